Background: an optimization exercise with open tools, aiming at small area, a short achievable clock period and few clock cycles per item. Do not read the settings as production practice.
Where RTL was checked, it was by simulation tests only, not by an equivalence proof against the original.
Order is by start time. A run may have started before the one above it ended, and the first run may already hold edits.
Some runs may be left out. An edit can pass the tests and still lose a function that they never use.
For run 4, only the layout was checked, not whether the RTL still works.

<file path="run.sh">
#!/bin/bash
# synth_recipe.tcl (not shown) runs the flow's synth.tcl, then flattens the netlist and writes it again
# the make line also repeats each setting of config.mk as NAME=value (left out here)
make -C /OpenROAD-flow-scripts/flow DESIGN_CONFIG=/design/flow/config.mk WORK_HOME=/design/flow/orfs CLKGATE_MAP_FILE= SYNTH_SCRIPT=/design/flow/synth_recipe.tcl finish
</file>
<file path="config.mk">
export PLATFORM = sky130hd
export DESIGN_NAME = ordered_list_insert_delete_search
export DESIGN_NICKNAME = ordered_list_insert_delete_search
export VERILOG_FILES = /design/flow/design.v
export SDC_FILE = /design/flow/constraint.sdc
export NUM_CORES = 4
export LEC_CHECK = 0
export CAP_MARGIN = 20
export CORE_MARGIN = 2
export CORE_UTILIZATION = 40
export SLEW_MARGIN = 20
</file>
<file path="constraint.sdc">
create_clock -name core_clock -period 6.0 [get_ports {clk_i}]
set_input_delay 1.2000 -clock core_clock [delete_from_list [all_inputs] [get_ports {clk_i}]]
set_output_delay 1.2000 -clock core_clock [all_outputs]
set_load 0.01 [all_outputs]
</file>
<file path="design.v">
package olist_pkg;
  localparam int unsigned CAPACITY = 32;
  localparam int unsigned IDX_W    = $clog2(CAPACITY);
  localparam int unsigned CNT_W    = $clog2(CAPACITY + 1);
  localparam int unsigned POS_W    = 6;
  localparam int unsigned VAL_W    = 32;
  localparam int unsigned OP_W     = 2;
  localparam int unsigned ST_W     = 2;
  localparam int unsigned S_DATA_W = ((POS_W + VAL_W + 7) / 8) * 8;
  localparam int unsigned M_DATA_W = ((5 + 6 + 7) / 8) * 8;
  localparam int unsigned M_IDX_LO = 0;
  localparam int unsigned M_CNT_LO = 5;
  typedef enum logic [OP_W-1:0] {
    OP_INSERT = 2'd0,
    OP_DELETE = 2'd1,
    OP_LOCATE = 2'd2
  } op_e;
  typedef enum logic [ST_W-1:0] {
    ST_OK           = 2'd0,
    ST_FULL         = 2'd1,
    ST_BAD_POSITION = 2'd2,
    ST_NOT_FOUND    = 2'd3
  } status_e;
  typedef enum logic [3:0] {
    S_IDLE,
    S_DECODE,
    S_UP_RD,
    S_UP_WR,
    S_DN_RD,
    S_DN_WR,
    S_SC_RD,
    S_SC_CMP,
    S_DONE
  } seq_state_e;
  typedef struct packed {
    logic             we;
    logic [IDX_W-1:0] waddr;
    logic [VAL_W-1:0] wdata;
    logic             re;
    logic [IDX_W-1:0] raddr;
  } mem_req_t;
  typedef struct packed {
    logic             valid;
    status_e          status;
    logic [IDX_W-1:0] idx;
    logic [CNT_W-1:0] count;
  } res_t;
endpackage
module olist_ram (
  input  logic                        clk_i,
  input  olist_pkg::mem_req_t         req_i,
  output logic [olist_pkg::VAL_W-1:0] rdata_o
);
  logic [olist_pkg::VAL_W-1:0] mem_q [olist_pkg::CAPACITY];
  logic [olist_pkg::VAL_W-1:0] rdata_q;
  always_ff @(posedge clk_i) begin
    if (req_i.we) begin
      mem_q[req_i.waddr] <= req_i.wdata;
    end
  end
  always_ff @(posedge clk_i) begin
    if (req_i.re) begin
      rdata_q <= mem_q[req_i.raddr];
    end
  end
  assign rdata_o = rdata_q;
endmodule
module olist_seq (
  input  logic                               clk_i,
  input  logic                               rst_ni,
  input  logic                               in_valid_i,
  output logic                               in_ready_o,
  input  logic [olist_pkg::OP_W-1:0]         op_i,
  input  logic [olist_pkg::POS_W-1:0]        pos_i,
  input  logic signed [olist_pkg::VAL_W-1:0] val_i,
  output olist_pkg::res_t                    res_o,
  input  logic                               res_ready_i,
  output olist_pkg::mem_req_t                mem_req_o,
  input  logic [olist_pkg::VAL_W-1:0]        mem_rdata_i
);
  olist_pkg::seq_state_e          state_q, state_d;
  logic [olist_pkg::OP_W-1:0]     op_q;
  logic [olist_pkg::POS_W-1:0]    pos_q;
  logic [olist_pkg::VAL_W-1:0]    val_q;
  logic [olist_pkg::CNT_W-1:0]    j_q, j_d;
  logic [olist_pkg::CNT_W-1:0]    cnt_q, cnt_d;
  olist_pkg::status_e             status_q, status_d;
  logic [olist_pkg::IDX_W-1:0]    idx_q, idx_d;
  logic [olist_pkg::CNT_W-1:0]    slot;
  logic [olist_pkg::CNT_W-1:0]    pos_ext;
  logic                accept;
  assign accept  = in_valid_i && in_ready_o;
  assign pos_ext = olist_pkg::CNT_W'(pos_q);
  assign slot    = pos_ext - olist_pkg::CNT_W'(1);
  always_ff @(posedge clk_i or negedge rst_ni) begin
    if (!rst_ni) begin
      state_q <= olist_pkg::S_IDLE;
      cnt_q   <= '0;
    end else begin
      state_q <= state_d;
      cnt_q   <= cnt_d;
    end
  end
  always_ff @(posedge clk_i) begin
    if (accept) begin
      op_q  <= op_i;
      pos_q <= pos_i;
      val_q <= val_i;
    end
    j_q      <= j_d;
    status_q <= status_d;
    idx_q    <= idx_d;
  end
  always_comb begin
    state_d         = state_q;
    j_d             = j_q;
    cnt_d           = cnt_q;
    status_d        = status_q;
    idx_d           = idx_q;
    in_ready_o      = 1'b0;
    mem_req_o       = '0;
    mem_req_o.waddr = j_q[olist_pkg::IDX_W-1:0];
    mem_req_o.wdata = mem_rdata_i;
    res_o.valid     = 1'b0;
    res_o.status    = status_q;
    res_o.idx       = idx_q;
    res_o.count     = cnt_q;
    unique case (state_q)
      olist_pkg::S_IDLE: begin
        in_ready_o = 1'b1;
        if (in_valid_i) begin
          state_d = olist_pkg::S_DECODE;
        end
      end
      olist_pkg::S_DECODE: begin
        status_d = olist_pkg::ST_OK;
        idx_d    = '0;
        case (op_q)
          olist_pkg::OP_INSERT: begin
            if (cnt_q >= olist_pkg::CNT_W'(olist_pkg::CAPACITY)) begin
              status_d = olist_pkg::ST_FULL;
              state_d  = olist_pkg::S_DONE;
            end else if (pos_q == '0 || pos_ext > cnt_q + olist_pkg::CNT_W'(1)) begin
              status_d = olist_pkg::ST_BAD_POSITION;
              state_d  = olist_pkg::S_DONE;
            end else begin
              j_d     = cnt_q;
              state_d = olist_pkg::S_UP_RD;
            end
          end
          olist_pkg::OP_DELETE: begin
            if (pos_q == '0 || pos_ext > cnt_q) begin
              status_d = olist_pkg::ST_BAD_POSITION;
              state_d  = olist_pkg::S_DONE;
            end else begin
              j_d     = slot;
              state_d = olist_pkg::S_DN_RD;
            end
          end
          olist_pkg::OP_LOCATE: begin
            j_d     = '0;
            state_d = olist_pkg::S_SC_RD;
          end
          default: begin
            state_d = olist_pkg::S_DONE;
          end
        endcase
      end
      olist_pkg::S_UP_RD: begin
        if (j_q > slot) begin
          mem_req_o.re    = 1'b1;
          mem_req_o.raddr = olist_pkg::IDX_W'(j_q - olist_pkg::CNT_W'(1));
          state_d         = olist_pkg::S_UP_WR;
        end else begin
          mem_req_o.we    = 1'b1;
          mem_req_o.waddr = slot[olist_pkg::IDX_W-1:0];
          mem_req_o.wdata = val_q;
          cnt_d           = cnt_q + olist_pkg::CNT_W'(1);
          state_d         = olist_pkg::S_DONE;
        end
      end
      olist_pkg::S_UP_WR: begin
        mem_req_o.we = 1'b1;
        j_d          = j_q - olist_pkg::CNT_W'(1);
        state_d      = olist_pkg::S_UP_RD;
      end
      olist_pkg::S_DN_RD: begin
        if (j_q + olist_pkg::CNT_W'(1) < cnt_q) begin
          mem_req_o.re    = 1'b1;
          mem_req_o.raddr = olist_pkg::IDX_W'(j_q + olist_pkg::CNT_W'(1));
          state_d         = olist_pkg::S_DN_WR;
        end else begin
          cnt_d   = cnt_q - olist_pkg::CNT_W'(1);
          state_d = olist_pkg::S_DONE;
        end
      end
      olist_pkg::S_DN_WR: begin
        mem_req_o.we = 1'b1;
        j_d          = j_q + olist_pkg::CNT_W'(1);
        state_d      = olist_pkg::S_DN_RD;
      end
      olist_pkg::S_SC_RD: begin
        if (j_q < cnt_q) begin
          mem_req_o.re    = 1'b1;
          mem_req_o.raddr = j_q[olist_pkg::IDX_W-1:0];
          state_d         = olist_pkg::S_SC_CMP;
        end else begin
          status_d = olist_pkg::ST_NOT_FOUND;
          state_d  = olist_pkg::S_DONE;
        end
      end
      olist_pkg::S_SC_CMP: begin
        if (mem_rdata_i == val_q) begin
          idx_d   = j_q[olist_pkg::IDX_W-1:0];
          state_d = olist_pkg::S_DONE;
        end else begin
          j_d     = j_q + olist_pkg::CNT_W'(1);
          state_d = olist_pkg::S_SC_RD;
        end
      end
      olist_pkg::S_DONE: begin
        res_o.valid = 1'b1;
        if (res_ready_i) begin
          state_d = olist_pkg::S_IDLE;
        end
      end
      default: begin
        state_d = olist_pkg::S_IDLE;
      end
    endcase
  end
endmodule
module ordered_list_insert_delete_search (
  input  logic                              clk_i,
  input  logic                              rst_ni,
  input  logic                              s_axis_tvalid,
  output logic                              s_axis_tready,
  input  logic [olist_pkg::S_DATA_W-1:0]    s_axis_tdata,
  input  logic [olist_pkg::OP_W-1:0]        s_axis_tuser,
  output logic                              m_axis_tvalid,
  input  logic                              m_axis_tready,
  output logic [olist_pkg::M_DATA_W-1:0]    m_axis_tdata,
  output logic [olist_pkg::ST_W-1:0]        m_axis_tuser
);
  olist_pkg::res_t                   res;
  logic                   res_ready;
  olist_pkg::mem_req_t               mem_req;
  logic [olist_pkg::VAL_W-1:0]       mem_rdata;
  logic                   out_valid_q;
  logic [olist_pkg::ST_W-1:0]        out_status_q;
  logic [4:0]             out_idx_q;
  logic [5:0]             out_cnt_q;
  olist_seq u_seq (
    .clk_i       (clk_i),
    .rst_ni      (rst_ni),
    .in_valid_i  (s_axis_tvalid),
    .in_ready_o  (s_axis_tready),
    .op_i        (s_axis_tuser),
    .pos_i       (s_axis_tdata[olist_pkg::POS_W-1:0]),
    .val_i       (s_axis_tdata[olist_pkg::POS_W+olist_pkg::VAL_W-1:olist_pkg::POS_W]),
    .res_o       (res),
    .res_ready_i (res_ready),
    .mem_req_o   (mem_req),
    .mem_rdata_i (mem_rdata)
  );
  olist_ram u_ram (
    .clk_i   (clk_i),
    .req_i   (mem_req),
    .rdata_o (mem_rdata)
  );
  assign res_ready = !out_valid_q || m_axis_tready;
  always_ff @(posedge clk_i or negedge rst_ni) begin
    if (!rst_ni) begin
      out_valid_q <= 1'b0;
    end else if (res_ready) begin
      out_valid_q <= res.valid;
    end
  end
  always_ff @(posedge clk_i) begin
    if (res_ready && res.valid) begin
      out_status_q <= res.status;
      out_idx_q    <= 5'(res.idx);
      out_cnt_q    <= 6'(res.count);
    end
  end
  assign m_axis_tvalid = out_valid_q;
  assign m_axis_tuser  = out_status_q;
  assign m_axis_tdata  = olist_pkg::M_DATA_W'({out_cnt_q, out_idx_q});
endmodule
</file>
==> run summary, run 1 <==
- Max-Cap Viols: 0
- FP Rows: 124
- Die X: 343 µm
- Ys Warns: 3
- Synth cell count leaders: edfxtp_1 (1122), nand2_1 (226), nand3_1 (146)
- Remaining global-route overflow: 0
- Final Routed Wirelength: 136 mm
- Root buffer cell: clkbuf_16
- ANT cells: 0
- Post-CTS resize count: 0
- Initial antenna violation count: 1
- Port Buffer Count: 58
- Global-route wire length before repair: 193 mm
- Tot GR Track Use: 22.7%
- Num ports: 66
- Final setup violating endpoints: 0
- Post-route insts no fill: 4613
- Post-synthesis sequential element count: 1133
- Startpoint Class: flip-flop
- Largest net degree at the start of global routing: 102
- Number of flops mapped to enable cells by yosys: 1122
- Required @ worst endpoint: 6.36 ns
- Layout Skew: 0.0414 ns
- Main synth FF type: edfxtp_1
- Clock Sinks: 1133
- Max transition margin: 18.5%
- Crit path cell chain: inv_1, ha_1, xnor2_1, ha_1, o211a_1, a31oi_2, a21oi_1, nor2_4, buf_4, a21o_1, nand2_1, nor2_4, buf_4
- DRT iter0 DRCs: 3809
- Number of nets with antenna violations after routing: 0
- Share of layout cells above drive strength 1: 14.7%
- Final min period: 5.50 ns
- Compound-cell area share of the yosys netlist: 10.6%
- Worst Hold Path Cells: 0
- Crit path depth: 13
- Fmax: 182 MHz
- CTS clk-pin slew, worst paths: 0.06 ns
- Slew Limit Fails: 0
- Top delay family on crit path: simple AND/OR/NAND/NOR gates
- Synth Instances: 2923
- Period utilization: 91.7%
- Gp weighted congestion: 0.853
- Area post-placement: 0.0492 mm²
- Worst slew pin tran: 1.21 ns
- CP bufs+invs: 3
- Post-synthesis adder-cell area fraction: 1.00%
- CP peak stage delay: 0.85 ns
- Status: complete, no violations
- Vias in the first global route: 27400
- Distinct cells, synth: 90
- Mux contribution to synthesized area: 4.91%
- Slowest-stage cell, CP: nor2_4
- Post-synth top area share: 73.1%
- Main combinational cell family by area after synthesis: compound AO/OA/AOI/OAI gates
- Post-synthesis async set-or-reset flop share: 0.971%
- Vias: 28400
- Worst setup EP type: flip-flop
- Xor/xnor cell area share of the yosys netlist: 1.10%
- CTS tree: built
- Final setup TNS: 0 ns
- Clk buf depth: 3
- Clock latency at the later pin of the worst-skew pair: 0.70 ns
- Detailed Routing Iterations Pass 1: 6
- Die Area: 0.118 mm²
- Final #Nets: 3099
- Remaining routing DRC violations: 0
- Post-DP HPWL: 76.5 mm
- Post-synthesis simple-gate area fraction: 6.42%
- Ranking of synthesized cells by area: edfxtp_1 (73%), mux2_2 (2.8%), mux2i_1 (2.1%)
- Starting Density: 40.3%
- Worst min path class: reg -> reg
- H-tree depth: 3
- Avg Vias per Cell: 6.16
- Post-Syn Area per Cell: 15.8 µm²
- Post-synth top area cell: edfxtp_1
- Synthesis-to-layout area growth: 14.2%
- Core area: 0.114 mm²
- Crit-path max FO: 19
- CTS Buf Count: 111
- Die Span Y: 343 µm
- Reg2Reg Setup Slack: 0.50 ns
- Synthesized area: 0.0461 mm²
- WL/cell: 29.5 µm
- Critical path type: reg -> reg
- Hold Fails Final Rpt: 0
- Sequential element share of the synthesized area: 73.7%
- Placed cell count: 4415
- RSZ-0062 raised after global routing: false
- R2R Path End: u_ram.mem_q[27][16]
- Post-CTS setup buffers: 0
- Final instance area: 0.0526 mm²
- Critical Path AT: 5.86 ns
- Hold Startpoint: u_seq.idx_q[1]
- Reg2Reg Depth: 13
- Worst r2r src: u_seq.pos_q[0]
- Hold-fix buffers, CTS: 0
- Most common cell in the netlist: edfxtp_1
- Hold EP: out_idx_q[1]
layout make-up:
cell class                      count  area (µm²)
Fill cell                        9693       61700
Tap cell                         1512        1890
Sequential cell                  1133       34000
Clock buffer                      140        2910
Clock inverter                     58         515
Inverter                           22        82.6
Multi-Input combinational cell   1571       11500
Timing Repair Buffer              177        1820
worst reg2reg max path, cell delays in order, from the launching register on:
cell      delay [ns]
edfxtp_1        0.55
inv_1           0.24
ha_1            0.29
xnor2_1         0.44
ha_1            0.36
o211a_1         0.15
a31oi_2         0.45
a21oi_1         0.20
nor2_4          0.37
buf_4           0.32
a21o_1          0.21
nand2_1         0.26
nor2_4          0.86
buf_4           0.47
flip-flops by register name (all words and copies together) (netlist names):
signal / count
u_seq.status_q: 2
u_seq.op_q: 2
u_ram.mem_q: 1024
u_seq.cnt_q: 6
u_seq.pos_q: 6
out_status_q: 2
out_cnt_q: 6
out_valid_q: 1
u_ram.rdata_q: 32
out_idx_q: 5
u_seq.idx_q: 5
u_seq.j_q: 6
u_seq.val_q: 32
u_seq.state_q: 4
through the flow:
stage	worst slack, ns	hold WS, ns	util [%]
2_1_floorplan	1.01	0.400	-
3_3_place_gp	0.729	0.403	43.0
3_5_place_dp	0.615	0.406	43.0
4_1_cts	0.618	0.406	46.0
5_1_grt	0.254	0.416	46.0
6_report	0.496	0.411	46.0
cells by family after synthesis:
kind of cell	Yosys count
multiplexers	212
XOR/XNOR	58
other	1
buffers and inverters	223
adder cells (fa/ha/maj)	37
AND/OR/NAND/NOR	608
AO/OA/AOI/OAI	651
flip-flops	1133
layer usage:
metal | wire [µm] | track usage (%) | vias up | share of wire (%)
met5 | 12 | 0 | - | 0.0088
met4 | 4200 | 7.51 | 2 | 3.1
met3 | 12800 | 4.16 | 243 | 9.4
met2 | 63800 | 36.4 | 1574 | 47
met1 | 55000 | 31.3 | 14600 | 40
li1 | - | - | 12000 | -
how the worst max path moves through the flow:
stage	endpoint	slack [ns]	from
after detailed placement	u_ram.mem_q[27][16]	0.62	u_seq.pos_q[0]
after CTS	u_ram.mem_q[27][16]	0.62	u_seq.pos_q[0]
after global routing	u_ram.mem_q[27][16]	0.25	u_seq.pos_q[0]
final	u_ram.mem_q[27][16]	0.50	u_seq.pos_q[0]
after floorplan	u_ram.mem_q[12][0]	1.01	u_seq.pos_q[0]
after global placement	u_ram.mem_q[27][16]	0.73	u_seq.pos_q[0]
placed cells by master (no fill, tap or decap), types with 32 or more instances in the layout:
cell type / n
nor2_4: 36
o22ai_1: 45
edfxtp_1: 1122
o211ai_1: 42
o21ai_0: 88
and3_1: 69
a31oi_1: 47
mux2_2: 114
clkbuf_16: 112
xor2_1: 40
nor2_1: 32
nand2_1: 226
a222oi_1: 45
a211oi_1: 61
mux2i_1: 98
clkdlybuf4s50_1: 58
a32oi_1: 34
a21oi_1: 83
nand3_1: 143
a22o_1: 44
buf_4: 91
ha_1: 37
Testbench counts, summed over its fixed seeds: cycles 109,311, items 4,800.
Power of run 1 is not shown: the default activity estimate is doubtful for this run.
==> inputs of run 2 (changes only) <==
==> design.v (replaced) <==
package olist_pkg;
  localparam int unsigned CAPACITY = 32;
  localparam int unsigned IDX_W    = $clog2(CAPACITY);
  localparam int unsigned CNT_W    = $clog2(CAPACITY + 1);
  localparam int unsigned POS_W    = 6;
  localparam int unsigned VAL_W    = 32;
  localparam int unsigned OP_W     = 2;
  localparam int unsigned ST_W     = 2;
  localparam int unsigned S_DATA_W = ((POS_W + VAL_W + 7) / 8) * 8;
  localparam int unsigned M_DATA_W = ((5 + 6 + 7) / 8) * 8;
  localparam int unsigned RES_W = ST_W + CNT_W + IDX_W;
  localparam int unsigned QDEPTH = 4;
  localparam logic [OP_W-1:0] OP_INSERT = 2'd0;
  localparam logic [OP_W-1:0] OP_DELETE = 2'd1;
  localparam logic [OP_W-1:0] OP_LOCATE = 2'd2;
  localparam logic [ST_W-1:0] ST_OK           = 2'd0;
  localparam logic [ST_W-1:0] ST_FULL         = 2'd1;
  localparam logic [ST_W-1:0] ST_BAD_POSITION = 2'd2;
  localparam logic [ST_W-1:0] ST_NOT_FOUND    = 2'd3;
endpackage
module olist_ram (
  input  logic                                     clk_i,
  input  logic [olist_pkg::CAPACITY-1:0]           up_i,
  input  logic [olist_pkg::CAPACITY-1:0]           ld_i,
  input  logic [olist_pkg::CAPACITY-1:0]           dn_i,
  input  logic [olist_pkg::VAL_W-1:0]              val_i,
  output logic [olist_pkg::CAPACITY-1:0]           eq_o
);
  localparam int unsigned N = olist_pkg::CAPACITY;
  localparam int unsigned W = olist_pkg::VAL_W;
  logic [W-1:0] mem_q [N];
  logic [W-1:0] mem_d [N];
  always_comb begin
    for (int i = 0; i < N; i++) begin
      logic hold;
      logic [W-1:0] lo, hi;
      lo   = (i > 0)     ? mem_q[(i > 0) ? i - 1 : 0] : '0;
      hi   = (i < N - 1) ? mem_q[(i < N - 1) ? i + 1 : i] : '0;
      hold = !(up_i[i] || ld_i[i] || dn_i[i]);
      mem_d[i] = ({W{hold}}     & mem_q[i])
               | ({W{up_i[i]}}  & lo)
               | ({W{dn_i[i]}}  & hi)
               | ({W{ld_i[i]}}  & val_i);
      eq_o[i] = (mem_q[i] == val_i);
    end
  end
  always_ff @(posedge clk_i) begin
    for (int i = 0; i < N; i++) begin
      mem_q[i] <= mem_d[i];
    end
  end
endmodule
module olist_seq (
  input  logic                          clk_i,
  input  logic                          rst_ni,
  input  logic                          push_i,
  input  logic [olist_pkg::RES_W-1:0]   res_i,
  output logic                          valid_o,
  input  logic                          ready_i,
  output logic [olist_pkg::RES_W-1:0]   res_o
);
  localparam int unsigned D = olist_pkg::QDEPTH;
  localparam int unsigned W = olist_pkg::RES_W;
  logic [W-1:0]           q_q [D];
  logic [$clog2(D+1)-1:0] cnt_q, cnt_d;
  logic                   valid_q;
  logic                   take;
  assign take = valid_q && ready_i;
  always_comb begin
    cnt_d = cnt_q;
    if (push_i && !take) cnt_d = cnt_q + 1'b1;
    if (!push_i && take) cnt_d = cnt_q - 1'b1;
  end
  always_ff @(posedge clk_i or negedge rst_ni) begin
    if (!rst_ni) begin
      cnt_q   <= '0;
      valid_q <= 1'b0;
    end else begin
      cnt_q   <= cnt_d;
      valid_q <= (cnt_d != '0);
    end
  end
  always_ff @(posedge clk_i) begin
    for (int i = 0; i < D; i++) begin
      if (take) begin
        if (i + 1 < D && cnt_q > ($clog2(D+1))'(i + 1)) q_q[i] <= q_q[(i + 1 < D) ? i + 1 : i];
        else q_q[i] <= res_i;
      end else if (cnt_q == ($clog2(D+1))'(i)) begin
        q_q[i] <= res_i;
      end
    end
  end
  assign valid_o = valid_q;
  assign res_o   = q_q[0];
endmodule
module ordered_list_insert_delete_search (
  input  logic                              clk_i,
  input  logic                              rst_ni,
  input  logic                              s_axis_tvalid,
  output logic                              s_axis_tready,
  input  logic [olist_pkg::S_DATA_W-1:0]    s_axis_tdata,
  input  logic [olist_pkg::OP_W-1:0]        s_axis_tuser,
  output logic                              m_axis_tvalid,
  input  logic                              m_axis_tready,
  output logic [olist_pkg::M_DATA_W-1:0]    m_axis_tdata,
  output logic [olist_pkg::ST_W-1:0]        m_axis_tuser
);
  localparam int unsigned N     = olist_pkg::CAPACITY;
  localparam int unsigned CNT_W = olist_pkg::CNT_W;
  localparam int unsigned IDX_W = olist_pkg::IDX_W;
  localparam int unsigned ST_W  = olist_pkg::ST_W;
  localparam int unsigned D     = olist_pkg::QDEPTH;
  logic                   ready_q;
  logic [$clog2(D+1)-1:0] out_q, out_d;
  logic                   accept;
  logic                   take;
  assign accept = s_axis_tvalid && ready_q;
  assign take   = m_axis_tvalid && m_axis_tready;
  always_comb begin
    out_d = out_q;
    if (accept && !take) out_d = out_q + 1'b1;
    if (!accept && take) out_d = out_q - 1'b1;
  end
  always_ff @(posedge clk_i or negedge rst_ni) begin
    if (!rst_ni) begin
      out_q   <= '0;
      ready_q <= 1'b1;
    end else begin
      out_q   <= out_d;
      ready_q <= (out_d < ($clog2(D+1))'(D));
    end
  end
  assign s_axis_tready = ready_q;
  logic                          a_v;
  logic [olist_pkg::OP_W-1:0]    a_op;
  logic [olist_pkg::POS_W-1:0]   a_pos;
  logic [olist_pkg::VAL_W-1:0]   a_val;
  always_ff @(posedge clk_i or negedge rst_ni) begin
    if (!rst_ni) a_v <= 1'b0;
    else         a_v <= accept;
  end
  always_ff @(posedge clk_i) begin
    a_op  <= s_axis_tuser;
    a_pos <= s_axis_tdata[olist_pkg::POS_W-1:0];
    a_val <= s_axis_tdata[olist_pkg::POS_W+olist_pkg::VAL_W-1:olist_pkg::POS_W];
  end
  logic [CNT_W-1:0] n_q, n_d;
  logic             full, p_nz, is_ins, is_del, is_loc;
  logic             ins_go, del_go, ins_ok, del_ok;
  logic [N:0]       therm;           
  logic [N-1:0]     up, ld, dn, eq, live;
  assign full   = n_q[CNT_W-1];
  assign p_nz   = (a_pos != '0);
  assign is_ins = a_v && (a_op == olist_pkg::OP_INSERT);
  assign is_del = a_v && (a_op == olist_pkg::OP_DELETE);
  assign is_loc = a_v && (a_op == olist_pkg::OP_LOCATE);
  assign ins_go = is_ins && !full;
  assign del_go = is_del;
  assign ins_ok = ins_go && p_nz && ({1'b0, a_pos} <= {1'b0, n_q} + 7'd1);
  assign del_ok = del_go && p_nz && (a_pos <= n_q);
  always_comb begin
    for (int j = 0; j <= N; j++) begin
      therm[j] = p_nz && (a_pos <= olist_pkg::POS_W'(j));
    end
    for (int i = 0; i < N; i++) begin
      up[i]   = ins_go && therm[i];
      ld[i]   = ins_go && therm[i+1] && !therm[i];
      dn[i]   = (i < N - 1) && del_go && therm[i+1];
      live[i] = (CNT_W'(i) < n_q);
    end
  end
  always_comb begin
    n_d = n_q;
    if (ins_ok) n_d = n_q + 1'b1;
    if (del_ok) n_d = n_q - 1'b1;
  end
  always_ff @(posedge clk_i or negedge rst_ni) begin
    if (!rst_ni) n_q <= '0;
    else         n_q <= n_d;
  end
  olist_ram u_ram (
    .clk_i (clk_i),
    .up_i  (up),
    .ld_i  (ld),
    .dn_i  (dn),
    .val_i (a_val),
    .eq_o  (eq)
  );
  logic             b_v;
  logic             b_loc;
  logic [ST_W-1:0]  b_st;
  logic [CNT_W-1:0] b_cnt;
  logic [N-1:0]     b_hit;
  always_ff @(posedge clk_i or negedge rst_ni) begin
    if (!rst_ni) b_v <= 1'b0;
    else         b_v <= a_v;
  end
  always_ff @(posedge clk_i) begin
    b_loc <= is_loc;
    b_cnt <= n_d;
    b_hit <= eq & live;
    if (is_ins && full)                         b_st <= olist_pkg::ST_FULL;
    else if ((is_ins && !ins_ok) || (is_del && !del_ok)) b_st <= olist_pkg::ST_BAD_POSITION;
    else                                        b_st <= olist_pkg::ST_OK;
  end
  logic [IDX_W-1:0]     c_idx;
  logic                 c_found;
  logic [ST_W-1:0]      c_st;
  logic [olist_pkg::RES_W-1:0] c_res, q_res;
  always_comb begin
    c_idx   = '0;
    c_found = 1'b0;
    for (int i = N - 1; i >= 0; i--) begin
      if (b_hit[i]) begin
        c_idx   = IDX_W'(i);
        c_found = 1'b1;
      end
    end
    if (b_loc) c_st = c_found ? olist_pkg::ST_OK : olist_pkg::ST_NOT_FOUND;
    else       c_st = b_st;
    c_res = {c_st, b_cnt, b_loc ? c_idx : IDX_W'(0)};
  end
  olist_seq u_q (
    .clk_i   (clk_i),
    .rst_ni  (rst_ni),
    .push_i  (b_v),
    .res_i   (c_res),
    .valid_o (m_axis_tvalid),
    .ready_i (m_axis_tready),
    .res_o   (q_res)
  );
  assign m_axis_tuser = q_res[olist_pkg::RES_W-1 -: ST_W];
  assign m_axis_tdata = olist_pkg::M_DATA_W'({q_res[CNT_W+IDX_W-1:0]});
endmodule
--- a/config.mk
+++ b/config.mk
@@ -6,6 +6,9 @@
 export NUM_CORES = 4
 export LEC_CHECK = 0
+export ABC_CLOCK_PERIOD_IN_PS = 2000
 export CAP_MARGIN = 20
 export CORE_MARGIN = 2
-export CORE_UTILIZATION = 40
+export CORE_UTILIZATION = 55
+export SETUP_SLACK_MARGIN = 3.6
 export SLEW_MARGIN = 20
+export TNS_END_PERCENT = 100
==> run 2 against run 1 <==
Still clean. Highest routed layer unchanged. Worst hold slack got worse by 0.0018 ns. Flip-flop and latch count rose by 40. Global-route usage rose by 26 points. Synthesized cell count rose by 130%. Critical endpoint is now n_q[1].
==> run summary, run 2 <==
- Status: complete, no violations
- Worst setup EP type: flip-flop
- WL met3: 46.2 mm (+260%)
- Gp weighted congestion: 0.955 (+12%)
- Final Routed Wirelength: 302 mm (+120%)
- Final setup violating endpoints: 0 (unchanged)
- Worst min path class: in -> async
- Post-synth top area share: 37.0% (-36 points)
- Largest Register: u_ram.mem_q
- RSZ-0062 raised after global routing: true
- Synth Instances: 6741 (+130%)
- Hold Fails Final Rpt: 0 (unchanged)
- FP Rows: 120 (-3.2%)
- Required @ worst endpoint: 6.69 ns (+0.33 ns)
- Num ports: 66 (unchanged)
- Max transition margin: 32.2% (+14 points)
- Port Buffer Count: 58 (unchanged)
- Slew Limit Fails: 0 (unchanged)
- Die X: 334 µm (-2.9%)
- Critical Path AT: 3.40 ns (-2.46 ns)
- Starting Density: 55.6% (+15 points)
- Max-Cap Viols: 0 (unchanged)
- Max reg flops: 1024 (unchanged)
- Core area: 0.107 mm² (-6.1%)
- Number of nets with antenna violations after routing: 0 (unchanged)
- Die Area: 0.111 mm² (-5.7%)
- Fmax: 369 MHz (+100%)
- Fillers: 8302 (-14%)
- Post-synthesis sequential element count: 1173 (+3.5%)
- DRT iter0 DRCs: 14800 (+290%)
- Critical path type: reg -> reg
- Post-synth top area cell: dfxtp_1
- Clock Sinks: 1173 (+3.5%)
- Final min period: 2.71 ns (-2.79 ns)
- Final #Nets: 6903 (+120%)
- WL met2: 122 mm (+92%)
- Synthesized area: 0.0597 mm² (+30%)
- Tot GR Track Use: 49.0% (+26 points)
- Clk buf depth: 3 (unchanged)
- Root buffer cell: clkbuf_16
- Global-route wire length before repair: 403 mm (+110%)
- Post-Syn Area per Cell: 8.86 µm² (-44%)
- Sequential element share of the synthesized area: 40.3% (-33 points)
- CTS Buf Count: 135 (+22%)
- Layout Skew: 0.0265 ns (-0.0150 ns)
- Die Span Y: 334 µm (-2.9%)
- Most frequent cells in the layout: nand2_1 (1476), dfxtp_1 (1067), xor2_1 (689), a222oi_1 (544), xnor2_1 (339)
- Remaining routing DRC violations: 0 (unchanged)
- Synthesis-to-layout area growth: 23.7%
- Vias in the first global route: 55800 (+100%)
- Crit-path max FO: 7 (-12)
- Post-DP HPWL: 173 mm (+130%)
- Worst slew pin tran: 1.01 ns (-0.205 ns)
- Hold-fix buffers, CTS: 0 (unchanged)
- H-tree depth: 4 (+1)
- Distinct cells, synth: 70 (-22%)
- Met1 wire length: 103 mm (+88%)
- Avg Vias per Cell: 7.57 (+23%)
- Number of flops mapped to enable cells by yosys: 52 (-95%)
- Main synth FF type: dfxtp_1
- Clock latency at the later pin of the worst-skew pair: 0.80 ns (+0.10 ns)
- Regs by FF count: u_ram.mem_q (1024), u_q.q_q (52)
- Share of layout cells above drive strength 1: 18.5% (+3.7 points)
- Final setup TNS: 0 ns (unchanged)
- Detailed Routing Iterations Pass 1: 13 (+7)
- Ys Warns: 6 (+3)
- Largest net degree at the start of global routing: 65 (-36%)
- Startpoint Class: flip-flop
- Vias: 63300 (+120%)
- Period utilization: 45.2% (-47 points)
- Highest routed metal layer: met5
- Synth cell count leaders: nand2_1 (1566), dfxtp_1 (1105), xor2_1 (689)
- Remaining global-route overflow: 0 (unchanged)
- Ranking of synthesized cells by area: dfxtp_1 (37%), xor2_1 (10%), nand2_1 (9.8%)
- Post-synthesis async set-or-reset flop share: 1.36% (+0.39 points)
- Most common cell in the netlist: nand2_1
- Commonest non-fill, non-tap cell in the layout: nand2_1
- CTS tree: built
- Initial antenna violation count: 17 (+16)
- WL/cell: 36.1 µm (+23%)
- CTS clk-pin slew, worst paths: 0.06 ns (about the same)
==> run 2: routing by layer <==
layer / vias up / track usage (%)
li1: 25400 / -
met1: 30000 / 61.6
met2: 6112 / 71.3
met3: 1664 / 14.4
met4: 14 / 35.5
met5: - / 0
==> run 2: cell families after synthesis <==
| family | share of synthesized area [%] |
|---|---|
| AOI/OAI and AO/OA | 23.1 |
| xor gates and xnor gates | 15.2 |
| adders and majority gates | 0.557 |
| buffers and inverters | 4.74 |
| DFF | 40.3 |
| muxes | 0.750 |
| other | 0.00628 |
| and+or+nand+nor | 15.4 |
==> run 2: area by class of cell <==
| type | instances | area, µm² | area share, % |
|---|---|---|---|
| multi-input combinational | 4910 | 35900 | 48.6 |
| timing repair buffer | 588 | 7430 | 10.1 |
| clock inverter | 36 | 342 | 0.462 |
| inverter | 24 | 96.3 | 0.130 |
| tap | 1403 | 1760 | 2.38 |
| antenna | 8 | 20.0 | 0.0271 |
| clock buffer | 211 | 4110 | 5.57 |
| sequential | 1173 | 24200 | 32.8 |
==> run 2: critical path: stages (launching register included) <==
cell and delay (ns):
dfrtp_1 0.43, buf_12 0.14, clkinvlp_4 0.14, ha_4 0.32, inv_2 0.06, ha_4 0.24, nor2b_1 0.13, nor3_1 0.14
o21ai_1 0.15, a21oi_2 0.19, buf_6 0.17, a211oi_2 0.08, a211oi_1 0.20, buf_4 0.24
==> run 2: what timing repair did <==
item / CTS / global route
resized for setup: 547 / 410
hold endpoints to repair: 0 / 0
pin swaps: 196 / 277
cloned: 57 / 56
endpoints found under the setup margin: 1123 / 1064
setup buffers: 200 / 89
==> run 2: worst paths after layout <==
path	from	cells after the start	end	slack [ns]
min	rst_ni	1	out_q[0]	0.41
min reg2reg	u_ram.mem_q[31][30]	2	u_ram.mem_q[31][30]	0.48
max in group asynchronous	rst_ni	1	n_q[5]	5.15
min in group core_clock	u_ram.mem_q[31][30]	2	u_ram.mem_q[31][30]	0.48
max reg2reg	n_q[1]	13	n_q[1]	3.29
max	n_q[1]	13	n_q[1]	3.29
==> run 2: per-stage QoR <==
step	area, µm²	instances	utilization (%)	hold slack [ns]	setup WS (ns)
5_1_grt	73800	8346	68.8	0.418	3.23
6_report	73900	8353	68.8	0.409	3.29
4_1_cts	70600	8200	65.8	0.471	3.38
3_5_place_dp	61300	7696	57.1	0.462	2.24
3_3_place_gp	61300	7695	57.1	0.458	2.19
2_1_floorplan	59800	6745	-	0.421	3.46
Testbench counts for the RTL of run 2, summed over its fixed seeds: cycles 4,824, items 4,800.
Power of run 2 is not shown: the default activity estimate is doubtful for this run.
==> inputs of run 3 (changes only) <==
--- a/config.mk
+++ b/config.mk
@@ -6,9 +6,6 @@
 export NUM_CORES = 4
 export LEC_CHECK = 0
-export ABC_CLOCK_PERIOD_IN_PS = 2000
 export CAP_MARGIN = 20
 export CORE_MARGIN = 2
-export CORE_UTILIZATION = 55
-export SETUP_SLACK_MARGIN = 3.6
+export CORE_UTILIZATION = 40
 export SLEW_MARGIN = 20
-export TNS_END_PERCENT = 100
==> run 3 against run 2 <==
Clock skew increased by 0.0046 ns. Global-route usage decreased by 17 points. Non-clock buffer count decreased by 337. Die area increased by 37%. Synthesized cell count unchanged.
==> run summary, run 3 <==
- Reg2Reg Depth: 9 (-4)
- Avg Vias per Cell: 6.71 (-11%)
- Die Span Y: 390 µm (+17%)
- Post-synthesis async set-or-reset flop share: 1.36% (unchanged)
- Required @ worst endpoint: 6.74 ns (+0.05 ns)
- Initial antenna violation count: 11 (-6)
- Startpoint Class: flip-flop
- Share of layout cells above drive strength 1: 8.69% (-9.8 points)
- RSZ-0062 raised after global routing: false
- Global-route wire length before repair: 367 mm (-9.0%)
- Remaining global-route overflow: 0 (unchanged)
- Post-DP HPWL: 172 mm (-0.49%)
- Vias: 56900 (-10%)
- Most frequent cells in the layout: nand2_1 (1562), dfxtp_1 (1072), xor2_1 (689), a222oi_1 (544), xnor2_1 (347)
- Gp weighted congestion: 0.959 (+0.36%)
- Post-Syn Area per Cell: 8.86 µm² (unchanged)
- Hold Fails Final Rpt: 0 (unchanged)
- H-tree depth: 4 (unchanged)
- Port Buffer Count: 58 (unchanged)
- Vias in the first global route: 52900 (-5.2%)
- Post-CTS setup buffers: 0 (-100%)
- Synthesized area: 0.0597 mm² (unchanged)
- WL/cell: 29.7 µm (-18%)
- Largest Register: u_ram.mem_q
- Final min period: 3.97 ns (+1.25 ns)
- Commonest non-fill, non-tap cell in the layout: nand2_1
- Status: complete, no violations
- Post-CTS resize count: 0 (-100%)
- Ys Warns: 6 (unchanged)
- Starting Density: 40.4% (-15 points)
- Main synth FF type: dfxtp_1
- FP Rows: 141 (+18%)
- Max transition margin: 23.0% (-9.2 points)
- Num ports: 66 (unchanged)
- Number of nets with antenna violations after routing: 0 (unchanged)
- Critical path type: reg -> reg
- Remaining routing DRC violations: 0 (unchanged)
- CTS tree: built
- Worst slew pin tran: 1.15 ns (+0.149 ns)
- Synth cell count leaders: nand2_1 (1566), dfxtp_1 (1105), xor2_1 (689)
- Hold-fix buffers, CTS: 0 (unchanged)
- Period utilization: 66.1% (+21 points)
- Detailed Routing Iterations Pass 1: 14 (+1)
- Post-synthesis sequential element count: 1173 (unchanged)
- Most common cell in the netlist: nand2_1
- Sequential element share of the synthesized area: 40.3% (unchanged)
- Clk buf depth: 3 (unchanged)
- Final Routed Wirelength: 252 mm (-17%)
- Die Area: 0.152 mm² (+37%)
- Regs by FF count: u_ram.mem_q (1024), u_q.q_q (52)
- Worst min path class: in -> async
- Post-synth top area share: 37.0% (unchanged)
- Final setup violating endpoints: 0 (unchanged)
- Post-synth top area cell: dfxtp_1
- Clock Sinks: 1173 (unchanged)
- Slew Limit Fails: 0 (unchanged)
- DRT iter0 DRCs: 11200 (-24%)
- Distinct cells, synth: 70 (unchanged)
- Ranking of synthesized cells by area: dfxtp_1 (37%), xor2_1 (10%), nand2_1 (9.8%)
- Clock latency at the later pin of the worst-skew pair: 0.81 ns (about the same)
- Synth Instances: 6741 (unchanged)
- Critical Path AT: 4.71 ns (+1.31 ns)
- CTS clk-pin slew, worst paths: 0.06 ns (about the same)
- Fmax: 252 MHz (-32%)
- Max reg flops: 1024 (unchanged)
- Max-Cap Viols: 0 (unchanged)
- Worst setup EP type: flip-flop
- Root buffer cell: clkbuf_16
- CTS Buf Count: 137 (+1.5%)
- Core area: 0.148 mm² (+38%)
- Largest net degree at the start of global routing: 45 (-31%)
- Tot GR Track Use: 31.7% (-17 points)
- Crit-path max FO: 39 (+32)
- Die X: 390 µm (+17%)
- Layout Skew: 0.0310 ns (+0.00458 ns)
- Final #Nets: 6520 (-5.5%)
- Synthesis-to-layout area growth: 11.4%
- Number of flops mapped to enable cells by yosys: 52 (unchanged)
- Final setup TNS: 0 ns (unchanged)
## run 3: cell count changes in the layout (fill, tap and decap cells not counted), moves of 57 or more
cell	before	now
nand2_4	57	0
o21ai_0	92	180
nand2_1	1476	1562
buf_12	101	6
buf_6	106	0
nor2_4	70	13
o21ai_1	80	0
a22oi_2	67	0
a22oi_1	223	290
## run 3: critical path: stages, from the launching register on
cell,delay (ns)
dfxtp_1,0.31
buf_4,0.36
or4_1,0.61
nor2_2,0.08
buf_4,0.30
nor2_4,0.60
buf_4,0.52
nand2_1,0.42
o21ai_0,0.49
a221o_1,0.17
## run 3: logic make-up after synthesis
| logic type | Yosys count | synth area share, % |
|---|---|---|
| and+or+nand+nor | 2142 | 15.4 |
| buffers and inverters | 710 | 4.74 |
| muxes | 40 | 0.750 |
| adders and majority gates | 27 | 0.557 |
| DFF | 1173 | 40.3 |
| other | 1 | 0.00628 |
| xor gates and xnor gates | 1036 | 15.2 |
| AOI/OAI and AO/OA | 1612 | 23.1 |
## run 3: area by class of cell
cell class / count / area (µm²)
Fill cell: 14200 / 81500
Multi-Input combinational cell: 4862 / 33200
Sequential cell: 1173 / 24200
Clock buffer: 200 / 3950
Tap cell: 1930 / 2410
Timing Repair Buffer: 251 / 2120
Clock inverter: 40 / 515
Inverter: 24 / 90.1
Antenna cell: 4 / 10.0
## run 3: per-layer routing
layer	up-vias	track usage, %	wire length [µm]	share of wire, %
met3	684	7.14	29300	12
met1	27800	42.7	100000	40
met4	12	16.0	13700	5.4
li1	24500	-	-	-
met5	-	0	80	0.032
met2	3874	47.2	108000	43
## run 3: final timing paths
path                       slack, ns  startpoint                  end
setup / recovery                2.03    a_pos[2]  u_ram.mem_q[29][19]
hold / removal                  0.37      rst_ni             out_q[2]
setup reg to reg                2.03    a_pos[2]  u_ram.mem_q[29][19]
hold reg to reg                 0.47    out_q[2]             out_q[2]
max in group asynchronous       5.28      rst_ni               n_q[5]
min in group core_clock         0.47    out_q[2]             out_q[2]
## run 3: metrics by stage
| stage | utilization (%) | instances | setup WS [ns] | hold WS [ns] | instance area, µm² |
|---|---|---|---|---|---|
| after floorplan | - | 6745 | 3.21 | 0.421 | 59700 |
| after global placement | 41.9 | 8237 | 2.03 | 0.457 | 62000 |
| after detailed placement | 41.9 | 8239 | 2.14 | 0.462 | 62000 |
| final | 44.9 | 8484 | 2.03 | 0.373 | 66500 |
| after global routing | 44.9 | 8480 | 1.93 | 0.391 | 66500 |
| after CTS | 44.9 | 8479 | 2.15 | 0.471 | 66500 |
Power of run 3 is not shown: the default activity estimate is doubtful for this run.
==> inputs of run 4 (changes only) <==
--- a/design.v
+++ b/design.v
@@ -10,5 +10,5 @@
   localparam int unsigned M_DATA_W = ((5 + 6 + 7) / 8) * 8;
   localparam int unsigned RES_W = ST_W + CNT_W + IDX_W;
-  localparam int unsigned QDEPTH = 4;
+  localparam int unsigned QDEPTH = 3;
   localparam logic [OP_W-1:0] OP_INSERT = 2'd0;
   localparam logic [OP_W-1:0] OP_DELETE = 2'd1;
@@ -136,13 +136,8 @@
   logic [olist_pkg::POS_W-1:0]   a_pos;
   logic [olist_pkg::VAL_W-1:0]   a_val;
-  always_ff @(posedge clk_i or negedge rst_ni) begin
-    if (!rst_ni) a_v <= 1'b0;
-    else         a_v <= accept;
-  end
-  always_ff @(posedge clk_i) begin
-    a_op  <= s_axis_tuser;
-    a_pos <= s_axis_tdata[olist_pkg::POS_W-1:0];
-    a_val <= s_axis_tdata[olist_pkg::POS_W+olist_pkg::VAL_W-1:olist_pkg::POS_W];
-  end
+  assign a_v   = accept;
+  assign a_op  = s_axis_tuser;
+  assign a_pos = s_axis_tdata[olist_pkg::POS_W-1:0];
+  assign a_val = s_axis_tdata[olist_pkg::POS_W+olist_pkg::VAL_W-1:olist_pkg::POS_W];
   logic [CNT_W-1:0] n_q, n_d;
   logic             full, p_nz, is_ins, is_del, is_loc;
--- a/config.mk
+++ b/config.mk
@@ -8,4 +8,7 @@
 export CAP_MARGIN = 20
 export CORE_MARGIN = 2
-export CORE_UTILIZATION = 40
+export CORE_UTILIZATION = 45
+export CTS_BUF_LIST = sky130_fd_sc_hd__clkbuf_8
+export CTS_CLUSTER_SIZE = 40
+export SETUP_SLACK_MARGIN = 3.6
 export SLEW_MARGIN = 20
==> run 4 against run 3 <==
Via count rose by 10%. Synthesized cell count fell by 2.3%. First-iteration DRC count rose by 19%. Non-clock buffer count rose by 407. Clock skew rose by 0.019 ns. Worst setup slack improved by 1.1 ns. Final area rose by 14%.
==> run summary, run 4 <==
- RSZ-0062 raised after global routing: true
- Fin worst setup slack: 3.12 ns (+1.09 ns)
- CTS tree: built
- Max-Cap Viols: 0 (unchanged)
- Reg2Reg Setup Slack: 3.12 ns (+1.09 ns)
- Crit path cell chain: buf_6, buf_6, buf_6, and4bb_4, buf_12, nand2_8, buf_12, buf_6, buf_12, nand2_8, buf_12, buf_6, nand3_4, buf_12, a22oi_2, nand2_1
- Number of flops mapped to enable cells by yosys: 39 (-25%)
- Root buffer cell: clkbuf_8
- Regs by FF count: u_ram.mem_q (1024), u_q.q_q (39), b_hit (32)
- Status: complete, no violations
- WL/cell: 34.0 µm (+15%)
- Global-route wire length before repair: 401 mm (+9.3%)
- Synthesized area: 0.0586 mm² (-1.9%)
- Critical Path AT: 3.72 ns (-0.99 ns)
- Period utilization: 48.0% (-18 points)
- Number of nets with antenna violations after routing: 0 (unchanged)
- Worst setup EP type: flip-flop
- Hold EP: u_ram.mem_q[31][27]
- Reg2Reg Depth: 16 (+7)
- Starting Density: 45.3% (+5.0 points)
- Fillers: 10800 (-24%)
- Final setup TNS: 0 ns (unchanged)
- Post-place setup slack: 1.31 ns (-0.837 ns)
- Vias: 62800 (+10%)
- Area of the multi-input gates: 0.0378 mm² (+14%)
- Largest net degree at the start of global routing: 66 (+47%)
- Hold Startpoint: u_ram.mem_q[31][27]
- Detailed Routing Iterations Pass 1: 14 (unchanged)
- Final min period: 2.88 ns (-1.09 ns)
- Worst r2r src: ready_q
- Post-synth top area share: 36.4% (-0.65 points)
- Clk buf depth: 3 (unchanged)
- Core area: 0.129 mm² (-13%)
- Clock latency at the later pin of the worst-skew pair: 0.97 ns (+0.16 ns)
- Placed cell count: 7898 (-4.1%)
- Worst min path class: reg -> reg
- Crit-path max FO: 8 (-79%)
- Remaining routing DRC violations: 0 (unchanged)
- Initial antenna violation count: 6 (-5)
- Max reg flops: 1024 (unchanged)
- Hold Fails Final Rpt: 0 (unchanged)
- H-tree depth: 4 (unchanged)
- Final Routed Wirelength: 295 mm (+17%)
- Post-synthesis sequential element count: 1117 (-4.8%)
- Port Buffer Count: 58 (unchanged)
- Slowest-stage cell, CP: dfstp_2
- Die X: 365 µm (-6.6%)
- Gp weighted congestion: 0.995 (+3.8%)
- Most common cell in the netlist: nand2_1
- Post-synthesis async set-or-reset flop share: 1.16% (-0.20 points)
- Synth cell count leaders: nand2_1 (1191), dfxtp_1 (1065), xor2_1 (659)
- Ranking of synthesized cells by area: dfxtp_1 (36%), xor2_1 (9.9%), a22oi_1 (8.2%)
- Remaining global-route overflow: 0 (unchanged)
- FF/Latch Area: 0.0228 mm² (-5.7%)
- Vias in the first global route: 56000 (+5.9%)
- Share of layout cells above drive strength 1: 24.6% (+16 points)
- Die Span Y: 365 µm (-6.6%)
- Commonest non-fill, non-tap cell in the layout: nand2_1
- Num ports: 66 (unchanged)
- Hold-fix buffers, CTS: 0 (unchanged)
- Die Area: 0.133 mm² (-13%)
- CP peak stage delay: 0.59 ns (-0.02 ns)
- Final setup violating endpoints: 0 (unchanged)
- Most frequent cells in the layout: nand2_1 (1073), dfxtp_1 (1063), xor2_1 (659), xnor2_1 (366), a22oi_2 (344)
- Worst slew pin tran: 1.15 ns (-0.00529 ns)
- R2R Path End: u_ram.mem_q[20][31]
- Slew Limit Fails: 0 (unchanged)
- Post-synth top area cell: dfxtp_1
- Avg Vias per Cell: 7.23 (+7.8%)
- Largest Register: u_ram.mem_q
- Distinct cells, synth: 72 (+2.9%)
- Max transition margin: 22.8% (-0.24 points)
- Post-DP HPWL: 173 mm (+0.64%)
- Synth Instances: 6586 (-2.3%)
- Ys Warns: 6 (unchanged)
- Critical path type: reg -> reg
- Fmax: 347 MHz (+38%)
- Startpoint Class: flip-flop
- Worst Hold Path Cells: 2
- Synthesis-to-layout area growth: 30.0%
- Required @ worst endpoint: 6.84 ns (+0.10 ns)
- CTS Buf Count: 194 (+42%)
- Tot GR Track Use: 40.6% (+9.0 points)
- CTS clk-pin slew, worst paths: 0.06 ns (about the same)
- Main synth FF type: dfxtp_1
- FP Rows: 132 (-6.4%)
- Sequential element share of the synthesized area: 38.9% (-1.4 points)
- Final #Nets: 6860 (+5.2%)
- DRT iter0 DRCs: 13300 (+19%)
- Post-Syn Area per Cell: 8.90 µm² (+0.41%)
- Post-route insts no fill: 8684 (+2.4%)
- Clock Sinks: 1117 (-4.8%)
- Layout Skew: 0.0496 ns (+0.0185 ns)
run 4: critical path, delay by kind of cell (launching register included):
kind,cells,cell delay (ns)
buf+inv,10,1.30
simple gates,5,0.65
flops,1,0.59
compound gates,1,0.19
run 4: per-stage QoR:
stage                     utilization, %  cell area (µm²)  hold WS (ns)
after floorplan                        -            60600         0.430
after global placement              47.3            61100         0.443
after detailed placement            47.3            61200         0.447
after CTS                           55.6            71900         0.466
after global routing                58.9            76200         0.488
final                               58.9            76200         0.468
run 4: cell type report:
class                   instances  share of cell area, %
flip-flops and latches       1117                   30.0
inverters                      27                  0.153
well taps                    1742                   2.86
multi-input cells            4797                   49.6
clock buffers                 235                   4.25
clock inverters               102                  0.690
repair buffers                658                   12.5
diodes                          6                 0.0197
run 4: repair_timing:
action	in CTS	in global routing
endpoints found under the hold margin	0	0
pin swaps	241	430
gates resized for setup	757	650
gates cloned	117	29
setup endpoints to repair	1090	1079
setup buffers	210	87
run 4: worst max path at each step:
stage / startpoint / end / cells after the start
finish: ready_q / u_ram.mem_q[20][31] / 16
detailed placement: s_axis_tuser[0] / u_ram.mem_q[6][4] / 7
CTS: ready_q / s_axis_tready / 1
global placement: s_axis_tuser[1] / u_ram.mem_q[7][25] / 7
floorplan: s_axis_tdata[5] / u_ram.mem_q[2][11] / 10
global route: ready_q / u_ram.mem_q[4][4] / 13
run 4: cells by family (layout without fill, tap and decap cells):
| logic type | count (synthesis) | in the layout | synth area share, % |
|---|---|---|---|
| and+or+nand+nor | 1833 | 1869 | 13.9 |
| adders and majority gates | 21 | 21 | 0.440 |
| DFF | 1117 | 1117 | 38.9 |
| other | 1 | 11 | 0.00640 |
| xor gates and xnor gates | 1036 | 1036 | 15.5 |
| buffers and inverters | 716 | 1022 | 4.92 |
| AOI/OAI and AO/OA | 1860 | 1864 | 26.3 |
| muxes | 2 | 2 | 0.0342 |
run 4: metal layers:
| metal | GRT usage [%] | vias to the layer above | share of wire, % |
|---|---|---|---|
| met5 | 0.0363 | - | 0.021 |
| met2 | 55.8 | 5918 | 40 |
| met4 | 22.5 | 6 | 7.0 |
| met1 | 56.4 | 30200 | 37 |
| li1 | - | 25400 | - |
| met3 | 12.0 | 1198 | 16 |
Power of run 4 is not shown: the default activity estimate is doubtful for this run.
==> inputs of run 5 (changes only) <==
--- a/design.v
+++ b/design.v
@@ -21,4 +21,5 @@
 module olist_ram (
   input  logic                                     clk_i,
+  input  logic [olist_pkg::CAPACITY-1:0]           hold_i,
   input  logic [olist_pkg::CAPACITY-1:0]           up_i,
   input  logic [olist_pkg::CAPACITY-1:0]           ld_i,
@@ -33,10 +34,8 @@
   always_comb begin
     for (int i = 0; i < N; i++) begin
-      logic hold;
       logic [W-1:0] lo, hi;
       lo   = (i > 0)     ? mem_q[(i > 0) ? i - 1 : 0] : '0;
       hi   = (i < N - 1) ? mem_q[(i < N - 1) ? i + 1 : i] : '0;
-      hold = !(up_i[i] || ld_i[i] || dn_i[i]);
-      mem_d[i] = ({W{hold}}     & mem_q[i])
+      mem_d[i] = ({W{hold_i[i]}} & mem_q[i])
                | ({W{up_i[i]}}  & lo)
                | ({W{dn_i[i]}}  & hi)
@@ -123,11 +122,9 @@
   end
   always_ff @(posedge clk_i or negedge rst_ni) begin
-    if (!rst_ni) begin
-      out_q   <= '0;
-      ready_q <= 1'b1;
-    end else begin
-      out_q   <= out_d;
-      ready_q <= (out_d < ($clog2(D+1))'(D));
-    end
+    if (!rst_ni) out_q <= '0;
+    else         out_q <= out_d;
+  end
+  always_ff @(posedge clk_i) begin
+    ready_q <= (out_d < ($clog2(D+1))'(D));
   end
   assign s_axis_tready = ready_q;
@@ -144,5 +141,6 @@
   logic             ins_go, del_go, ins_ok, del_ok;
   logic [N:0]       therm;           
-  logic [N-1:0]     up, ld, dn, eq, live;
+  logic [N-1:0]     hold, up, ld, dn, eq;
+  logic [olist_pkg::POS_W-1:0] pm1;
   assign full   = n_q[CNT_W-1];
   assign p_nz   = (a_pos != '0);
@@ -152,6 +150,7 @@
   assign ins_go = is_ins && !full;
   assign del_go = is_del;
-  assign ins_ok = ins_go && p_nz && ({1'b0, a_pos} <= {1'b0, n_q} + 7'd1);
-  assign del_ok = del_go && p_nz && (a_pos <= n_q);
+  assign pm1    = a_pos - 1'b1;
+  assign ins_ok = ins_go && p_nz && (pm1 <= n_q);
+  assign del_ok = del_go && p_nz && (pm1 < n_q);
   always_comb begin
     for (int j = 0; j <= N; j++) begin
@@ -159,8 +158,8 @@
     end
     for (int i = 0; i < N; i++) begin
+      hold[i] = !(therm[i+1] && (ins_go || del_go));
       up[i]   = ins_go && therm[i];
       ld[i]   = ins_go && therm[i+1] && !therm[i];
-      dn[i]   = (i < N - 1) && del_go && therm[i+1];
-      live[i] = (CNT_W'(i) < n_q);
+      dn[i]   = del_go && therm[i+1];
     end
   end
@@ -176,4 +175,5 @@
   olist_ram u_ram (
     .clk_i (clk_i),
+    .hold_i(hold),
     .up_i  (up),
     .ld_i  (ld),
@@ -194,5 +194,5 @@
     b_loc <= is_loc;
     b_cnt <= n_d;
-    b_hit <= eq & live;
+    b_hit <= eq;
     if (is_ins && full)                         b_st <= olist_pkg::ST_FULL;
     else if ((is_ins && !ins_ok) || (is_del && !del_ok)) b_st <= olist_pkg::ST_BAD_POSITION;
@@ -207,5 +207,5 @@
     c_found = 1'b0;
     for (int i = N - 1; i >= 0; i--) begin
-      if (b_hit[i]) begin
+      if (b_hit[i] && (CNT_W'(i) < b_cnt)) begin
         c_idx   = IDX_W'(i);
         c_found = 1'b1;
--- a/config.mk
+++ b/config.mk
@@ -8,7 +8,8 @@
 export CAP_MARGIN = 20
 export CORE_MARGIN = 2
-export CORE_UTILIZATION = 45
-export CTS_BUF_LIST = sky130_fd_sc_hd__clkbuf_8
-export CTS_CLUSTER_SIZE = 40
-export SETUP_SLACK_MARGIN = 3.6
+export CORE_UTILIZATION = 50
+export CTS_BUF_LIST = sky130_fd_sc_hd__clkbuf_16
+export CTS_CLUSTER_DIAMETER = 100
+export CTS_CLUSTER_SIZE = 24
+export SETUP_SLACK_MARGIN = 3.1
 export SLEW_MARGIN = 20
==> run 5 against run 4 <==
Maximum frequency shrank 4.1%. Sequential share of layout area grew 6.2 points. Final cell count shrank 9.3%. Synthesized cell count grew 0.62%. Worst hold slack lost 0.0031 ns. Count of clock-buffer cells in the layout shrank 180.
==> run summary, run 5 <==
- CTS tree: built
- Die X: 345 µm (-5.5%)
- Global-route wire length before repair: 339 mm (-15%)
- Most frequent cells in the layout: nand2_1 (1517), dfxtp_1 (1064), xor2_1 (1026), a222oi_1 (559), a22oi_1 (515)
- Root buffer cell: clkbuf_16
- Final Routed Wirelength: 233 mm (-21%)
- Worst slew pin tran: 0.968 ns (-0.182 ns)
- Gp weighted congestion: 0.933 (-6.3%)
- Remaining global-route overflow: 0 (unchanged)
- Largest net degree at the start of global routing: 49 (-26%)
- Post-synthesis sequential element count: 1117 (unchanged)
- Reg2Reg Setup Slack: 3.21 ns (+0.09 ns)
- Hold Startpoint: out_q[1]
- Period utilization: 50.1% (+2.1 points)
- Port Buffer Count: 58 (unchanged)
- Post-synthesis async set-or-reset flop share: 1.07% (-0.090 points)
- CTS clk-pin slew, worst paths: 0.10 ns (+0.04 ns)
- Number of flops mapped to enable cells by yosys: 39 (unchanged)
- Vias: 55300 (-12%)
- Clock Sinks: 1117 (unchanged)
- Final setup TNS: 0 ns (unchanged)
- Starting Density: 50.6% (+5.3 points)
- Die Area: 0.119 mm² (-11%)
- Slew Limit Fails: 0 (unchanged)
- Critical Path AT: 3.63 ns (-0.09 ns)
- Commonest non-fill, non-tap cell in the layout: nand2_1
- Core area: 0.115 mm² (-11%)
- Ranking of synthesized cells by area: dfxtp_1 (37%), xor2_1 (15%), nand2_1 (9.9%)
- Status: complete, no violations
- Final #Nets: 6409 (-6.6%)
- Max reg flops: 1024 (unchanged)
- Critical path type: in -> reg
- Tot GR Track Use: 37.2% (-3.5 points)
- Crit-path max FO: 30 (+22)
- Synthesized area: 0.0580 mm² (-0.98%)
- Ys Warns: 6 (unchanged)
- Hold Fails Final Rpt: 0 (unchanged)
- Num ports: 66 (unchanged)
- Synthesis-to-layout area growth: 8.82%
- Largest Register: u_ram.mem_q
- Initial antenna violation count: 13 (+7)
- Post-route insts no fill: 7878 (-9.3%)
- Most common cell in the netlist: nand2_1
- Detailed Routing Iterations Pass 1: 17 (+3)
- FP Rows: 124 (-6.1%)
- Post-synth top area cell: dfxtp_1
- Vias in the first global route: 50500 (-9.8%)
- Area post-placement: 0.0599 mm² (-2.1%)
- WL/cell: 29.6 µm (-13%)
- Required @ worst endpoint: 6.63 ns (-0.21 ns)
- Max transition margin: 34.9% (+12 points)
- Final setup violating endpoints: 0 (unchanged)
- Clock latency at the later pin of the worst-skew pair: 0.72 ns (-0.25 ns)
- Hold EP: out_q[1]
- H-tree depth: 2 (-2)
- Worst Hold Path Cells: 1 (-1)
- Post-Syn Area per Cell: 8.75 µm² (-1.6%)
- Placed cell count: 7723 (-2.2%)
- Reg2Reg Depth: 8 (-8)
- Main synth FF type: dfxtp_1
- Max-Cap Viols: 0 (unchanged)
- Hold-fix buffers, CTS: 0 (unchanged)
- Die Span Y: 345 µm (-5.5%)
- CTS Buf Count: 53 (-73%)
- Worst r2r src: b_cnt[0]
- Post-DP HPWL: 157 mm (-9.0%)
- Distinct cells, synth: 80 (+11%)
- Layout Skew: 0.0283 ns (-0.0213 ns)
- Post-synth top area share: 36.8% (+0.39 points)
- Sequential element share of the synthesized area: 39.3% (+0.37 points)
- Worst min path class: reg -> reg
- Number of nets with antenna violations after routing: 0 (unchanged)
- DRT iter0 DRCs: 10700 (-19%)
- Synth Instances: 6627 (+0.62%)
- Avg Vias per Cell: 7.02 (-2.9%)
- Final min period: 3.00 ns (+0.124 ns)
- Worst setup EP type: flip-flop
- Share of layout cells above drive strength 1: 8.80% (-16 points)
- Fmax: 333 MHz (-4.1%)
- Regs by FF count: u_ram.mem_q (1024), u_q.q_q (39), b_hit (32)
- Final instance area: 0.0631 mm² (-17%)
- R2R Path End: u_q.q_q[0][0]
- RSZ-0062 raised after global routing: true
- Clk buf depth: 3 (unchanged)
- Remaining routing DRC violations: 0 (unchanged)
- Startpoint Class: input pin
- Synth cell count leaders: nand2_1 (1527), dfxtp_1 (1066), xor2_1 (1026)
[run 5: cell count changes in the layout (fill, tap and decap cells not counted), sizes merged, moves of 89 or more]
cell and change:
buf -317, a32oi -99, xor2 +367, a22o -89, o21ai -119, a22oi -106
nand2 +329, nand3 -99, xnor2 -368, a221o -89, clkbuf -203, a222oi +223
[run 5: logic make-up (layout without fill, tap and decap cells)]
kind of cell / Yosys count / in the layout / share of synthesized area [%]
and+or+nand+nor: 2121 / 2129 / 15.9
AOI/OAI and AO/OA: 1607 / 1608 / 24.0
DFF: 1117 / 1117 / 39.3
xor gates and xnor gates: 1035 / 1035 / 15.6
buffers and inverters: 727 / 451 / 4.85
adders and majority gates: 18 / 18 / 0.375
other: 1 / 7 / 0.00646
muxes: 1 / 1 / 0.0173
[run 5: layout make-up]
class,instances,area (µm²)
well taps,1512,1890
diodes,2,5.00
multi-input cells,4796,33500
repair buffers,322,3190
clock inverters,16,91.3
inverters,58,241
flip-flops and latches,1117,22800
fillers,10500,51500
clock buffers,55,1380
[run 5: how the worst max path moves through the flow]
| stage | startpoint | endpoint | slack (ns) | cells after the start |
|---|---|---|---|---|
| 6_report | s_axis_tdata[14] | b_hit[5] | 3.00 | 6 |
| 5_1_grt | s_axis_tdata[3] | n_q[5] | 2.97 | 11 |
| 4_1_cts | s_axis_tdata[0] | n_q[4] | 2.97 | 12 |
| 3_5_place_dp | s_axis_tdata[0] | u_ram.mem_q[6][3] | 1.13 | 9 |
| 3_3_place_gp | s_axis_tuser[1] | u_ram.mem_q[16][18] | 1.19 | 8 |
| 2_1_floorplan | s_axis_tdata[1] | n_q[1] | 2.46 | 11 |
[run 5: layer usage]
metal | global-route usage [%] | wire length (µm) | vias to the layer above
li1 | - | - | 24100
met1 | 51.7 | 94500 | 27200
met2 | 58.2 | 105000 | 3494
met3 | 6.25 | 24500 | 587
met4 | 12.9 | 9180 | 12
met5 | 0 | 89 | -
[run 5: worst max-delay path: stages]
cell and delay [ns]:
buf_4 0.44, buf_4 0.35, xor2_1 0.11, nor4_1 0.83, nand4_1 0.38, nor2_1 0.29
[run 5: per-stage QoR]
stage	hold slack (ns)	setup WS, ns	utilization [%]
after floorplan	0.421	2.46	-
after global placement	0.454	1.19	52.2
after detailed placement	0.451	1.13	52.2
after CTS	0.469	2.97	54.4
after global routing	0.487	2.97	55.1
final	0.465	3.00	55.1
[run 5: timing repair]
action | in CTS | in global routing
resized for setup | 143 | 116
setup buffers | 50 | 11
cloned | 10 | 11
endpoints found under the setup margin | 1059 | 841
pin swaps | 37 | 77
Testbench counts for the RTL of run 5, summed over its fixed seeds: cycles 4,816, items 4,800.
Power of run 5 is not shown: the default activity estimate is doubtful for this run.
==> inputs of run 6 (changes only) <==
--- a/design.v
+++ b/design.v
@@ -10,5 +10,5 @@
   localparam int unsigned M_DATA_W = ((5 + 6 + 7) / 8) * 8;
   localparam int unsigned RES_W = ST_W + CNT_W + IDX_W;
-  localparam int unsigned QDEPTH = 3;
+  localparam int unsigned QDEPTH = 4;
   localparam logic [OP_W-1:0] OP_INSERT = 2'd0;
   localparam logic [OP_W-1:0] OP_DELETE = 2'd1;
@@ -129,28 +129,49 @@
   end
   assign s_axis_tready = ready_q;
-  logic                          a_v;
-  logic [olist_pkg::OP_W-1:0]    a_op;
+  logic                          a_ins, a_del, a_loc, a_v;
   logic [olist_pkg::POS_W-1:0]   a_pos;
   logic [olist_pkg::VAL_W-1:0]   a_val;
-  assign a_v   = accept;
-  assign a_op  = s_axis_tuser;
-  assign a_pos = s_axis_tdata[olist_pkg::POS_W-1:0];
-  assign a_val = s_axis_tdata[olist_pkg::POS_W+olist_pkg::VAL_W-1:olist_pkg::POS_W];
+  always_ff @(posedge clk_i or negedge rst_ni) begin
+    if (!rst_ni) begin
+      a_ins <= 1'b0;
+      a_del <= 1'b0;
+      a_loc <= 1'b0;
+      a_v   <= 1'b0;
+    end else begin
+      a_ins <= accept && (s_axis_tuser == olist_pkg::OP_INSERT);
+      a_del <= accept && (s_axis_tuser == olist_pkg::OP_DELETE);
+      a_loc <= accept && (s_axis_tuser == olist_pkg::OP_LOCATE);
+      a_v   <= accept;
+    end
+  end
+  always_ff @(posedge clk_i) begin
+    a_pos <= s_axis_tdata[olist_pkg::POS_W-1:0];
+    a_val <= s_axis_tdata[olist_pkg::POS_W+olist_pkg::VAL_W-1:olist_pkg::POS_W];
+  end
   logic [CNT_W-1:0] n_q, n_d;
+  logic [N-1:0]     nt_q, nt_d;      
   logic             full, p_nz, is_ins, is_del, is_loc;
   logic             ins_go, del_go, ins_ok, del_ok;
   logic [N:0]       therm;           
   logic [N-1:0]     hold, up, ld, dn, eq;
-  logic [olist_pkg::POS_W-1:0] pm1;
-  assign full   = n_q[CNT_W-1];
+  logic [N-1:0]     ld_sel;          
+  assign full   = nt_q[N-1];
   assign p_nz   = (a_pos != '0);
-  assign is_ins = a_v && (a_op == olist_pkg::OP_INSERT);
-  assign is_del = a_v && (a_op == olist_pkg::OP_DELETE);
-  assign is_loc = a_v && (a_op == olist_pkg::OP_LOCATE);
+  assign is_ins = a_ins;
+  assign is_del = a_del;
+  assign is_loc = a_loc;
   assign ins_go = is_ins && !full;
   assign del_go = is_del;
-  assign pm1    = a_pos - 1'b1;
-  assign ins_ok = ins_go && p_nz && (pm1 <= n_q);
-  assign del_ok = del_go && p_nz && (pm1 < n_q);
+  logic ins_in, del_in;
+  always_comb begin
+    ins_in = ld_sel[0];
+    del_in = 1'b0;
+    for (int i = 0; i < N; i++) begin
+      if (i > 0) ins_in = ins_in || (ld_sel[i] && nt_q[(i > 0) ? i - 1 : 0]);
+      del_in = del_in || (ld_sel[i] && nt_q[i]);
+    end
+  end
+  assign ins_ok = ins_go && ins_in;
+  assign del_ok = del_go && del_in;
   always_comb begin
     for (int j = 0; j <= N; j++) begin
@@ -158,7 +179,8 @@
     end
     for (int i = 0; i < N; i++) begin
+      ld_sel[i] = (a_pos == olist_pkg::POS_W'(i + 1));
       hold[i] = !(therm[i+1] && (ins_go || del_go));
       up[i]   = ins_go && therm[i];
-      ld[i]   = ins_go && therm[i+1] && !therm[i];
+      ld[i]   = ins_go && ld_sel[i];
       dn[i]   = del_go && therm[i+1];
     end
@@ -169,7 +191,17 @@
     if (del_ok) n_d = n_q - 1'b1;
   end
-  always_ff @(posedge clk_i or negedge rst_ni) begin
-    if (!rst_ni) n_q <= '0;
-    else         n_q <= n_d;
+  always_comb begin
+    nt_d = nt_q;
+    if (ins_ok) nt_d = {nt_q[N-2:0], 1'b1};
+    if (del_ok) nt_d = {1'b0, nt_q[N-1:1]};
+  end
+  always_ff @(posedge clk_i or negedge rst_ni) begin
+    if (!rst_ni) begin
+      n_q  <= '0;
+      nt_q <= '0;
+    end else begin
+      n_q  <= n_d;
+      nt_q <= nt_d;
+    end
   end
   olist_ram u_ram (
@@ -194,5 +226,7 @@
     b_loc <= is_loc;
     b_cnt <= n_d;
-    b_hit <= eq;
+    for (int i = 0; i < N; i++) begin
+      b_hit[i] <= eq[i] && nt_q[i];
+    end
     if (is_ins && full)                         b_st <= olist_pkg::ST_FULL;
     else if ((is_ins && !ins_ok) || (is_del && !del_ok)) b_st <= olist_pkg::ST_BAD_POSITION;
@@ -207,5 +241,5 @@
     c_found = 1'b0;
     for (int i = N - 1; i >= 0; i--) begin
-      if (b_hit[i] && (CNT_W'(i) < b_cnt)) begin
+      if (b_hit[i]) begin
         c_idx   = IDX_W'(i);
         c_found = 1'b1;
--- a/config.mk
+++ b/config.mk
@@ -12,4 +12,4 @@
 export CTS_CLUSTER_DIAMETER = 100
 export CTS_CLUSTER_SIZE = 24
-export SETUP_SLACK_MARGIN = 3.1
+export SETUP_SLACK_MARGIN = 3.45
 export SLEW_MARGIN = 20
==> run 6 against run 5 <==
Still clean. Worst setup slack better by 0.22 ns. Worst hold slack worse by 0.11 ns. Largest cell class unchanged. Maximum frequency rose by 7.9%. Final cell count grew 7.7%. Flip-flop and latch count grew 89. Synthesized area increased by 4.3%. Count of clock-buffer cells in the layout grew 3. Via count increased by 7.0%. Critical path depth is 7 higher. Non-clock buffer count rose by 193.
==> run summary, run 6 <==
- Sequential element share of the synthesized area: 41.2% (+1.8 points)
- Vias in the first global route: 54500 (+8.0%)
- Post-Syn Area per Cell: 8.75 µm² (about the same)
- Synth Instances: 6917 (+4.4%)
- Root buffer cell: clkbuf_16
- Worst min path class: reg -> reg
- Number of flops mapped to enable cells by yosys: 52 (+33%)
- Remaining global-route overflow: 0 (unchanged)
- Avg Vias per Cell: 6.98 (-0.61%)
- Most common cell in the netlist: nand2_1
- Number of nets with antenna violations after routing: 0 (unchanged)
- Area of the multi-input gates: 0.0343 mm² (+2.4%)
- Critical path type: reg -> reg
- Ranking of synthesized cells by area: dfxtp_1 (37%), a222oi_1 (12%), xnor2_1 (12%)
- Remaining routing DRC violations: 0 (unchanged)
- GR Util met2: 58.8% (+0.54 points)
- Grt met3 use: 7.51% (+1.3 points)
- CP peak stage delay: 0.46 ns (-0.37 ns)
- DRT iter0 DRCs: 13000 (+21%)
- Slowest-stage cell, CP: nor4b_4
- Vias: 59200 (+7.0%)
- Startpoint Class: flip-flop
- CTS clk-pin slew, worst paths: 0.10 ns (about the same)
- Most frequent cells in the layout: nand2_1 (1739), dfxtp_1 (1066), xnor2_1 (827), a222oi_1 (736), a22oi_1 (391)
- Synthesized area: 0.0605 mm² (+4.3%)
- Post-DP HPWL: 164 mm (+4.3%)
- Fillers: 11000 (+4.6%)
- RSZ-0062 raised after global routing: true
- Port Buffer Count: 58 (unchanged)
- Clock Sinks: 1206 (+8.0%)
- Clk buf depth: 3 (unchanged)
- Layout Skew: 0.0343 ns (+0.00598 ns)
- Num ports: 66 (unchanged)
- Period utilization: 46.4% (-3.7 points)
- GRT busiest layer: met2
- Status: complete, no violations
- Largest net degree at the start of global routing: 65 (+33%)
- Final #Nets: 6901 (+7.7%)
- Met1 Usage GRT: 52.7% (+1.1 points)
- Fmax: 359 MHz (+7.9%)
- Final setup TNS: 0 ns (unchanged)
- Max transition margin: 22.9% (-12 points)
- Max reg flops: 1024 (unchanged)
- Post-synthesis async set-or-reset flop share: 4.15% (+3.1 points)
- Final Routed Wirelength: 260 mm (+12%)
- Ys Warns: 6 (unchanged)
- Post-synthesis sequential element count: 1206 (+8.0%)
- Detailed Routing Iterations Pass 1: 17 (unchanged)
- CP bufs+invs: 5 (+3)
- Starting Density: 50.5% (-0.14 points)
- Post-synth top area share: 36.5% (-0.27 points)
- Gp weighted congestion: 0.977 (+4.8%)
- FP Rows: 127 (+2.4%)
- Crit-path max FO: 6 (-80%)
- CTS tree: built
- Commonest non-fill, non-tap cell in the layout: nand2_1
- Initial antenna violation count: 6 (-7)
- FF/Latch Area: 0.0251 mm² (+9.8%)
- Tot GR Track Use: 39.0% (+1.8 points)
- Crit path cell chain: buf_6, buf_6, nor4b_4, buf_4, a32oi_2, o22ai_1, a211o_1, o41ai_4, buf_12, buf_12, and2_4, a41oi_2, xnor2_1
- Worst slew pin tran: 1.15 ns (+0.179 ns)
- Hold Fails Final Rpt: 0 (unchanged)
- Global-route wire length before repair: 372 mm (+9.6%)
- Required @ worst endpoint: 6.64 ns (about the same)
- Share of layout cells above drive strength 1: 12.4% (+3.6 points)
- Final min period: 2.78 ns (-0.220 ns)
- WL/cell: 30.7 µm (+3.7%)
- Die Area: 0.124 mm² (+4.3%)
- Distinct cells, synth: 74 (-7.5%)
- Critical Path AT: 3.42 ns (-0.21 ns)
- Core area: 0.120 mm² (+4.6%)
- Regs by FF count: u_ram.mem_q (1024), u_q.q_q (52)
- Main synth FF type: dfxtp_1
- Synthesis-to-layout area growth: 13.6%
- Largest Register: u_ram.mem_q
- H-tree depth: 2 (unchanged)
- Top delay family on crit path: buffers and inverters
- Final setup violating endpoints: 0 (unchanged)
- Synth cell count leaders: nand2_1 (1752), dfxtp_1 (1104), xnor2_1 (830)
- Max-Cap Viols: 0 (unchanged)
- Post-synth top area cell: dfxtp_1
- Clock latency at the later pin of the worst-skew pair: 0.74 ns (+0.02 ns)
- Worst setup EP type: flip-flop
- Die Span Y: 352 µm (+2.1%)
- Slew Limit Fails: 0 (unchanged)
- Die X: 352 µm (+2.1%)
- CTS Buf Count: 56 (+5.7%)
## run 6: cell count changes after synthesis, moves of 119 or more
cell      delta
a222oi_1   +177
xor2_1     -825
xnor2_1    +821
nand2_1    +225
a22o_1     -119
a22oi_1    -142
a221o_1    -119
nand4_1    +137
nor4_1     -140
## run 6: cells by family (layout without fill, tap and decap cells)
family          count (synthesis)  count (layout)  synth area share, %
compound gates               1399            1399                 20.3
xor+xnor                     1031            1031                 14.9
fa+ha+maj                      12              12                0.248
buf+inv                       731             660                 4.72
flops                        1206            1206                 41.2
mux                            83              83                 1.47
other cells                     1               7              0.00619
simple gates                 2454            2474                 17.2
## run 6: path summary, 6_finish.rpt
path | start | slack (ns) | endpoint | cells past startpoint
max in group asynchronous | rst_ni | 4.74 | nt_q[26] | 2
hold reg to reg | a_loc | 0.36 | b_loc | 0
setup reg to reg | a_pos[3] | 3.22 | n_q[3] | 13
min in group asynchronous | rst_ni | 0.61 | a_loc | 2
hold / removal | a_loc | 0.36 | b_loc | 0
setup / recovery | a_pos[3] | 3.22 | n_q[3] | 13
## run 6: timing repair
item | 4_1_cts | 5_1_grt
gates cloned | 24 | 15
pin swaps | 45 | 61
hold buffers | 0 | 0
resized for setup | 259 | 130
setup buffers | 156 | 99
endpoints found under the setup margin | 1148 | 772
## run 6: layout make-up
class	count	share of cell area, %
Multi-Input combinational cell	5004	49.9
Clock buffer	58	2.11
Tap cell	1612	2.93
Timing Repair Buffer	515	8.04
Antenna cell	2	0.00728
Inverter	60	0.347
Clock inverter	27	0.213
Sequential cell	1206	36.4
## run 6: metrics by stage
step | cells | utilization, % | instance area [µm²] | worst slack (ns) | hold WS, ns
global placement | 8100 | 52.1 | 62500 | 1.96 | 0.332
floorplan | 6921 | - | 60600 | 3.46 | 0.324
CTS | 8368 | 56.0 | 67200 | 3.24 | 0.360
detailed placement | 8103 | 52.1 | 62500 | 1.87 | 0.338
global route | 8483 | 57.3 | 68800 | 3.23 | 0.369
finish | 8484 | 57.3 | 68800 | 3.22 | 0.359
## run 6: layer usage
metal	share of wire, %	vias to the layer above
li1	-	25300
met1	39	28800
met2	43	4311
met3	12	745
met4	6.3	10
met5	0.024	-
Testbench counts for the RTL of run 6, summed over its fixed seeds: cycles 4,824, items 4,800.
Power of run 6 is not shown: the default activity estimate is doubtful for this run.
==> inputs of run 7 (changes only) <==
--- a/design.v
+++ b/design.v
@@ -145,5 +145,9 @@
     end
   end
-  always_ff @(posedge clk_i) begin
+  logic [N-1:0]                  a_slot;
+  always_ff @(posedge clk_i) begin
+    for (int i = 0; i < N; i++) begin
+      a_slot[i] <= (s_axis_tdata[olist_pkg::POS_W-1:0] == olist_pkg::POS_W'(i + 1));
+    end
     a_pos <= s_axis_tdata[olist_pkg::POS_W-1:0];
     a_val <= s_axis_tdata[olist_pkg::POS_W+olist_pkg::VAL_W-1:olist_pkg::POS_W];
@@ -179,5 +183,5 @@
     end
     for (int i = 0; i < N; i++) begin
-      ld_sel[i] = (a_pos == olist_pkg::POS_W'(i + 1));
+      ld_sel[i] = a_slot[i];
       hold[i] = !(therm[i+1] && (ins_go || del_go));
       up[i]   = ins_go && therm[i];
==> run 7 against run 6 <==
Flip-flop and latch count increased by 32. Routed wire length increased by 6.6%. Still clean. Clock skew decreased by 0.0066 ns. Non-clock buffer count decreased by 75. Largest cell class unchanged.
==> run summary, run 7 <==
- Die Span Y: 354 µm (+0.55%)
- Number of flops mapped to enable cells by yosys: 52 (unchanged)
- Starting Density: 50.3% (-0.17 points)
- Post-synthesis sequential element count: 1238 (+2.7%)
- Worst slew pin tran: 1.11 ns (-0.0338 ns)
- Detailed Routing Iterations Pass 1: 14 (-3)
- Die X: 354 µm (+0.55%)
- CTS clk-pin slew, worst paths: 0.10 ns (about the same)
- Worst min path class: reg -> reg
- DRT iter0 DRCs: 13800 (+6.5%)
- Clock latency at the later pin of the worst-skew pair: 0.75 ns (about the same)
- Ys Warns: 6 (unchanged)
- Number of nets with antenna violations after routing: 0 (unchanged)
- Crit path cell chain: or4b_4, nor2_4, nor2_4, buf_12, buf_12, a222oi_1, nand2_1
- Fmax: 365 MHz (+1.7%)
- Remaining routing DRC violations: 0 (unchanged)
- H-tree depth: 2 (unchanged)
- Port Buffer Count: 58 (unchanged)
- Regs by FF count: u_ram.mem_q (1024), u_q.q_q (52)
- Max-Cap Viols: 0 (unchanged)
- Tot GR Track Use: 41.7% (+2.7 points)
- Slowest-stage cell, CP: a222oi_1
- Top delay family on crit path: simple AND/OR/NAND/NOR gates
- WL/cell: 33.1 µm (+8.0%)
- Crit-path max FO: 6 (unchanged)
- Reg2Reg Setup Slack: 3.26 ns (+0.05 ns)
- Vias in the first global route: 53600 (-1.7%)
- Layout Skew: 0.0277 ns (-0.00660 ns)
- Final min period: 2.74 ns (-0.0455 ns)
- Vias: 59500 (+0.42%)
- Slew Limit Fails: 0 (unchanged)
- CP peak stage delay: 0.85 ns (+0.39 ns)
- Die Area: 0.125 mm² (+1.1%)
- Initial antenna violation count: 8 (+2)
- Commonest non-fill, non-tap cell in the layout: nand2_1
- Post-DP HPWL: 175 mm (+7.0%)
- Synthesized area: 0.0612 mm² (+1.1%)
- Critical Path AT: 3.34 ns (-0.08 ns)
- RSZ-0062 raised after global routing: true
- Ranking of synthesized cells by area: dfxtp_1 (37%), xnor2_1 (13%), a222oi_1 (12%)
- Sequential element share of the synthesized area: 41.7% (+0.59 points)
- Core area: 0.122 mm² (+1.5%)
- Largest net degree at the start of global routing: 51 (-22%)
- Global-route wire length before repair: 390 mm (+4.8%)
- Clock Sinks: 1238 (+2.7%)
- Post-synth top area cell: dfxtp_1
- Max transition margin: 25.8% (+2.8 points)
- CTS tree: built
- Root buffer cell: clkbuf_16
- Most common cell in the netlist: nand2_1
- Hold-fix buffers, CTS: 0 (unchanged)
- Clk buf depth: 3 (unchanged)
- Critical path type: reg -> reg
- Avg Vias per Cell: 7.10 (+1.8%)
- Final Routed Wirelength: 277 mm (+6.6%)
- Startpoint Class: flip-flop
- CTS Buf Count: 58 (+3.6%)
- Distinct cells, synth: 68 (-8.1%)
- Final #Nets: 6771 (-1.9%)
- Most frequent cells in the layout: nand2_1 (1702), dfxtp_1 (1100), xnor2_1 (880), a222oi_1 (721), a22oi_1 (440)
- Final hold slack: 0.355 ns (-0.00445 ns)
- Main synth FF type: dfxtp_1
- Post-Syn Area per Cell: 8.91 µm² (+1.8%)
- Status: complete, no violations
- Remaining global-route overflow: 0 (unchanged)
- FP Rows: 128 (+0.79%)
- Max reg flops: 1024 (unchanged)
- Period utilization: 45.6% (-0.76 points)
- Required @ worst endpoint: 6.60 ns (-0.04 ns)
- Post-synthesis async set-or-reset flop share: 4.04% (-0.11 points)
- Fillers: 11100 (+1.6%)
- Largest Register: u_ram.mem_q
- Share of layout cells above drive strength 1: 10.7% (-1.7 points)
- Hold Fails Final Rpt: 0 (unchanged)
- Final setup TNS: 0 ns (unchanged)
- Post-synth top area share: 37.1% (+0.64 points)
- Synthesis-to-layout area growth: 11.3%
- Worst setup EP type: flip-flop
- Synth Instances: 6868 (-0.71%)
- Num ports: 66 (unchanged)
- Final setup violating endpoints: 0 (unchanged)
- Gp weighted congestion: 0.972 (-0.52%)
- Synth cell count leaders: nand2_1 (1708), dfxtp_1 (1136), xnor2_1 (881)
- CP bufs+invs: 2 (-3)
-- run 7: cell count changes in the layout (fill, tap and decap cells not counted), sizes merged, moves of 17 or more --
cell   before   now
dfxtp    1104  1136
nand2    1752  1708
nand4     208   225
nand3     115    45
buf       456   386
a22oi     393   442
xnor2     830   881
a22o       32    88
and2        9    34
nor2      191   135
xor2      201   151
o21ai      31    56
a21oi      92    31
-- run 7: path summary, 6_finish.rpt --
check	startpoint	end	depth (start not counted)
min	a_v	b_v	0
max	nt_q[31]	u_ram.mem_q[2][15]	7
min reg2reg	a_v	b_v	0
min in group asynchronous	rst_ni	a_del	2
max reg2reg	nt_q[31]	u_ram.mem_q[2][15]	7
max in group asynchronous	rst_ni	nt_q[21]	2
-- run 7: layout make-up --
type | count | area [µm²] | area share [%]
Inverter | 63 | 238 | 0.349
Clock inverter | 28 | 151 | 0.222
Tap cell | 1625 | 2030 | 2.98
Clock buffer | 60 | 1500 | 2.20
Antenna cell | 7 | 17.5 | 0.0257
Multi-Input combinational cell | 4912 | 33800 | 49.6
Timing Repair Buffer | 440 | 4750 | 6.97
Sequential cell | 1238 | 25700 | 37.7
-- run 7: worst register-to-register path: stages (launching register included) --
cell and delay [ns]:
dfrtp_2 0.49, or4b_4 0.60, nor2_4 0.18, nor2_4 0.09, buf_12 0.15, buf_12 0.13
a222oi_1 0.86, nand2_1 0.11
-- run 7: metal layers --
metal / GRT usage (%) / part of all wire, %
met5: 0.264 / 0.042
met2: 58.2 / 40
met1: 58.0 / 39
met4: 19.6 / 5.9
met3: 13.1 / 15
-- run 7: cells by family after synthesis --
family / after synthesis / share of synthesized area, %
AND/OR/NAND/NOR: 2318 / 16.2
AO/OA/AOI/OAI: 1463 / 21.1
flip-flops: 1238 / 41.7
XOR/XNOR: 1032 / 14.8
buffers and inverters: 737 / 4.80
multiplexers: 65 / 1.13
adder cells (fa/ha/maj): 14 / 0.278
other: 1 / 0.00613
-- run 7: what timing repair did --
action	CTS	global route
pin swaps	27	34
setup endpoints to repair	1124	644
gates cloned	14	9
setup buffers	132	62
gates resized for setup	193	76
-- run 7: through the flow --
stage,instances,setup WS (ns),util [%],instance area [µm²]
2_1_floorplan,6872,3.44,-,61200
6_report,8373,3.26,56.0,68200
4_1_cts,8294,3.30,55.1,67000
5_1_grt,8366,3.25,56.0,68100
3_5_place_dp,8060,2.30,51.8,63100
3_3_place_gp,8059,2.33,51.8,63100
Testbench counts for the RTL of run 7, summed over its fixed seeds: cycles 4,824, items 4,800.
Power of run 7 is not shown: the default activity estimate is doubtful for this run.
==> inputs of run 8 (changes only) <==
--- a/config.mk
+++ b/config.mk
@@ -12,4 +12,4 @@
 export CTS_CLUSTER_DIAMETER = 100
 export CTS_CLUSTER_SIZE = 24
-export SETUP_SLACK_MARGIN = 3.45
+export SETUP_SLACK_MARGIN = 3.2
 export SLEW_MARGIN = 20
==> run 8 against run 7 <==
Still clean on timing, DRC and antenna. Maximum frequency shrank 4.2%. Via count decreased by 3.0%. Flip-flop and latch count unchanged. Global-route usage fell by 2.8 points. Sequential share of layout area is 1.3 points higher. Routed wire length down 6.3%. Synthesized cell count unchanged. Worst setup slack lost 0.12 ns. Critical path depth shrank 1. Critical path type unchanged. Highest routed layer unchanged.
==> run summary, run 8 <==
- FP Rows: 128 (unchanged)
- Most common cell in the netlist: nand2_1
- Critical path type: reg -> reg
- WL/cell: 31.6 µm (-4.5%)
- Post-synthesis adder-cell area fraction: 0.278% (unchanged)
- Post-synthesis sequential element count: 1238 (unchanged)
- Commonest non-fill, non-tap cell in the layout: nand2_1
- Compound-cell area share of the yosys netlist: 21.1% (unchanged)
- Most frequent cells in the layout: nand2_1 (1703), dfxtp_1 (1102), xnor2_1 (881), a222oi_1 (721), a22oi_1 (442)
- Post-Syn Area per Cell: 8.91 µm² (unchanged)
- Largest net degree at the start of global routing: 63 (+24%)
- CTS tree: built
- Tot GR Track Use: 38.9% (-2.8 points)
- DRT iter0 DRCs: 13200 (-4.9%)
- Vias in the first global route: 51700 (-3.5%)
- Synthesis-to-layout area growth: 7.60%
- Fillers: 11300 (+1.2%)
- Post-DP HPWL: 175 mm (-0.21%)
- Global-route wire length before repair: 369 mm (-5.5%)
- Die Span Y: 354 µm (unchanged)
- Slew Limit Fails: 0 (unchanged)
- Final #Nets: 6623 (-2.2%)
- Main synth FF type: dfxtp_1
- Post-synthesis simple-gate area fraction: 16.2% (unchanged)
- Sequential element share of the synthesized area: 41.7% (unchanged)
- Distinct cells, synth: 68 (unchanged)
- Status: complete, no violations
- Root buffer cell: clkbuf_16
- Synth cell count leaders: nand2_1 (1708), dfxtp_1 (1136), xnor2_1 (881)
- Final min period: 2.86 ns (+0.119 ns)
- Clock latency at the later pin of the worst-skew pair: 0.75 ns (about the same)
- Post-synthesis async set-or-reset flop share: 4.04% (unchanged)
- Die X: 354 µm (unchanged)
- Number of nets with antenna violations after routing: 0 (unchanged)
- RSZ-0062 raised after global routing: true
- Port Buffer Count: 58 (unchanged)
- Worst slew pin tran: 1.16 ns (+0.0509 ns)
- Share of layout cells above drive strength 1: 7.86% (-2.8 points)
- Period utilization: 47.6% (+2.0 points)
- Ranking of synthesized cells by area: dfxtp_1 (37%), xnor2_1 (13%), a222oi_1 (12%)
- Num ports: 66 (unchanged)
- Required @ worst endpoint: 6.59 ns (about the same)
- Fmax: 350 MHz (-4.2%)
- Worst setup EP type: flip-flop
- Clock Sinks: 1238 (unchanged)
- Post-synth top area cell: dfxtp_1
- Mux contribution to synthesized area: 1.13% (unchanged)
- Initial antenna violation count: 7 (-1)
- Layout Skew: 0.0323 ns (+0.00463 ns)
- CTS clk-pin slew, worst paths: 0.10 ns (about the same)
- Final setup TNS: 0 ns (unchanged)
- Gp weighted congestion: 0.980 (+0.80%)
- CTS Buf Count: 58 (unchanged)
- Synth Instances: 6868 (unchanged)
- Avg Vias per Cell: 7.02 (-1.2%)
- Remaining routing DRC violations: 0 (unchanged)
- H-tree depth: 2 (unchanged)
- Startpoint Class: flip-flop
- Synthesized area: 0.0612 mm² (unchanged)
- Die Area: 0.125 mm² (unchanged)
- Main combinational cell family by area after synthesis: compound AO/OA/AOI/OAI gates
- Starting Density: 50.3% (unchanged)
- Clk buf depth: 3 (unchanged)
- Crit-path max FO: 31 (+25)
- Post-synth top area share: 37.1% (unchanged)
- Hold Fails Final Rpt: 0 (unchanged)
- Hold-fix buffers, CTS: 0 (unchanged)
- Ys Warns: 6 (unchanged)
- Vias: 57700 (-3.0%)
- Detailed Routing Iterations Pass 1: 15 (+1)
- Core area: 0.122 mm² (unchanged)
- Regs by FF count: u_ram.mem_q (1024), u_q.q_q (52)
- Max-Cap Viols: 0 (unchanged)
- Max transition margin: 21.7% (-4.1 points)
- Critical Path AT: 3.45 ns (+0.11 ns)
- Worst min path class: reg -> reg
- Max reg flops: 1024 (unchanged)
- Xor/xnor cell area share of the yosys netlist: 14.8% (unchanged)
- Number of flops mapped to enable cells by yosys: 52 (unchanged)
- Largest Register: u_ram.mem_q
- Final setup violating endpoints: 0 (unchanged)
- Final Routed Wirelength: 260 mm (-6.3%)
- Remaining global-route overflow: 0 (unchanged)
run 8: cell type report:
type                       instances  area [µm²]  area share [%]
antenna                            3        7.51          0.0114
clock buffer                      59        1480            2.24
clock inverter                    26         129           0.196
inverter                          63         236           0.359
multi-input combinational       4905       33500            50.8
sequential                      1238       25700            39.0
tap                             1625        2030            3.09
timing repair buffer             299        2840            4.31
run 8: final timing paths:
| path | startpoint | to | slack (ns) | cells past startpoint |
|---|---|---|---|---|
| max | a_val[24] | b_hit[12] | 3.14 | 6 |
| min | a_v | b_v | 0.36 | 0 |
| max reg2reg | a_val[24] | b_hit[12] | 3.14 | 6 |
| min reg2reg | a_v | b_v | 0.36 | 0 |
| max in group asynchronous | rst_ni | nt_q[31] | 4.78 | 2 |
| min in group asynchronous | rst_ni | a_loc | 0.62 | 2 |
run 8: logic make-up after synthesis:
logic type,Yosys count
buffers and inverters,737
flip-flops,1238
XOR/XNOR,1032
other,1
AND/OR/NAND/NOR,2318
AO/OA/AOI/OAI,1463
adder cells (fa/ha/maj),14
multiplexers,65
run 8: layer usage:
metal	part of all wire, %	global-route usage, %
met5	0.0050	0
met1	40	55.6
met2	42	56.0
met3	14	9.82
met4	4.5	14.7
run 8: timing repair:
action	4_1_cts	5_1_grt
gates cloned	5	5
pin swaps	13	11
resized for setup	67	41
endpoints found under the hold margin	0	0
endpoints found under the setup margin	994	508
setup buffers	24	38
run 8: worst max-delay path, cell delays in order, from the launching register on:
cell     delay, ns
dfxtp_4       0.42
buf_4         0.49
xnor2_1       0.29
nand4_1       0.19
nor4_1        0.63
nand3_1       0.18
nor4_2        0.48
run 8: stage by stage:
stage                     hold WS [ns]  std cells  cell area (µm²)  utilization (%)  setup WS [ns]
final                            0.365       8218            65900             54.1           3.14
after global routing             0.376       8215            65900             54.1           3.16
after CTS                        0.362       8171            65200             53.6           3.20
after detailed placement         0.340       8057            63100             51.8           2.36
after global placement           0.332       8056            63000             51.8           2.34
after floorplan                  0.324       6872            61200                -           3.20
Power of run 8 is not shown: the default activity estimate is doubtful for this run.
==> inputs of run 9 (changes only) <==
--- a/config.mk
+++ b/config.mk
@@ -6,10 +6,10 @@
 export NUM_CORES = 4
 export LEC_CHECK = 0
-export CAP_MARGIN = 20
+export CAP_MARGIN = 10
 export CORE_MARGIN = 2
-export CORE_UTILIZATION = 50
+export CORE_UTILIZATION = 60
 export CTS_BUF_LIST = sky130_fd_sc_hd__clkbuf_16
 export CTS_CLUSTER_DIAMETER = 100
 export CTS_CLUSTER_SIZE = 24
-export SETUP_SLACK_MARGIN = 3.2
-export SLEW_MARGIN = 20
+export SETUP_SLACK_MARGIN = 3.3
+export SLEW_MARGIN = 10
==> run 9 against run 8 <==
Via count is 3.5% higher. Die area is 16% lower. Non-clock buffer count is 73 higher. Maximum frequency is 1.7% higher. Register-to-register slack better by 0.05 ns. Clock skew is 0.0048 ns higher. Flip-flop and latch count stayed put. Highest routed layer unchanged. Still clean on timing, DRC and antenna.
==> run summary, run 9 <==
- Status: complete, no violations
- Hold Startpoint: a_loc
- Slowest-stage cell, CP: nor2_2
- Die Area: 0.105 mm² (-16%)
- Final setup violating endpoints: 0 (unchanged)
- Worst Hold Path Cells: 0 (unchanged)
- Final Routed Wirelength: 265 mm (+1.8%)
- Remaining global-route overflow: 0 (unchanged)
- DRT iter0 DRCs: 14200 (+8.1%)
- Post-synth top area share: 37.1% (unchanged)
- Root buffer cell: clkbuf_16
- Post-Syn Area per Cell: 8.91 µm² (unchanged)
- Detailed Routing Iterations Pass 1: 20 (+5)
- Largest Register: u_ram.mem_q
- Clk buf depth: 3 (unchanged)
- Commonest non-fill, non-tap cell in the layout: nand2_1
- Synth Instances: 6868 (unchanged)
- Max reg flops: 1024 (unchanged)
- CTS tree: built
- Area of the multi-input gates: 0.0335 mm² (+0.15%)
- Tot GR Track Use: 47.9% (+9.0 points)
- Required @ worst endpoint: 6.66 ns (+0.07 ns)
- WL/cell: 32.9 µm (+4.1%)
- Placed cell count: 7794 (-3.3%)
- Startpoint Class: flip-flop
- Ranking of synthesized cells by area: dfxtp_1 (37%), xnor2_1 (13%), a222oi_1 (12%)
- Remaining routing DRC violations: 0 (unchanged)
- Main combinational cell family by area after synthesis: compound AO/OA/AOI/OAI gates
- Die Span Y: 323 µm (-8.6%)
- CP peak stage delay: 0.88 ns (+0.25 ns)
- Post-synthesis async set-or-reset flop share: 4.04% (unchanged)
- Synth cell count leaders: nand2_1 (1708), dfxtp_1 (1136), xnor2_1 (881)
- Layout Skew: 0.0371 ns (+0.00479 ns)
- Critical path type: reg -> reg
- Largest net degree at the start of global routing: 53 (-16%)
- FP Rows: 117 (-8.6%)
- Global-route wire length before repair: 373 mm (+1.2%)
- Die X: 323 µm (-8.6%)
- CTS clk-pin slew, worst paths: 0.10 ns (about the same)
- Initial antenna violation count: 5 (-2)
- Synthesis-to-layout area growth: 8.78%
- Number of nets with antenna violations after routing: 0 (unchanged)
- Post-synthesis adder-cell area fraction: 0.278% (unchanged)
- Final setup TNS: 0 ns (unchanged)
- Worst slew pin tran: 1.27 ns (+0.108 ns)
- Reg2Reg Setup Slack: 3.19 ns (+0.05 ns)
- Regs by FF count: u_ram.mem_q (1024), u_q.q_q (52)
- Post-DP HPWL: 168 mm (-3.8%)
- Clock Sinks: 1238 (unchanged)
- Number of flops mapped to enable cells by yosys: 52 (unchanged)
- Hold-fix buffers, CTS: 0 (unchanged)
- Sequential element share of the synthesized area: 41.7% (unchanged)
- Synthesized area: 0.0612 mm² (unchanged)
- Starting Density: 60.3% (+10 points)
- Xor/xnor cell area share of the yosys netlist: 14.8% (unchanged)
- Post-synth top area cell: dfxtp_1
- Reg2Reg Depth: 6 (unchanged)
- Critical Path AT: 3.47 ns (+0.02 ns)
- Share of layout cells above drive strength 1: 8.90% (+1.0 points)
- Fmax: 356 MHz (+1.7%)
- Avg Vias per Cell: 7.42 (+5.8%)
- Fillers: 8627 (-23%)
- CTS Buf Count: 57 (-1.7%)
- Main synth FF type: dfxtp_1
- Post-route insts no fill: 8038 (-2.2%)
- Crit path cell chain: buf_4, inv_1, o21ai_1, nor2_2, a22oi_1, nand2_1
- Mux contribution to synthesized area: 1.13% (unchanged)
- Crit-path max FO: 16 (-48%)
- Compound-cell area share of the yosys netlist: 21.1% (unchanged)
- Post-synthesis simple-gate area fraction: 16.2% (unchanged)
- Max transition margin: 15.2% (-6.5 points)
- Max-Cap Viols: 0 (unchanged)
- FF/Latch Area: 0.0257 mm² (about the same)
- Final #Nets: 6693 (+1.1%)
- Vias: 59700 (+3.5%)
- Worst r2r src: a_pos[5]
- Worst setup EP type: flip-flop
- Worst min path class: reg -> reg
- Slew Limit Fails: 0 (unchanged)
- Num ports: 66 (unchanged)
- RSZ-0062 raised after global routing: true
- H-tree depth: 2 (unchanged)
- Final min period: 2.81 ns (-0.0465 ns)
- Hold EP: b_loc
- Post-synthesis sequential element count: 1238 (unchanged)
- Most common cell in the netlist: nand2_1
- Core area: 0.101 mm² (-17%)
- Period utilization: 46.8% (-0.78 points)
- Gp weighted congestion: 0.982 (+0.17%)
- Distinct cells, synth: 68 (unchanged)
- Vias in the first global route: 53300 (+3.1%)
- Port Buffer Count: 58 (unchanged)
- Most frequent cells in the layout: nand2_1 (1703), dfxtp_1 (1101), xnor2_1 (881), a222oi_1 (721), a22oi_1 (442)
- Ys Warns: 6 (unchanged)
- Hold Fails Final Rpt: 0 (unchanged)
- R2R Path End: u_ram.mem_q[29][12]
- Clock latency at the later pin of the worst-skew pair: 0.74 ns (about the same)
run 9: cell families (layout without fill, tap and decap cells):
| logic type | after synthesis | after routing |
|---|---|---|
| simple gates | 2318 | 2324 |
| compound gates | 1463 | 1463 |
| flops | 1238 | 1238 |
| xor+xnor | 1032 | 1032 |
| buf+inv | 737 | 521 |
| mux | 65 | 65 |
| fa+ha+maj | 14 | 14 |
| other cells | 1 | 13 |
run 9: how the worst max path moves through the flow:
stage	start	end	cells after the start
after floorplan	m_axis_tready	u_q.q_q[0][10]	5
after global placement	m_axis_tready	u_q.q_q[0][6]	5
after detailed placement	m_axis_tready	u_q.q_q[0][6]	5
after CTS	a_pos[4]	u_ram.mem_q[12][24]	10
after global routing	a_pos[5]	u_ram.mem_q[29][21]	6
final	a_pos[5]	u_ram.mem_q[29][12]	6
run 9: area by class of cell:
class / instances / share of cell area, %
multi-input cells: 4903 / 50.3
flip-flops and latches: 1238 / 38.6
repair buffers: 372 / 5.79
inverters: 63 / 0.355
clock buffers: 57 / 2.14
diodes: 8 / 0.0301
well taps: 1368 / 2.57
clock inverters: 29 / 0.207
run 9: timing repair:
action                                  in CTS  in global routing
hold endpoints to repair                     0                  0
gates resized for setup                     86                 61
setup buffers                               62                 78
pin swaps                                   11                 18
endpoints found under the setup margin    1068                528
cloned                                       4                  6
run 9: per-stage QoR:
stage	utilization [%]	setup slack, ns	hold WS (ns)	area [µm²]
floorplan	-	3.29	0.324	61200
global placement	61.8	2.42	0.327	62600
detailed placement	61.8	2.37	0.333	62600
CTS	64.5	3.19	0.353	65500
global route	65.6	3.15	0.356	66600
finish	65.6	3.19	0.353	66600
run 9: per-layer routing:
metal	wire (µm)	global-route usage (%)	vias to the layer above
met5	43	0	-
met4	19500	28.8	6
met3	42900	17.1	1026
met2	108000	67.6	5262
met1	94300	62.3	28400
li1	-	-	24900
run 9: worst max-delay path: cells and delay by family (launching register included):
kind                   cells  cell delay [ns]
DFF                        1             0.31
buffers and inverters      2             0.73
and+or+nand+nor            2             0.98
AOI/OAI and AO/OA          2             0.71
Power of run 9 is not shown: the default activity estimate is doubtful for this run.
==> inputs of run 10 (changes only) <==
--- a/config.mk
+++ b/config.mk
@@ -6,10 +6,11 @@
 export NUM_CORES = 4
 export LEC_CHECK = 0
-export CAP_MARGIN = 10
+export CAP_MARGIN = 20
 export CORE_MARGIN = 2
-export CORE_UTILIZATION = 60
+export CORE_UTILIZATION = 50
 export CTS_BUF_LIST = sky130_fd_sc_hd__clkbuf_16
 export CTS_CLUSTER_DIAMETER = 100
 export CTS_CLUSTER_SIZE = 24
-export SETUP_SLACK_MARGIN = 3.3
-export SLEW_MARGIN = 10
+export SETUP_SLACK_MARGIN = 3.45
+export SLEW_MARGIN = 20
+export TNS_END_PERCENT = 5
==> run 10 against run 9 <==
Final cell count is 2.9% higher. Synthesized area stayed put. Routed wire length hardly changed. Largest cell class unchanged. Flip-flop and latch count stayed put. Count of clock-buffer cells in the layout is 4 higher. Core utilization is 11 points lower. Still clean on timing, DRC and antenna. Non-clock buffer count is 26 lower. Worst hold slack better by 0.0022 ns.
==> run summary, run 10 <==
- Crit-path max FO: 17 (+1)
- Clock latency at the later pin of the worst-skew pair: 0.75 ns (about the same)
- Starting Density: 50.3% (-10 points)
- Post-DP HPWL: 176 mm (+4.7%)
- Initial antenna violation count: 4 (-1)
- Number of flops mapped to enable cells by yosys: 52 (unchanged)
- Status: complete, no violations
- Most common cell in the netlist: nand2_1
- FP Rows: 128 (+9.4%)
- Post-synthesis async set-or-reset flop share: 4.04% (unchanged)
- Number of nets with antenna violations after routing: 0 (unchanged)
- Most frequent cells in the layout: nand2_1 (1703), dfxtp_1 (1100), xnor2_1 (880), a222oi_1 (721), a22oi_1 (441)
- Synthesis-to-layout area growth: 8.60%
- Num ports: 66 (unchanged)
- Hold Startpoint: a_v
- Area of the multi-input gates: 0.0335 mm² (about the same)
- Max transition margin: 26.1% (+11 points)
- Final min period: 2.94 ns (+0.132 ns)
- Grt met3 use: 9.61% (-7.5 points)
- Clock Sinks: 1238 (unchanged)
- Regs by FF count: u_ram.mem_q (1024), u_q.q_q (52)
- Port Buffer Count: 58 (unchanged)
- Hold-fix buffers, CTS: 0 (unchanged)
- Critical Path AT: 3.53 ns (+0.06 ns)
- Ys Warns: 6 (unchanged)
- GR Util met2: 56.2% (-11 points)
- Distinct cells, synth: 68 (unchanged)
- Largest Register: u_ram.mem_q
- Die X: 354 µm (+9.4%)
- Slew Limit Fails: 0 (unchanged)
- Remaining routing DRC violations: 0 (unchanged)
- Layout Skew: 0.0216 ns (-0.0155 ns)
- Die Area: 0.125 mm² (+20%)
- Post-route insts no fill: 8270 (+2.9%)
- Synth Instances: 6868 (unchanged)
- CTS clk-pin slew, worst paths: 0.10 ns (about the same)
- Fillers: 11200 (+30%)
- DRT iter0 DRCs: 13300 (-6.4%)
- GRT busiest layer: met2
- Largest net degree at the start of global routing: 51 (-3.8%)
- Detailed Routing Iterations Pass 1: 17 (-15%)
- Final setup TNS: 0 ns (unchanged)
- Core area: 0.122 mm² (+20%)
- Post-synth top area cell: dfxtp_1
- Startpoint Class: flip-flop
- Synthesized area: 0.0612 mm² (unchanged)
- Compound-cell area share of the yosys netlist: 21.1% (unchanged)
- FF/Latch Area: 0.0257 mm² (about the same)
- Sequential element share of the synthesized area: 41.7% (unchanged)
- Post-synthesis adder-cell area fraction: 0.278% (unchanged)
- H-tree depth: 2 (unchanged)
- CTS tree: built
- Post-synthesis simple-gate area fraction: 16.2% (unchanged)
- Placed cell count: 8060 (+3.4%)
- Met1 Usage GRT: 55.8% (-6.5 points)
- Final Routed Wirelength: 265 mm (about the same)
- Avg Vias per Cell: 7.11 (-4.3%)
- Post-place setup slack: 2.38 ns (+0.00815 ns)
- Ranking of synthesized cells by area: dfxtp_1 (37%), xnor2_1 (13%), a222oi_1 (12%)
- Worst setup EP type: flip-flop
- Synth cell count leaders: nand2_1 (1708), dfxtp_1 (1136), xnor2_1 (881)
- Gp weighted congestion: 0.985 (+0.37%)
- RSZ-0062 raised after global routing: true
- Post-synthesis sequential element count: 1238 (unchanged)
- CTS Buf Count: 58 (+1.8%)
- Critical path type: reg -> reg
- WL/cell: 32.0 µm (-2.8%)
- Main combinational cell family by area after synthesis: compound AO/OA/AOI/OAI gates
- Main synth FF type: dfxtp_1
- Fin worst setup slack: 3.06 ns (-0.132 ns)
- Share of layout cells above drive strength 1: 8.55% (-0.35 points)
- Max-Cap Viols: 0 (unchanged)
- Worst r2r src: a_val[16]
- Worst slew pin tran: 1.10 ns (-0.168 ns)
- Root buffer cell: clkbuf_16
- Commonest non-fill, non-tap cell in the layout: nand2_1
- Max reg flops: 1024 (unchanged)
- Worst min path class: reg -> reg
- Xor/xnor cell area share of the yosys netlist: 14.8% (unchanged)
- Clk buf depth: 3 (unchanged)
- Die Span Y: 354 µm (+9.4%)
- CP Launch Point: a_val[16]
- Required @ worst endpoint: 6.59 ns (-0.07 ns)
- Global-route wire length before repair: 370 mm (-0.72%)
- Tot GR Track Use: 39.0% (-8.9 points)
- Final setup violating endpoints: 0 (unchanged)
- Vias in the first global route: 52100 (-2.2%)
- Final #Nets: 6671 (-0.33%)
- Remaining global-route overflow: 0 (unchanged)
- Period utilization: 49.0% (+2.2 points)
- Hold Fails Final Rpt: 0 (unchanged)
- Post-Syn Area per Cell: 8.91 µm² (unchanged)
- Fmax: 340 MHz (-4.5%)
- Mux contribution to synthesized area: 1.13% (unchanged)
- Post-synth top area share: 37.1% (unchanged)
- Vias: 58800 (-1.5%)
## run 10: cell counts after synthesis
No cell type changed its count.
## run 10: path summary, 6_finish.rpt
check | slack [ns] | endpoint | cells after the start
worst max-delay path | 3.06 | b_hit[8] | 7
worst min-delay path | 0.36 | b_v | 0
worst max register to register | 3.06 | b_hit[8] | 7
worst min register to register | 0.36 | b_v | 0
max in group asynchronous | 4.70 | a_del | 2
min in group asynchronous | 0.65 | nt_q[23] | 2
## run 10: cells by family after synthesis
family                     count (synthesis)
DFF                                     1238
and+or+nand+nor                         2318
other                                      1
buffers and inverters                    737
xor gates and xnor gates                1032
AOI/OAI and AO/OA                       1463
muxes                                     65
adders and majority gates                 14
## run 10: per-layer routing
| layer | vias to the layer above | share of wire [%] |
|---|---|---|
| li1 | 24900 | - |
| met1 | 28500 | 39 |
| met2 | 4717 | 42 |
| met3 | 625 | 15 |
| met4 | 6 | 4.4 |
| met5 | - | 0.017 |
## run 10: repair_timing
item | CTS | global route
cloned | 3 | 7
setup endpoints to repair | 1120 | 1078
resized for setup | 49 | 53
pin swaps | 8 | 17
setup buffers | 25 | 83
## run 10: stage by stage
stage | instance area [µm²] | hold WS (ns) | utilization, %
global route | 66500 | 0.377 | 54.6
floorplan | 61200 | 0.324 | -
global placement | 63000 | 0.333 | 51.8
CTS | 65300 | 0.359 | 53.7
detailed placement | 63100 | 0.336 | 51.8
finish | 66500 | 0.355 | 54.6
## run 10: worst max-delay path, stage by stage (launching register included)
cell and delay [ns]:
dfxtp_4 0.62, buf_4 0.37, buf_4 0.44, xnor2_1 0.16
nand4_1 0.11, nor4_1 0.25, nand4_1 0.19, nor4_1 0.60
## run 10: cell type report
type	count	area share [%]
diodes	2	0.00753
clock buffers	61	2.30
clock inverters	29	0.205
inverters	63	0.356
multi-input cells	4906	50.4
flip-flops and latches	1238	38.6
well taps	1625	3.06
repair buffers	346	5.06
Power of run 10 is not shown: the default activity estimate is doubtful for this run.
==> inputs of run 11 (changes only) <==
--- a/design.v
+++ b/design.v
@@ -26,4 +26,5 @@
   input  logic [olist_pkg::CAPACITY-1:0]           dn_i,
   input  logic [olist_pkg::VAL_W-1:0]              val_i,
+  input  logic [olist_pkg::VAL_W-1:0]              key_n_i,    
   output logic [olist_pkg::CAPACITY-1:0]           eq_o
 );
@@ -41,5 +42,5 @@
                | ({W{dn_i[i]}}  & hi)
                | ({W{ld_i[i]}}  & val_i);
-      eq_o[i] = (mem_q[i] == val_i);
+      eq_o[i] = ((mem_q[i] ^ key_n_i) == '1);
     end
   end
@@ -130,6 +131,6 @@
   assign s_axis_tready = ready_q;
   logic                          a_ins, a_del, a_loc, a_v;
-  logic [olist_pkg::POS_W-1:0]   a_pos;
   logic [olist_pkg::VAL_W-1:0]   a_val;
+  logic [olist_pkg::VAL_W-1:0]   a_key_n;   
   always_ff @(posedge clk_i or negedge rst_ni) begin
     if (!rst_ni) begin
@@ -145,49 +146,52 @@
     end
   end
-  logic [N-1:0]                  a_slot;
-  always_ff @(posedge clk_i) begin
-    for (int i = 0; i < N; i++) begin
-      a_slot[i] <= (s_axis_tdata[olist_pkg::POS_W-1:0] == olist_pkg::POS_W'(i + 1));
-    end
-    a_pos <= s_axis_tdata[olist_pkg::POS_W-1:0];
-    a_val <= s_axis_tdata[olist_pkg::POS_W+olist_pkg::VAL_W-1:olist_pkg::POS_W];
+  logic [N:1]                    a_ut, a_dt;
+  logic [N:1]                    p_in;
+  always_comb begin
+    for (int j = 1; j <= N; j++) begin
+      p_in[j] = (s_axis_tdata[olist_pkg::POS_W-1:0] != '0) &&
+                (s_axis_tdata[olist_pkg::POS_W-1:0] <= olist_pkg::POS_W'(j));
+    end
+  end
+  always_ff @(posedge clk_i) begin
+    a_ut    <= p_in & {N{accept && (s_axis_tuser == olist_pkg::OP_INSERT)}};
+    a_dt    <= p_in & {N{accept && (s_axis_tuser == olist_pkg::OP_DELETE)}};
+    a_val   <= s_axis_tdata[olist_pkg::POS_W+olist_pkg::VAL_W-1:olist_pkg::POS_W];
+    a_key_n <= ~s_axis_tdata[olist_pkg::POS_W+olist_pkg::VAL_W-1:olist_pkg::POS_W];
   end
   logic [CNT_W-1:0] n_q, n_d;
   logic [N-1:0]     nt_q, nt_d;      
-  logic             full, p_nz, is_ins, is_del, is_loc;
-  logic             ins_go, del_go, ins_ok, del_ok;
-  logic [N:0]       therm;           
+  logic             full, is_ins, is_del, is_loc;
+  logic             ins_ok, del_ok;
+  logic [N:0]       ut, dt;          
   logic [N-1:0]     hold, up, ld, dn, eq;
-  logic [N-1:0]     ld_sel;          
+  logic [N-1:0]     ins_sel, del_sel;   
   assign full   = nt_q[N-1];
-  assign p_nz   = (a_pos != '0);
   assign is_ins = a_ins;
   assign is_del = a_del;
   assign is_loc = a_loc;
-  assign ins_go = is_ins && !full;
-  assign del_go = is_del;
+  assign ut     = {a_ut, 1'b0};
+  assign dt     = {a_dt, 1'b0};
+  always_comb begin
+    for (int i = 0; i < N; i++) begin
+      ins_sel[i] = ut[i+1] && !ut[i];
+      del_sel[i] = dt[i+1] && !dt[i];
+      hold[i] = !((ut[i+1] && !full) || dt[i+1]);
+      up[i]   = ut[i] && !full;
+      ld[i]   = ins_sel[i] && !full;
+      dn[i]   = dt[i+1];
+    end
+  end
   logic ins_in, del_in;
   always_comb begin
-    ins_in = ld_sel[0];
+    ins_in = ins_sel[0];
     del_in = 1'b0;
     for (int i = 0; i < N; i++) begin
-      if (i > 0) ins_in = ins_in || (ld_sel[i] && nt_q[(i > 0) ? i - 1 : 0]);
-      del_in = del_in || (ld_sel[i] && nt_q[i]);
-    end
-  end
-  assign ins_ok = ins_go && ins_in;
-  assign del_ok = del_go && del_in;
-  always_comb begin
-    for (int j = 0; j <= N; j++) begin
-      therm[j] = p_nz && (a_pos <= olist_pkg::POS_W'(j));
-    end
-    for (int i = 0; i < N; i++) begin
-      ld_sel[i] = a_slot[i];
-      hold[i] = !(therm[i+1] && (ins_go || del_go));
-      up[i]   = ins_go && therm[i];
-      ld[i]   = ins_go && ld_sel[i];
-      dn[i]   = del_go && therm[i+1];
-    end
-  end
+      if (i > 0) ins_in = ins_in || (ins_sel[i] && nt_q[(i > 0) ? i - 1 : 0]);
+      del_in = del_in || (del_sel[i] && nt_q[i]);
+    end
+  end
+  assign ins_ok = ins_in && !full;
+  assign del_ok = del_in;
   always_comb begin
     n_d = n_q;
@@ -216,4 +220,5 @@
     .dn_i  (dn),
     .val_i (a_val),
+    .key_n_i(a_key_n),
     .eq_o  (eq)
   );
--- a/config.mk
+++ b/config.mk
@@ -14,3 +14,2 @@
 export SETUP_SLACK_MARGIN = 3.45
 export SLEW_MARGIN = 20
-export TNS_END_PERCENT = 5
==> run 11 against run 10 <==
Critical endpoint is now u_q.q_q[0][2]. Sequential share of layout area is 0.064 points lower. Largest cell class unchanged. Critical path depth is 1 lower. Via count is 7.5% higher. Flip-flop and latch count is 58 higher. Synthesized area is 6.4% higher. Highest routed layer unchanged. Maximum frequency is 9.2% higher. Still clean. Clock skew is 0.0089 ns higher. Core utilization is 0.76 points lower. Critical path type unchanged.
==> run summary, run 11 <==
- Remaining routing DRC violations: 0 (unchanged)
- Worst Hold Path Cells: 0 (unchanged)
- Most frequent cells in the layout: nand2_1 (2121), dfxtp_1 (1109), xor2_1 (884), o21ai_0 (535), a221o_1 (516)
- Distinct cells, synth: 61 (-10%)
- Share of layout cells above drive strength 1: 8.19% (-0.36 points)
- Reg2Reg Depth: 6 (-1)
- Vias in the first global route: 58400 (+12%)
- Core area: 0.129 mm² (+6.4%)
- Startpoint Class: flip-flop
- Worst min path class: reg -> reg
- Crit path depth: 6 (-1)
- FP Rows: 132 (+3.1%)
- Worst setup EP type: flip-flop
- Post-route insts no fill: 9086 (+9.9%)
- Post-synth top area cell: dfxtp_1
- Hold EP: b_v
- Die X: 365 µm (+3.1%)
- Largest net degree at the start of global routing: 67 (+31%)
- Max reg flops: 1024 (unchanged)
- Worst r2r src: b_hit[21]
- Placed cell count: 8933 (+11%)
- Root buffer cell: clkbuf_16
- Critical Path AT: 3.19 ns (-0.34 ns)
- Post-synth top area share: 36.7% (-0.47 points)
- Slew Limit Fails: 0 (unchanged)
- Post-DP HPWL: 200 mm (+14%)
- Post-synthesis sequential element count: 1296 (+4.7%)
- Num ports: 66 (unchanged)
- Worst slew pin tran: 1.13 ns (+0.0267 ns)
- H-tree depth: 2 (unchanged)
- Avg Vias per Cell: 6.95 (-2.2%)
- Ranking of synthesized cells by area: dfxtp_1 (37%), nand2_1 (12%), xor2_1 (12%)
- Die Area: 0.133 mm² (+6.4%)
- Main synth FF type: dfxtp_1
- Status: complete, no violations
- CTS Buf Count: 60 (+3.4%)
- Sequential element share of the synthesized area: 41.0% (-0.75 points)
- Period utilization: 44.9% (-4.1 points)
- RSZ-0062 raised after global routing: true
- Max transition margin: 24.6% (-1.5 points)
- Required @ worst endpoint: 6.49 ns (-0.10 ns)
- CTS clk-pin slew, worst paths: 0.10 ns (about the same)
- Hold Startpoint: a_v
- Slowest-stage cell, CP: or4_1
- Synthesis-to-layout area growth: 7.04%
- Max-Cap Viols: 0 (unchanged)
- Die Span Y: 365 µm (+3.1%)
- Top delay family on crit path: simple AND/OR/NAND/NOR gates
- Final setup TNS: 0 ns (unchanged)
- Clock Sinks: 1296 (+4.7%)
- Initial antenna violation count: 11 (+7)
- Crit path cell chain: or4_1, a21oi_2, o21ai_1, nand2_1, a21oi_1, mux2_2
- Number of nets with antenna violations after routing: 0 (unchanged)
- Final Routed Wirelength: 300 mm (+13%)
- CP peak stage delay: 0.71 ns (+0.09 ns)
- Vias: 63200 (+7.5%)
- Hold-fix buffers, CTS: 0 (unchanged)
- Hold Fails Final Rpt: 0 (unchanged)
- Fmax: 371 MHz (+9.2%)
- Global-route wire length before repair: 420 mm (+13%)
- Reg2Reg Setup Slack: 3.31 ns (+0.25 ns)
- Final min period: 2.69 ns (-0.248 ns)
- Layout Skew: 0.0305 ns (+0.00890 ns)
- Commonest non-fill, non-tap cell in the layout: nand2_1
- Final setup violating endpoints: 0 (unchanged)
- Gp weighted congestion: 0.974 (-1.2%)
- DRT iter0 DRCs: 11500 (-14%)
- Synthesized area: 0.0652 mm² (+6.4%)
- Port Buffer Count: 58 (unchanged)
- Tot GR Track Use: 43.1% (+4.2 points)
- Synth Instances: 7675 (+12%)
- Detailed Routing Iterations Pass 1: 15 (-2)
- Remaining global-route overflow: 0 (unchanged)
- Clk buf depth: 3 (unchanged)
- Synth cell count leaders: nand2_1 (2133), dfxtp_1 (1194), xor2_1 (884)
- CP bufs+invs: 0 (-2)
- Largest Register: u_ram.mem_q
- WL/cell: 33.0 µm (+3.1%)
- Ys Warns: 6 (unchanged)
- R2R Path End: u_q.q_q[0][2]
- Post-synthesis async set-or-reset flop share: 3.86% (-0.18 points)
- Regs by FF count: u_ram.mem_q (1024), u_q.q_q (52)
- Crit-path max FO: 5 (-12)
- Post-Syn Area per Cell: 8.49 µm² (-4.7%)
- CTS tree: built
- Most common cell in the netlist: nand2_1
- Final #Nets: 7376 (+11%)
- Starting Density: 50.3% (about the same)
- Clock latency at the later pin of the worst-skew pair: 0.76 ns (about the same)
- Number of flops mapped to enable cells by yosys: 52 (unchanged)
- Critical path type: reg -> reg
[run 11: cell count changes after synthesis, sizes merged, moves of 88 or more]
cell    change
a22oi     -406
o21ai     +518
xnor2     -743
a22o       -88
xor2      +733
nand2     +426
a222oi    -245
a221o     +436
[run 11: timing repair]
action | 4_1_cts | 5_1_grt
setup buffers | 25 | 35
setup endpoints to repair | 849 | 446
pin swaps | 10 | 3
resized for setup | 193 | 80
cloned | 5 | 0
[run 11: how the worst max path moves through the flow]
stage / endpoint / from
6_report: u_q.q_q[0][2] / b_hit[21]
5_1_grt: u_q.q_q[1][2] / b_hit[21]
4_1_cts: u_ram.mem_q[24][10] / nt_q[31]
3_5_place_dp: a_dt[11] / s_axis_tdata[3]
3_3_place_gp: a_dt[11] / s_axis_tdata[3]
2_1_floorplan: a_ut[11] / s_axis_tdata[1]
[run 11: worst register-to-register path, delay by kind of cell (launching register included)]
kind	cells	cell delay, ns
AND/OR/NAND/NOR	2	0.88
AO/OA/AOI/OAI	3	0.79
flip-flops	1	0.42
multiplexers	1	0.37
[run 11: logic make-up (layout without fill, tap and decap cells)]
group	after synthesis	after routing	synth area share [%]
multiplexers	59	59	0.962
flip-flops	1296	1296	41.0
AND/OR/NAND/NOR	2772	2777	18.0
AO/OA/AOI/OAI	1678	1678	20.8
buffers and inverters	835	491	5.26
adder cells (fa/ha/maj)	12	12	0.230
other	1	9	0.00575
XOR/XNOR	1022	1022	13.7
[run 11: area by class of cell]
cell class | count | area (µm²)
tap | 1742 | 2180
fill | 12300 | 59700
timing repair buffer | 314 | 2890
inverter | 93 | 352
multi-input combinational | 5553 | 35700
sequential | 1296 | 26900
clock buffer | 61 | 1530
antenna | 4 | 10.0
clock inverter | 23 | 153
[run 11: layer usage]
metal  vias to the layer above  share of wire (%)  GRT usage [%]
met1                     30200                 35           50.9
met2                      4674                 44           66.4
li1                      26900                  -              -
met5                         -              0.011              0
met4                         6                 10           37.4
met3                      1498                 11           9.64
[run 11: per-stage QoR]
stage / area (µm²) / utilization (%) / setup slack (ns) / hold WS [ns]
floorplan: 65200 / - / 3.35 / 0.324
global placement: 66700 / 51.5 / 2.32 / 0.328
detailed placement: 66700 / 51.5 / 2.28 / 0.335
CTS: 69100 / 53.4 / 3.43 / 0.357
global route: 69700 / 53.9 / 3.41 / 0.369
finish: 69700 / 53.9 / 3.31 / 0.354
Testbench counts for the RTL of run 11, summed over its fixed seeds: cycles 4,824, items 4,800.
Power of run 11 is not shown: the default activity estimate is doubtful for this run.
==> inputs of run 12 (changes only) <==
==> design.v: back to that of run 7 <==
--- a/config.mk
+++ b/config.mk
@@ -12,4 +12,4 @@
 export CTS_CLUSTER_DIAMETER = 100
 export CTS_CLUSTER_SIZE = 24
-export SETUP_SLACK_MARGIN = 3.45
+export SETUP_SLACK_MARGIN = 3.55
 export SLEW_MARGIN = 20
==> run 12 against run 11 <==
Non-clock buffer count rose by 216. Routed wire length fell by 12%. Core utilization is 3.5 points higher. Critical path type unchanged. Largest cell class unchanged.
==> run summary, run 12 <==
- WL/cell: 31.3 µm (-5.0%)
- CP peak stage delay: 0.52 ns (-0.19 ns)
- Die X: 354 µm (-3.0%)
- CP Launch Point: nt_q[31]
- Final setup violating endpoints: 0 (unchanged)
- Worst slew pin tran: 1.07 ns (-0.0595 ns)
- Remaining routing DRC violations: 0 (unchanged)
- Startpoint Class: flip-flop
- CTS tree: built
- Slew Limit Fails: 0 (unchanged)
- Layout Skew: 0.0328 ns (+0.00232 ns)
- Post-synth top area cell: dfxtp_1
- Detailed Routing Iterations Pass 1: 14 (-1)
- Worst min path class: reg -> reg
- Post-DP HPWL: 167 mm (-17%)
- Initial antenna violation count: 3 (-8)
- Number of nets with antenna violations after routing: 0 (unchanged)
- Most frequent cells in the layout: nand2_1 (1700), dfxtp_1 (1099), xnor2_1 (876), a222oi_1 (721), a22oi_1 (442)
- Hold-fix buffers, CTS: 0 (unchanged)
- Placed cell count: 8060 (-9.8%)
- Gp weighted congestion: 0.954 (-2.0%)
- Distinct cells, synth: 68 (+11%)
- Core area: 0.122 mm² (-6.0%)
- Cell mode on critical path: buf_12
- Critical path type: reg -> reg
- Slowest-stage cell, CP: or4b_4
- Status: complete, no violations
- Die Area: 0.125 mm² (-6.0%)
- Post-synthesis sequential element count: 1238 (-4.5%)
- Top delay family on crit path: simple AND/OR/NAND/NOR gates
- WL met2: 114 mm (-13%)
- Met1 wire length: 103 mm (-2.1%)
- Max-Cap Viols: 0 (unchanged)
- Global-route wire length before repair: 368 mm (-12%)
- Remaining global-route overflow: 0 (unchanged)
- Final min period: 2.59 ns (-0.0994 ns)
- Main synth FF type: dfxtp_1
- Ys Warns: 6 (unchanged)
- Final #Nets: 6869 (-6.9%)
- Fmax: 385 MHz (+3.8%)
- Final setup TNS: 0 ns (unchanged)
- Clock latency at the later pin of the worst-skew pair: 0.75 ns (about the same)
- Sequential element share of the synthesized area: 41.7% (+0.75 points)
- Required @ worst endpoint: 6.63 ns (+0.14 ns)
- Vias: 59500 (-5.8%)
- Finished Core Util: 57.3% (+3.5 points)
- Tot GR Track Use: 38.4% (-4.8 points)
- Largest net degree at the start of global routing: 51 (-24%)
- CTS clk-pin slew, worst paths: 0.11 ns (about the same)
- Worst r2r src: nt_q[31]
- Synth Instances: 6868 (-11%)
- Post-synth top area share: 37.1% (+0.47 points)
- Crit path cell chain: buf_6, or4b_4, buf_12, nor4_4, clkbuf_16, nor2_4, buf_12, a222oi_1, nand2_1
- Root buffer cell: clkbuf_16
- Clock Sinks: 1238 (-4.5%)
- WL met3: 34.2 mm (+4.3%)
- Avg Vias per Cell: 7.03 (+1.2%)
- Vias in the first global route: 52800 (-9.5%)
- Crit-path max FO: 8 (+3)
- Hold Fails Final Rpt: 0 (unchanged)
- Clk buf depth: 3 (unchanged)
- Period utilization: 43.2% (-1.7 points)
- H-tree depth: 2 (unchanged)
- Starting Density: 50.3% (about the same)
- Highest routed metal layer: met5
- Commonest non-fill, non-tap cell in the layout: nand2_1
- Regs by FF count: u_ram.mem_q (1024), u_q.q_q (52)
- Number of flops mapped to enable cells by yosys: 52 (unchanged)
- Synthesized area: 0.0612 mm² (-6.1%)
- Share of layout cells above drive strength 1: 12.1% (+3.9 points)
- Max reg flops: 1024 (unchanged)
- Num ports: 66 (unchanged)
- Die Span Y: 354 µm (-3.0%)
- DRT iter0 DRCs: 14000 (+21%)
- Port Buffer Count: 58 (unchanged)
- RSZ-0062 raised after global routing: true
- Post-route insts no fill: 8464 (-6.8%)
- Hold Startpoint: a_loc
- Post-Syn Area per Cell: 8.91 µm² (+5.0%)
- Largest Register: u_ram.mem_q
- Max transition margin: 28.3% (+3.7 points)
- Synthesis-to-layout area growth: 14.0%
- CTS Buf Count: 58 (-3.3%)
- FP Rows: 128 (-3.0%)
- Worst setup EP type: flip-flop
- Post-synthesis async set-or-reset flop share: 4.04% (+0.18 points)
- Ranking of synthesized cells by area: dfxtp_1 (37%), xnor2_1 (13%), a222oi_1 (12%)
- Final Routed Wirelength: 265 mm (-12%)
- Most common cell in the netlist: nand2_1
- Synth cell count leaders: nand2_1 (1708), dfxtp_1 (1136), xnor2_1 (881)
- CP bufs+invs: 4 (+4)
- Critical Path AT: 3.23 ns (+0.04 ns)
==> run 12: routing by layer <==
layer	track usage, %	up-vias
met5	0	-
met4	16.7	2
met3	6.41	781
met2	57.7	4775
met1	54.2	28600
li1	-	25300
==> run 12: worst paths after layout <==
| check | to | slack, ns | cells after the start |
|---|---|---|---|
| max reg2reg | u_ram.mem_q[5][2] | 3.41 | 9 |
| max in group asynchronous | nt_q[8] | 4.72 | 2 |
| min | b_loc | 0.35 | 0 |
| min reg2reg | b_loc | 0.35 | 0 |
| min in group asynchronous | a_ins | 0.63 | 2 |
| max | u_ram.mem_q[5][2] | 3.41 | 9 |
==> run 12: cell type report <==
type	count	area [µm²]
Antenna cell	1	2.50
Clock buffer	59	1480
Clock inverter	28	135
Fill cell	10900	51900
Inverter	63	241
Multi-Input combinational cell	4920	34100
Sequential cell	1238	25700
Tap cell	1625	2030
Timing Repair Buffer	530	6080
==> run 12: per-stage QoR <==
stage	hold slack, ns	setup WS (ns)	instance area (µm²)
finish	0.350	3.41	69800
global route	0.360	3.31	69800
CTS	0.353	3.35	66900
detailed placement	0.334	2.51	63000
global placement	0.332	2.59	63000
floorplan	0.324	3.55	61300
==> run 12: timing repair <==
action | CTS | global route
gates resized for setup | 231 | 202
setup buffers | 123 | 133
cloned | 12 | 48
endpoints found under the setup margin | 1116 | 917
pin swaps | 24 | 174
==> run 12: logic make-up after synthesis <==
family	after synthesis	synth area share, %
other	1	0.00613
XOR/XNOR	1032	14.8
AND/OR/NAND/NOR	2318	16.2
AO/OA/AOI/OAI	1463	21.1
flip-flops	1238	41.7
adder cells (fa/ha/maj)	14	0.278
buffers and inverters	737	4.80
multiplexers	65	1.13
Testbench counts for the RTL of run 12, summed over its fixed seeds: cycles 4,824, items 4,800.
Power of run 12 is not shown: the default activity estimate is doubtful for this run.
==> inputs of run 13 (changes only) <==
==> design.v: back to that of run 11 <==
==> run 13 against run 12 <==
Final area grew 0.70%. Still clean on timing, DRC and antenna. Synthesized area up 6.4%. Via count rose by 6.6%.
==> run summary, run 13 <==
- Most frequent cells in the layout: nand2_1 (2123), dfxtp_1 (1112), xor2_1 (882), o21ai_0 (532), a221o_1 (516)
- Port Buffer Count: 58 (unchanged)
- Area of the multi-input gates: 0.0358 mm² (+5.0%)
- Regs by FF count: u_ram.mem_q (1024), u_q.q_q (52)
- Final #Nets: 7413 (+7.9%)
- RSZ-0062 raised after global routing: true
- Starting Density: 50.3% (about the same)
- Post-DP HPWL: 198 mm (+19%)
- WL/cell: 33.1 µm (+5.7%)
- FP Rows: 132 (+3.1%)
- Main synth FF type: dfxtp_1
- DRT iter0 DRCs: 11500 (-18%)
- Synthesis-to-layout area growth: 7.84%
- Die Area: 0.133 mm² (+6.4%)
- Worst min path class: reg -> reg
- Global-route wire length before repair: 424 mm (+15%)
- Crit-path max FO: 5 (-3)
- Vias in the first global route: 58700 (+11%)
- Main combinational cell family by area after synthesis: compound AO/OA/AOI/OAI gates
- Clk buf depth: 3 (unchanged)
- Critical Path AT: 3.21 ns (-0.02 ns)
- Post-Syn Area per Cell: 8.49 µm² (-4.7%)
- Post-synthesis sequential element count: 1296 (+4.7%)
- Num ports: 66 (unchanged)
- Hold Fails Final Rpt: 0 (unchanged)
- Tot GR Track Use: 43.4% (+5.0 points)
- Required @ worst endpoint: 6.49 ns (-0.14 ns)
- Hold-fix buffers, CTS: 0 (unchanged)
- Period utilization: 45.3% (+2.1 points)
- Initial antenna violation count: 8 (+5)
- Startpoint Class: flip-flop
- Share of layout cells above drive strength 1: 8.88% (-3.2 points)
- Slew Limit Fails: 0 (unchanged)
- Max-Cap Viols: 0 (unchanged)
- Xor/xnor cell area share of the yosys netlist: 13.7% (-1.0 points)
- Post-synthesis adder-cell area fraction: 0.230% (-0.048 points)
- CTS tree: built
- Compound-cell area share of the yosys netlist: 20.8% (-0.27 points)
- Post-synth top area cell: dfxtp_1
- Worst setup EP type: flip-flop
- Worst slew pin tran: 1.13 ns (+0.0589 ns)
- Root buffer cell: clkbuf_16
- Die X: 365 µm (+3.1%)
- Number of nets with antenna violations after routing: 0 (unchanged)
- Ys Warns: 6 (unchanged)
- Clock Sinks: 1296 (+4.7%)
- Remaining routing DRC violations: 0 (unchanged)
- CTS Buf Count: 61 (+5.2%)
- Fmax: 368 MHz (-4.6%)
- Post-synth top area share: 36.7% (-0.47 points)
- Max reg flops: 1024 (unchanged)
- Post-synthesis async set-or-reset flop share: 3.86% (-0.18 points)
- Post-synthesis simple-gate area fraction: 18.0% (+1.8 points)
- Status: complete, no violations
- H-tree depth: 2 (unchanged)
- Sequential element share of the synthesized area: 41.0% (-0.75 points)
- Max transition margin: 24.6% (-3.7 points)
- Synthesized area: 0.0652 mm² (+6.4%)
- Synth cell count leaders: nand2_1 (2133), dfxtp_1 (1194), xor2_1 (884)
- Fillers: 12200 (+12%)
- Final Routed Wirelength: 302 mm (+14%)
- Most common cell in the netlist: nand2_1
- Remaining global-route overflow: 0 (unchanged)
- Mux contribution to synthesized area: 0.962% (-0.17 points)
- Final setup violating endpoints: 0 (unchanged)
- Largest net degree at the start of global routing: 67 (+31%)
- Avg Vias per Cell: 6.96 (-1.1%)
- Number of flops mapped to enable cells by yosys: 52 (unchanged)
- Largest Register: u_ram.mem_q
- Distinct cells, synth: 61 (-10%)
- Commonest non-fill, non-tap cell in the layout: nand2_1
- Final min period: 2.72 ns (+0.125 ns)
- Ranking of synthesized cells by area: dfxtp_1 (37%), nand2_1 (12%), xor2_1 (12%)
- Critical path type: reg -> reg
- CTS clk-pin slew, worst paths: 0.11 ns (about the same)
- FF/Latch Area: 0.0269 mm² (+4.6%)
- Layout Skew: 0.0586 ns (+0.0258 ns)
- Clock latency at the later pin of the worst-skew pair: 0.78 ns (+0.03 ns)
- Synth Instances: 7675 (+12%)
- Core area: 0.129 mm² (+6.4%)
- Detailed Routing Iterations Pass 1: 14 (unchanged)
- Vias: 63500 (+6.6%)
- Gp weighted congestion: 0.985 (+3.2%)
- Die Span Y: 365 µm (+3.1%)
- Final setup TNS: 0 ns (unchanged)
[run 13: critical path, stage by stage (launching register included)]
cell     delay, ns
dfxtp_1       0.49
or4_4         0.63
a21oi_2       0.33
o21ai_1       0.19
nand2_1       0.15
a21oi_1       0.26
mux2_2        0.36
[run 13: cells by family (layout without fill, tap and decap cells)]
kind of cell	Yosys count	count (layout)
multiplexers	59	59
XOR/XNOR	1022	1022
flip-flops	1296	1296
AND/OR/NAND/NOR	2772	2777
adder cells (fa/ha/maj)	12	12
buffers and inverters	835	526
other	1	8
AO/OA/AOI/OAI	1678	1678
[run 13: what timing repair did]
action                                  CTS  global route
cloned                                    4             3
gates resized for setup                 210            79
hold endpoints to repair                  0             0
endpoints found under the setup margin  818           546
setup buffers                            52            40
pin swaps                                 9             4
[run 13: layout make-up]
| cell class | instances | share of cell area [%] |
|---|---|---|
| Sequential cell | 1296 | 38.3 |
| Clock buffer | 62 | 2.21 |
| Tap cell | 1742 | 3.10 |
| Timing Repair Buffer | 350 | 4.78 |
| Antenna cell | 3 | 0.0107 |
| Clock inverter | 21 | 0.176 |
| Inverter | 93 | 0.507 |
| Multi-Input combinational cell | 5553 | 51.0 |
[run 13: stage by stage]
| step | cell area [µm²] | worst slack, ns | hold WS [ns] | std cells | utilization [%] |
|---|---|---|---|---|---|
| finish | 70300 | 3.28 | 0.364 | 9120 | 54.3 |
| global route | 70300 | 3.37 | 0.391 | 9117 | 54.3 |
| CTS | 69500 | 3.45 | 0.372 | 9074 | 53.7 |
| detailed placement | 66800 | 2.29 | 0.351 | 8935 | 51.6 |
| global placement | 66800 | 2.31 | 0.334 | 8934 | 51.6 |
| floorplan | 65200 | 3.35 | 0.324 | 7679 | - |
[run 13: path summary, 6_finish.rpt]
check / start / to / slack, ns / depth (start not counted)
max reg2reg: b_hit[21] / u_q.q_q[1][2] / 3.28 / 6
max: b_hit[21] / u_q.q_q[1][2] / 3.28 / 6
max in group asynchronous: rst_ni / nt_q[31] / 4.85 / 2
min in group asynchronous: rst_ni / nt_q[14] / 0.58 / 2
min reg2reg: a_loc / b_loc / 0.36 / 0
min: a_loc / b_loc / 0.36 / 0
[run 13: routing by layer]
metal	vias up	routed length, µm	GRT usage [%]	part of all wire (%)
li1	26900	-	-	-
met1	30400	107000	51.8	35
met2	4745	131000	67.0	43
met3	1418	33400	9.65	11
met4	4	30300	36.0	10
met5	-	25	0	0.0083
Testbench counts for the RTL of run 13, summed over its fixed seeds: cycles 4,824, items 4,800.
Power of run 13 is not shown: the default activity estimate is doubtful for this run.
==> inputs of run 14 (changes only) <==
==> design.v: back to that of run 7 <==
--- a/config.mk
+++ b/config.mk
@@ -12,4 +12,4 @@
 export CTS_CLUSTER_DIAMETER = 100
 export CTS_CLUSTER_SIZE = 24
-export SETUP_SLACK_MARGIN = 3.55
+export SETUP_SLACK_MARGIN = 3.6
 export SLEW_MARGIN = 20
==> run 14 against run 13 <==
Synthesized cell count fell by 11%. Routed wire length decreased by 11%. Non-clock buffer count grew 184. Sequential share of layout area shrank 1.6 points. Synthesized area is 6.1% lower. Die area shrank 6.0%. Count of clock-buffer cells in the layout shrank 3. Critical path type unchanged.
==> run summary, run 14 <==
- Post-synth top area share: 37.1% (+0.47 points)
- Top delay family on crit path: simple AND/OR/NAND/NOR gates
- Ys Warns: 6 (unchanged)
- Synth cell count leaders: nand2_1 (1708), dfxtp_1 (1136), xnor2_1 (881)
- Num ports: 66 (unchanged)
- Die Span Y: 354 µm (-3.0%)
- Status: complete, no violations
- Post-synthesis sequential element count: 1238 (-4.5%)
- Vias: 59800 (-5.8%)
- Slowest-stage cell, CP: or4b_4
- Clock Sinks: 1238 (-4.5%)
- Largest net degree at the start of global routing: 65 (-3.0%)
- WL met2: 112 mm (-14%)
- Core area: 0.122 mm² (-6.0%)
- Layout Skew: 0.0241 ns (-0.0345 ns)
- CTS tree: built
- Fin worst setup slack: 3.49 ns (+0.208 ns)
- Highest routed metal layer: met5
- Fmax: 398 MHz (+8.3%)
- Final setup violating endpoints: 0 (unchanged)
- Final hold slack: 0.359 ns (-0.00512 ns)
- Max-Cap Viols: 0 (unchanged)
- Root buffer cell: clkbuf_16
- Gp weighted congestion: 0.973 (-1.1%)
- Number of nets with antenna violations after routing: 0 (unchanged)
- CP bufs+invs: 3 (+3)
- Avg Vias per Cell: 7.06 (+1.4%)
- Period utilization: 41.9% (-3.5 points)
- Commonest non-fill, non-tap cell in the layout: nand2_1
- DRT iter0 DRCs: 14300 (+24%)
- Critical path type: reg -> reg
- Sequential element share of the synthesized area: 41.7% (+0.75 points)
- WL/cell: 31.9 µm (-3.7%)
- Remaining routing DRC violations: 0 (unchanged)
- Post-DP HPWL: 164 mm (-17%)
- Remaining global-route overflow: 0 (unchanged)
- Final #Nets: 6874 (-7.3%)
- Synth Instances: 6868 (-11%)
- Tot GR Track Use: 39.7% (-3.8 points)
- Slew Limit Fails: 0 (unchanged)
- Post-place setup slack: 2.45 ns (+0.162 ns)
- Final setup TNS: 0 ns (unchanged)
- Worst slew pin tran: 1.07 ns (-0.0612 ns)
- Startpoint Class: flip-flop
- Clock latency at the later pin of the worst-skew pair: 0.75 ns (-0.03 ns)
- H-tree depth: 2 (unchanged)
- Final Routed Wirelength: 270 mm (-11%)
- Crit path cell chain: or4b_4, buf_12, nor4_4, clkbuf_16, nor2_4, buf_12, a222oi_1, nand2_1
- Hold Fails Final Rpt: 0 (unchanged)
- Max transition margin: 28.7% (+4.2 points)
- Cell mode on critical path: buf_12
- Critical Path AT: 3.14 ns (-0.07 ns)
- Synthesized area: 0.0612 mm² (-6.1%)
- Initial antenna violation count: 6 (-2)
- Final min period: 2.51 ns (-0.208 ns)
- Port Buffer Count: 58 (unchanged)
- Required @ worst endpoint: 6.62 ns (+0.13 ns)
- Synthesis-to-layout area growth: 14.6%
- Die Area: 0.125 mm² (-6.0%)
- Hold-fix buffers, CTS: 0 (unchanged)
- RSZ-0062 raised after global routing: true
- Global-route wire length before repair: 377 mm (-11%)
- Regs by FF count: u_ram.mem_q (1024), u_q.q_q (52)
- Max reg flops: 1024 (unchanged)
- WL met3: 37.1 mm (+11%)
- Largest Register: u_ram.mem_q
- Most common cell in the netlist: nand2_1
- Post-synth top area cell: dfxtp_1
- Share of layout cells above drive strength 1: 12.8% (+3.9 points)
- Worst min path class: reg -> reg
- Clk buf depth: 3 (unchanged)
- Crit-path max FO: 8 (+3)
- Met1 wire length: 103 mm (-3.3%)
- Ranking of synthesized cells by area: dfxtp_1 (37%), xnor2_1 (13%), a222oi_1 (12%)
- FP Rows: 128 (-3.0%)
- Worst setup EP type: flip-flop
- Distinct cells, synth: 68 (+11%)
- Post-Syn Area per Cell: 8.91 µm² (+5.0%)
- Most frequent cells in the layout: nand2_1 (1697), dfxtp_1 (1098), xnor2_1 (879), a222oi_1 (721), a22oi_1 (432)
- CP peak stage delay: 0.63 ns (about the same)
- Vias in the first global route: 53100 (-9.5%)
- Main synth FF type: dfxtp_1
- CTS Buf Count: 58 (-4.9%)
- CTS clk-pin slew, worst paths: 0.10 ns (about the same)
- Post-synthesis async set-or-reset flop share: 4.04% (+0.18 points)
- Detailed Routing Iterations Pass 1: 13 (-1)
- Starting Density: 50.3% (about the same)
- Number of flops mapped to enable cells by yosys: 52 (unchanged)
- Finished Core Util: 57.6% (+3.4 points)
- Die X: 354 µm (-3.0%)
[run 14: path summary, 6_finish.rpt]
check | start | endpoint | slack, ns | depth (start not counted)
min in group asynchronous | rst_ni | a_ins | 0.63 | 2
hold / removal | a_v | b_v | 0.36 | 0
max in group asynchronous | rst_ni | nt_q[2] | 4.77 | 2
setup / recovery | nt_q[31] | u_ram.mem_q[5][25] | 3.49 | 8
hold reg to reg | a_v | b_v | 0.36 | 0
setup reg to reg | nt_q[31] | u_ram.mem_q[5][25] | 3.49 | 8
[run 14: area by class of cell]
cell class	count	area, µm²
fill	10800	51600
multi-input combinational	4921	34300
sequential	1238	25700
timing repair buffer	534	6240
tap	1625	2030
clock buffer	59	1480
inverter	63	245
clock inverter	29	134
antenna	3	7.51
[run 14: stage by stage]
step	instances	area, µm²
2_1_floorplan	6872	61300
3_3_place_gp	8054	63000
3_5_place_dp	8054	63000
4_1_cts	8311	67500
5_1_grt	8469	70100
6_report	8472	70200
[run 14: what timing repair did]
item,CTS,global route
setup endpoints to repair,1117,915
pin swaps,29,118
gates cloned,21,46
setup buffers,148,112
endpoints found under the hold margin,0,0
gates resized for setup,259,208
[run 14: logic make-up (layout without fill, tap and decap cells)]
kind of cell | Yosys count | count (layout) | share of synthesized area, %
XOR/XNOR | 1032 | 1032 | 14.8
AO/OA/AOI/OAI | 1463 | 1471 | 21.1
multiplexers | 65 | 65 | 1.13
flip-flops | 1238 | 1238 | 41.7
adder cells (fa/ha/maj) | 14 | 14 | 0.278
AND/OR/NAND/NOR | 2318 | 2334 | 16.2
buffers and inverters | 737 | 685 | 4.80
other | 1 | 8 | 0.00613
[run 14: layer usage]
| layer | track usage [%] | vias up |
|---|---|---|
| met5 | 0 | - |
| met1 | 55.6 | 28700 |
| met3 | 8.16 | 805 |
| met2 | 57.7 | 4935 |
| li1 | - | 25300 |
| met4 | 19.9 | 8 |
[run 14: worst reg2reg max path: cells and delay by family, from the launching register on]
| family | cells | cell delay [ns] |
|---|---|---|
| flip-flops | 1 | 0.47 |
| buffers and inverters | 3 | 0.52 |
| AND/OR/NAND/NOR | 4 | 1.04 |
| AO/OA/AOI/OAI | 1 | 0.37 |
Testbench counts for the RTL of run 14, summed over its fixed seeds: cycles 4,824, items 4,800.
Power of run 14 is not shown: the default activity estimate is doubtful for this run.
==> inputs of run 15 (changes only) <==
--- a/config.mk
+++ b/config.mk
@@ -12,4 +12,4 @@
 export CTS_CLUSTER_DIAMETER = 100
 export CTS_CLUSTER_SIZE = 24
-export SETUP_SLACK_MARGIN = 3.6
+export SETUP_SLACK_MARGIN = 3.65
 export SLEW_MARGIN = 20
==> run 15 against run 14 <==
Still clean on timing, DRC and antenna. Routed wire length is 1.6% higher. Worst setup slack worse by 0.083 ns. Die area did not move. Worst hold slack lost 0.0044 ns. Synthesized area stayed put. Flip-flop and latch count is the same. Maximum frequency shrank 3.2%.
==> run summary, run 15 <==
- Status: complete, no violations
- Die Area: 0.125 mm² (unchanged)
- CTS tree: built
- Crit-path max FO: 5 (-3)
- Starting Density: 50.3% (unchanged)
- Period utilization: 43.2% (+1.4 points)
- Remaining routing DRC violations: 0 (unchanged)
- Root buffer cell: clkbuf_16
- Tot GR Track Use: 40.6% (+0.92 points)
- Synth cell count leaders: nand2_1 (1708), dfxtp_1 (1136), xnor2_1 (881)
- Worst slew pin tran: 1.03 ns (-0.0420 ns)
- Max transition margin: 31.5% (+2.7 points)
- Fillers: 10600 (-1.8%)
- Met1 wire length: 106 mm (+2.1%)
- Sequential element share of the synthesized area: 41.7% (unchanged)
- Final setup TNS: 0 ns (unchanged)
- WL/cell: 32.3 µm (+1.3%)
- Max reg flops: 1024 (unchanged)
- Largest net degree at the start of global routing: 64 (-1.5%)
- Avg Vias per Cell: 7.13 (+1.1%)
- Synth Instances: 6868 (unchanged)
- Vias in the first global route: 54200 (+2.0%)
- Clock latency at the later pin of the worst-skew pair: 0.77 ns (+0.02 ns)
- Final min period: 2.59 ns (+0.0826 ns)
- Startpoint Class: flip-flop
- WL met3: 37.3 mm (+0.63%)
- Distinct cells, synth: 68 (unchanged)
- Post-Syn Area per Cell: 8.91 µm² (unchanged)
- Clock Sinks: 1238 (unchanged)
- Most frequent cells in the layout: nand2_1 (1647), dfxtp_1 (1099), xnor2_1 (876), a222oi_1 (721), a22oi_1 (347)
- Detailed Routing Iterations Pass 1: 14 (+1)
- Worst r2r src: a_pos[2]
- H-tree depth: 2 (unchanged)
- Global-route wire length before repair: 386 mm (+2.3%)
- Die X: 354 µm (unchanged)
- Regs by FF count: u_ram.mem_q (1024), u_q.q_q (52)
- Num ports: 66 (unchanged)
- Share of layout cells above drive strength 1: 15.2% (+2.4 points)
- Synthesized area: 0.0612 mm² (unchanged)
- Ys Warns: 6 (unchanged)
- Ranking of synthesized cells by area: dfxtp_1 (37%), xnor2_1 (13%), a222oi_1 (12%)
- Required @ worst endpoint: 6.63 ns (about the same)
- Worst Hold Path Cells: 0 (unchanged)
- Slew Limit Fails: 0 (unchanged)
- Post-synthesis sequential element count: 1238 (unchanged)
- CTS clk-pin slew, worst paths: 0.11 ns (about the same)
- FF/Latch Area: 0.0257 mm² (about the same)
- Placed cell count: 8044 (-0.12%)
- Max-Cap Viols: 0 (unchanged)
- Number of flops mapped to enable cells by yosys: 52 (unchanged)
- Gp weighted congestion: 0.959 (-1.4%)
- FP Rows: 128 (unchanged)
- Post-route insts no fill: 8502 (+0.35%)
- Final setup violating endpoints: 0 (unchanged)
- Initial antenna violation count: 5 (-1)
- Critical path type: reg -> reg
- Vias: 60600 (+1.4%)
- Finished Core Util: 59.2% (+1.6 points)
- Final #Nets: 6905 (+0.45%)
- CTS Buf Count: 58 (unchanged)
- Number of nets with antenna violations after routing: 0 (unchanged)
- DRT iter0 DRCs: 13800 (-3.6%)
- Layout Skew: 0.0506 ns (+0.0265 ns)
- Clk buf depth: 3 (unchanged)
- Area of the multi-input gates: 0.0352 mm² (+2.6%)
- Post-synthesis async set-or-reset flop share: 4.04% (unchanged)
- Final hold slack: 0.354 ns (-0.00438 ns)
- Largest Register: u_ram.mem_q
- WL met2: 116 mm (+2.7%)
- Hold Fails Final Rpt: 0 (unchanged)
- Remaining global-route overflow: 0 (unchanged)
- Commonest non-fill, non-tap cell in the layout: nand2_1
- Synthesis-to-layout area growth: 17.8%
- Worst setup EP type: flip-flop
- Core area: 0.122 mm² (unchanged)
- Final Routed Wirelength: 274 mm (+1.6%)
- RSZ-0062 raised after global routing: true
- Main synth FF type: dfxtp_1
- Reg2Reg Setup Slack: 3.41 ns (-0.08 ns)
- Hold EP: b_v
- Post-DP HPWL: 164 mm (-0.17%)
- Post-synth top area cell: dfxtp_1
- Critical Path AT: 3.23 ns (+0.09 ns)
- Fmax: 385 MHz (-3.2%)
- R2R Path End: u_ram.mem_q[8][7]
- Post-synth top area share: 37.1% (unchanged)
- Highest routed metal layer: met5
- Reg2Reg Depth: 11 (+3)
- Hold Startpoint: a_v
- Most common cell in the netlist: nand2_1
- Die Span Y: 354 µm (unchanged)
- Port Buffer Count: 58 (unchanged)
- Worst min path class: reg -> reg
==> run 15: changes by cell type in the layout (fill, tap and decap cells not counted), sizes merged, moves of 3 or more <==
cell	change
buf	+33
bufbuf	+3
clkbuf	-12
nor2	+9
or2	-3
==> run 15: cells by family after synthesis <==
| kind of cell | synth area share (%) |
|---|---|
| other | 0.00613 |
| AOI/OAI and AO/OA | 21.1 |
| xor gates and xnor gates | 14.8 |
| adders and majority gates | 0.278 |
| muxes | 1.13 |
| buffers and inverters | 4.80 |
| DFF | 41.7 |
| and+or+nand+nor | 16.2 |
==> run 15: worst max path at each step <==
stage	cells after the start	endpoint	from	slack, ns
after floorplan	4	u_q.q_q[2][10]	m_axis_tready	3.65
after CTS	1	m_axis_tdata[0]	u_q.q_q[0][0]	3.44
after detailed placement	6	u_ram.mem_q[22][3]	nt_q[31]	2.54
after global routing	14	u_ram.mem_q[27][16]	a_pos[2]	3.38
after global placement	6	u_ram.mem_q[22][10]	nt_q[31]	2.64
final	11	u_ram.mem_q[8][7]	a_pos[2]	3.41
==> run 15: area by class of cell <==
cell class	instances	share of cell area (%)
timing repair buffer	558	10.1
clock inverter	27	0.186
clock buffer	59	2.05
sequential	1238	35.7
antenna	4	0.0139
multi-input combinational	4928	48.8
inverter	63	0.340
tap	1625	2.82
==> run 15: metrics by stage <==
step,cell area (µm²),setup slack [ns]
floorplan,61300,3.65
global placement,63000,2.64
detailed placement,63000,2.54
CTS,69500,3.44
global route,72100,3.38
finish,72100,3.41
==> run 15: worst max-delay path: stages (launching register included) <==
cell and delay [ns]:
dfxtp_4 0.38, buf_12 0.13, or4_4 0.58, buf_4 0.16
buf_6 0.11, buf_6 0.13, nand2_8 0.07, nor2_4 0.06
buf_12 0.14, buf_4 0.13, a222oi_1 0.46, nand2_1 0.10
==> run 15: routing by layer <==
layer  vias up  global-route usage [%]
met5         -                       0
met4         6                    18.4
met3       861                    8.62
met2      4956                    59.8
met1     29400                    56.8
li1      25400                       -
==> run 15: repair_timing <==
item	CTS	global route
setup endpoints to repair	1138	1044
pin swaps	189	448
setup buffers	209	62
hold buffers	0	0
gates cloned	59	38
gates resized for setup	427	331
Power of run 15 is not shown: the default activity estimate is doubtful for this run.

==> port drivers added, routing unchanged <==
How much do the figures lean on ideal ports? The routed layouts below were timed once more, with nothing changed but the port constraints. Step 1 assumes that a clkbuf_16 drives the clock port and a buf_2 every other input. Step 2 also shifts input and output timing later by t, the mid clock arrival at the registers, as if the neighbouring blocks saw the same clock. Slacks: ideal / step 1 / step 2; pairs: ideal / step 1.
run | t (ns) | setup slack, ns | slew at the worst register clock pin (ns) | worst slew at a driven data input, ns
run 1 | 0.757 | 0.496 / 0.496 / 0.496 | 0.07 / 0.07 | 0.06
run 2 | 0.883 | 3.287 / 3.287 / 2.934 | 0.07 / 0.07 | 0.05
run 3 | 0.874 | 2.033 / 2.033 / 2.033 | 0.07 / 0.07 | 0.06
run 4 | 1.021 | 3.121 / 3.047 / 2.258 | 0.07 / 0.07 | 0.44
run 5 | 0.786 | 2.997 / 3.033 / 2.247 | 0.11 / 0.11 | 0.17
run 6 | 0.799 | 3.216 / 3.216 / 2.862 | 0.11 / 0.11 | 0.09
run 7 | 0.811 | 3.262 / 3.262 / 2.859 | 0.11 / 0.11 | 0.04
run 8 | 0.815 | 3.143 / 3.143 / 2.676 | 0.11 / 0.11 | 0.16
run 9 | 0.790 | 3.189 / 3.189 / 2.648 | 0.11 / 0.11 | 0.12
run 10 | 0.819 | 3.058 / 3.058 / 2.766 | 0.11 / 0.11 | 0.13
run 11 | 0.825 | 3.306 / 3.306 / 2.838 | 0.12 / 0.12 | 0.11
run 12 | 0.811 | 3.405 / 3.405 / 2.969 | 0.11 / 0.11 | 0.05
run 13 | 0.835 | 3.280 / 3.280 / 2.844 | 0.11 / 0.11 | 0.09
run 14 | 0.817 | 3.488 / 3.425 / 2.952 | 0.11 / 0.11 | 0.05
run 15 | 0.828 | 3.406 / 3.401 / 3.073 | 0.11 / 0.11 | 0.04
After both steps setup and hold are still met in every run listed. The setup slack of run 4, which loses most, moves by -0.074 ns with the drivers and by -0.863 ns with both steps.
